From an optimization exercise on the open Yosys and OpenROAD flow, aimed at small area, a short achievable clock period and few clock cycles per item; shortcuts taken in it are not production practice.
RTL that was checked went through simulation tests only; none was proved equivalent to the original.
Runs are listed by start time; runs that overlapped did not see each other's results, and the first one shown may already differ from the original design.
Some runs may be left out. An edit can pass the tests and still lose a function that they never use.
Only the layout flow was run in runs 13, 14 and 16; the RTL was not checked for function there.

===== design/flow/config.mk =====
export PLATFORM = sky130hd
export DESIGN_NAME = heater_pid_duty_control_unit
export DESIGN_NICKNAME = heater_pid_duty_control_unit
export VERILOG_FILES = /design/flow/design.v
export SDC_FILE = /design/flow/constraint.sdc
export NUM_CORES = 4
export LEC_CHECK = 0
export CAP_MARGIN = 20
export CORE_MARGIN = 2
export CORE_UTILIZATION = 40
export SLEW_MARGIN = 20

===== design/flow/constraint.sdc =====
create_clock -name core_clock -period 19.0 [get_ports {clk}]
set_input_delay 3.8000 -clock core_clock [delete_from_list [all_inputs] [get_ports {clk}]]
set_output_delay 3.8000 -clock core_clock [all_outputs]
set_load 0.01 [all_outputs]

===== design/flow/design.v =====
package hpdc_pkg;
    localparam int TEMP_W     = 15;
    localparam int TARGET_W   = 12;
    localparam int GAIN_W     = 16;
    localparam int DUTY_W     = 7;
    localparam int BAND_W     = 12;
    localparam int ERR_W      = 16;
    localparam int TICK_W     = 8;
    localparam int CFG_ADDR_W = 3;
    localparam int CFG_DATA_W = 16;
    localparam int IN_DATA_W  = 16;
    localparam int OUT_DATA_W = 16;
    localparam int INTEGRAL_WIDTH = 24;
    localparam int CMP_W = 17;
    localparam int DER_W = 18;
    localparam int DUTY_SHIFT = 12;
    localparam int SUM_W = GAIN_W + ((INTEGRAL_WIDTH > DER_W) ? INTEGRAL_WIDTH : DER_W) + 3;
    localparam logic [TICK_W-1:0] TOGGLE_ON_TICKS  = TICK_W'(2);
    localparam logic [TICK_W-1:0] TOGGLE_OFF_TICKS = TICK_W'(2);
    localparam logic [TICK_W-1:0] TICK_MAX         = '1;
    localparam logic signed [CMP_W-1:0] LOW_LIMIT    = CMP_W'(-160);   
    localparam logic signed [CMP_W-1:0] HIGH_LIMIT   = CMP_W'(3360);   
    localparam logic signed [CMP_W-1:0] TOGGLE_LIMIT = CMP_W'(1920);   
    localparam logic signed [CMP_W-1:0] CLEAR_LIMIT  = CMP_W'(-10);    
    localparam logic [DUTY_W-1:0] PCT_LIMIT = DUTY_W'(100);
    typedef enum logic [2:0] {
        MODE_PID    = 3'd0,
        MODE_TOGGLE = 3'd1,
        MODE_FULL   = 3'd2,
        MODE_OFF    = 3'd3,
        MODE_FAULT  = 3'd4
    } mode_t;
    typedef enum logic [CFG_ADDR_W-1:0] {
        REG_TARGET_TEMP  = 3'd0,
        REG_GAIN_P       = 3'd1,
        REG_GAIN_I       = 3'd2,
        REG_GAIN_D       = 3'd3,
        REG_DUTY_FLOOR   = 3'd4,
        REG_DUTY_CEILING = 3'd5,
        REG_BAND_BELOW   = 3'd6,
        REG_BAND_ABOVE   = 3'd7
    } cfg_reg_t;
    localparam logic [TARGET_W-1:0] TARGET_RESET   = '0;
    localparam logic [GAIN_W-1:0]   GAIN_P_RESET   = GAIN_W'(1280);
    localparam logic [GAIN_W-1:0]   GAIN_I_RESET   = GAIN_W'(77);
    localparam logic [GAIN_W-1:0]   GAIN_D_RESET   = GAIN_W'(5120);
    localparam logic [DUTY_W-1:0]   FLOOR_RESET    = DUTY_W'(2);
    localparam logic [DUTY_W-1:0]   CEILING_RESET  = DUTY_W'(100);
    localparam logic [BAND_W-1:0]   BELOW_RESET    = BAND_W'(320);
    localparam logic [BAND_W-1:0]   ABOVE_RESET    = BAND_W'(16);
endpackage
module heater_pid_duty_control_unit (
    input  logic                                 clk,
    input  logic                                 rst_n,
    input  logic                                 cfg_we,
    input  logic [hpdc_pkg::CFG_ADDR_W-1:0]      cfg_addr,
    input  logic [hpdc_pkg::CFG_DATA_W-1:0]      cfg_wdata,
    input  logic                                 s_tvalid,
    output logic                                 s_tready,
    input  logic [hpdc_pkg::IN_DATA_W-1:0]       s_tdata,    
    output logic                                 m_tvalid,
    input  logic                                 m_tready,
    output logic [hpdc_pkg::OUT_DATA_W-1:0]      m_tdata     
);
    localparam int TEMP_W = hpdc_pkg::TEMP_W;
    localparam int TARGET_W = hpdc_pkg::TARGET_W;
    localparam int GAIN_W = hpdc_pkg::GAIN_W;
    localparam int DUTY_W = hpdc_pkg::DUTY_W;
    localparam int BAND_W = hpdc_pkg::BAND_W;
    localparam int ERR_W = hpdc_pkg::ERR_W;
    localparam int TICK_W = hpdc_pkg::TICK_W;
    localparam int CFG_ADDR_W = hpdc_pkg::CFG_ADDR_W;
    localparam int CFG_DATA_W = hpdc_pkg::CFG_DATA_W;
    localparam int IN_DATA_W = hpdc_pkg::IN_DATA_W;
    localparam int OUT_DATA_W = hpdc_pkg::OUT_DATA_W;
    localparam int INTEGRAL_WIDTH = hpdc_pkg::INTEGRAL_WIDTH;
    localparam int CMP_W = hpdc_pkg::CMP_W;
    localparam int DER_W = hpdc_pkg::DER_W;
    localparam int DUTY_SHIFT = hpdc_pkg::DUTY_SHIFT;
    localparam int SUM_W = hpdc_pkg::SUM_W;
    localparam logic [TICK_W-1:0] TOGGLE_ON_TICKS = hpdc_pkg::TOGGLE_ON_TICKS;
    localparam logic [TICK_W-1:0] TOGGLE_OFF_TICKS = hpdc_pkg::TOGGLE_OFF_TICKS;
    localparam logic [TICK_W-1:0] TICK_MAX = hpdc_pkg::TICK_MAX;
    localparam logic signed [CMP_W-1:0] LOW_LIMIT = hpdc_pkg::LOW_LIMIT;
    localparam logic signed [CMP_W-1:0] HIGH_LIMIT = hpdc_pkg::HIGH_LIMIT;
    localparam logic signed [CMP_W-1:0] TOGGLE_LIMIT = hpdc_pkg::TOGGLE_LIMIT;
    localparam logic signed [CMP_W-1:0] CLEAR_LIMIT = hpdc_pkg::CLEAR_LIMIT;
    localparam logic [DUTY_W-1:0] PCT_LIMIT = hpdc_pkg::PCT_LIMIT;
    localparam logic [TARGET_W-1:0] TARGET_RESET = hpdc_pkg::TARGET_RESET;
    localparam logic [GAIN_W-1:0] GAIN_P_RESET = hpdc_pkg::GAIN_P_RESET;
    localparam logic [GAIN_W-1:0] GAIN_I_RESET = hpdc_pkg::GAIN_I_RESET;
    localparam logic [GAIN_W-1:0] GAIN_D_RESET = hpdc_pkg::GAIN_D_RESET;
    localparam logic [DUTY_W-1:0] FLOOR_RESET = hpdc_pkg::FLOOR_RESET;
    localparam logic [DUTY_W-1:0] CEILING_RESET = hpdc_pkg::CEILING_RESET;
    localparam logic [BAND_W-1:0] BELOW_RESET = hpdc_pkg::BELOW_RESET;
    localparam logic [BAND_W-1:0] ABOVE_RESET = hpdc_pkg::ABOVE_RESET;
    typedef hpdc_pkg::mode_t mode_t;
    typedef hpdc_pkg::cfg_reg_t cfg_reg_t;
    localparam mode_t MODE_PID = hpdc_pkg::MODE_PID;
    localparam mode_t MODE_TOGGLE = hpdc_pkg::MODE_TOGGLE;
    localparam mode_t MODE_FULL = hpdc_pkg::MODE_FULL;
    localparam mode_t MODE_OFF = hpdc_pkg::MODE_OFF;
    localparam mode_t MODE_FAULT = hpdc_pkg::MODE_FAULT;
    localparam cfg_reg_t REG_TARGET_TEMP = hpdc_pkg::REG_TARGET_TEMP;
    localparam cfg_reg_t REG_GAIN_P = hpdc_pkg::REG_GAIN_P;
    localparam cfg_reg_t REG_GAIN_I = hpdc_pkg::REG_GAIN_I;
    localparam cfg_reg_t REG_GAIN_D = hpdc_pkg::REG_GAIN_D;
    localparam cfg_reg_t REG_DUTY_FLOOR = hpdc_pkg::REG_DUTY_FLOOR;
    localparam cfg_reg_t REG_DUTY_CEILING = hpdc_pkg::REG_DUTY_CEILING;
    localparam cfg_reg_t REG_BAND_BELOW = hpdc_pkg::REG_BAND_BELOW;
    localparam cfg_reg_t REG_BAND_ABOVE = hpdc_pkg::REG_BAND_ABOVE;
    logic [TARGET_W-1:0] target_reg;
    logic [GAIN_W-1:0]   gain_p_reg;
    logic [GAIN_W-1:0]   gain_i_reg;
    logic [GAIN_W-1:0]   gain_d_reg;
    logic [DUTY_W-1:0]   duty_floor_reg;
    logic [DUTY_W-1:0]   duty_ceiling_reg;
    logic [BAND_W-1:0]   band_below_reg;
    logic [BAND_W-1:0]   band_above_reg;
    logic signed [ERR_W-1:0]   last_error_reg;
    logic [INTEGRAL_WIDTH-1:0] error_sum_reg;
    logic [DUTY_W-1:0]         held_duty_reg;
    logic [TICK_W-1:0]         toggle_ticks_reg;
    logic                      fault_reported_reg;
    logic                      in_valid_reg;
    logic signed [TEMP_W-1:0]  in_temp_reg;
    logic                      out_valid_reg;
    logic [OUT_DATA_W-1:0]     out_data_reg;
    logic                      out_free;
    logic                      fire;
    logic signed [CMP_W-1:0]   temp_x;
    logic signed [CMP_W-1:0]   target_x;
    logic signed [CMP_W-1:0]   below_x;
    logic signed [CMP_W-1:0]   above_x;
    logic signed [CMP_W-1:0]   err;
    logic signed [DER_W-1:0]   deriv;
    logic                      target_on;
    logic                      is_fault;
    logic                      in_band;
    logic                      in_toggle;
    logic                      err_pos;
    logic [INTEGRAL_WIDTH:0]   sum_ext;
    logic [INTEGRAL_WIDTH-1:0] isum_new;
    logic signed [GAIN_W+CMP_W:0]          prod_p;
    logic [GAIN_W+INTEGRAL_WIDTH-1:0]      prod_i;
    logic signed [GAIN_W+DER_W:0]          prod_d;
    logic signed [SUM_W-1:0]               pid_sum;
    logic [DUTY_W-1:0]         ceil_d;
    logic [DUTY_W-1:0]         floor_d;
    logic [DUTY_W-1:0]         pid_clamped;
    logic [DUTY_W-1:0]         pid_duty;
    logic [DUTY_W-1:0]         toggle_duty;
    logic [TICK_W-1:0]         ticks_base;
    logic [DUTY_W-1:0]         duty;
    logic                      first;
    mode_t                     mode;
    assign out_free = !out_valid_reg || m_tready;
    assign fire     = in_valid_reg && out_free;
    assign s_tready = !in_valid_reg || out_free;
    assign m_tvalid = out_valid_reg;
    assign m_tdata  = out_data_reg;
    always_ff @(posedge clk or negedge rst_n)
    begin
        if (!rst_n)
        begin
            target_reg       <= TARGET_RESET;
            gain_p_reg       <= GAIN_P_RESET;
            gain_i_reg       <= GAIN_I_RESET;
            gain_d_reg       <= GAIN_D_RESET;
            duty_floor_reg   <= FLOOR_RESET;
            duty_ceiling_reg <= CEILING_RESET;
            band_below_reg   <= BELOW_RESET;
            band_above_reg   <= ABOVE_RESET;
        end
        else if (cfg_we)
        begin
            case (cfg_addr)
                REG_TARGET_TEMP:  target_reg       <= cfg_wdata[TARGET_W-1:0];
                REG_GAIN_P:       gain_p_reg       <= cfg_wdata[GAIN_W-1:0];
                REG_GAIN_I:       gain_i_reg       <= cfg_wdata[GAIN_W-1:0];
                REG_GAIN_D:       gain_d_reg       <= cfg_wdata[GAIN_W-1:0];
                REG_DUTY_FLOOR:   duty_floor_reg   <= cfg_wdata[DUTY_W-1:0];
                REG_DUTY_CEILING: duty_ceiling_reg <= cfg_wdata[DUTY_W-1:0];
                REG_BAND_BELOW:   band_below_reg   <= cfg_wdata[BAND_W-1:0];
                REG_BAND_ABOVE:   band_above_reg   <= cfg_wdata[BAND_W-1:0];
                default:          ;
            endcase
        end
    end
    always_ff @(posedge clk or negedge rst_n)
    begin
        if (!rst_n)
        begin
            in_valid_reg <= 1'b0;
        end
        else if (s_tready)
        begin
            in_valid_reg <= s_tvalid;
        end
    end
    always_ff @(posedge clk)
    begin
        if (s_tvalid && s_tready)
        begin
            in_temp_reg <= $signed(s_tdata[TEMP_W-1:0]);
        end
    end
    always_comb
    begin
        temp_x    = CMP_W'(in_temp_reg);
        target_x  = $signed(CMP_W'(target_reg));
        below_x   = $signed(CMP_W'(band_below_reg));
        above_x   = $signed(CMP_W'(band_above_reg));
        target_on = (target_reg != '0);
        err       = target_x - temp_x;
        deriv     = DER_W'(err) - DER_W'(last_error_reg);
        ceil_d    = (duty_ceiling_reg > PCT_LIMIT) ? PCT_LIMIT : duty_ceiling_reg;
        floor_d   = (duty_floor_reg > PCT_LIMIT) ? PCT_LIMIT : duty_floor_reg;
    end
    always_comb
    begin
        is_fault  = !((temp_x > LOW_LIMIT) && (temp_x < HIGH_LIMIT));
        in_band   = (temp_x > (target_x - below_x)) && target_on;
        in_toggle = (temp_x > TOGGLE_LIMIT) && target_on;
    end
    always_comb
    begin
        err_pos = !err[CMP_W-1] && (err != '0);
        sum_ext = {1'b0, error_sum_reg} + (INTEGRAL_WIDTH+1)'(unsigned'(err));
        if (err_pos)
        begin
            isum_new = sum_ext[INTEGRAL_WIDTH] ? '1 : sum_ext[INTEGRAL_WIDTH-1:0];
        end
        else if (err <= CLEAR_LIMIT)
        begin
            isum_new = '0;
        end
        else
        begin
            isum_new = error_sum_reg;
        end
    end
    always_comb
    begin
        prod_p  = $signed({1'b0, gain_p_reg}) * err;
        prod_i  = gain_i_reg * isum_new;
        prod_d  = $signed({1'b0, gain_d_reg}) * deriv;
        pid_sum = SUM_W'(prod_p) + SUM_W'(prod_d) + $signed(SUM_W'(prod_i));
    end
    always_comb
    begin
        if (pid_sum[SUM_W-1])
        begin
            pid_clamped = '0;
        end
        else if (pid_sum[SUM_W-2:DUTY_SHIFT] > (SUM_W-1-DUTY_SHIFT)'(ceil_d))
        begin
            pid_clamped = ceil_d;
        end
        else
        begin
            pid_clamped = pid_sum[DUTY_SHIFT+DUTY_W-1:DUTY_SHIFT];
        end
        pid_duty = pid_clamped;
        if ((pid_clamped < floor_d) || (target_x < temp_x))
        begin
            pid_duty = floor_d;
        end
        if (err < -above_x)
        begin
            pid_duty = '0;
        end
    end
    always_comb
    begin
        toggle_duty = held_duty_reg;
        ticks_base  = toggle_ticks_reg;
        if ((held_duty_reg == ceil_d) && (toggle_ticks_reg >= TOGGLE_ON_TICKS))
        begin
            toggle_duty = '0;
            ticks_base  = '0;
        end
        else if ((held_duty_reg == '0) && (toggle_ticks_reg >= TOGGLE_OFF_TICKS))
        begin
            toggle_duty = ceil_d;
            ticks_base  = '0;
        end
    end
    always_comb
    begin
        first = 1'b0;
        if (is_fault)
        begin
            duty  = '0;
            mode  = MODE_FAULT;
            first = !fault_reported_reg;
        end
        else if (in_band)
        begin
            duty = pid_duty;
            mode = MODE_PID;
        end
        else if (in_toggle)
        begin
            duty = toggle_duty;
            mode = MODE_TOGGLE;
        end
        else if (target_on)
        begin
            duty = ceil_d;
            mode = MODE_FULL;
        end
        else
        begin
            duty = '0;
            mode = MODE_OFF;
        end
    end
    always_ff @(posedge clk or negedge rst_n)
    begin
        if (!rst_n)
        begin
            last_error_reg     <= '0;
            error_sum_reg      <= '0;
            held_duty_reg      <= '0;
            toggle_ticks_reg   <= '0;
            fault_reported_reg <= 1'b0;
        end
        else if (fire)
        begin
            held_duty_reg <= duty;
            if (is_fault)
            begin
                fault_reported_reg <= 1'b1;
            end
            else if (in_band)
            begin
                last_error_reg <= err[ERR_W-1:0];
                error_sum_reg  <= isum_new;
            end
            else if (in_toggle)
            begin
                toggle_ticks_reg <= (ticks_base == TICK_MAX) ? ticks_base
                                                             : ticks_base + TICK_W'(1);
            end
        end
    end
    always_ff @(posedge clk or negedge rst_n)
    begin
        if (!rst_n)
        begin
            out_valid_reg <= 1'b0;
        end
        else if (out_free)
        begin
            out_valid_reg <= in_valid_reg;
        end
    end
    always_ff @(posedge clk)
    begin
        if (fire)
        begin
            out_data_reg <= OUT_DATA_W'({mode, first, is_fault, duty});
        end
    end
endmodule

===== design/flow/run.sh =====
#!/bin/bash
# synth_recipe.tcl (not shown) runs the flow's synth.tcl, then flattens the netlist and writes it again
# the make line also repeats each setting of config.mk as NAME=value (left out here)
make -C /OpenROAD-flow-scripts/flow DESIGN_CONFIG=/design/flow/config.mk WORK_HOME=/design/flow/orfs CLKGATE_MAP_FILE= SYNTH_SCRIPT=/design/flow/synth_recipe.tcl finish

==> flow_summary.toml, run 1 <==
[run_status]
status = "finished clean"

[route]
vias = 34240
dr.pass1.iters = 6
drtAntennaViolNets = 0
wl_per_cell_um = 19.0
drc_errors = 0
routed_via_density = 5.13
postRouteWirelength_mm = 127
first_iter_violations = 2200

[critical_path]
ff2ff_setup_slack_ns = 0.81
r2r_start = "in_temp_reg[0]"
worstPathRequired_ns = 19.24
crit_arrival_ns = 18.43
crit_type = "register to register"
r2r_cells = 78
cpMostUsedCell = "fa_1"
end_kind = "register"
r2r_end = "m_tdata[6]"
start_kind = "register"
critPathMaxFanout = 7
slowest_stage = "fa_2"
cpPeakStageDelay_ns = 0.61

[hold_path]
hold_depth = 1
holdCritStartpoint = "fault_reported_reg"
min_to = "fault_reported_reg"
hp-class = "register to register"

[final_layout]
multi_input_area_mm2 = 0.0355
fill_cells = 10815
largest_register_ffs = 24
register_area_mm2 = 0.00473
nets = 6467
syn_to_final_growth_pct = 11.7
layout-drive-gt1-share = 0.119

[floorplanning]
std_cell_rows = 122
io_pins = 58
core_area_mm2 = 0.111
start_util = 0.403
die_h_um = 338
dieArea_mm2 = 0.114
die_w_um = 338

[sta]
fmax_mhz = 55.0
post-route-period-util = 0.958
period_needed_ns = 18.19
drv_slew = 0
worst_slew_pin_slew_ns = 1.07
fin_setup_tns_ns = 0
setup_viol_count_final = 0
hold_violations = 0
slew_headroom = 0.284
finClkSkew_ns = 0.0151

[synth]
synthFlopType = "dfrtp_1"
synthCells = 5011
ys_seq_area_frac = 0.106
netlist.area_leader.share = 0.365
ys_warn_count = 1
synth_common_cells = "1085 x inv_1, 812 x fa_1, 711 x nand2_1"
avgSynthCellArea_um2 = 8.89
synth_area_leaders = "fa_1 36%, ha_1 13%, inv_1 9.1%, dfrtp_1 7.9%, nand2_1 6.0%"
ys_types = 81
ys_ff_latch = 183
synth_edf_count = 27
synth_area_mm2 = 0.0446
synthArstFlopShare = 0.852
synth_most_common_cell = "inv_1"
synth_top_area_cell = "fa_1"

[grt]
overflow = 0
grt_start_max_net_pins = 88
grt_use_total = 0.232
grt_pass1_vias = 35887
antenna_found_initial = 7
grt_first_pass_wirelength_mm = 203

[clock_network]
cts.sinks = 183
numCtsBuffers = 17
cts_hold_buf = 0
cts_max_level = 4
clockBufferDepth = 2
path_clk_slew_ns = 0.08
clk-insertion-delay-late_ns = 0.51
cts_root_buffer = "clkbuf_16"
cts_tree = "done"

[placement]
gp_congestion = 0.928
hpwl_mm = 104
io_buffers = 52

[flow_run]
cap_viol_max_count = 0
==> cell families (layout without fill, tap and decap cells) <==
group	after synthesis	in the layout	share of synthesized area
simple gates	1495	1495	0.161
buf+inv	1316	1479	0.112
fa+ha+maj	1263	1263	0.491
compound gates	518	518	0.0765
flops	183	183	0.106
mux	128	128	0.0318
xor+xnor	107	107	0.0210
other cells	1	9	0.0000842
==> metrics by stage <==
| stage | util | hold slack (ns) | instance area, um^2 | setup WS, ns | std cells |
|---|---|---|---|---|---|
| floorplan | - | 0.444 | 44600 | 0.245 | 5014 |
| global placement | 0.437 | 0.460 | 48300 | -0.343 | 6616 |
| detailed placement | 0.437 | 0.467 | 48300 | -0.576 | 6616 |
| CTS | 0.444 | 0.488 | 49100 | 0.0443 | 6650 |
| global route | 0.450 | 0.510 | 49800 | -0.104 | 6668 |
| finish | 0.450 | 0.484 | 49800 | 0.807 | 6670 |
==> routing by layer <==
metal	track usage	vias to the layer above	routed length [um]
li1	-	15787	-
met1	0.315	17397	56100
met2	0.363	884	57000
met3	0.0435	170	8020
met4	0.0965	2	5440
met5	0	-	13
==> cell type report <==
cell class,instances,area share
flip-flops and latches,183,0.0951
inverters,1086,0.0819
multi-input cells,3515,0.714
clock inverters,15,0.00470
clock buffers,17,0.00855
well taps,1488,0.0374
repair buffers,361,0.0583
diodes,5,0.000251
==> worst max-delay path: cells and delay by family, from the launching register on <==
| family | cells | cell delay [ns] |
|---|---|---|
| xor gates and xnor gates | 3 | 0.53 |
| and+or+nand+nor | 16 | 2.77 |
| adders and majority gates | 20 | 8.63 |
| AOI/OAI and AO/OA | 25 | 4.11 |
| DFF | 1 | 0.42 |
| muxes | 2 | 0.44 |
| buffers and inverters | 12 | 0.99 |
==> worst max-delay path by stage <==
stage,start,endpoint,slack (ns),cells past startpoint
after global placement,in_temp_reg[0],m_tdata[5],-0.34,80
after detailed placement,in_temp_reg[1],held_duty_reg[2],-0.58,81
after CTS,in_temp_reg[1],m_tdata[6],0.04,82
final,in_temp_reg[0],m_tdata[6],0.81,78
after floorplan,in_temp_reg[1],held_duty_reg[2],0.25,79
after global routing,in_temp_reg[1],m_tdata[6],-0.10,82
==> placed cells by master (no fill, tap or decap), drive strengths merged, types with 30 or more instances in the layout <==
cell type	count
inv	1091
fa	812
nand2	711
ha	451
buf	311
and2	308
nor2	148
dfrtp	141
a21oi	135
o21ai	114
mux2	108
xnor2	72
nor2b	67
nand3	56
clkdlybuf4s50	50
a21o	40
o211ai	36
xor2	35
nor4	32
nor3	30
==> timing repair <==
item,in CTS,in global routing
pin swaps,8,82
gates resized for setup,29,112
gates cloned,0,0
setup buffers,2,20
endpoints found under the setup margin,14,14
Testbench counts, summed over its fixed seeds: cycles 24,016, items 24,000.
Power of run 1 is not shown: default switching activity piles up to over one toggle a cycle in this logic, so the estimate is an artifact.
==> run 2: changes to the inputs <==
==> design/flow/design.v (replaced) <==
package hpdc_pkg;
    localparam int TEMP_W     = 15;
    localparam int TARGET_W   = 12;
    localparam int GAIN_W     = 16;
    localparam int DUTY_W     = 7;
    localparam int BAND_W     = 12;
    localparam int ERR_W      = 16;
    localparam int TICK_W     = 8;
    localparam int CFG_ADDR_W = 3;
    localparam int CFG_DATA_W = 16;
    localparam int IN_DATA_W  = 16;
    localparam int OUT_DATA_W = 16;
    localparam int INTEGRAL_WIDTH = 24;
    localparam int CMP_W = 17;
    localparam int DER_W = 18;
    localparam int DUTY_SHIFT = 12;
    localparam int SUM_W = GAIN_W + ((INTEGRAL_WIDTH > DER_W) ? INTEGRAL_WIDTH : DER_W) + 3;
    localparam logic [TICK_W-1:0] TOGGLE_ON_TICKS  = TICK_W'(2);
    localparam logic [TICK_W-1:0] TOGGLE_OFF_TICKS = TICK_W'(2);
    localparam logic [TICK_W-1:0] TICK_MAX         = '1;
    localparam logic signed [CMP_W-1:0] LOW_LIMIT    = CMP_W'(-160);   
    localparam logic signed [CMP_W-1:0] HIGH_LIMIT   = CMP_W'(3360);   
    localparam logic signed [CMP_W-1:0] TOGGLE_LIMIT = CMP_W'(1920);   
    localparam logic signed [CMP_W-1:0] CLEAR_LIMIT  = CMP_W'(-10);    
    localparam logic [DUTY_W-1:0] PCT_LIMIT = DUTY_W'(100);
    typedef enum logic [2:0] {
        MODE_PID    = 3'd0,
        MODE_TOGGLE = 3'd1,
        MODE_FULL   = 3'd2,
        MODE_OFF    = 3'd3,
        MODE_FAULT  = 3'd4
    } mode_t;
    typedef enum logic [CFG_ADDR_W-1:0] {
        REG_TARGET_TEMP  = 3'd0,
        REG_GAIN_P       = 3'd1,
        REG_GAIN_I       = 3'd2,
        REG_GAIN_D       = 3'd3,
        REG_DUTY_FLOOR   = 3'd4,
        REG_DUTY_CEILING = 3'd5,
        REG_BAND_BELOW   = 3'd6,
        REG_BAND_ABOVE   = 3'd7
    } cfg_reg_t;
    localparam logic [TARGET_W-1:0] TARGET_RESET   = '0;
    localparam logic [GAIN_W-1:0]   GAIN_P_RESET   = GAIN_W'(1280);
    localparam logic [GAIN_W-1:0]   GAIN_I_RESET   = GAIN_W'(77);
    localparam logic [GAIN_W-1:0]   GAIN_D_RESET   = GAIN_W'(5120);
    localparam logic [DUTY_W-1:0]   FLOOR_RESET    = DUTY_W'(2);
    localparam logic [DUTY_W-1:0]   CEILING_RESET  = DUTY_W'(100);
    localparam logic [BAND_W-1:0]   BELOW_RESET    = BAND_W'(320);
    localparam logic [BAND_W-1:0]   ABOVE_RESET    = BAND_W'(16);
endpackage
module heater_pid_duty_control_unit (
    input  logic                                 clk,
    input  logic                                 rst_n,
    input  logic                                 cfg_we,
    input  logic [hpdc_pkg::CFG_ADDR_W-1:0]      cfg_addr,
    input  logic [hpdc_pkg::CFG_DATA_W-1:0]      cfg_wdata,
    input  logic                                 s_tvalid,
    output logic                                 s_tready,
    input  logic [hpdc_pkg::IN_DATA_W-1:0]       s_tdata,
    output logic                                 m_tvalid,
    input  logic                                 m_tready,
    output logic [hpdc_pkg::OUT_DATA_W-1:0]      m_tdata
);
    logic [11:0] target_reg;
    logic        target_on_reg;
    logic [15:0] gain_p_reg, gain_i_reg, gain_d_reg;
    logic [6:0]  floor_reg, ceil_reg;
    logic [11:0] below_reg, above_reg;
    always_ff @(posedge clk or negedge rst_n)
    begin
        if (!rst_n)
        begin
            target_reg    <= 12'd0;
            target_on_reg <= 1'b0;
            gain_p_reg    <= 16'd1280;
            gain_i_reg    <= 16'd77;
            gain_d_reg    <= 16'd5120;
            floor_reg     <= 7'd2;
            ceil_reg      <= 7'd100;
            below_reg     <= 12'd320;
            above_reg     <= 12'd16;
        end
        else if (cfg_we)
        begin
            case (cfg_addr)
                3'd0: begin target_reg <= cfg_wdata[11:0]; target_on_reg <= |cfg_wdata[11:0]; end
                3'd1: gain_p_reg <= cfg_wdata;
                3'd2: gain_i_reg <= cfg_wdata;
                3'd3: gain_d_reg <= cfg_wdata;
                3'd4: floor_reg  <= (cfg_wdata[6:0] > 7'd100) ? 7'd100 : cfg_wdata[6:0];
                3'd5: ceil_reg   <= (cfg_wdata[6:0] > 7'd100) ? 7'd100 : cfg_wdata[6:0];
                3'd6: below_reg  <= cfg_wdata[11:0];
                default: above_reg <= cfg_wdata[11:0];
            endcase
        end
    end
    logic en;
    logic v0, v1, v2, v3, v4, out_valid_reg;
    logic skid_valid;
    logic [14:0] skid_temp;
    assign en       = !out_valid_reg || m_tready;
    assign s_tready = !skid_valid;
    assign m_tvalid = out_valid_reg;
    always_ff @(posedge clk or negedge rst_n)
    begin
        if (!rst_n)
        begin
            skid_valid <= 1'b0;
            v0 <= 1'b0; v1 <= 1'b0; v2 <= 1'b0; v3 <= 1'b0; v4 <= 1'b0;
            out_valid_reg <= 1'b0;
        end
        else if (en)
        begin
            skid_valid <= 1'b0;
            v0 <= skid_valid || s_tvalid;
            v1 <= v0; v2 <= v1; v3 <= v2; v4 <= v3;
            out_valid_reg <= v4;
        end
        else if (s_tvalid && !skid_valid)
        begin
            skid_valid <= 1'b1;
        end
    end
    always_ff @(posedge clk)
    begin
        if (!en && s_tvalid && !skid_valid)
            skid_temp <= s_tdata[14:0];
    end
    logic [14:0] t0;
    always_ff @(posedge clk)
    begin
        if (en)
            t0 <= skid_valid ? skid_temp : s_tdata[14:0];
    end
    logic signed [16:0] temp1_x, target1_x, err1;
    logic signed [17:0] tb1, ta1;
    logic f_fault, f_band, f_tog, f_eneg, f_eabove, f_epos, f_clr;
    always_comb
    begin
        temp1_x   = {{2{t0[14]}}, t0};
        target1_x = {5'd0, target_reg};
        err1      = target1_x - temp1_x;
        tb1       = {6'd0, target_reg} - {6'd0, below_reg};
        ta1       = {6'd0, target_reg} + {6'd0, above_reg};
        f_fault   = !(($signed(temp1_x) > -17'sd160) && ($signed(temp1_x) < 17'sd3360));
        f_band    = ($signed({temp1_x[16], temp1_x}) > tb1) && target_on_reg;
        f_tog     = ($signed(temp1_x) > 17'sd1920) && target_on_reg;
        f_eneg    = $signed(temp1_x) > $signed(target1_x);
        f_eabove  = $signed({temp1_x[16], temp1_x}) > ta1;
        f_epos    = $signed(temp1_x) < $signed(target1_x);
        f_clr     = $signed(err1) <= -17'sd10;
    end
    logic signed [12:0] e1;
    logic s1_fault, s1_band, s1_tog, s1_on, s1_eneg, s1_eabove, s1_epos, s1_clr;
    always_ff @(posedge clk)
    begin
        if (en)
        begin
            e1        <= err1[12:0];
            s1_fault  <= f_fault;
            s1_band   <= f_band;
            s1_tog    <= f_tog;
            s1_on     <= target_on_reg;
            s1_eneg   <= f_eneg;
            s1_eabove <= f_eabove;
            s1_epos   <= f_epos;
            s1_clr    <= f_clr;
        end
    end
    logic [23:0] isum_reg;
    logic signed [12:0] last_err_reg;
    logic [24:0] isum_add;
    logic [23:0] isum_new;
    logic pid1;
    assign pid1 = s1_band && !s1_fault;
    always_comb
    begin
        isum_add = {1'b0, isum_reg} + {13'd0, e1[11:0]};
        if (s1_epos)
            isum_new = isum_add[24] ? 24'hffffff : isum_add[23:0];
        else if (s1_clr)
            isum_new = 24'd0;
        else
            isum_new = isum_reg;
    end
    always_ff @(posedge clk or negedge rst_n)
    begin
        if (!rst_n)
        begin
            isum_reg     <= 24'd0;
            last_err_reg <= 13'sd0;
        end
        else if (en && v1 && pid1)
        begin
            isum_reg     <= isum_new;
            last_err_reg <= e1;
        end
    end
    logic signed [13:0] d2;
    logic s2_fault, s2_band, s2_tog, s2_on, s2_eneg, s2_eabove;
    always_ff @(posedge clk)
    begin
        if (en)
        begin
            d2        <= $signed({e1[12], e1}) - $signed({last_err_reg[12], last_err_reg});
            s2_fault  <= s1_fault;
            s2_band   <= s1_band;
            s2_tog    <= s1_tog;
            s2_on     <= s1_on;
            s2_eneg   <= s1_eneg;
            s2_eabove <= s1_eabove;
        end
    end
    logic signed [31:0] pd3;
    logic [27:0] pil3, pih3;
    logic s3_fault, s3_band, s3_tog, s3_on, s3_eneg, s3_eabove;
    always_ff @(posedge clk)
    begin
        if (en)
        begin
            pd3  <= $signed({1'b0, gain_p_reg}) * last_err_reg + $signed({1'b0, gain_d_reg}) * d2;
            pil3 <= gain_i_reg * isum_reg[11:0];
            pih3 <= gain_i_reg * isum_reg[23:12];
            s3_fault  <= s2_fault;
            s3_band   <= s2_band;
            s3_tog    <= s2_tog;
            s3_on     <= s2_on;
            s3_eneg   <= s2_eneg;
            s3_eabove <= s2_eabove;
        end
    end
    logic signed [42:0] sum4;
    assign sum4 = $signed({{11{pd3[31]}}, pd3}) + $signed({15'd0, pil3}) + $signed({3'd0, pih3, 12'd0});
    logic s4_neg, s4_hi;
    logic [6:0] s4_d;
    logic s4_fault, s4_band, s4_tog, s4_on, s4_eneg, s4_eabove;
    always_ff @(posedge clk)
    begin
        if (en)
        begin
            s4_neg    <= sum4[42];
            s4_hi     <= |sum4[41:19];
            s4_d      <= sum4[18:12];
            s4_fault  <= s3_fault;
            s4_band   <= s3_band;
            s4_tog    <= s3_tog;
            s4_on     <= s3_on;
            s4_eneg   <= s3_eneg;
            s4_eabove <= s3_eabove;
        end
    end
    logic [6:0] held_duty_reg;
    logic [1:0] ticks_reg;
    logic       fault_reported_reg;
    logic [6:0] pid_cl, pid_duty, tog_duty, duty;
    logic       tick_rst;
    logic [2:0] mode;
    logic       first;
    always_comb
    begin
        if (s4_neg)
            pid_cl = 7'd0;
        else if (s4_hi || (s4_d > ceil_reg))
            pid_cl = ceil_reg;
        else
            pid_cl = s4_d;
        pid_duty = pid_cl;
        if ((pid_cl < floor_reg) || s4_eneg)
            pid_duty = floor_reg;
        if (s4_eabove)
            pid_duty = 7'd0;
        tog_duty = held_duty_reg;
        tick_rst = 1'b0;
        if ((held_duty_reg == ceil_reg) && ticks_reg[1])
        begin
            tog_duty = 7'd0;
            tick_rst = 1'b1;
        end
        else if ((held_duty_reg == 7'd0) && ticks_reg[1])
        begin
            tog_duty = ceil_reg;
            tick_rst = 1'b1;
        end
        first = 1'b0;
        if (s4_fault)
        begin
            duty = 7'd0; mode = 3'd4; first = !fault_reported_reg;
        end
        else if (s4_band)
        begin
            duty = pid_duty; mode = 3'd0;
        end
        else if (s4_tog)
        begin
            duty = tog_duty; mode = 3'd1;
        end
        else if (s4_on)
        begin
            duty = ceil_reg; mode = 3'd2;
        end
        else
        begin
            duty = 7'd0; mode = 3'd3;
        end
    end
    always_ff @(posedge clk or negedge rst_n)
    begin
        if (!rst_n)
        begin
            held_duty_reg      <= 7'd0;
            ticks_reg          <= 2'd0;
            fault_reported_reg <= 1'b0;
        end
        else if (en && v4)
        begin
            held_duty_reg <= duty;
            if (s4_fault)
                fault_reported_reg <= 1'b1;
            else if (!s4_band && s4_tog)
                ticks_reg <= tick_rst ? 2'd1 : (ticks_reg[1] ? 2'd2 : ticks_reg + 2'd1);
        end
    end
    logic [11:0] out_data_reg;
    always_ff @(posedge clk)
    begin
        if (en && v4)
            out_data_reg <= {mode, first, s4_fault, duty};
    end
    assign m_tdata = {4'd0, out_data_reg};
endmodule
==> flow_summary.toml, run 2 <==
[synth]
synthCells = 4639
synth_common_cells = "895 x inv_1, 678 x fa_1, 593 x nand2_1"
synth_edf_count = 192
ys_warn_count = 1
ys_ff_latch = 345
synthFlopType = "edfxtp_1"
synth_most_common_cell = "inv_1"
synth_area_leaders = "fa_1 30%, edfxtp_1 13%, ha_1 13%, dfrtp_1 7.7%, inv_1 7.4%"
ys_types = 80
synth_top_area_cell = "fa_1"
synthArstFlopShare = 0.443
avgSynthCellArea_um2 = 9.72
synth_area_mm2 = 0.0451
ys_seq_area_frac = 0.213
netlist.area_leader.share = 0.301

[hold_path]
min_to = "s3_on"
hold_depth = 0
holdCritStartpoint = "s2_on"
hp-class = "register to register"

[grt]
use_met1 = 0.263
overflow = 0
grt_first_pass_wirelength_mm = 181
grt-busiest-layer = "met2"
antenna_found_initial = 10
gr-usage-met3 = 0.0315
grt_pass1_vias = 33152
grt_start_max_net_pins = 71
met2_usage = 0.333
grt_use_total = 0.198

[final_layout]
fill_cells = 10827
fin_cells = 6139
final_common_cell = "inv_1"
nets = 5777
layout-drive-gt1-share = 0.0587
layout.cells.most_common_list = "895 x inv_1, 678 x fa_1, 593 x nand2_1"
register_area_mm2 = 0.00961
multi_input_area_mm2 = 0.0315
syn_to_final_growth_pct = 7.76
largest_register_ffs = 32

[floorplanning]
io_pins = 58
die_h_um = 340
die_w_um = 340
start_util = 0.402
dieArea_mm2 = 0.115
core_area_mm2 = 0.112
std_cell_rows = 123

[sta]
worst_slew_pin_slew_ns = 1.12
drv_slew = 0
post-route-period-util = 0.431
slew_headroom = 0.255
period_needed_ns = 8.19
rsz0062_at_grt = "false"
fmax_mhz = 122
hold_violations = 0
holdWs_ns = 0.420
finClkSkew_ns = 0.0418
fin_setup_tns_ns = 0
setup_viol_count_final = 0

[clock_network]
cts_tree = "done"
numCtsBuffers = 46
cts-resized-gates = 0
path_clk_slew_ns = 0.06
clk-insertion-delay-late_ns = 0.62
cts_root_buffer = "clkbuf_16"
cts.sinks = 345
cts_hold_buf = 0
cts_setup_buffers = 0
clockBufferDepth = 3
cts_max_level = 2

[critical_path]
slowest_stage = "edfxtp_1"
end_kind = "register"
cpPeakStageDelay_ns = 0.92
ff2ff_setup_slack_ns = 10.81
r2r_start = "d2[5]"
critPathMaxFanout = 16
r2r_end = "pd3[31]"
crit_arrival_ns = 8.47
path_cells = "nand2_1 > fa_1 > inv_1 > fa_1 > inv_1 > fa_1 > inv_1 > fa_1 > fa_1 > fa_1 > inv_1 > fa_1 > inv_1 > ha_1 > nand2_1 > nor2_1 > nand3_1 > a31oi_1 > a211oi_1 > a211o_1 > a21boi_1 > a221o_1 > a21oi_1 > xnor2_1"
start_kind = "register"
crit_type = "register to register"
cpMostUsedCell = "fa_1"
worstPathRequired_ns = 19.27
r2r_cells = 24

[route]
vias = 31170
first_iter_violations = 1662
postRouteWirelength_mm = 110
routed_via_density = 5.08
dr.pass1.iters = 5
wl_per_cell_um = 17.9
drc_errors = 0
drtAntennaViolNets = 0

[placement]
io_buffers = 52
gp_congestion = 0.850
place_inst = 6052
hpwl_mm = 86.5

[run_status]
status = "finished clean"

[flow_run]
cap_viol_max_count = 0
run 2: changes by cell type in the layout (fill, tap and decap cells not counted), moves of 47 or more:
| cell | change |
|---|---|
| inv_1 | -182 |
| o21ai_0 | +47 |
| edfxtp_1 | +165 |
| buf_4 | -268 |
| fa_1 | -128 |
| nand2_1 | -116 |
run 2: per-layer routing:
layer | up-vias | routed length [um]
met1 | 15754 | 48400
met3 | 164 | 5990
met4 | 8 | 3160
li1 | 14572 | -
met2 | 672 | 52200
met5 | - | 53
run 2: worst max-delay path by stage:
stage | start | end | slack, ns | depth (start not counted)
2_1_floorplan | m_tready | skid_temp[0] | 8.06 | 3
3_3_place_gp | d2[5] | pd3[31] | 10.83 | 24
3_5_place_dp | d2[5] | pd3[31] | 10.78 | 24
4_1_cts | d2[5] | pd3[31] | 10.71 | 24
5_1_grt | d2[5] | pd3[31] | 10.34 | 24
6_report | d2[5] | pd3[31] | 10.81 | 24
run 2: critical path: cells and delay by family (launching register included):
family / cells / cell delay, ns
adders and majority gates: 8 / 3.87
AOI/OAI and AO/OA: 6 / 1.58
DFF: 1 / 0.92
xor gates and xnor gates: 1 / 0.70
and+or+nand+nor: 4 / 0.48
buffers and inverters: 5 / 0.27
run 2: through the flow:
stage	setup WS (ns)	cell area [um^2]	util
global placement	10.83	47100	0.420
floorplan	8.06	45100	-
finish	10.81	48600	0.433
CTS	10.71	48600	0.433
detailed placement	10.78	47100	0.420
global route	10.34	48600	0.433
run 2: kinds of logic (layout without fill, tap and decap cells):
logic type,after synthesis,after routing,share of synthesized area
AO/OA/AOI/OAI,513,513,0.0725
XOR/XNOR,130,130,0.0252
adder cells (fa/ha/maj),1137,1137,0.428
buffers and inverters,1067,1060,0.0892
flip-flops,345,345,0.213
multiplexers,121,121,0.0299
other,1,8,0.0000831
AND/OR/NAND/NOR,1325,1325,0.142
run 2: cell type report:
class                      instances  share of cell area
clock inverter                    26             0.00484
clock buffer                      57              0.0258
tap                             1500              0.0386
inverter                         897              0.0693
multi-input combinational       3230               0.648
antenna                            4            0.000206
timing repair buffer              80              0.0151
sequential                       345               0.198
Testbench counts for the RTL of run 2, summed over its fixed seeds: cycles 24,048, items 24,000.
Power of run 2 is left out for the same reason.
--- run 3: outline of the changes from run 2 ---
design/flow/design.v: 331 -> 3191 lines; modules unchanged: 0
  heater_pid_duty_control_unit: edited, 280 -> 3140 lines, shown in part
==> module heater_pid_duty_control_unit, changes in run 3, first 40 of 2990 lines <==
@@ -45,35 +45,66 @@
         end
     end
+    logic [8:0] bp_one, bp_two, bp_neg, bd_one, bd_two, bd_neg, bi_one, bi_two, bi_neg;
+    logic [18:0] gpx, gdx, gix;
+    assign gpx = {2'b00, gain_p_reg, 1'b0};
+    assign gdx = {2'b00, gain_d_reg, 1'b0};
+    assign gix = {2'b00, gain_i_reg, 1'b0};
+    genvar gj;
+    generate
+        for (gj = 0; gj < 9; gj = gj + 1)
+        begin : g_booth
+            assign bp_one[gj] = gpx[2*gj+1] ^ gpx[2*gj];
+            assign bp_two[gj] = (gpx[2*gj+2] & ~gpx[2*gj+1] & ~gpx[2*gj]) | (~gpx[2*gj+2] & gpx[2*gj+1] & gpx[2*gj]);
+            assign bp_neg[gj] = gpx[2*gj+2] & ~(gpx[2*gj+1] & gpx[2*gj]);
+            assign bd_one[gj] = gdx[2*gj+1] ^ gdx[2*gj];
+            assign bd_two[gj] = (gdx[2*gj+2] & ~gdx[2*gj+1] & ~gdx[2*gj]) | (~gdx[2*gj+2] & gdx[2*gj+1] & gdx[2*gj]);
+            assign bd_neg[gj] = gdx[2*gj+2] & ~(gdx[2*gj+1] & gdx[2*gj]);
+            assign bi_one[gj] = gix[2*gj+1] ^ gix[2*gj];
+            assign bi_two[gj] = (gix[2*gj+2] & ~gix[2*gj+1] & ~gix[2*gj]) | (~gix[2*gj+2] & gix[2*gj+1] & gix[2*gj]);
+            assign bi_neg[gj] = gix[2*gj+2] & ~(gix[2*gj+1] & gix[2*gj]);
+        end
+    endgenerate
     logic en;
-    logic v0, v1, v2, v3, v4, out_valid_reg;
-    logic skid_valid;
-    logic [14:0] skid_temp;
-    assign en       = !out_valid_reg || m_tready;
-    assign s_tready = !skid_valid;
-    assign m_tvalid = out_valid_reg;
+    logic v0, v1, v2, v3, v4;
+    logic o_valid, k_valid;
+    logic [11:0] o_data, k_data, x_data;
+    logic x_valid, take;
+    assign en       = !k_valid;
+    assign s_tready = en;
+    assign m_tvalid = o_valid;
+    assign m_tdata  = {4'd0, o_data};
+    assign x_valid  = en && v4;
+    assign take     = o_valid && m_tready;
==> flow_summary.toml, run 3 <==
[floorplanning]
core_area_mm2 = 0.0917
dieArea_mm2 = 0.0950
io_pins = 58
start_util = 0.404
std_cell_rows = 111
die_h_um = 308
die_w_um = 308

[synth]
ys_types = 81
synth_common_cells = "435 x inv_1, 427 x fa_1, 340 x a22oi_1"
synth_edf_count = 170
synth_area_mm2 = 0.0370
netlist.area_leader.share = 0.231
ys_warn_count = 1
synthFlopType = "edfxtp_1"
avgSynthCellArea_um2 = 9.94
synthArstFlopShare = 0.457
synth_top_area_cell = "fa_1"
synthCells = 3725
ys_seq_area_frac = 0.248
synth_most_common_cell = "inv_1"
synth_area_leaders = "fa_1 23%, edfxtp_1 14%, dfrtp_1 9.3%, a22oi_1 6.9%, xor2_1 6.7%"
ys_ff_latch = 335

[route]
dr.pass1.iters = 6
drc_errors = 0
postRouteWirelength_mm = 108
routed_via_density = 5.67
wl_per_cell_um = 22.3
first_iter_violations = 2604
vias = 27463
drtAntennaViolNets = 0

[sta]
drv_slew = 0
finClkSkew_ns = 0.0341
hold_violations = 0
fmax_mhz = 169
worst_slew_pin_slew_ns = 1.04
slew_headroom = 0.308
rsz0062_at_grt = "false"
post-route-period-util = 0.311
setup_viol_count_final = 0
fin_setup_tns_ns = 0
period_needed_ns = 5.91

[clock_network]
numCtsBuffers = 40
cts.sinks = 335
cts_root_buffer = "clkbuf_16"
clockBufferDepth = 3
cts_max_level = 2
cts_setup_buffers = 0
cts_tree = "done"
path_clk_slew_ns = 0.07
cts-resized-gates = 0
clk-insertion-delay-late_ns = 0.60
cts_hold_buf = 0

[hold_path]
holdCritStartpoint = "s3_eneg"
hold_depth = 0
hp-class = "register to register"
min_to = "s4_eneg"

[critical_path]
crit_arrival_ns = 2.11
r2r_cells = 15
critPathMaxFanout = 32
ff2ff_setup_slack_ns = 13.25
start_kind = "register"
r2r_start = "gain_d_reg[1]"
worstPathRequired_ns = 15.20
crit_type = "register to output port"
end_kind = "output port"
r2r_end = "r3_b[17]"

[final_layout]
layout.cells.most_common_list = "434 x inv_1, 427 x fa_1, 340 x a22oi_1"
syn_to_final_growth_pct = 8.43
num_antenna_cells = 0
final_common_cell = "inv_1"
largest_register_ffs = 41
nets = 4287
layout-drive-gt1-share = 0.0844
fill_cells = 8769
register_area_mm2 = 0.00919
multi_input_area_mm2 = 0.0252

[run_status]
status = "finished clean"

[grt]
overflow = 0
grt_start_max_net_pins = 94
grt_first_pass_wirelength_mm = 169
grt_pass1_vias = 27409
antenna_found_initial = 2
grt_use_total = 0.231

[flow_run]
cap_viol_max_count = 0

[placement]
gp_congestion = 0.876
hpwl_mm = 80.4
io_buffers = 52
==> run 3: layout make-up <==
class,instances,share of cell area
multi-input cells,2676,0.628
clock inverters,19,0.00468
well taps,1186,0.0370
inverters,437,0.0410
clock buffers,54,0.0305
repair buffers,140,0.0295
flip-flops and latches,335,0.229
==> run 3: logic make-up (layout without fill, tap and decap cells) <==
group	Yosys count	count (layout)	share of synthesized area
xor+xnor	474	474	0.112
compound gates	836	836	0.151
fa+ha+maj	617	617	0.295
buf+inv	717	650	0.0737
other cells	1	4	0.000101
simple gates	630	630	0.0857
mux	115	115	0.0342
flops	335	335	0.248
==> run 3: how the worst max path moves through the flow <==
stage / from / to / slack [ns] / cells after the start
floorplan: k_valid / s_tready / 11.64 / 1
global placement: cfg_addr[0] / below_reg[10] / 13.14 / 3
detailed placement: cfg_addr[0] / below_reg[5] / 13.13 / 3
CTS: k_valid / s_tready / 13.01 / 3
global route: k_valid / s_tready / 12.95 / 3
finish: k_valid / s_tready / 13.09 / 3
==> run 3: metal layers <==
layer / GRT usage / routed length (um) / vias up
met5: 0 / 9 / -
met4: 0.0601 / 2670 / 2
met3: 0.0450 / 9310 / 170
met2: 0.362 / 48500 / 1120
met1: 0.327 / 47700 / 13747
li1: - / - / 12424
==> run 3: per-stage QoR <==
step / util / setup slack [ns] / hold slack [ns] / area [um^2] / instances
2_1_floorplan: - / 11.64 / 0.400 / 37000 / 3728
3_3_place_gp: 0.422 / 13.14 / 0.402 / 38700 / 4774
3_5_place_dp: 0.423 / 13.13 / 0.405 / 38700 / 4774
4_1_cts: 0.438 / 13.01 / 0.419 / 40100 / 4847
5_1_grt: 0.438 / 12.95 / 0.423 / 40100 / 4847
6_report: 0.438 / 13.09 / 0.419 / 40100 / 4847
==> run 3: critical path, cell delays in order, from the launching register on <==
cell and delay [ns]:
dfrtp_1 0.37, buf_4 0.25, inv_6 0.26, clkdlybuf4s50_1 0.65
Testbench counts for the RTL of run 3, summed over its fixed seeds: cycles 24,048, items 24,000.
Power of run 3 is left out for the same reason.
==> run 4: too many edits to list; what changed since run 3 <==
design/flow/design.v: 3191 -> 3193 lines; modules unchanged: 0
  heater_pid_duty_control_unit: edited, 3140 -> 3142 lines, shown in part
==> module heater_pid_duty_control_unit, changes in run 4, first 42 of 1881 lines <==
@@ -14,7 +14,21 @@
     logic [11:0] target_reg;
     logic        target_on_reg;
-    logic [15:0] gain_p_reg, gain_i_reg, gain_d_reg;
     logic [6:0]  floor_reg, ceil_reg;
     logic [11:0] below_reg, above_reg;
+    logic [8:0]  bp_one, bp_two, bp_neg, bd_one, bd_two, bd_neg, bi_one, bi_two, bi_neg;
+    function automatic logic [26:0] booth_enc(input logic [15:0] g);
+        logic [18:0] gx;
+        logic [8:0] one, two, neg;
+        gx = {2'b00, g, 1'b0};
+        for (int j = 0; j < 9; j++)
+        begin
+            one[j] = gx[2*j+1] ^ gx[2*j];
+            two[j] = (gx[2*j+2] & ~gx[2*j+1] & ~gx[2*j]) | (~gx[2*j+2] & gx[2*j+1] & gx[2*j]);
+            neg[j] = gx[2*j+2] & ~(gx[2*j+1] & gx[2*j]);
+        end
+        booth_enc = {neg, two, one};
+    endfunction
+    logic [26:0] enc_w;
+    assign enc_w = booth_enc(cfg_wdata);
     always_ff @(posedge clk or negedge rst_n)
     begin
@@ -23,7 +37,7 @@
             target_reg    <= 12'd0;
             target_on_reg <= 1'b0;
-            gain_p_reg    <= 16'd1280;
-            gain_i_reg    <= 16'd77;
-            gain_d_reg    <= 16'd5120;
+            {bp_neg, bp_two, bp_one} <= booth_enc(16'd1280);
+            {bi_neg, bi_two, bi_one} <= booth_enc(16'd77);
+            {bd_neg, bd_two, bd_one} <= booth_enc(16'd5120);
             floor_reg     <= 7'd2;
             ceil_reg      <= 7'd100;
@@ -35,7 +49,7 @@
             case (cfg_addr)
                 3'd0: begin target_reg <= cfg_wdata[11:0]; target_on_reg <= |cfg_wdata[11:0]; end
-                3'd1: gain_p_reg <= cfg_wdata;
-                3'd2: gain_i_reg <= cfg_wdata;
-                3'd3: gain_d_reg <= cfg_wdata;
+                3'd1: {bp_neg, bp_two, bp_one} <= enc_w;
+                3'd2: {bi_neg, bi_two, bi_one} <= enc_w;
==> flow_summary.toml, run 4 <==
[critical_path]
crit_arrival_ns = 1.62
path_cells = "clkdlybuf4s50_1"
r2r_cells = 12
end_kind = "output port"
start_kind = "register"
cpPeakStageDelay_ns = 0.52
critPathBufInv = 1
r2r_end = "r3_b[16]"
slowest_stage = "clkdlybuf4s50_1"
r2r_start = "isum_reg[11]"
cpLargestDelayFamily = "buffers and inverters"
critPathMaxFanout = 1
worstPathRequired_ns = 15.20
crit_type = "register to output port"
ff2ff_setup_slack_ns = 13.65

[sta]
period_needed_ns = 5.42
finClkSkew_ns = 0.0364
drv_slew = 0
fmax_mhz = 184
slew_headroom = 0.165
fin_setup_tns_ns = 0
worst_slew_pin_slew_ns = 1.25
post-route-period-util = 0.285
hold_violations = 0
rsz0062_at_grt = "false"
setup_viol_count_final = 0

[final_layout]
finish.instance_area_mm2 = 0.0400
layout-drive-gt1-share = 0.0651
fill_cells = 8764
largest_register_ffs = 41
layout.cells.most_common_list = "441 x fa_1, 393 x inv_1, 388 x a22oi_1"
final_common_cell = "fa_1"
nets = 4185
multi_input_area_mm2 = 0.0246
syn_to_final_growth_pct = 7.90
register_area_mm2 = 0.00990

[clock_network]
numCtsBuffers = 41
clockBufferDepth = 3
cts_setup_buffers = 0
cts_max_level = 2
cts_hold_buf = 0
clk-insertion-delay-late_ns = 0.60
cts.sinks = 363
cts_root_buffer = "clkbuf_16"
cts_tree = "done"
cts-resized-gates = 0
path_clk_slew_ns = 0.06

[floorplanning]
dieArea_mm2 = 0.0951
io_pins = 58
start_util = 0.404
core_area_mm2 = 0.0918
die_h_um = 308
std_cell_rows = 111
die_w_um = 308

[synth]
synthCells = 3658
synthFlopType = "edfxtp_1"
synth_area_mm2 = 0.0371
synth_most_common_cell = "fa_1"
ys_warn_count = 1
ys_seq_area_frac = 0.267
ys_types = 75
synth_edf_count = 170
avgSynthCellArea_um2 = 10.1
netlist.area_leader.share = 0.238
synth_top_area_cell = "fa_1"
synth_common_cells = "441 x fa_1, 394 x inv_1, 388 x a22oi_1"
synthArstFlopShare = 0.499
synth_area_leaders = "fa_1 24%, edfxtp_1 14%, dfrtp_1 11%, a22oi_1 7.9%, xor2_1 6.5%"
ys_ff_latch = 363

[route]
drc_errors = 0
dr.pass1.iters = 6
first_iter_violations = 3049
vias = 27506
postRouteWirelength_mm = 113
wl_per_cell_um = 23.5
routed_via_density = 5.72
drtAntennaViolNets = 0

[grt]
overflow = 0
grt_first_pass_wirelength_mm = 173
grt_start_max_net_pins = 102
antenna_found_initial = 0
grt_use_total = 0.240
grt_pass1_vias = 27671

[flow_run]
cap_viol_max_count = 0

[placement]
io_buffers = 52
gp_congestion = 0.950
placed_area_mm2 = 0.0386
hpwl_mm = 81.5

[hold_path]
min_to = "s4_fault"
holdCritStartpoint = "s3_fault"
hold_depth = 0
hp-class = "register to register"

[run_status]
status = "finished clean"
run 4: cell types whose count changed after synthesis, sizes merged, moves of 14 or more:
cell and delta:
nand3 -15, nand2b -30, dfrtp +26, fa +14, a21oi -39, nand3b -17, ha -19, clkbuf +28
nand2 +62, mux2 -45, xnor2 +32, a22oi +48, inv -40
run 4: per-stage QoR:
stage          hold slack [ns]   util  cells  setup slack [ns]
2_1_floorplan            0.400      -   3661             13.78
3_3_place_gp             0.401  0.421   4733             13.09
3_5_place_dp             0.405  0.421   4733             13.07
4_1_cts                  0.418  0.436   4809             13.53
5_1_grt                  0.423  0.436   4809             13.45
6_report                 0.416  0.436   4810             13.58
run 4: area by class of cell:
cell class | instances | area share
Tap cell | 1243 | 0.0389
Multi-Input combinational cell | 2602 | 0.614
Clock inverter | 26 | 0.00707
Inverter | 397 | 0.0374
Antenna cell | 1 | 0.0000626
Clock buffer | 50 | 0.0275
Timing Repair Buffer | 128 | 0.0274
Sequential cell | 363 | 0.247
run 4: how the worst max path moves through the flow:
| stage | startpoint | end | slack, ns | depth (start not counted) |
|---|---|---|---|---|
| after floorplan | cfg_we | target_reg[10] | 13.78 | 5 |
| after global placement | rst_n | isum_reg[19] | 13.09 | 3 |
| after detailed placement | cfg_we | target_reg[6] | 13.07 | 4 |
| after CTS | ready_reg | s_tready | 13.53 | 1 |
| after global routing | rst_n | isum_reg[17] | 13.45 | 3 |
| final | ready_reg | s_tready | 13.58 | 1 |
run 4: kinds of logic after synthesis:
| kind of cell | after synthesis | synth area share |
|---|---|---|
| AO/OA/AOI/OAI | 853 | 0.159 |
| multiplexers | 64 | 0.0189 |
| AND/OR/NAND/NOR | 572 | 0.0711 |
| flip-flops | 363 | 0.267 |
| adder cells (fa/ha/maj) | 612 | 0.296 |
| XOR/XNOR | 497 | 0.117 |
| buffers and inverters | 696 | 0.0710 |
| other | 1 | 0.000101 |
run 4: metal layers:
metal	GRT usage	wire, um
met1	0.333	47400
met2	0.367	49700
met3	0.0631	12000
met4	0.0770	3740
met5	0	0
Testbench counts for the RTL of run 4, summed over its fixed seeds: cycles 24,048, items 24,000.
Power of run 4 is left out for the same reason.
==> run 5: too many edits to list; what changed since run 4 <==
design/flow/design.v: 3193 -> 3074 lines; modules unchanged: 0
  heater_pid_duty_control_unit: edited, 3142 -> 3023 lines, shown in part
==> module heater_pid_duty_control_unit, changes in run 5, first 46 of 2344 lines <==
@@ -17,4 +17,5 @@
     logic [11:0] below_reg, above_reg;
     logic [8:0]  bp_one, bp_two, bp_neg, bd_one, bd_two, bd_neg, bi_one, bi_two, bi_neg;
+    logic [15:7] ki_ge;    
     function automatic logic [26:0] booth_enc(input logic [15:0] g);
         logic [18:0] gx;
@@ -30,5 +31,13 @@
     endfunction
     logic [26:0] enc_w;
+    logic [15:7] ge_w;
     assign enc_w = booth_enc(cfg_wdata);
+    genvar gi;
+    generate
+        for (gi = 7; gi < 16; gi = gi + 1)
+        begin : g_ge
+            assign ge_w[gi] = |cfg_wdata[15:gi];
+        end
+    endgenerate
     always_ff @(posedge clk or negedge rst_n)
     begin
@@ -40,4 +49,5 @@
             {bi_neg, bi_two, bi_one} <= booth_enc(16'd77);
             {bd_neg, bd_two, bd_one} <= booth_enc(16'd5120);
+            ki_ge         <= 9'd0;
             floor_reg     <= 7'd2;
             ceil_reg      <= 7'd100;
@@ -50,5 +60,5 @@
                 3'd0: begin target_reg <= cfg_wdata[11:0]; target_on_reg <= |cfg_wdata[11:0]; end
                 3'd1: {bp_neg, bp_two, bp_one} <= enc_w;
-                3'd2: {bi_neg, bi_two, bi_one} <= enc_w;
+                3'd2: begin {bi_neg, bi_two, bi_one} <= enc_w; ki_ge <= ge_w; end
                 3'd3: {bd_neg, bd_two, bd_one} <= enc_w;
                 3'd4: floor_reg  <= (cfg_wdata[6:0] > 7'd100) ? 7'd100 : cfg_wdata[6:0];
@@ -62,5 +72,5 @@
     logic v0, v1, v2, v3, v4;
     logic o_valid, k_valid;
-    logic [11:0] o_data, k_data, x_data;
+    logic [10:0] o_data, k_data, x_data;
     logic x_valid, take;
     logic ready_reg;
@@ -68,5 +78,5 @@
     assign s_tready = ready_reg;
     assign m_tvalid = o_valid;
-    assign m_tdata  = {4'd0, o_data};
+    assign m_tdata  = {4'd0, o_data[10:7], o_data[10], o_data[6:0]};
     assign x_valid  = en && v4;
==> flow_summary.toml, run 5 <==
[synth]
ys_seq_area_frac = 0.269
ys_warn_count = 1
synth_area_mm2 = 0.0346
ys_types = 77
synthXorXnorAreaFrac = 0.121
synthSimpleGateAreaFrac = 0.0719
synth_mux_area_frac = 0.0161
synth_fa_ha_area_frac = 0.297
synthArstFlopShare = 0.549
synthFlopType = "dfrtp_1"
synth_area_leaders = "fa_1 24%, edfxtp_1 12%, dfrtp_1 12%, a22oi_1 8.2%, xor2_1 7.1%"
ys_ff_latch = 344
netlist.area_leader.share = 0.244
synth_comb_area_leader = "adder cells"
synth-compound-area-share = 0.152
synth_edf_count = 144
synth_most_common_cell = "fa_1"
synthCells = 3417
avgSynthCellArea_um2 = 10.1
synth_common_cells = "421 x fa_1, 377 x a22oi_1, 375 x inv_1"
synth_top_area_cell = "fa_1"

[placement]
hpwl_mm = 75.5
io_buffers = 52
gp_congestion = 0.965

[clock_network]
cts-resized-gates = 0
clk-insertion-delay-late_ns = 0.60
cts_tree = "done"
cts_max_level = 2
numCtsBuffers = 40
path_clk_slew_ns = 0.06
cts_hold_buf = 0
cts_setup_buffers = 0
cts.sinks = 344
clockBufferDepth = 3
cts_root_buffer = "clkbuf_16"

[critical_path]
critical_path_depth = 13
cpPeakStageDelay_ns = 0.92
crit_type = "register to register"
end_kind = "register"
r2r_cells = 13
path_cells = "inv_2 > buf_4 > xnor2_1 > fa_1 > fa_1 > fa_1 > fa_1 > inv_1 > fa_1 > inv_1 > fa_1 > inv_1 > fa_1"
start_kind = "register"
crit_arrival_ns = 5.77
slowest_stage = "dfrtp_1"
cpLargestDelayFamily = "adder cells"
critPathMaxFanout = 17
worstPathRequired_ns = 19.32
critPathBufInv = 5
cpMostUsedCell = "fa_1"

[route]
top_layer = "met4"
met3WireLength_mm = 10.8
vias = 25664
drtAntennaViolNets = 0
first_iter_violations = 2648
wl_met2_mm = 47.0
dr.pass1.iters = 6
routed_via_density = 5.72
postRouteWirelength_mm = 107
drc_errors = 0
wl_per_cell_um = 23.9
m1WireLength_mm = 44.7

[floorplanning]
core_area_mm2 = 0.0854
io_pins = 58
dieArea_mm2 = 0.0889
die_h_um = 298
die_w_um = 298
start_util = 0.405
std_cell_rows = 107

[final_layout]
syn_to_final_growth_pct = 8.31
layout-drive-gt1-share = 0.0652
num_antenna_cells = 0
layout.cells.most_common_list = "421 x fa_1, 377 x a22oi_1, 374 x inv_1"
final_common_cell = "fa_1"
nets = 3922

[sta]
post-route-period-util = 0.287
finClkSkew_ns = 0.0312
setup_viol_count_final = 0
rsz0062_at_grt = "false"
period_needed_ns = 5.45
slew_headroom = 0.231
hold_violations = 0
worst_slew_pin_slew_ns = 1.15
fmax_mhz = 183
drv_slew = 0
fin_setup_tns_ns = 0

[grt]
grt_pass1_vias = 26184
grt_use_total = 0.243
antenna_found_initial = 0
overflow = 0
grt_first_pass_wirelength_mm = 165
grt_start_max_net_pins = 116

[flow_run]
cap_viol_max_count = 0

[run_status]
status = "finished clean"

[hold_path]
hold_depth = 0
hp-class = "register to register"
==> run 5: cell types whose count changed in the layout (fill, tap and decap cells not counted), sizes merged, moves of 18 or more <==
cell    delta
nand2     -44
o21ai     -27
edfxtp    -26
a21oi     -24
ha        -22
xnor2     -22
fa        -20
inv       -20
nor2      +20
nor3      +18
==> run 5: layout make-up <==
type | instances | area [um^2]
fill | 8243 | 47900
sequential | 344 | 9300
tap | 1144 | 1430
inverter | 378 | 1420
timing repair buffer | 135 | 1150
multi-input combinational | 2413 | 22800
clock inverter | 17 | 230
clock buffer | 57 | 1140
==> run 5: layer usage <==
metal	track usage	vias to the layer above
met5	0	-
met4	0.0936	0
met3	0.0616	235
met2	0.369	1300
met1	0.334	12873
li1	-	11256
==> run 5: worst reg2reg max path, stage by stage (launching register included) <==
cell and delay (ns):
dfrtp_1 0.92, inv_2 0.23, buf_4 0.36, xnor2_1 0.31, fa_1 0.48, fa_1 0.41, fa_1 0.52, fa_1 0.51
inv_1 0.05, fa_1 0.35, inv_1 0.08, fa_1 0.45, inv_1 0.09, fa_1 0.40
==> run 5: per-stage QoR <==
stage | cells | cell area, um^2 | utilization | setup WS [ns] | hold slack, ns
after detailed placement | 4414 | 36100 | 0.423 | 13.07 | 0.405
final | 4488 | 37500 | 0.439 | 13.55 | 0.412
after global routing | 4488 | 37500 | 0.439 | 13.40 | 0.422
after CTS | 4488 | 37500 | 0.439 | 13.54 | 0.412
after floorplan | 3420 | 34600 | - | 13.82 | 0.400
after global placement | 4414 | 36100 | 0.423 | 13.06 | 0.401
==> run 5: path summary, 6_finish.rpt <==
kind | startpoint | slack [ns] | to
worst max-delay path | bi_neg[0] | 13.55 | r3_b[17]
worst min-delay path | s1_code[0] | 0.41 | s2_code[0]
worst max register to register | bi_neg[0] | 13.55 | r3_b[17]
worst min register to register | s1_code[0] | 0.41 | s2_code[0]
max in group asynchronous | rst_n | 14.05 | bd_two[5]
min in group asynchronous | rst_n | 3.30 | target_reg[7]
==> run 5: logic make-up after synthesis <==
family	after synthesis
other	1
xor gates and xnor gates	479
and+or+nand+nor	542
DFF	344
muxes	51
AOI/OAI and AO/OA	767
adders and majority gates	570
buffers and inverters	663
Testbench counts for the RTL of run 5, summed over its fixed seeds: cycles 24,048, items 24,000.
Power of run 5 is left out for the same reason.
==> run 6: changes to the inputs <==
--- a/design/flow/design.v
+++ b/design/flow/design.v
@@ -121,5 +121,5 @@
     end
     logic en;
-    logic v0, v1, v2, v3, v4;
+    logic v0, v1, v2;
     logic o_valid, k_valid;
     logic [10:0] o_data, k_data, x_data;
@@ -130,5 +130,5 @@
     assign m_tvalid = o_valid;
     assign m_tdata  = {4'd0, o_data[10:7], o_data[10], o_data[6:0]};
-    assign x_valid  = en && v4;
+    assign x_valid  = en && v2;
     assign take     = o_valid && m_tready;
     always_ff @(posedge clk or negedge rst_n)
@@ -136,5 +136,5 @@
         if (!rst_n)
         begin
-            v0 <= 1'b0; v1 <= 1'b0; v2 <= 1'b0; v3 <= 1'b0; v4 <= 1'b0;
+            v0 <= 1'b0; v1 <= 1'b0; v2 <= 1'b0;
             o_valid <= 1'b0;
             k_valid <= 1'b0;
@@ -146,5 +146,5 @@
             begin
                 v0 <= s_tvalid;
-                v1 <= v0; v2 <= v1; v3 <= v2; v4 <= v3;
+                v1 <= v0; v2 <= v1;
             end
             if (k_valid)
@@ -180,5 +180,5 @@
                            C_FAULT = 3'd4, C_PIDF = 3'd5, C_PID0 = 3'd6;
     logic signed [16:0] temp1_x, err1;
-    logic f_fault, f_band, f_tog;
+    logic f_fault, f_band, f_tog, f_epos, f_clr;
     logic [2:0] code1;
     always_comb
@@ -189,4 +189,6 @@
         f_band  = (err1 < $signed({5'd0, below_reg})) && target_on_reg;
         f_tog   = (temp1_x > 17'sd1920) && target_on_reg;
+        f_epos  = !err1[16] && (err1 != 17'sd0);
+        f_clr   = err1 <= -17'sd10;
         if (f_fault)
             code1 = C_FAULT;
@@ -200,18 +202,4 @@
             code1 = C_OFF;
     end
-    logic signed [12:0] e1;
-    logic [2:0] s1_code;
-    logic s1_pid, s1_epos, s1_clr;
-    always_ff @(posedge clk)
-    begin
-        if (en)
-        begin
-            e1      <= err1[12:0];
-            s1_code <= code1;
-            s1_pid  <= f_band && !f_fault;
-            s1_epos <= !err1[16] && (err1 != 17'sd0);
-            s1_clr  <= err1 <= -17'sd10;
-        end
-    end
     logic [23:0] isum_reg;
     logic signed [12:0] last_err_reg;
@@ -220,8 +208,8 @@
     always_comb
     begin
-        isum_add = {1'b0, isum_reg} + {13'd0, e1[11:0]};
-        if (s1_epos)
+        isum_add = {1'b0, isum_reg} + {13'd0, err1[11:0]};
+        if (f_epos)
             isum_new = isum_add[24] ? 24'hffffff : isum_add[23:0];
-        else if (s1_clr)
+        else if (f_clr)
             isum_new = 24'd0;
         else
@@ -235,8 +223,8 @@
             last_err_reg <= 13'sd0;
         end
-        else if (en && v1 && s1_pid)
+        else if (en && v0 && f_band && !f_fault)
         begin
             isum_reg     <= isum_new;
-            last_err_reg <= e1;
+            last_err_reg <= err1[12:0];
         end
     end
@@ -247,6 +235,6 @@
         if (en)
         begin
-            d2      <= $signed({e1[12], e1}) - $signed({last_err_reg[12], last_err_reg});
-            s2_code <= s1_code;
+            d2      <= $signed({err1[12], err1[12:0]}) - $signed({last_err_reg[12], last_err_reg});
+            s2_code <= code1;
         end
     end
@@ -3004,14 +2992,8 @@
     logic [6:0] s4_d;
     logic [2:0] s4_code;
-    always_ff @(posedge clk)
-    begin
-        if (en)
-        begin
-            s4_neg  <= sum4[32] && !s3_big;
-            s4_hi   <= !zero_hi || s3_big;
-            s4_d    <= sum4[18:12];
-            s4_code <= s3_code;
-        end
-    end
+    assign s4_neg  = sum4[32] && !s3_big;
+    assign s4_hi   = !zero_hi || s3_big;
+    assign s4_d    = sum4[18:12];
+    assign s4_code = s3_code;
     logic [6:0] held_duty_reg;
     logic [1:0] ticks_reg;
==> flow_summary.toml, run 6 <==
[run_status]
status = "finished clean"

[sta]
post-route-period-util = 0.340
holdWs_ns = 0.463
fmax_mhz = 155
period_needed_ns = 6.47
setup_ws_ns = 12.53
finClkSkew_ns = 0.0239
fin_setup_tns_ns = 0
hold_violations = 0
drv_slew = 0
rsz0062_at_grt = "false"
worst_slew_pin_slew_ns = 1.25
slew_headroom = 0.168
setup_viol_count_final = 0

[clock_network]
cts-resized-gates = 0
path_clk_slew_ns = 0.06
clockBufferDepth = 3
cts_max_level = 2
cts_tree = "done"
clk-insertion-delay-late_ns = 0.57
numCtsBuffers = 37
cts_hold_buf = 0
cts_setup_buffers = 0
cts.sinks = 311
cts_root_buffer = "clkbuf_16"

[floorplanning]
die_w_um = 294
dieArea_mm2 = 0.0866
die_h_um = 294
io_pins = 58
core_area_mm2 = 0.0836
start_util = 0.403
std_cell_rows = 106

[route]
vias = 25438
postRouteWirelength_mm = 106
wl_per_cell_um = 24.0
first_iter_violations = 2472
dr.pass1.iters = 7
drc_errors = 0
drtAntennaViolNets = 0
routed_via_density = 5.79

[final_layout]
final_common_cell = "fa_1"
num_antenna_cells = 0
syn_to_final_growth_pct = 8.23
nets = 3896
layout-drive-gt1-share = 0.0676
fill_cells = 8001
layout.cells.most_common_list = "421 x fa_1, 379 x a22oi_1, 344 x inv_1"

[synth]
ys_warn_count = 1
synth_edf_count = 113
ys_seq_area_frac = 0.247
synthArstFlopShare = 0.601
synth_most_common_cell = "fa_1"
netlist.area_leader.share = 0.250
synth_area_leaders = "fa_1 25%, dfrtp_1 13%, edfxtp_1 10%, a22oi_1 8.4%, xor2_1 7.0%"
avgSynthCellArea_um2 = 9.94
synth_top_area_cell = "fa_1"
synthFlopType = "dfrtp_1"
synth_common_cells = "421 x fa_1, 379 x a22oi_1, 345 x inv_1"
ys_types = 82
ys_ff_latch = 311
synth_area_mm2 = 0.0337
synthCells = 3390

[grt]
antenna_found_initial = 3
grt_first_pass_wirelength_mm = 163
overflow = 0
grt_use_total = 0.248
grt_start_max_net_pins = 67
grt_pass1_vias = 26068

[critical_path]
critPathMaxFanout = 10
worstPathRequired_ns = 19.36
crit_type = "register to register"
end_kind = "register"
cp-startpoint = "r3_a[1]"
r2r_start = "r3_a[1]"
crit_arrival_ns = 6.83
start_kind = "register"

[hold_path]
hp-class = "register to register"
holdCritStartpoint = "k_data[10]"

[placement]
pre_cts_ws_ns = 12.54
hpwl_mm = 76.8
gp_congestion = 0.931
io_buffers = 52

[flow_run]
cap_viol_max_count = 0
-- run 6: changes by cell type in the layout (fill, tap and decap cells not counted), moves of 12 or more --
cell,before,now
o21ai_1,21,3
nor3_1,42,28
inv_1,374,344
o21ai_0,140,170
xnor2_1,199,211
nand3_1,18,32
edfxtp_1,144,113
nand2_1,247,259
a31oi_1,28,14
-- run 6: path summary, 6_finish.rpt --
kind | end | slack, ns | depth (start not counted)
worst min register to register | k_data[10] | 0.46 | 2
max in group asynchronous | isum_reg[8] | 14.51 | 2
worst max-delay path | o_data[1] | 12.53 | 22
worst min-delay path | k_data[10] | 0.46 | 2
worst max register to register | o_data[1] | 12.53 | 22
min in group asynchronous | target_reg[2] | 3.21 | 1
-- run 6: through the flow --
stage          utilization  instance area, um^2  std cells
5_1_grt              0.436                36500       4395
3_5_place_dp         0.421                35200       4327
3_3_place_gp         0.421                35200       4327
2_1_floorplan            -                33700       3393
4_1_cts              0.436                36500       4395
6_report             0.436                36500       4395
-- run 6: kinds of logic (layout without fill, tap and decap cells) --
| kind of cell | after synthesis | in the layout | share of synthesized area |
|---|---|---|---|
| simple gates | 570 | 570 | 0.0788 |
| compound gates | 776 | 776 | 0.158 |
| buf+inv | 638 | 560 | 0.0719 |
| flops | 311 | 311 | 0.247 |
| other cells | 1 | 4 | 0.000111 |
| xor+xnor | 481 | 481 | 0.125 |
| fa+ha+maj | 570 | 570 | 0.306 |
| mux | 43 | 43 | 0.0140 |
-- run 6: metal layers --
layer / GRT usage / part of all wire / vias up
met3: 0.0602 / 0.099 / 302
met5: 0.00284 / 0 / -
met2: 0.393 / 0.45 / 1300
met1: 0.329 / 0.41 / 12637
met4: 0.0928 / 0.042 / 0
li1: - / - / 11199
-- run 6: area by class of cell --
type,count,area [um^2],area share
multi-input combinational,2444,23000,0.630
sequential,311,8310,0.228
tap,1080,1350,0.0371
inverter,347,1310,0.0358
timing repair buffer,145,1220,0.0335
clock buffer,50,1050,0.0287
clock inverter,18,235,0.00645
-- run 6: critical path, stage by stage, from the launching register on --
cell	delay, ns
edfxtp_1	0.36
ha_1	0.30
a311oi_1	0.29
o21bai_1	0.22
a2111o_1	0.45
a21boi_0	0.38
o21ai_0	0.17
xor2_1	0.29
ha_1	0.32
a21oi_1	0.14
a21o_1	0.12
a21oi_1	0.09
a2111oi_4	0.73
mux2_2	0.43
nor2b_1	0.14
ha_1	0.33
o21a_1	0.12
o21a_1	0.10
o21ai_0	0.07
a211o_1	0.32
a211oi_2	0.43
nand2b_1	0.14
a41oi_1	0.33
Testbench counts for the RTL of run 6, summed over its fixed seeds: cycles 24,032, items 24,000.
Power of run 6 is left out for the same reason.
==> run 7: changes to the inputs <==
==> design/flow/flow/run.sh (new file) <==
#!/bin/bash
# Layout: the standard flow (standard.sh: the standard flow's synthesis and ORFS from floorplan to
# finish, at the design's clock period and constraints), with two changes in how the layout is
# made: the port buffers are buf_4 cells instead of the default delay-buffer choice, and the
# resizer's timing repair aims for 14 ns of setup slack at the 19 ns clock, so that it sizes the
# slowest paths as for a 5 ns clock. make's full output goes to standard.log; each ORFS step
# keeps its own log under orfs/logs/.
export BUFFER_PORTS_ARGS="-buffer_cell sky130_fd_sc_hd__buf_4"
export SETUP_SLACK_MARGIN=14.0
bash standard.sh > standard.log 2>&1
==> design/flow/standard.sh (new file) <==
#!/bin/bash
# synth_recipe.tcl (not shown) runs the flow's synth.tcl, then flattens the netlist and writes it again
# the make line also repeats each setting of config.mk as NAME=value (left out here)
make -C /OpenROAD-flow-scripts/flow DESIGN_CONFIG=/design/flow/config.mk WORK_HOME=/design/flow/orfs CLKGATE_MAP_FILE= SYNTH_SCRIPT=/design/flow/synth_recipe.tcl "${@:-finish}"
removed: design/flow/run.sh
==> flow_summary.toml, run 7 <==
[run_status]
status = "finished clean"

[floorplanning]
die_w_um = 294
core_area_mm2 = 0.0836
io_pins = 58
dieArea_mm2 = 0.0866
die_h_um = 294
std_cell_rows = 106
start_util = 0.403

[final_layout]
final_common_cell = "fa_1"
layout-drive-gt1-share = 0.111
layout.cells.most_common_list = "421 x fa_1, 379 x a22oi_1, 343 x inv_1"
syn_to_final_growth_pct = 9.92
fin_cells = 4442
nets = 3942

[critical_path]
slowest_stage = "a2111o_1"
crit_arrival_ns = 5.98
cpMostUsedCell = "ha_1"
cp-startpoint = "r3_a[1]"
path_cells = "ha_1 > a311oi_2 > o21bai_2 > a2111o_1 > a21boi_4 > o21ai_1 > xor2_2 > ha_1 > a21oi_1 > a21o_1 > a21oi_2 > a2111oi_4 > buf_6 > mux2i_2 > nor2_1 > ha_1 > nor2b_1 > o21a_1 > o21a_1 > o21ai_1 > a211o_1 > a211oi_2 > a221o_1 > mux2_4"
cpLargestDelayFamily = "compound AO/OA/AOI/OAI gates"
critPathBufInv = 1
r2r_start = "r3_a[1]"
cpPeakStageDelay_ns = 0.45
worstPathRequired_ns = 19.30
end_kind = "register"
start_kind = "register"
critPathMaxFanout = 6
crit_type = "register to register"

[grt]
grt_pass1_vias = 26568
grt_first_pass_wirelength_mm = 165
overflow = 0
grt_use_total = 0.251
antenna_found_initial = 1
grt_start_max_net_pins = 114

[hold_path]
holdCritStartpoint = "k_data[10]"
hp-class = "register to register"

[synth]
synth_most_common_cell = "fa_1"
synth_area_leaders = "fa_1 25%, dfrtp_1 13%, edfxtp_1 10%, a22oi_1 8.4%, xor2_1 7.0%"
ys_seq_area_frac = 0.247
ys_ff_latch = 311
netlist.area_leader.share = 0.250
synthFlopType = "dfrtp_1"
synth_area_mm2 = 0.0337
ys_types = 82
synth_top_area_cell = "fa_1"
synthArstFlopShare = 0.601
synth_edf_count = 113
synth_common_cells = "421 x fa_1, 379 x a22oi_1, 345 x inv_1"
synthCells = 3390
ys_warn_count = 1
avgSynthCellArea_um2 = 9.94

[placement]
place_inst = 4319
hpwl_mm = 76.7
io_buffers = 52
gp_congestion = 0.944

[route]
wl_per_cell_um = 24.2
drc_errors = 0
vias = 25873
routed_via_density = 5.82
drtAntennaViolNets = 0
dr.pass1.iters = 9
postRouteWirelength_mm = 108
first_iter_violations = 2447

[flow_run]
cap_viol_max_count = 0

[clock_network]
cts_root_buffer = "clkbuf_16"
cts_max_level = 2
clockBufferDepth = 3
cts_tree = "done"
numCtsBuffers = 37
cts_hold_buf = 0
cts.sinks = 311
path_clk_slew_ns = 0.06
clk-insertion-delay-late_ns = 0.57

[sta]
slew_headroom = 0.283
period_needed_ns = 5.67
setup_viol_count_final = 0
finClkSkew_ns = 0.0254
worst_slew_pin_slew_ns = 1.08
post-route-period-util = 0.299
fin_setup_tns_ns = 0
hold_violations = 0
drv_slew = 0
rsz0062_at_grt = "true"
fmax_mhz = 176
==> run 7: cell count changes in the layout (fill, tap and decap cells not counted), sizes merged, moves of 2 or more <==
cell | before | now
clkinvlp | 0 | 3
bufinv | 4 | 2
clkinv | 10 | 13
clkbuf | 51 | 48
clkdlybuf4s50 | 51 | 0
buf | 93 | 187
a31oi | 15 | 17
==> run 7: logic make-up (layout without fill, tap and decap cells) <==
group / Yosys count / count (layout) / share of synthesized area
and+or+nand+nor: 570 / 571 / 0.0788
adders and majority gates: 570 / 570 / 0.306
muxes: 43 / 43 / 0.0140
AOI/OAI and AO/OA: 776 / 778 / 0.158
buffers and inverters: 638 / 603 / 0.0719
other: 1 / 5 / 0.000111
DFF: 311 / 311 / 0.247
xor gates and xnor gates: 481 / 481 / 0.125
==> run 7: final timing paths <==
path	end	slack, ns	depth (start not counted)
setup / recovery	o_data[6]	13.33	24
hold / removal	k_data[10]	0.46	2
setup reg to reg	o_data[6]	13.33	24
hold reg to reg	k_data[10]	0.46	2
max in group asynchronous	bd_one[0]	14.44	2
min in group asynchronous	target_reg[4]	3.28	1
==> run 7: repair_timing <==
action | 4_1_cts | 5_1_grt
resized for setup | 31 | 39
gates cloned | 4 | 0
setup buffers | 33 | 17
pin swaps | 6 | 5
endpoints found under the setup margin | 93 | 80
==> run 7: worst min-delay path, stage by stage, from the launching register on <==
cell	delay, ns
dfxtp_1	0.31
nand2_1	0.05
o31ai_1	0.07
==> run 7: layout make-up <==
class	instances	area [um^2]
Antenna cell	1	2.50
Timing Repair Buffer	188	1510
Clock inverter	21	198
Inverter	347	1310
Fill cell	8050	46500
Sequential cell	311	8360
Tap cell	1080	1350
Clock buffer	47	1020
Multi-Input combinational cell	2447	23300
==> run 7: metal layers <==
metal / global-route usage / share of wire / wire length (um)
met2: 0.400 / 0.45 / 48300
met5: 0 / 0 / 0
met4: 0.0907 / 0.043 / 4610
met3: 0.0568 / 0.099 / 10600
met1: 0.336 / 0.41 / 44000
==> run 7: through the flow <==
stage	util	setup WS (ns)	instance area (um^2)	hold WS [ns]
floorplan	-	13.58	33800	0.400
global placement	0.419	12.70	35000	0.439
detailed placement	0.419	12.69	35000	0.444
CTS	0.440	13.29	36700	0.460
global route	0.443	13.00	37000	0.486
finish	0.443	13.33	37000	0.458
Power of run 7 is left out for the same reason.
==> run 8: changes to the inputs <==
--- a/design/flow/design.v
+++ b/design/flow/design.v
@@ -121,5 +121,5 @@
     end
     logic en;
-    logic v0, v1, v2;
+    logic v0, v1, v2, v3;
     logic o_valid, k_valid;
     logic [10:0] o_data, k_data, x_data;
@@ -130,5 +130,5 @@
     assign m_tvalid = o_valid;
     assign m_tdata  = {4'd0, o_data[10:7], o_data[10], o_data[6:0]};
-    assign x_valid  = en && v2;
+    assign x_valid  = en && v3;
     assign take     = o_valid && m_tready;
     always_ff @(posedge clk or negedge rst_n)
@@ -136,5 +136,5 @@
         if (!rst_n)
         begin
-            v0 <= 1'b0; v1 <= 1'b0; v2 <= 1'b0;
+            v0 <= 1'b0; v1 <= 1'b0; v2 <= 1'b0; v3 <= 1'b0;
             o_valid <= 1'b0;
             k_valid <= 1'b0;
@@ -146,5 +146,5 @@
             begin
                 v0 <= s_tvalid;
-                v1 <= v0; v2 <= v1;
+                v1 <= v0; v2 <= v1; v3 <= v2;
             end
             if (k_valid)
@@ -2992,8 +2992,14 @@
     logic [6:0] s4_d;
     logic [2:0] s4_code;
-    assign s4_neg  = sum4[32] && !s3_big;
-    assign s4_hi   = !zero_hi || s3_big;
-    assign s4_d    = sum4[18:12];
-    assign s4_code = s3_code;
+    always_ff @(posedge clk)
+    begin
+        if (en)
+        begin
+            s4_neg  <= sum4[32] && !s3_big;
+            s4_hi   <= !zero_hi || s3_big;
+            s4_d    <= sum4[18:12];
+            s4_code <= s3_code;
+        end
+    end
     logic [6:0] held_duty_reg;
     logic [1:0] ticks_reg;
==> flow_summary.toml, run 8 <==
[clock_network]
clockBufferDepth = 3
cts_tree = "done"
cts.sinks = 324
cts_max_level = 2
path_clk_slew_ns = 0.06
cts_root_buffer = "clkbuf_16"
numCtsBuffers = 39
clk-insertion-delay-late_ns = 0.61

[critical_path]
end_kind = "output port"
critPathMaxFanout = 1
ff2ff_setup_slack_ns = 14.10
worstPathRequired_ns = 15.20
start_kind = "register"
crit_type = "register to output port"
r2r_end = "r3_b[15]"
path_cells = "buf_6"
cpLargestDelayFamily = "flip-flops"
slowest_stage = "dfstp_2"
r2r_cells = 11
critPathBufInv = 1
cpPeakStageDelay_ns = 0.52
crit_arrival_ns = 1.20
r2r_start = "last_err_reg[9]"

[final_layout]
final_common_cell = "fa_1"
nets = 3912
layout-drive-gt1-share = 0.0993
syn_to_final_growth_pct = 8.58
layout.cells.most_common_list = "421 x fa_1, 381 x inv_1, 377 x a22oi_1"

[synth]
synth_common_cells = "421 x fa_1, 383 x inv_1, 377 x a22oi_1"
ys_seq_area_frac = 0.254
synthArstFlopShare = 0.580
synthCells = 3409
synth_area_mm2 = 0.0343
synth_top_area_cell = "fa_1"
avgSynthCellArea_um2 = 10.1
ys_warn_count = 1
ys_types = 81
synthFlopType = "dfrtp_1"
netlist.area_leader.share = 0.246
ys_ff_latch = 324
synth_area_leaders = "fa_1 25%, dfrtp_1 12%, edfxtp_1 11%, a22oi_1 8.3%, xor2_1 7.2%"
synth_most_common_cell = "fa_1"
synth_edf_count = 125

[sta]
hold_violations = 0
slew_headroom = 0.269
rsz0062_at_grt = "true"
setup_viol_count_final = 0
drv_slew = 0
fmax_mhz = 200
post-route-period-util = 0.263
period_needed_ns = 5.00
finClkSkew_ns = 0.0504
worst_slew_pin_slew_ns = 1.10
fin_setup_tns_ns = 0

[flow_run]
cap_viol_max_count = 0

[route]
dr.pass1.iters = 7
drc_errors = 0
vias = 25632
first_iter_violations = 2644
drtAntennaViolNets = 0
postRouteWirelength_mm = 107
wl_per_cell_um = 23.8
routed_via_density = 5.72

[grt]
overflow = 0
grt_first_pass_wirelength_mm = 163
grt_start_max_net_pins = 94
grt_use_total = 0.247
antenna_found_initial = 0
grt_pass1_vias = 26050

[floorplanning]
io_pins = 58
std_cell_rows = 107
start_util = 0.403
core_area_mm2 = 0.0850
dieArea_mm2 = 0.0880
die_h_um = 297
die_w_um = 297

[placement]
io_buffers = 52
gp_congestion = 0.947
hpwl_mm = 76.4

[hold_path]
hp-class = "register to register"
hold_depth = 0
holdCritStartpoint = "s3_code[0]"
min_to = "s4_code[0]"

[run_status]
status = "finished clean"
[run 8: cell types whose count changed in the layout (fill, tap and decap cells not counted), sizes merged, moves of 11 or more]
cell,delta
buf,-50
inv,+39
a21oi,-18
nand2,-14
edfxtp,+12
o211ai,+11
xnor2,-14
o21ai,-21
xor2,+14
mux2,+20
[run 8: area by class of cell]
type,instances,area [um^2]
inverter,386,1460
fill,8080,47800
clock inverter,23,324
sequential,324,8740
antenna,1,2.50
timing repair buffer,138,1090
multi-input combinational,2413,23100
clock buffer,49,1080
tap,1144,1430
[run 8: worst register-to-register path, delay by kind of cell (launching register included)]
kind            cells  cell delay (ns)
compound gates      1             0.25
xor+xnor            1             0.22
fa+ha+maj           6             3.04
buf+inv             3             0.14
flops               1             1.07
[run 8: worst max path at each step]
| stage | startpoint | slack (ns) | depth (start not counted) | to |
|---|---|---|---|---|
| after floorplan | cfg_addr[1] | 14.01 | 6 | target_reg[10] |
| final | ready_reg | 14.00 | 1 | s_tready |
| after global routing | target_reg[0] | 13.92 | 20 | isum_reg[15] |
| after CTS | ready_reg | 13.97 | 1 | s_tready |
| after global placement | cfg_addr[0] | 13.65 | 4 | target_reg[10] |
| after detailed placement | cfg_addr[0] | 13.61 | 4 | target_reg[7] |
[run 8: cell families after synthesis]
logic type      share of synthesized area
fa+ha+maj                           0.300
other cells                      0.000109
flops                               0.254
simple gates                       0.0734
mux                                0.0201
xor+xnor                            0.123
buf+inv                            0.0754
compound gates                      0.154
[run 8: timing repair]
item | CTS | global route
pin swaps | 0 | 5
setup buffers | 5 | 6
endpoints found under the setup margin | 32 | 38
hold buffers | 0 | 0
gates resized for setup | 11 | 30
[run 8: stage by stage]
| step | area, um^2 | worst slack [ns] | std cells | utilization | hold WS (ns) |
|---|---|---|---|---|---|
| after floorplan | 34300 | 14.01 | 3412 | - | 0.400 |
| after global placement | 35500 | 13.65 | 4394 | 0.418 | 0.404 |
| after detailed placement | 35500 | 13.61 | 4394 | 0.418 | 0.407 |
| after CTS | 37100 | 13.97 | 4471 | 0.436 | 0.416 |
| after global routing | 37200 | 13.92 | 4477 | 0.438 | 0.419 |
| final | 37200 | 14.00 | 4478 | 0.438 | 0.416 |
[run 8: per-layer routing]
layer	track usage	vias up	wire, um
met5	0	-	0
met4	0.108	0	5060
met3	0.0557	299	10600
met2	0.378	1394	46500
met1	0.337	12753	44400
li1	-	11186	-
Testbench counts for the RTL of run 8, summed over its fixed seeds: cycles 24,040, items 24,000.
Power of run 8 is left out for the same reason.
==> run 9: changes to the inputs <==
==> design/flow/design.v: back to that of run 5 <==
==> flow_summary.toml, run 9 <==
[clock_network]
cts_root_buffer = "clkbuf_16"
cts_max_level = 2
cts.sinks = 344
clk-insertion-delay-late_ns = 0.62
clockBufferDepth = 3
cts_tree = "done"
numCtsBuffers = 40
path_clk_slew_ns = 0.06
cts_hold_buf = 0

[synth]
synth_most_common_cell = "fa_1"
synthCells = 3417
synth_edf_count = 144
synth_common_cells = "421 x fa_1, 377 x a22oi_1, 375 x inv_1"
ys_seq_area_frac = 0.269
synth_area_leaders = "fa_1 24%, edfxtp_1 12%, dfrtp_1 12%, a22oi_1 8.2%, xor2_1 7.1%"
ys_warn_count = 1
netlist.area_leader.share = 0.244
synth_top_area_cell = "fa_1"
synthArstFlopShare = 0.549
avgSynthCellArea_um2 = 10.1
ys_ff_latch = 344
synth_area_mm2 = 0.0346
synthFlopType = "dfrtp_1"
ys_types = 77

[critical_path]
path_cells = "buf_6"
start_kind = "register"
r2r_cells = 11
cpPeakStageDelay_ns = 0.52
cp-startpoint = "ready_reg"
crit_arrival_ns = 1.23
r2r_start = "last_err_reg[7]"
endpoint = "s_tready"
cpLargestDelayFamily = "flip-flops"
critical_path_depth = 1
r2r_end = "r3_b[15]"
slowest_stage = "dfstp_2"
ff2ff_setup_slack_ns = 14.10
worstPathRequired_ns = 15.20
end_kind = "output port"
crit_type = "register to output port"
critPathBufInv = 1
critPathMaxFanout = 1

[sta]
period_needed_ns = 5.03
hold_violations = 0
post-route-period-util = 0.265
finClkSkew_ns = 0.0306
rsz0062_at_grt = "true"
worst_slew_pin_slew_ns = 1.17
fin_setup_tns_ns = 0
slew_headroom = 0.223
setup_viol_count_final = 0
drv_slew = 0
fmax_mhz = 199

[grt]
grt_start_max_net_pins = 111
grt_first_pass_wirelength_mm = 167
antenna_found_initial = 2
grt_pass1_vias = 26651
grt_use_total = 0.247
overflow = 0

[run_status]
status = "finished clean"

[final_layout]
syn_to_final_growth_pct = 8.76
layout.cells.most_common_list = "421 x fa_1, 377 x a22oi_1, 373 x inv_1"
final_common_cell = "fa_1"
fill_cells = 8283
layout-drive-gt1-share = 0.0924
num_antenna_cells = 0
nets = 3933

[flow_run]
cap_viol_max_count = 0

[hold_path]
holdCritStartpoint = "s1_code[2]"
hp-class = "register to register"

[route]
drc_errors = 0
wl_per_cell_um = 24.1
drtAntennaViolNets = 0
vias = 25859
first_iter_violations = 2934
dr.pass1.iters = 8
routed_via_density = 5.75
postRouteWirelength_mm = 108

[placement]
gp_congestion = 0.978
hpwl_mm = 75.9
io_buffers = 52

[floorplanning]
std_cell_rows = 107
start_util = 0.405
io_pins = 58
die_w_um = 298
dieArea_mm2 = 0.0889
core_area_mm2 = 0.0854
die_h_um = 298
==> run 9: metrics by stage <==
stage | util | hold WS [ns] | std cells | worst slack, ns | area [um^2]
floorplan | - | 0.400 | 3420 | 14.04 | 34600
global placement | 0.421 | 0.402 | 4410 | 13.30 | 36000
detailed placement | 0.421 | 0.405 | 4410 | 13.30 | 36000
CTS | 0.439 | 0.420 | 4491 | 13.94 | 37500
global route | 0.441 | 0.427 | 4499 | 13.93 | 37600
finish | 0.441 | 0.418 | 4499 | 13.97 | 37600
==> run 9: worst min path at each step <==
stage / to / slack (ns) / cells after the start
finish: s2_code[2] / 0.42 / 0
global route: s3_code[1] / 0.43 / 0
CTS: s2_code[2] / 0.42 / 0
detailed placement: s2_code[2] / 0.40 / 0
global placement: s3_code[1] / 0.40 / 0
floorplan: s2_code[0] / 0.40 / 0
==> run 9: what timing repair did <==
action	in CTS	in global routing
setup buffers	7	8
setup endpoints to repair	88	15
gates resized for setup	10	32
==> run 9: cell type report <==
cell class / instances / area (um^2) / area share
Multi-Input combinational cell: 2413 / 22800 / 0.606
Sequential cell: 344 / 9350 / 0.248
Inverter: 378 / 1440 / 0.0381
Tap cell: 1144 / 1430 / 0.0380
Timing Repair Buffer: 146 / 1190 / 0.0316
Clock buffer: 53 / 1160 / 0.0308
Clock inverter: 21 / 251 / 0.00668
==> run 9: logic make-up after synthesis <==
group | count (synthesis) | share of synthesized area
adder cells (fa/ha/maj) | 570 | 0.297
flip-flops | 344 | 0.269
AND/OR/NAND/NOR | 542 | 0.0719
buffers and inverters | 663 | 0.0727
AO/OA/AOI/OAI | 767 | 0.152
XOR/XNOR | 479 | 0.121
other | 1 | 0.000108
multiplexers | 51 | 0.0161
==> run 9: metal layers <==
layer	share of wire	up-vias	global-route usage
met4	0.044	2	0.102
met3	0.11	272	0.0642
met5	0.00012	-	0
li1	-	11279	-
met1	0.42	12891	0.341
met2	0.43	1415	0.368
==> run 9: worst reg2reg max path, cell delays in order (launching register included) <==
cell and delay [ns]:
dfrtp_1 0.99, a22oi_1 0.24, xor2_1 0.22, fa_1 0.49, fa_1 0.55, fa_1 0.52
fa_1 0.54, inv_1 0.05, fa_1 0.50, inv_1 0.05, fa_1 0.47, inv_1 0.04
Testbench counts for the RTL of run 9, summed over its fixed seeds: cycles 24,048, items 24,000.
Power of run 9 is left out for the same reason.
--- run 10: outline of the changes from run 9 ---
design/flow/design.v: 3074 -> 3099 lines; modules unchanged: 0
  heater_pid_duty_control_unit: edited, 3023 -> 3048 lines, shown in part
==> module heater_pid_duty_control_unit, changes in run 10, first 47 of 2929 lines <==
@@ -16,28 +16,8 @@
     logic [6:0]  floor_reg, ceil_reg;
     logic [11:0] below_reg, above_reg;
-    logic [8:0]  bp_one, bp_two, bp_neg, bd_one, bd_two, bd_neg, bi_one, bi_two, bi_neg;
-    logic [15:7] ki_ge;    
-    function automatic logic [26:0] booth_enc(input logic [15:0] g);
-        logic [18:0] gx;
-        logic [8:0] one, two, neg;
-        gx = {2'b00, g, 1'b0};
-        for (int j = 0; j < 9; j++)
-        begin
-            one[j] = gx[2*j+1] ^ gx[2*j];
-            two[j] = (gx[2*j+2] & ~gx[2*j+1] & ~gx[2*j]) | (~gx[2*j+2] & gx[2*j+1] & gx[2*j]);
-            neg[j] = gx[2*j+2] & ~(gx[2*j+1] & gx[2*j]);
-        end
-        booth_enc = {neg, two, one};
-    endfunction
-    logic [26:0] enc_w;
-    logic [15:7] ge_w;
-    assign enc_w = booth_enc(cfg_wdata);
-    genvar gi;
-    generate
-        for (gi = 7; gi < 16; gi = gi + 1)
-        begin : g_ge
-            assign ge_w[gi] = |cfg_wdata[15:gi];
-        end
-    endgenerate
+    logic [15:0] kp_reg, ki_reg, kd_reg;
+    logic [17:0] kp3_reg, ki3_reg, kd3_reg;
+    logic [17:0] wdata3;
+    assign wdata3 = {2'b00, cfg_wdata} + {1'b0, cfg_wdata, 1'b0};
     always_ff @(posedge clk or negedge rst_n)
     begin
@@ -46,8 +26,10 @@
             target_reg    <= 12'd0;
             target_on_reg <= 1'b0;
-            {bp_neg, bp_two, bp_one} <= booth_enc(16'd1280);
-            {bi_neg, bi_two, bi_one} <= booth_enc(16'd77);
-            {bd_neg, bd_two, bd_one} <= booth_enc(16'd5120);
-            ki_ge         <= 9'd0;
+            kp_reg        <= 16'd1280;
+            kp3_reg       <= 18'd3840;
+            ki_reg        <= 16'd77;
+            ki3_reg       <= 18'd231;
+            kd_reg        <= 16'd5120;
+            kd3_reg       <= 18'd15360;
             floor_reg     <= 7'd2;
--- a/design/flow/config.mk
+++ b/design/flow/config.mk
@@ -6,4 +6,5 @@
 export NUM_CORES = 4
 export LEC_CHECK = 0
+export ABC_AREA = 1
 export CAP_MARGIN = 20
 export CORE_MARGIN = 2
==> flow_summary.toml, run 10 <==
[sta]
finClkSkew_ns = 0.0316
setup_viol_count_final = 0
period_needed_ns = 5.12
slew_headroom = 0.306
worst_slew_pin_slew_ns = 1.04
post-route-period-util = 0.269
hold_violations = 0
drv_slew = 0
rsz0062_at_grt = "true"
fin_setup_tns_ns = 0
fmax_mhz = 195

[synth]
synthCells = 3872
synth_area_mm2 = 0.0332
ys_types = 58
avgSynthCellArea_um2 = 8.57
ys_warn_count = 1
synthArstFlopShare = 0.600
ys_seq_area_frac = 0.275
synthFlopType = "dfrtp_1"
synth_most_common_cell = "nand2_1"
synth_top_area_cell = "fa_1"
netlist.area_leader.share = 0.241
synth_area_leaders = "fa_1 24%, dfrtp_1 13%, edfxtp_1 11%, nand2_1 7.4%, inv_1 7.1%"
synth_edf_count = 125
synth_common_cells = "656 x nand2_1, 623 x inv_1, 399 x fa_1"
ys_ff_latch = 340

[clock_network]
numCtsBuffers = 44
cts.sinks = 340
cts_max_level = 2
cts_root_buffer = "clkbuf_16"
clk-insertion-delay-late_ns = 0.62
path_clk_slew_ns = 0.06
cts_tree = "done"
clockBufferDepth = 3
cts_hold_buf = 0

[grt]
overflow = 0
grt_first_pass_wirelength_mm = 199
grt_use_total = 0.318
grt_start_max_net_pins = 89
antenna_found_initial = 1
grt_pass1_vias = 29101

[route]
dr.pass1.iters = 7
routed_via_density = 5.97
drc_errors = 0
first_iter_violations = 4261
vias = 30248
wl_per_cell_um = 27.0
drtAntennaViolNets = 0
postRouteWirelength_mm = 137

[final_layout]
syn_to_final_growth_pct = 14.7
layout-drive-gt1-share = 0.139
layout.cells.most_common_list = "621 x nand2_1, 578 x inv_1, 386 x fa_1"
nets = 4564
finish.instance_area_mm2 = 0.0381
num_antenna_cells = 0
final_common_cell = "nand2_1"

[critical_path]
critPathMaxFanout = 4
crit_arrival_ns = 5.58
start_kind = "primary input"
end_kind = "register"
crit_type = "primary input to register"
worstPathRequired_ns = 19.46

[floorplanning]
core_area_mm2 = 0.0821
io_pins = 58
die_w_um = 292
die_h_um = 292
std_cell_rows = 105
start_util = 0.404
dieArea_mm2 = 0.0852

[placement]
io_buffers = 52
gp_congestion = 1.01
hpwl_mm = 104
placed_area_mm2 = 0.0345

[run_status]
status = "finished clean"

[hold_path]
hp-class = "register to register"

[flow_run]
cap_viol_max_count = 0
==> run 10: logic make-up after synthesis <==
family / Yosys count / synth area share
and+or+nand+nor: 1061 / 0.131
xor gates and xnor gates: 63 / 0.0169
other: 1 / 0.000113
adders and majority gates: 564 / 0.303
buffers and inverters: 822 / 0.0950
AOI/OAI and AO/OA: 1021 / 0.179
DFF: 340 / 0.275
==> run 10: critical path, stage by stage <==
cell and delay, ns:
buf_12 0.08, clkinvlp_4 0.14, ha_4 0.30, a21oi_2 0.13
nand2_2 0.09, a21oi_4 0.18, o21ai_4 0.09, buf_6 0.13
buf_6 0.11, nand3_4 0.06, nand2_4 0.05, or2_4 0.26
nand3_1 0.06, o21ai_0 0.08
==> run 10: per-stage QoR <==
stage / util / instances / setup WS [ns] / hold WS, ns
floorplan: - / 3875 / 13.42 / 0.400
finish: 0.463 / 5065 / 13.88 / 0.429
detailed placement: 0.420 / 4857 / 12.67 / 0.406
global placement: 0.420 / 4857 / 12.71 / 0.402
global route: 0.463 / 5065 / 13.74 / 0.443
CTS: 0.452 / 4998 / 13.86 / 0.428
==> run 10: final cells by class <==
cell class,instances,area (um^2)
clock buffer,50,1150
clock inverter,31,450
fill,7926,44100
inverter,647,2600
multi-input combinational,2713,21600
sequential,340,9150
tap,1070,1340
timing repair buffer,212,1740
timing repair inverter,2,15.0
==> run 10: per-layer routing <==
metal  up-vias  track usage  routed length (um)
met5         -            0                  13
met1     14755        0.443               55700
li1      13099            -                   -
met4         2        0.101                5970
met3       423       0.0982               17500
met2      1969        0.472               57300
==> run 10: final timing paths <==
path / startpoint / end / slack (ns) / depth (start not counted)
max reg2reg: isum_reg[12] / r3_b[21] / 13.94 / 11
min reg2reg: s3_code[0] / s4_code[0] / 0.43 / 0
max in group asynchronous: rst_n / kd_reg[8] / 14.26 / 3
min: s3_code[0] / s4_code[0] / 0.43 / 0
min in group asynchronous: rst_n / target_reg[7] / 3.16 / 1
max: cfg_wdata[2] / ki3_reg[16] / 13.88 / 14
==> run 10: what timing repair did <==
item                       CTS  global route
setup endpoints to repair  114           126
gates cloned                 0             2
setup buffers               60            65
pin swaps                   18            29
gates resized for setup    148           127
Testbench counts for the RTL of run 10, summed over its fixed seeds: cycles 24,040, items 24,000.
Power of run 10 is not shown: the default activity estimate is doubtful for this run.
==> run 11: changes to the inputs <==
==> design/flow/design.v: back to that of run 8 <==
--- a/design/flow/config.mk
+++ b/design/flow/config.mk
@@ -6,7 +6,8 @@
 export NUM_CORES = 4
 export LEC_CHECK = 0
-export ABC_AREA = 1
 export CAP_MARGIN = 20
 export CORE_MARGIN = 2
 export CORE_UTILIZATION = 40
+export CTS_CLUSTER_DIAMETER = 100
+export CTS_CLUSTER_SIZE = 24
 export SLEW_MARGIN = 20
==> flow_summary.toml, run 11 <==
[run_status]
status = "finished clean"

[route]
wl_per_cell_um = 23.9
dr.pass1.iters = 7
postRouteWirelength_mm = 106
vias = 25382
drc_errors = 0
first_iter_violations = 2575
drtAntennaViolNets = 0
routed_via_density = 5.70

[sta]
finClkSkew_ns = 0.0312
worst_slew_pin_slew_ns = 1.08
fmax_mhz = 199
slew_headroom = 0.273
rsz0062_at_grt = "true"
setup_ws_ns = 13.98
setup_viol_count_final = 0
period_needed_ns = 5.02
hold_violations = 0
drv_slew = 0
fin_setup_tns_ns = 0
post-route-period-util = 0.264

[clock_network]
clk-insertion-delay-late_ns = 0.60
cts_tree = "done"
cts_hold_buf = 0
clockBufferDepth = 3
cts_root_buffer = "clkbuf_16"
numCtsBuffers = 21
cts_max_level = 1
path_clk_slew_ns = 0.10
cts.sinks = 324

[grt]
grt_pass1_vias = 25860
antenna_found_initial = 1
grt_start_max_net_pins = 94
grt_first_pass_wirelength_mm = 162
grt_use_total = 0.245
overflow = 0

[synth]
synth_area_leaders = "fa_1 25%, dfrtp_1 12%, edfxtp_1 11%, a22oi_1 8.3%, xor2_1 7.2%"
ys_warn_count = 1
avgSynthCellArea_um2 = 10.1
synth_area_mm2 = 0.0343
synth_edf_count = 125
synth_top_area_cell = "fa_1"
synthArstFlopShare = 0.580
ys_seq_area_frac = 0.254
synth_common_cells = "421 x fa_1, 383 x inv_1, 377 x a22oi_1"
netlist.area_leader.share = 0.246
synth_most_common_cell = "fa_1"
ys_ff_latch = 324
synthFlopType = "dfrtp_1"
ys_types = 81
synthCells = 3409

[floorplanning]
std_cell_rows = 107
io_pins = 58
core_area_mm2 = 0.0850
die_h_um = 297
dieArea_mm2 = 0.0880
start_util = 0.403
die_w_um = 297

[critical_path]
worstPathRequired_ns = 15.20
crit_type = "register to output port"
cpLargestDelayFamily = "flip-flops"
start_kind = "register"
crit_arrival_ns = 1.22
critPathBufInv = 1
critPathMaxFanout = 1
path_cells = "buf_6"
slowest_stage = "dfstp_2"
cpPeakStageDelay_ns = 0.54
end_kind = "output port"

[final_layout]
multi_input_area_mm2 = 0.0231
register_area_mm2 = 0.00877
layout-drive-gt1-share = 0.0959
finish.instance_area_mm2 = 0.0366
syn_to_final_growth_pct = 6.82
final_common_cell = "fa_1"
nets = 3900
layout.cells.most_common_list = "421 x fa_1, 381 x inv_1, 377 x a22oi_1"
final_core_util = 0.431
fill_cells = 8129

[placement]
pre_cts_ws_ns = 13.61
placed_area_mm2 = 0.0355
io_buffers = 52
gp_congestion = 0.947
hpwl_mm = 76.4

[flow_run]
cap_viol_max_count = 0

[hold_path]
hp-class = "register to register"
run 11: cell types whose count changed after synthesis, moves of 34 or more:
cell      before  now
mux2_2         0   54
a21oi_1      386   55
clkbuf_1     150  242
o22ai_1      301    5
nor2_1       218   91
and2_1         1   35
nand2_1      656  245
xnor2_1       24  197
inv_1        623  383
o221ai_1      79    1
xor2_1        38  283
a22oi_1        3  377
nand3_1       99   33
o21ai_0      201  147
run 11: path summary, 6_finish.rpt:
check	depth (start not counted)	endpoint	slack, ns	startpoint
worst min-delay path	0	s4_code[0]	0.43	s3_code[0]
worst min register to register	0	s4_code[0]	0.43	s3_code[0]
min in group asynchronous	1	target_reg[5]	3.25	rst_n
max in group asynchronous	2	isum_reg[10]	14.48	rst_n
worst max-delay path	1	s_tready	13.98	ready_reg
worst max register to register	11	r3_b[15]	14.10	last_err_reg[9]
run 11: area by class of cell:
type,count,share of cell area
well taps,1144,0.0391
flip-flops and latches,324,0.240
clock inverters,9,0.00359
multi-input cells,2413,0.631
repair buffers,144,0.0321
clock buffers,29,0.0152
inverters,386,0.0399
diodes,1,0.0000684
run 11: stage by stage:
stage	hold WS, ns	cells
after global routing	0.429	4449
after CTS	0.428	4441
after global placement	0.404	4394
final	0.425	4450
after detailed placement	0.407	4394
after floorplan	0.400	3412
run 11: cell families after synthesis:
group	share of synthesized area
other cells	0.000109
simple gates	0.0734
flops	0.254
fa+ha+maj	0.300
buf+inv	0.0754
mux	0.0201
compound gates	0.154
xor+xnor	0.123
run 11: what timing repair did:
| action | in CTS | in global routing |
|---|---|---|
| pin swaps | 0 | 5 |
| resized for setup | 17 | 46 |
| setup endpoints to repair | 32 | 43 |
| setup buffers | 9 | 8 |
| gates cloned | 0 | 0 |
run 11: routing by layer:
| metal | vias to the layer above | track usage | wire [um] |
|---|---|---|---|
| met2 | 1323 | 0.376 | 46700 |
| met3 | 265 | 0.0577 | 10600 |
| met5 | - | 0 | 0 |
| met4 | 0 | 0.0979 | 4720 |
| li1 | 11146 | - | - |
| met1 | 12648 | 0.334 | 44300 |
Testbench counts for the RTL of run 11, summed over its fixed seeds: cycles 24,040, items 24,000.
Power of run 11 is left out: the tool's default activity adds up to more than one toggle a clock period on the data nets, which glitch-free logic cannot reach.
==> run 12: changes to the inputs <==
--- a/design/flow/config.mk
+++ b/design/flow/config.mk
@@ -10,4 +10,4 @@
 export CORE_UTILIZATION = 40
 export CTS_CLUSTER_DIAMETER = 100
-export CTS_CLUSTER_SIZE = 24
+export CTS_CLUSTER_SIZE = 30
 export SLEW_MARGIN = 20
==> flow_summary.toml, run 12 <==
[run_status]
status = "finished clean"

[placement]
gp_congestion = 0.947
hpwl_mm = 76.4
io_buffers = 52

[critical_path]
cp-startpoint = "ready_reg"
cpPeakStageDelay_ns = 0.54
critPathMaxFanout = 1
r2r_cells = 13
endpoint = "s_tready"
path_cells = "buf_6"
cpLargestDelayFamily = "flip-flops"
critPathBufInv = 1
r2r_start = "bi_neg[0]"
worstPathRequired_ns = 15.20
crit_arrival_ns = 1.24
end_kind = "output port"
r2r_end = "r3_b[16]"
ff2ff_setup_slack_ns = 14.12
start_kind = "register"
slowest_stage = "dfstp_2"
critical_path_depth = 1
crit_type = "register to output port"

[synth]
avgSynthCellArea_um2 = 10.1
ys_warn_count = 1
synth_mux_area_frac = 0.0201
synth_area_leaders = "fa_1 25%, dfrtp_1 12%, edfxtp_1 11%, a22oi_1 8.3%, xor2_1 7.2%"
synth_most_common_cell = "fa_1"
synthXorXnorAreaFrac = 0.123
synthFlopType = "dfrtp_1"
synthSimpleGateAreaFrac = 0.0734
synth_area_mm2 = 0.0343
synth_common_cells = "421 x fa_1, 383 x inv_1, 377 x a22oi_1"
ys_seq_area_frac = 0.254
synth_comb_area_leader = "adder cells"
synth_fa_ha_area_frac = 0.300
synth-compound-area-share = 0.154
synthArstFlopShare = 0.580
ys_types = 81
synthCells = 3409
ys_ff_latch = 324
synth_edf_count = 125
synth_top_area_cell = "fa_1"
netlist.area_leader.share = 0.246

[grt]
grt_pass1_vias = 25864
grt_start_max_net_pins = 94
grt_use_total = 0.245
overflow = 0
antenna_found_initial = 2
grt_first_pass_wirelength_mm = 162

[sta]
period_needed_ns = 5.04
setup_viol_count_final = 0
finClkSkew_ns = 0.0581
slew_headroom = 0.262
post-route-period-util = 0.265
fin_setup_tns_ns = 0
hold_violations = 0
worst_slew_pin_slew_ns = 1.10
drv_slew = 0
rsz0062_at_grt = "true"
fmax_mhz = 198

[route]
first_iter_violations = 2675
postRouteWirelength_mm = 106
wl_per_cell_um = 23.9
drtAntennaViolNets = 0
dr.pass1.iters = 6
drc_errors = 0
routed_via_density = 5.72
vias = 25429

[clock_network]
numCtsBuffers = 18
cts_hold_buf = 0
cts.sinks = 324
clk-insertion-delay-late_ns = 0.61
cts_max_level = 1
clockBufferDepth = 3
cts_tree = "done"
path_clk_slew_ns = 0.11
cts_root_buffer = "clkbuf_16"

[floorplanning]
std_cell_rows = 107
core_area_mm2 = 0.0850
start_util = 0.403
die_w_um = 297
dieArea_mm2 = 0.0880
die_h_um = 297
io_pins = 58

[final_layout]
nets = 3900
num_antenna_cells = 0
layout-drive-gt1-share = 0.0981
layout.cells.most_common_list = "420 x fa_1, 381 x inv_1, 376 x a22oi_1"
syn_to_final_growth_pct = 6.97
final_common_cell = "fa_1"

[hold_path]
holdCritStartpoint = "s3_code[1]"
hp-class = "register to register"

[flow_run]
cap_viol_max_count = 0
==> run 12: cell count changes in the layout (fill, tap and decap cells not counted), moves of 2 or more <==
cell	previous run	this run
clkinv_8	2	0
dfrtp_1	139	137
clkbuf_16	21	19
clkbuf_1	8	2
buf_6	8	11
clkinv_16	0	2
==> run 12: what timing repair did <==
action / 4_1_cts / 5_1_grt
setup buffers: 10 / 10
resized for setup: 19 / 53
setup endpoints to repair: 36 / 47
pin swaps: 0 / 5
==> run 12: layer usage <==
layer	vias up	wire, um	global-route usage
met5	-	32	0
met4	2	5160	0.0979
met3	286	10800	0.0518
met2	1381	46200	0.376
met1	12625	44000	0.337
li1	11135	-	-
==> run 12: area by class of cell <==
type,instances,area (um^2)
Fill cell,8125,48400
Multi-Input combinational cell,2413,23100
Sequential cell,324,8780
Inverter,386,1460
Tap cell,1144,1430
Timing Repair Buffer,147,1220
Clock buffer,21,483
Clock inverter,11,200
==> run 12: stage by stage <==
| stage | area (um^2) | setup slack [ns] | instances | hold slack (ns) | util |
|---|---|---|---|---|---|
| 2_1_floorplan | 34300 | 14.01 | 3412 | 0.400 | - |
| 3_3_place_gp | 35500 | 13.65 | 4394 | 0.404 | 0.418 |
| 3_5_place_dp | 35500 | 13.61 | 4394 | 0.407 | 0.418 |
| 4_1_cts | 36400 | 13.93 | 4436 | 0.435 | 0.428 |
| 5_1_grt | 36700 | 13.91 | 4446 | 0.440 | 0.431 |
| 6_report | 36700 | 13.96 | 4446 | 0.434 | 0.431 |
==> run 12: worst min path at each step <==
stage	end	slack (ns)	cells after the start
after global routing	s4_code[0]	0.44	0
after global placement	s4_code[0]	0.40	0
after detailed placement	s4_code[0]	0.41	0
after CTS	s4_code[0]	0.43	0
final	s4_code[1]	0.43	0
after floorplan	s3_code[0]	0.40	0
==> run 12: logic make-up (layout without fill, tap and decap cells) <==
group | after synthesis | in the layout
AO/OA/AOI/OAI | 751 | 751
XOR/XNOR | 481 | 481
adder cells (fa/ha/maj) | 570 | 570
buffers and inverters | 675 | 565
flip-flops | 324 | 324
multiplexers | 62 | 62
other | 1 | 4
AND/OR/NAND/NOR | 545 | 545
Power of run 12 is left out for the same reason.
==> run 13: changes to the inputs <==
--- a/design/flow/design.v
+++ b/design/flow/design.v
@@ -81,12 +81,27 @@
         booth_enc = {neg, two, one};
     endfunction
+    logic        cfg_we_r;
+    logic [2:0]  cfg_addr_r;
+    logic [15:0] cfg_wdata_r;
+    always_ff @(posedge clk or negedge rst_n)
+    begin
+        if (!rst_n)
+            cfg_we_r <= 1'b0;
+        else
+            cfg_we_r <= cfg_we;
+    end
+    always_ff @(posedge clk)
+    begin
+        cfg_addr_r  <= cfg_addr;
+        cfg_wdata_r <= cfg_wdata;
+    end
     logic [26:0] enc_w;
     logic [15:7] ge_w;
-    assign enc_w = booth_enc(cfg_wdata);
+    assign enc_w = booth_enc(cfg_wdata_r);
     genvar gi;
     generate
         for (gi = 7; gi < 16; gi = gi + 1)
         begin : g_ge
-            assign ge_w[gi] = |cfg_wdata[15:gi];
+            assign ge_w[gi] = |cfg_wdata_r[15:gi];
         end
     endgenerate
@@ -106,15 +121,15 @@
             above_reg     <= 12'd16;
         end
-        else if (cfg_we)
+        else if (cfg_we_r)
         begin
-            case (cfg_addr)
-                3'd0: begin target_reg <= cfg_wdata[11:0]; target_on_reg <= |cfg_wdata[11:0]; end
+            case (cfg_addr_r)
+                3'd0: begin target_reg <= cfg_wdata_r[11:0]; target_on_reg <= |cfg_wdata_r[11:0]; end
                 3'd1: {bp_neg, bp_two, bp_one} <= enc_w;
                 3'd2: begin {bi_neg, bi_two, bi_one} <= enc_w; ki_ge <= ge_w; end
                 3'd3: {bd_neg, bd_two, bd_one} <= enc_w;
-                3'd4: floor_reg  <= (cfg_wdata[6:0] > 7'd100) ? 7'd100 : cfg_wdata[6:0];
-                3'd5: ceil_reg   <= (cfg_wdata[6:0] > 7'd100) ? 7'd100 : cfg_wdata[6:0];
-                3'd6: below_reg  <= cfg_wdata[11:0];
-                default: above_reg <= cfg_wdata[11:0];
+                3'd4: floor_reg  <= (cfg_wdata_r[6:0] > 7'd100) ? 7'd100 : cfg_wdata_r[6:0];
+                3'd5: ceil_reg   <= (cfg_wdata_r[6:0] > 7'd100) ? 7'd100 : cfg_wdata_r[6:0];
+                3'd6: below_reg  <= cfg_wdata_r[11:0];
+                default: above_reg <= cfg_wdata_r[11:0];
             endcase
         end
--- a/design/flow/config.mk
+++ b/design/flow/config.mk
@@ -10,4 +10,4 @@
 export CORE_UTILIZATION = 40
 export CTS_CLUSTER_DIAMETER = 100
-export CTS_CLUSTER_SIZE = 30
+export CTS_CLUSTER_SIZE = 24
 export SLEW_MARGIN = 20
==> flow_summary.toml, run 13 <==
[clock_network]
clockBufferDepth = 3
cts_hold_buf = 0
clk-insertion-delay-late_ns = 0.59
path_clk_slew_ns = 0.10
cts_root_buffer = "clkbuf_16"
cts_tree = "done"
numCtsBuffers = 21
cts.sinks = 344
cts_max_level = 1

[sta]
slew_headroom = 0.294
setup_viol_count_final = 0
drv_slew = 0
fmax_mhz = 199
fin_setup_tns_ns = 0
post-route-period-util = 0.265
hold_violations = 0
period_needed_ns = 5.04
finClkSkew_ns = 0.0393
worst_slew_pin_slew_ns = 1.06
rsz0062_at_grt = "true"

[final_layout]
fin_cells = 4504
layout-drive-gt1-share = 0.0971
layout.cells.most_common_list = "419 x fa_1, 380 x a22oi_1, 372 x inv_1"
syn_to_final_growth_pct = 7.20
final_common_cell = "fa_1"
nets = 3954

[synth]
netlist.area_leader.share = 0.243
ys_ff_latch = 344
ys_warn_count = 1
synth_area_mm2 = 0.0347
synthFlopType = "dfrtp_1"
ys_seq_area_frac = 0.263
avgSynthCellArea_um2 = 10.1
ys_types = 85
synthArstFlopShare = 0.549
synth_edf_count = 125
synth_top_area_cell = "fa_1"
synthCells = 3442
synth_most_common_cell = "fa_1"
synth_common_cells = "421 x fa_1, 381 x a22oi_1, 374 x inv_1"
synth_area_leaders = "fa_1 24%, dfrtp_1 12%, edfxtp_1 11%, a22oi_1 8.2%, xor2_1 7.0%"

[grt]
grt_first_pass_wirelength_mm = 165
overflow = 0
grt_pass1_vias = 26352
antenna_found_initial = 2
grt_use_total = 0.241
grt_start_max_net_pins = 71

[placement]
place_inst = 4431
gp_congestion = 0.974
io_buffers = 52
hpwl_mm = 76.2

[critical_path]
worstPathRequired_ns = 15.20
path_cells = "buf_6"
crit_arrival_ns = 1.24
critPathBufInv = 1
critPathMaxFanout = 1
cpPeakStageDelay_ns = 0.55
start_kind = "register"
slowest_stage = "dfstp_2"
crit_type = "register to output port"
end_kind = "output port"
cpLargestDelayFamily = "flip-flops"

[route]
first_iter_violations = 3032
wl_per_cell_um = 23.9
dr.pass1.iters = 9
vias = 25771
postRouteWirelength_mm = 108
routed_via_density = 5.72
drtAntennaViolNets = 0
drc_errors = 0

[floorplanning]
core_area_mm2 = 0.0855
std_cell_rows = 107
die_w_um = 298
start_util = 0.405
io_pins = 58
dieArea_mm2 = 0.0891
die_h_um = 298

[hold_path]
hp-class = "register to register"

[run_status]
status = "finished clean"

[flow_run]
cap_viol_max_count = 0
run 13: changes by cell type in the layout (fill, tap and decap cells not counted), moves of 10 or more:
cell,before,now
a21oi_1,54,77
buf_4,129,154
dfxtp_1,11,30
mux2_2,54,33
nor2_1,91,113
o211ai_1,18,3
o22a_1,10,0
run 13: layer usage:
metal  vias to the layer above  wire length (um)  GRT usage
li1                      11304                 -          -
met1                     12901             44700      0.329
met2                      1302             48100      0.378
met3                       264             10300     0.0508
met4                         0              4550     0.0875
met5                         -                 0          0
run 13: worst paths after layout:
path                            startpoint            end  slack [ns]  cells after the start
worst max-delay path             ready_reg       s_tready       13.96                      1
worst min-delay path            s3_code[2]     s4_code[2]        0.42                      0
worst max register to register   bd_two[5]       r3_b[20]       14.14                     13
worst min register to register  s3_code[2]     s4_code[2]        0.42                      0
max in group asynchronous            rst_n    isum_reg[5]       14.35                      3
min in group asynchronous            rst_n  target_reg[4]        3.13                      1
run 13: cell type report:
| cell class | count | area [um^2] |
|---|---|---|
| repair buffers | 169 | 1370 |
| fillers | 8216 | 48400 |
| diodes | 1 | 2.50 |
| multi-input cells | 2431 | 23100 |
| clock buffers | 27 | 548 |
| clock inverters | 11 | 161 |
| inverters | 377 | 1430 |
| flip-flops and latches | 344 | 9170 |
| well taps | 1144 | 1430 |
run 13: logic make-up (layout without fill, tap and decap cells):
kind of cell,after synthesis,in the layout,share of synthesized area
AO/OA/AOI/OAI,762,762,0.153
XOR/XNOR,483,483,0.122
adder cells (fa/ha/maj),570,570,0.297
buffers and inverters,670,584,0.0747
flip-flops,344,344,0.263
multiplexers,48,48,0.0150
other,1,5,0.000108
AND/OR/NAND/NOR,564,564,0.0756
run 13: what timing repair did:
action,CTS,global route
endpoints found under the setup margin,107,112
gates resized for setup,16,45
setup buffers,19,14
pin swaps,0,0
run 13: metrics by stage:
step | cell area [um^2] | hold slack [ns] | setup WS (ns) | utilization
6_report | 37200 | 0.425 | 13.96 | 0.435
5_1_grt | 37200 | 0.446 | 13.92 | 0.434
3_3_place_gp | 36000 | 0.409 | 12.93 | 0.421
3_5_place_dp | 36000 | 0.405 | 12.92 | 0.421
2_1_floorplan | 34700 | 0.400 | 14.13 | -
4_1_cts | 36900 | 0.427 | 13.95 | 0.432
Power of run 13 is left out for the same reason.
==> run 14: changes to the inputs <==
--- a/design/flow/config.mk
+++ b/design/flow/config.mk
@@ -8,5 +8,5 @@
 export CAP_MARGIN = 20
 export CORE_MARGIN = 2
-export CORE_UTILIZATION = 40
+export CORE_UTILIZATION = 60
 export CTS_CLUSTER_DIAMETER = 100
 export CTS_CLUSTER_SIZE = 24
==> flow_summary.toml, run 14 <==
[synth]
ys_warn_count = 1
synth_area_mm2 = 0.0347
synth_edf_count = 125
synth_area_leaders = "fa_1 24%, dfrtp_1 12%, edfxtp_1 11%, a22oi_1 8.2%, xor2_1 7.0%"
synth_top_area_cell = "fa_1"
ys_ff_latch = 344
synthFlopType = "dfrtp_1"
synthCells = 3442
avgSynthCellArea_um2 = 10.1
ys_seq_area_frac = 0.263
synth_most_common_cell = "fa_1"
synthArstFlopShare = 0.549
netlist.area_leader.share = 0.243
synth_common_cells = "421 x fa_1, 381 x a22oi_1, 374 x inv_1"
ys_types = 85

[route]
wl_per_cell_um = 26.7
drc_errors = 0
postRouteWirelength_mm = 110
dr.pass1.iters = 11
routed_via_density = 6.48
drtAntennaViolNets = 0
vias = 26648
first_iter_violations = 2802

[critical_path]
crit_arrival_ns = 1.19
critPathBufInv = 1
ff2ff_setup_slack_ns = 14.10
cpLargestDelayFamily = "flip-flops"
crit_type = "register to output port"
cpPeakStageDelay_ns = 0.54
critPathMaxFanout = 1
path_cells = "buf_6"
worstPathRequired_ns = 15.20
critical_path_depth = 1
slowest_stage = "dfstp_2"
start_kind = "register"
end_kind = "output port"
r2r_end = "r3_b[15]"
r2r_cells = 11
r2r_start = "last_err_reg[8]"

[sta]
slew_headroom = 0.251
hold_violations = 0
worst_slew_pin_slew_ns = 1.11
setup_viol_count_final = 0
fin_setup_tns_ns = 0
finClkSkew_ns = 0.0219
setup_ws_ns = 14.01
drv_slew = 0
period_needed_ns = 4.99
fmax_mhz = 200
rsz0062_at_grt = "true"
post-route-period-util = 0.263

[placement]
gp_congestion = 0.980
io_buffers = 52
place_inst = 4039
pre_cts_ws_ns = 13.37
hpwl_mm = 77.9

[clock_network]
clockBufferDepth = 3
cts_root_buffer = "clkbuf_16"
cts_max_level = 1
cts_hold_buf = 0
cts_tree = "done"
clk-insertion-delay-late_ns = 0.57
numCtsBuffers = 20
path_clk_slew_ns = 0.10
cts.sinks = 344

[grt]
antenna_found_initial = 4
grt_first_pass_wirelength_mm = 166
grt_start_max_net_pins = 125
grt_pass1_vias = 27210
grt_use_total = 0.371
overflow = 0

[floorplanning]
dieArea_mm2 = 0.0597
die_h_um = 244
die_w_um = 244
core_area_mm2 = 0.0574
start_util = 0.604
std_cell_rows = 88
io_pins = 58

[hold_path]
hold_depth = 0
holdCritStartpoint = "s3_code[2]"
min_to = "s4_code[2]"
hp-class = "register to register"

[final_layout]
final_common_cell = "fa_1"
nets = 3939
layout-drive-gt1-share = 0.0933
fin_cells = 4112
layout.cells.most_common_list = "420 x fa_1, 381 x a22oi_1, 373 x inv_1"
final_core_util = 0.639
syn_to_final_growth_pct = 5.63
fill_cells = 4707

[run_status]
status = "finished clean"

[flow_run]
cap_viol_max_count = 0
run 14: metal layers:
metal	share of wire	vias up	track usage
met5	0.00027	-	0
met4	0.050	4	0.152
met3	0.12	408	0.112
met2	0.43	1662	0.554
met1	0.40	13292	0.506
li1	-	11282	-
run 14: how the worst max path moves through the flow:
stage,start,endpoint,slack [ns]
floorplan,bd_neg[4],r3_b[16],14.13
global placement,rst_n,bi_neg[5],13.46
detailed placement,rst_n,bi_neg[5],13.37
CTS,ready_reg,s_tready,13.99
global route,ready_reg,s_tready,13.98
finish,ready_reg,s_tready,14.01
run 14: logic make-up after synthesis:
logic type	synth area share
compound gates	0.153
buf+inv	0.0747
fa+ha+maj	0.297
flops	0.263
other cells	0.000108
mux	0.0150
simple gates	0.0756
xor+xnor	0.122
run 14: final cells by class:
| type | instances | area [um^2] | area share |
|---|---|---|---|
| well taps | 765 | 957 | 0.0261 |
| repair buffers | 153 | 1300 | 0.0355 |
| flip-flops and latches | 344 | 9180 | 0.250 |
| clock inverters | 6 | 85.1 | 0.00232 |
| multi-input cells | 2433 | 23100 | 0.631 |
| inverters | 377 | 1430 | 0.0389 |
| clock buffers | 30 | 569 | 0.0155 |
| diodes | 4 | 10.0 | 0.000273 |
run 14: repair_timing:
| action | CTS | global route |
|---|---|---|
| endpoints found under the hold margin | 0 | 0 |
| setup buffers | 19 | 11 |
| resized for setup | 16 | 46 |
| setup endpoints to repair | 34 | 39 |
| gates cloned | 0 | 2 |
| pin swaps | 0 | 0 |
run 14: through the flow:
stage	hold WS, ns	area [um^2]
after global placement	0.405	35400
after detailed placement	0.405	35400
final	0.419	36600
after floorplan	0.400	34700
after global routing	0.446	36600
after CTS	0.423	36300
Power of run 14 is left out for the same reason.
==> run 15: changes to the inputs <==
--- a/design/flow/design.v
+++ b/design/flow/design.v
@@ -81,27 +81,12 @@
         booth_enc = {neg, two, one};
     endfunction
-    logic        cfg_we_r;
-    logic [2:0]  cfg_addr_r;
-    logic [15:0] cfg_wdata_r;
-    always_ff @(posedge clk or negedge rst_n)
-    begin
-        if (!rst_n)
-            cfg_we_r <= 1'b0;
-        else
-            cfg_we_r <= cfg_we;
-    end
-    always_ff @(posedge clk)
-    begin
-        cfg_addr_r  <= cfg_addr;
-        cfg_wdata_r <= cfg_wdata;
-    end
     logic [26:0] enc_w;
     logic [15:7] ge_w;
-    assign enc_w = booth_enc(cfg_wdata_r);
+    assign enc_w = booth_enc(cfg_wdata);
     genvar gi;
     generate
         for (gi = 7; gi < 16; gi = gi + 1)
         begin : g_ge
-            assign ge_w[gi] = |cfg_wdata_r[15:gi];
+            assign ge_w[gi] = |cfg_wdata[15:gi];
         end
     endgenerate
@@ -121,15 +106,15 @@
             above_reg     <= 12'd16;
         end
-        else if (cfg_we_r)
+        else if (cfg_we)
         begin
-            case (cfg_addr_r)
-                3'd0: begin target_reg <= cfg_wdata_r[11:0]; target_on_reg <= |cfg_wdata_r[11:0]; end
+            case (cfg_addr)
+                3'd0: begin target_reg <= cfg_wdata[11:0]; target_on_reg <= |cfg_wdata[11:0]; end
                 3'd1: {bp_neg, bp_two, bp_one} <= enc_w;
                 3'd2: begin {bi_neg, bi_two, bi_one} <= enc_w; ki_ge <= ge_w; end
                 3'd3: {bd_neg, bd_two, bd_one} <= enc_w;
-                3'd4: floor_reg  <= (cfg_wdata_r[6:0] > 7'd100) ? 7'd100 : cfg_wdata_r[6:0];
-                3'd5: ceil_reg   <= (cfg_wdata_r[6:0] > 7'd100) ? 7'd100 : cfg_wdata_r[6:0];
-                3'd6: below_reg  <= cfg_wdata_r[11:0];
-                default: above_reg <= cfg_wdata_r[11:0];
+                3'd4: floor_reg  <= (cfg_wdata[6:0] > 7'd100) ? 7'd100 : cfg_wdata[6:0];
+                3'd5: ceil_reg   <= (cfg_wdata[6:0] > 7'd100) ? 7'd100 : cfg_wdata[6:0];
+                3'd6: below_reg  <= cfg_wdata[11:0];
+                default: above_reg <= cfg_wdata[11:0];
             endcase
         end
==> design/flow/flow/run.sh (replaced) <==
#!/bin/bash
# Layout: the standard flow (standard.sh: the standard flow's synthesis and ORFS from floorplan to
# finish, at the design's clock period and constraints), with two changes in how the layout is
# made: the port buffers are buf_4 cells instead of the default delay-buffer choice, and the
# resizer's timing repair aims for 14.3 ns of setup slack at the 19 ns clock, so that it sizes the
# slowest paths as for a 4.7 ns clock. make's full output goes to standard.log; each ORFS step
# keeps its own log under orfs/logs/.
export BUFFER_PORTS_ARGS="-buffer_cell sky130_fd_sc_hd__buf_4"
export SETUP_SLACK_MARGIN=14.3
bash standard.sh > standard.log 2>&1
--- a/design/flow/config.mk
+++ b/design/flow/config.mk
@@ -8,5 +8,5 @@
 export CAP_MARGIN = 20
 export CORE_MARGIN = 2
-export CORE_UTILIZATION = 60
+export CORE_UTILIZATION = 40
 export CTS_CLUSTER_DIAMETER = 100
 export CTS_CLUSTER_SIZE = 24
==> flow_summary.toml, run 15 <==
[critical_path]
r2r_start = "bd_one[5]"
path_cells = "buf_6"
cpLargestDelayFamily = "flip-flops"
end_kind = "output port"
worstPathRequired_ns = 15.20
r2r_cells = 13
start_kind = "register"
ff2ff_setup_slack_ns = 14.32
crit_arrival_ns = 1.24
crit_type = "register to output port"
critPathMaxFanout = 1
slowest_stage = "dfstp_2"
r2r_end = "r3_b[16]"
critPathBufInv = 1
cpPeakStageDelay_ns = 0.54

[sta]
finClkSkew_ns = 0.0419
slew_headroom = 0.334
drv_slew = 0
fin_setup_tns_ns = 0
fmax_mhz = 198
setup_viol_count_final = 0
holdWs_ns = 0.432
post-route-period-util = 0.265
hold_violations = 0
rsz0062_at_grt = "true"
worst_slew_pin_slew_ns = 1.00
period_needed_ns = 5.04

[clock_network]
cts_max_level = 1
numCtsBuffers = 20
cts.sinks = 324
cts_tree = "done"
clk-insertion-delay-late_ns = 0.61
cts_root_buffer = "clkbuf_16"
clockBufferDepth = 3
path_clk_slew_ns = 0.10

[route]
routed_via_density = 5.71
wl_per_cell_um = 24.3
drc_errors = 0
vias = 25984
dr.pass1.iters = 8
first_iter_violations = 3059
drtAntennaViolNets = 0
postRouteWirelength_mm = 110

[final_layout]
syn_to_final_growth_pct = 11.8
layout.cells.most_common_list = "373 x fa_1, 368 x inv_1, 347 x a22oi_1"
layout-drive-gt1-share = 0.166
num_antenna_cells = 0
final_common_cell = "fa_1"
nets = 4005

[placement]
hpwl_mm = 75.1
gp_congestion = 0.946
io_buffers = 52

[synth]
ys_types = 81
synth_top_area_cell = "fa_1"
synthFlopType = "dfrtp_1"
synthSimpleGateAreaFrac = 0.0734
synth_most_common_cell = "fa_1"
synth_common_cells = "421 x fa_1, 383 x inv_1, 377 x a22oi_1"
synth_fa_ha_area_frac = 0.300
synth_mux_area_frac = 0.0201
ys_ff_latch = 324
synthCells = 3409
netlist.area_leader.share = 0.246
synthArstFlopShare = 0.580
synth_comb_area_leader = "adder cells"
avgSynthCellArea_um2 = 10.1
ys_seq_area_frac = 0.254
ys_warn_count = 1
synth_edf_count = 125
synth_area_mm2 = 0.0343
synth-compound-area-share = 0.154
synthXorXnorAreaFrac = 0.123
synth_area_leaders = "fa_1 25%, dfrtp_1 12%, edfxtp_1 11%, a22oi_1 8.3%, xor2_1 7.2%"

[run_status]
status = "finished clean"

[floorplanning]
dieArea_mm2 = 0.0880
start_util = 0.403
die_h_um = 297
std_cell_rows = 107
core_area_mm2 = 0.0850
io_pins = 58
die_w_um = 297

[grt]
antenna_found_initial = 1
grt_first_pass_wirelength_mm = 165
grt_use_total = 0.251
overflow = 0
grt_pass1_vias = 26271
grt_start_max_net_pins = 75

[hold_path]
min_to = "s3_code[0]"
hold_depth = 0
holdCritStartpoint = "s2_code[0]"
hp-class = "register to register"

[flow_run]
cap_viol_max_count = 0
==> run 15: cell count changes after synthesis, sizes merged, moves of 7 or more <==
cell     delta
o22ai       -7
buf         -8
nor2       -25
o211ai     +15
o2bb2ai    -13
xnor2       -7
a21oi      -23
o22a       +10
inv         +9
mux2i       -7
dfxtp      -19
mux2       +21
==> run 15: cells by family (layout without fill, tap and decap cells) <==
logic type,Yosys count,in the layout
xor+xnor,481,481
buf+inv,675,672
mux,62,62
other cells,1,4
simple gates,545,545
fa+ha+maj,570,570
flops,324,324
compound gates,751,751
==> run 15: worst max-delay path by stage <==
stage | start | to | cells after the start
after floorplan | cfg_we | target_reg[10] | 6
after global placement | rst_n | bi_neg[5] | 3
after detailed placement | rst_n | bi_neg[5] | 3
after CTS | ready_reg | s_tready | 1
after global routing | ready_reg | s_tready | 1
final | ready_reg | s_tready | 1
==> run 15: repair_timing <==
action | CTS | global route
cloned | 0 | 1
pin swaps | 13 | 83
setup buffers | 47 | 70
hold buffers | 0 | 0
gates resized for setup | 95 | 200
endpoints found under the setup margin | 129 | 133
==> run 15: layer usage <==
layer | vias up | global-route usage | routed length, um
met5 | - | 0 | 13
met4 | 2 | 0.104 | 5510
met3 | 313 | 0.0619 | 11400
met2 | 1472 | 0.385 | 48900
met1 | 12836 | 0.339 | 44600
li1 | 11361 | - | -
==> run 15: per-stage QoR <==
step	area (um^2)	utilization	worst slack (ns)	cells
2_1_floorplan	34400	-	14.10	3412
3_3_place_gp	35600	0.419	13.04	4399
3_5_place_dp	35600	0.419	12.97	4399
4_1_cts	37000	0.435	13.94	4482
5_1_grt	38300	0.451	13.92	4553
6_report	38300	0.451	13.96	4553
==> run 15: cell type report <==
| class | instances | area [um^2] |
|---|---|---|
| clock buffer | 26 | 533 |
| clock inverter | 10 | 131 |
| fill | 8086 | 46700 |
| inverter | 386 | 1470 |
| multi-input combinational | 2413 | 23600 |
| sequential | 324 | 8830 |
| tap | 1144 | 1430 |
| timing repair buffer | 250 | 2330 |
Testbench counts for the RTL of run 15, summed over its fixed seeds: cycles 24,040, items 24,000.
Power of run 15 is left out for the same reason.
==> run 16: changes to the inputs <==
--- a/design/flow/design.v
+++ b/design/flow/design.v
@@ -81,12 +81,27 @@
         booth_enc = {neg, two, one};
     endfunction
+    logic        cfg_we_r;
+    logic [2:0]  cfg_addr_r;
+    logic [15:0] cfg_wdata_r;
+    always_ff @(posedge clk or negedge rst_n)
+    begin
+        if (!rst_n)
+            cfg_we_r <= 1'b0;
+        else
+            cfg_we_r <= cfg_we;
+    end
+    always_ff @(posedge clk)
+    begin
+        cfg_addr_r  <= cfg_addr;
+        cfg_wdata_r <= cfg_wdata;
+    end
     logic [26:0] enc_w;
     logic [15:7] ge_w;
-    assign enc_w = booth_enc(cfg_wdata);
+    assign enc_w = booth_enc(cfg_wdata_r);
     genvar gi;
     generate
         for (gi = 7; gi < 16; gi = gi + 1)
         begin : g_ge
-            assign ge_w[gi] = |cfg_wdata[15:gi];
+            assign ge_w[gi] = |cfg_wdata_r[15:gi];
         end
     endgenerate
@@ -106,15 +121,15 @@
             above_reg     <= 12'd16;
         end
-        else if (cfg_we)
+        else if (cfg_we_r)
         begin
-            case (cfg_addr)
-                3'd0: begin target_reg <= cfg_wdata[11:0]; target_on_reg <= |cfg_wdata[11:0]; end
+            case (cfg_addr_r)
+                3'd0: begin target_reg <= cfg_wdata_r[11:0]; target_on_reg <= |cfg_wdata_r[11:0]; end
                 3'd1: {bp_neg, bp_two, bp_one} <= enc_w;
                 3'd2: begin {bi_neg, bi_two, bi_one} <= enc_w; ki_ge <= ge_w; end
                 3'd3: {bd_neg, bd_two, bd_one} <= enc_w;
-                3'd4: floor_reg  <= (cfg_wdata[6:0] > 7'd100) ? 7'd100 : cfg_wdata[6:0];
-                3'd5: ceil_reg   <= (cfg_wdata[6:0] > 7'd100) ? 7'd100 : cfg_wdata[6:0];
-                3'd6: below_reg  <= cfg_wdata[11:0];
-                default: above_reg <= cfg_wdata[11:0];
+                3'd4: floor_reg  <= (cfg_wdata_r[6:0] > 7'd100) ? 7'd100 : cfg_wdata_r[6:0];
+                3'd5: ceil_reg   <= (cfg_wdata_r[6:0] > 7'd100) ? 7'd100 : cfg_wdata_r[6:0];
+                3'd6: below_reg  <= cfg_wdata_r[11:0];
+                default: above_reg <= cfg_wdata_r[11:0];
             endcase
         end
==> flow_summary.toml, run 16 <==
[sta]
fin_setup_tns_ns = 0
drv_slew = 0
finClkSkew_ns = 0.0495
worst_slew_pin_slew_ns = 1.04
slew_headroom = 0.298
period_needed_ns = 5.03
hold_violations = 0
holdWs_ns = 0.427
fmax_mhz = 199
setup_viol_count_final = 0
rsz0062_at_grt = "true"
post-route-period-util = 0.265

[clock_network]
cts_tree = "done"
cts.sinks = 344
clockBufferDepth = 3
path_clk_slew_ns = 0.09
numCtsBuffers = 22
cts_max_level = 1
cts_hold_buf = 0
clk-insertion-delay-late_ns = 0.61
cts_root_buffer = "clkbuf_16"

[flow_run]
cap_viol_max_count = 0

[synth]
synthCells = 3442
ys_ff_latch = 344
synthArstFlopShare = 0.549
synthFlopType = "dfrtp_1"
synth_most_common_cell = "fa_1"
synth_comb_area_leader = "adder cells"
synth-compound-area-share = 0.153
avgSynthCellArea_um2 = 10.1
synth_fa_ha_area_frac = 0.297
ys_warn_count = 1
synth_mux_area_frac = 0.0150
synth_top_area_cell = "fa_1"
synthSimpleGateAreaFrac = 0.0756
synth_common_cells = "421 x fa_1, 381 x a22oi_1, 374 x inv_1"
synth_area_leaders = "fa_1 24%, dfrtp_1 12%, edfxtp_1 11%, a22oi_1 8.2%, xor2_1 7.0%"
ys_types = 85
ys_seq_area_frac = 0.263
netlist.area_leader.share = 0.243
synthXorXnorAreaFrac = 0.122
synth_edf_count = 125
synth_area_mm2 = 0.0347

[floorplanning]
io_pins = 58
core_area_mm2 = 0.0855
start_util = 0.405
die_w_um = 298
die_h_um = 298
std_cell_rows = 107
dieArea_mm2 = 0.0891

[route]
dr.pass1.iters = 6
first_iter_violations = 2870
drc_errors = 0
drtAntennaViolNets = 0
vias = 26405
postRouteWirelength_mm = 110
wl_per_cell_um = 24.0
routed_via_density = 5.77

[critical_path]
cpLargestDelayFamily = "flip-flops"
crit_type = "register to output port"
slowest_stage = "dfstp_2"
crit_arrival_ns = 1.23
end_kind = "output port"
critPathBufInv = 1
path_cells = "buf_6"
start_kind = "register"
cpPeakStageDelay_ns = 0.53
worstPathRequired_ns = 15.20
critPathMaxFanout = 1

[final_layout]
layout.cells.most_common_list = "367 x fa_1, 362 x inv_1, 348 x a22oi_1"
multi_input_area_mm2 = 0.0236
layout-drive-gt1-share = 0.153
register_area_mm2 = 0.00921
final_common_cell = "fa_1"
num_antenna_cells = 0
syn_to_final_growth_pct = 11.4
fill_cells = 8058
nets = 4025

[hold_path]
hp-class = "register to register"

[grt]
grt_start_max_net_pins = 90
antenna_found_initial = 1
grt_use_total = 0.242
grt_pass1_vias = 26232
grt_first_pass_wirelength_mm = 165
overflow = 0

[placement]
gp_congestion = 0.951
io_buffers = 52
hpwl_mm = 75.5

[run_status]
status = "finished clean"
[run 16: changes by cell type after synthesis, moves of 7 or more]
| cell | previous run | this run |
|---|---|---|
| a21oi_1 | 55 | 78 |
| dfxtp_1 | 11 | 30 |
| inv_1 | 383 | 374 |
| mux2_2 | 54 | 33 |
| mux2i_1 | 8 | 15 |
| nor2_1 | 91 | 115 |
| o211ai_1 | 18 | 3 |
| o22a_1 | 10 | 0 |
| o22ai_1 | 5 | 12 |
| o2bb2ai_2 | 0 | 8 |
| xnor2_1 | 197 | 204 |
[run 16: worst paths after layout]
kind,start,to,slack [ns],depth (start not counted)
hold / removal,s3_code[2],s4_code[2],0.43,0
setup reg to reg,bi_one[0],r3_b[16],14.25,13
min in group asynchronous,rst_n,target_reg[2],3.22,1
setup / recovery,ready_reg,s_tready,13.97,1
max in group asynchronous,rst_n,bi_neg[5],14.49,2
hold reg to reg,s3_code[2],s4_code[2],0.43,0
[run 16: kinds of logic after synthesis]
| group | count (synthesis) |
|---|---|
| other | 1 |
| muxes | 48 |
| AOI/OAI and AO/OA | 762 |
| buffers and inverters | 670 |
| xor gates and xnor gates | 483 |
| and+or+nand+nor | 564 |
| adders and majority gates | 570 |
| DFF | 344 |
[run 16: metrics by stage]
step            util  cell area (um^2)  setup WS, ns  cells
6_report       0.452             38600         13.97   4575
5_1_grt        0.452             38600         13.92   4575
4_1_cts        0.436             37300         13.94   4511
3_5_place_dp   0.421             36000         13.67   4433
3_3_place_gp   0.421             36000         13.66   4433
2_1_floorplan      -             34700         14.18   3445
[run 16: area by class of cell]
type	instances	area share
Clock buffer	29	0.0149
Multi-Input combinational cell	2432	0.610
Timing Repair Buffer	238	0.0582
Clock inverter	11	0.00463
Tap cell	1144	0.0370
Sequential cell	344	0.238
Inverter	377	0.0374
[run 16: metal layers]
metal | share of wire | track usage | routed length, um
met1 | 0.40 | 0.329 | 44500
met2 | 0.44 | 0.381 | 48500
met3 | 0.10 | 0.0487 | 11400
met4 | 0.051 | 0.0950 | 5590
met5 | 0.00013 | 0 | 14
[run 16: what timing repair did]
item,4_1_cts,5_1_grt
gates resized for setup,70,204
pin swaps,3,83
cloned,0,2
setup endpoints to repair,63,114
setup buffers,38,62
[run 16: worst register-to-register path, stage by stage (launching register included)]
cell	delay, ns
dfstp_4	0.74
buf_4	0.15
a22oi_2	0.06
xnor2_2	0.16
fa_2	0.44
fa_1	0.56
fa_2	0.43
fa_1	0.49
inv_1	0.05
fa_2	0.34
fa_1	0.52
inv_1	0.05
fa_1	0.47
inv_1	0.04
Power of run 16 is left out for the same reason.
==> run 17: changes to the inputs <==
--- a/design/flow/design.v
+++ b/design/flow/design.v
@@ -81,27 +81,12 @@
         booth_enc = {neg, two, one};
     endfunction
-    logic        cfg_we_r;
-    logic [2:0]  cfg_addr_r;
-    logic [15:0] cfg_wdata_r;
-    always_ff @(posedge clk or negedge rst_n)
-    begin
-        if (!rst_n)
-            cfg_we_r <= 1'b0;
-        else
-            cfg_we_r <= cfg_we;
-    end
-    always_ff @(posedge clk)
-    begin
-        cfg_addr_r  <= cfg_addr;
-        cfg_wdata_r <= cfg_wdata;
-    end
     logic [26:0] enc_w;
     logic [15:7] ge_w;
-    assign enc_w = booth_enc(cfg_wdata_r);
+    assign enc_w = booth_enc(cfg_wdata);
     genvar gi;
     generate
         for (gi = 7; gi < 16; gi = gi + 1)
         begin : g_ge
-            assign ge_w[gi] = |cfg_wdata_r[15:gi];
+            assign ge_w[gi] = |cfg_wdata[15:gi];
         end
     endgenerate
@@ -121,15 +106,15 @@
             above_reg     <= 12'd16;
         end
-        else if (cfg_we_r)
+        else if (cfg_we)
         begin
-            case (cfg_addr_r)
-                3'd0: begin target_reg <= cfg_wdata_r[11:0]; target_on_reg <= |cfg_wdata_r[11:0]; end
+            case (cfg_addr)
+                3'd0: begin target_reg <= cfg_wdata[11:0]; target_on_reg <= |cfg_wdata[11:0]; end
                 3'd1: {bp_neg, bp_two, bp_one} <= enc_w;
                 3'd2: begin {bi_neg, bi_two, bi_one} <= enc_w; ki_ge <= ge_w; end
                 3'd3: {bd_neg, bd_two, bd_one} <= enc_w;
-                3'd4: floor_reg  <= (cfg_wdata_r[6:0] > 7'd100) ? 7'd100 : cfg_wdata_r[6:0];
-                3'd5: ceil_reg   <= (cfg_wdata_r[6:0] > 7'd100) ? 7'd100 : cfg_wdata_r[6:0];
-                3'd6: below_reg  <= cfg_wdata_r[11:0];
-                default: above_reg <= cfg_wdata_r[11:0];
+                3'd4: floor_reg  <= (cfg_wdata[6:0] > 7'd100) ? 7'd100 : cfg_wdata[6:0];
+                3'd5: ceil_reg   <= (cfg_wdata[6:0] > 7'd100) ? 7'd100 : cfg_wdata[6:0];
+                3'd6: below_reg  <= cfg_wdata[11:0];
+                default: above_reg <= cfg_wdata[11:0];
             endcase
         end
@@ -137,7 +122,7 @@
     logic en;
     logic v0, v1, v2, v3;
-    logic o_valid, k_valid;
+    logic o_valid, o_empty, k_valid;
     logic [10:0] o_data, k_data, x_data;
-    logic x_valid, take;
+    logic x_valid, take, o_next, k_next;
     logic ready_reg;
     assign en       = !k_valid;
@@ -146,5 +131,7 @@
     assign m_tdata  = {4'd0, o_data[10:7], o_data[10], o_data[6:0]};
     assign x_valid  = en && v3;
-    assign take     = o_valid && m_tready;
+    assign take     = !o_empty && m_tready;
+    assign k_next   = k_valid ? !take : (x_valid && !o_empty && !m_tready);
+    assign o_next   = k_valid || x_valid || (!o_empty && !m_tready);
     always_ff @(posedge clk or negedge rst_n)
     begin
@@ -152,7 +139,8 @@
         begin
             v0 <= 1'b0; v1 <= 1'b0; v2 <= 1'b0; v3 <= 1'b0;
-            o_valid <= 1'b0;
-            k_valid <= 1'b0;
-            ready_reg <= 1'b1;
+            o_valid   <= 1'b0;
+            o_empty   <= 1'b1;
+            k_valid   <= 1'b0;
+            ready_reg <= 1'b0;
         end
         else
@@ -160,21 +148,11 @@
             if (en)
             begin
-                v0 <= s_tvalid;
+                v0 <= s_tvalid && ready_reg;
                 v1 <= v0; v2 <= v1; v3 <= v2;
             end
-            if (k_valid)
-            begin
-                k_valid   <= !take;
-                ready_reg <= take;
-            end
-            else
-            begin
-                k_valid   <= x_valid && o_valid && !m_tready;
-                ready_reg <= !(x_valid && o_valid && !m_tready);
-            end
-            if (!k_valid && x_valid)
-                o_valid <= 1'b1;
-            else if (!k_valid && take)
-                o_valid <= 1'b0;
+            k_valid   <= k_next;
+            ready_reg <= !k_next;
+            o_valid   <= o_next;
+            o_empty   <= !o_next;
         end
     end
@@ -183,5 +161,5 @@
         if (en)
             k_data <= x_data;
-        if (k_valid ? take : (x_valid && (!o_valid || m_tready)))
+        if (k_valid ? take : (x_valid && (o_empty || m_tready)))
             o_data <= k_valid ? k_data : x_data;
     end
==> design/flow/flow/run.sh (replaced) <==
#!/bin/bash
# Layout: the standard flow (standard.sh: the standard flow's synthesis and ORFS from floorplan to
# finish, at the design's clock period and constraints), with two changes in how the layout is
# made: the port buffers are buf_4 cells instead of the default delay-buffer choice, and the
# resizer's timing repair aims for 14.1 ns of setup slack at the 19 ns clock, so that it sizes the
# slowest paths as for a 4.9 ns clock. make's full output goes to standard.log; each ORFS step
# keeps its own log under orfs/logs/.
export BUFFER_PORTS_ARGS="-buffer_cell sky130_fd_sc_hd__buf_4"
export SETUP_SLACK_MARGIN=14.1
bash standard.sh > standard.log 2>&1
==> flow_summary.toml, run 17 <==
[run_status]
status = "finished clean"

[flow_run]
cap_viol_max_count = 0

[synth]
ys_seq_area_frac = 0.255
synth_area_mm2 = 0.0342
ys_types = 81
synth_fa_ha_area_frac = 0.301
synth_common_cells = "421 x fa_1, 382 x a22oi_1, 374 x inv_1"
synth_top_area_cell = "fa_1"
synth_area_leaders = "fa_1 25%, dfrtp_1 13%, edfxtp_1 11%, a22oi_1 8.4%, xor2_1 7.3%"
synthSimpleGateAreaFrac = 0.0731
synth_mux_area_frac = 0.0190
synthXorXnorAreaFrac = 0.124
synth-compound-area-share = 0.154
netlist.area_leader.share = 0.246
synth_edf_count = 125
synth_most_common_cell = "fa_1"
ys_warn_count = 1
synthFlopType = "dfrtp_1"
synthCells = 3406
synthArstFlopShare = 0.582
ys_ff_latch = 325
avgSynthCellArea_um2 = 10.1
synth_comb_area_leader = "adder cells"

[grt]
overflow = 0
antenna_found_initial = 0
grt_first_pass_wirelength_mm = 164
grt_pass1_vias = 26349
grt_use_total = 0.248
grt_start_max_net_pins = 72

[hold_path]
min_to = "s3_code[2]"
hp-class = "register to register"
hold_depth = 0
holdCritStartpoint = "s2_code[2]"

[route]
postRouteWirelength_mm = 108
routed_via_density = 5.72
drtAntennaViolNets = 0
wl_per_cell_um = 24.1
first_iter_violations = 2910
vias = 25544
dr.pass1.iters = 7
drc_errors = 0

[clock_network]
clk-insertion-delay-late_ns = 0.60
cts_max_level = 1
clockBufferDepth = 3
cts_hold_buf = 0
cts_tree = "done"
path_clk_slew_ns = 0.10
cts_root_buffer = "clkbuf_16"
numCtsBuffers = 19
cts.sinks = 325

[floorplanning]
dieArea_mm2 = 0.0879
std_cell_rows = 107
die_h_um = 297
io_pins = 58
die_w_um = 297
core_area_mm2 = 0.0850
start_util = 0.403

[critical_path]
ff2ff_setup_slack_ns = 14.16
critPathBufInv = 1
worstPathRequired_ns = 15.20
r2r_cells = 13
slowest_stage = "edfxtp_1"
end_kind = "output port"
start_kind = "register"
critPathMaxFanout = 2
path_cells = "buf_4"
crit_type = "register to output port"
cpLargestDelayFamily = "flip-flops"
crit_arrival_ns = 1.17
r2r_start = "last_err_reg[11]"
r2r_end = "r3_b[16]"
cpPeakStageDelay_ns = 0.41

[final_layout]
final_common_cell = "fa_1"
finish.instance_area_mm2 = 0.0367
num_antenna_cells = 0
layout-drive-gt1-share = 0.0963
layout.cells.most_common_list = "421 x fa_1, 379 x a22oi_1, 373 x inv_1"
nets = 3920
syn_to_final_growth_pct = 7.21

[sta]
drv_slew = 0
fin_setup_tns_ns = 0
worst_slew_pin_slew_ns = 1.18
post-route-period-util = 0.262
hold_violations = 0
slew_headroom = 0.213
period_needed_ns = 4.97
setup_viol_count_final = 0
fmax_mhz = 201
setup_ws_ns = 14.03
rsz0062_at_grt = "true"
finClkSkew_ns = 0.0453

[placement]
gp_congestion = 0.973
placed_area_mm2 = 0.0356
pre_cts_ws_ns = 12.88
hpwl_mm = 75.8
io_buffers = 52
-- run 17: cell types whose count changed in the layout (fill, tap and decap cells not counted), sizes merged, moves of 11 or more --
cell	delta
buf	-70
nand3	-11
o2bb2ai	-13
dfxtp	-19
o21ai	+14
nor2	-12
o22a	+12
-- run 17: layout make-up --
cell class                      count  area [um^2]
Clock buffer                       28          531
Inverter                          377         1430
Multi-Input combinational cell   2420        23000
Sequential cell                   325         8800
Clock inverter                      6         72.6
Timing Repair Buffer              167         1410
Fill cell                        8170        48300
Tap cell                         1144         1430
-- run 17: cell families (layout without fill, tap and decap cells) --
logic type / after synthesis / count (layout)
buffers and inverters: 665 / 578
AOI/OAI and AO/OA: 756 / 756
DFF: 325 / 325
muxes: 60 / 60
adders and majority gates: 570 / 570
xor gates and xnor gates: 485 / 485
other: 1 / 4
and+or+nand+nor: 544 / 545
-- run 17: layer usage --
metal  GRT usage  up-vias  wire length [um]
li1            -    11169                 -
met4       0.104        0              5330
met1       0.335    12700             44100
met5           0        -                 0
met2       0.380     1376             47000
met3      0.0602      299             11200
-- run 17: worst max-delay path by stage --
stage,depth (start not counted),endpoint,start,slack [ns]
finish,1,m_tdata[11],o_data[10],14.03
CTS,1,m_tdata[11],o_data[10],14.01
global placement,3,bi_neg[5],rst_n,12.89
floorplan,5,target_reg[10],cfg_we,14.12
detailed placement,3,bi_neg[5],rst_n,12.88
global route,13,r3_b[16],d2[8],14.00
-- run 17: repair_timing --
item | CTS | global route
pin swaps | 1 | 2
gates resized for setup | 39 | 36
gates cloned | 1 | 0
endpoints found under the setup margin | 124 | 117
setup buffers | 21 | 12
-- run 17: through the flow --
stage | cells | hold WS (ns) | util
after floorplan | 3409 | 0.400 | -
after global placement | 4399 | 0.405 | 0.419
after detailed placement | 4399 | 0.405 | 0.419
after CTS | 4455 | 0.426 | 0.429
after global routing | 4467 | 0.435 | 0.432
final | 4467 | 0.420 | 0.432
Testbench counts for the RTL of run 17, summed over its fixed seeds: cycles 24,040, items 24,000.
Power of run 17 is left out for the same reason.
==> run 18: changes to the inputs <==
==> design/flow/flow/run.sh (replaced) <==
#!/bin/bash
# Layout: the standard flow (standard.sh: the standard flow's synthesis and ORFS from floorplan to
# finish, at the design's clock period and constraints), with two changes in how the layout is
# made: the port buffers are buf_4 cells instead of the default delay-buffer choice, and the
# resizer's timing repair aims for 14 ns of setup slack at the 19 ns clock, so that it sizes the
# slowest paths as for a 5 ns clock. make's full output goes to standard.log; each ORFS step
# keeps its own log under orfs/logs/.
export BUFFER_PORTS_ARGS="-buffer_cell sky130_fd_sc_hd__buf_4"
export SETUP_SLACK_MARGIN=14.0
bash standard.sh > standard.log 2>&1
==> flow_summary.toml, run 18 <==
[run_status]
status = "finished clean"

[floorplanning]
die_w_um = 297
std_cell_rows = 107
core_area_mm2 = 0.0850
die_h_um = 297
io_pins = 58
start_util = 0.403
dieArea_mm2 = 0.0879

[flow_run]
cap_viol_max_count = 0

[synth]
synthCells = 3406
synth_edf_count = 125
synth_area_leaders = "fa_1 25%, dfrtp_1 13%, edfxtp_1 11%, a22oi_1 8.4%, xor2_1 7.3%"
synth_area_mm2 = 0.0342
synth_most_common_cell = "fa_1"
netlist.area_leader.share = 0.246
synth_top_area_cell = "fa_1"
avgSynthCellArea_um2 = 10.1
ys_ff_latch = 325
ys_warn_count = 1
synth_common_cells = "421 x fa_1, 382 x a22oi_1, 374 x inv_1"
ys_types = 81
synthFlopType = "dfrtp_1"
synthArstFlopShare = 0.582
ys_seq_area_frac = 0.255

[final_layout]
syn_to_final_growth_pct = 6.53
layout.cells.most_common_list = "421 x fa_1, 382 x a22oi_1, 373 x inv_1"
final_common_cell = "fa_1"
layout-drive-gt1-share = 0.0874
num_antenna_cells = 0
nets = 3904

[sta]
fmax_mhz = 203
finClkSkew_ns = 0.0233
fin_setup_tns_ns = 0
post-route-period-util = 0.260
setup_viol_count_final = 0
worst_slew_pin_slew_ns = 1.15
period_needed_ns = 4.94
slew_headroom = 0.233
rsz0062_at_grt = "true"
drv_slew = 0
hold_violations = 0

[critical_path]
cp-startpoint = "o_data[10]"
end_kind = "output port"
crit_arrival_ns = 1.14
slowest_stage = "edfxtp_1"
start_kind = "register"
endpoint = "m_tdata[11]"
cpLargestDelayFamily = "flip-flops"
ff2ff_setup_slack_ns = 14.10
critPathMaxFanout = 2
r2r_end = "r3_b[16]"
path_cells = "buf_4"
worstPathRequired_ns = 15.20
r2r_start = "last_err_reg[7]"
cpPeakStageDelay_ns = 0.40
r2r_cells = 11
critPathBufInv = 1
crit_type = "register to output port"
critical_path_depth = 1

[hold_path]
hp-class = "register to register"

[route]
dr.pass1.iters = 6
routed_via_density = 5.72
drtAntennaViolNets = 0
wl_per_cell_um = 24.1
first_iter_violations = 3036
postRouteWirelength_mm = 107
drc_errors = 0
vias = 25453

[clock_network]
cts_root_buffer = "clkbuf_16"
clk-insertion-delay-late_ns = 0.58
cts_hold_buf = 0
cts_max_level = 1
clockBufferDepth = 3
cts_tree = "done"
numCtsBuffers = 19
path_clk_slew_ns = 0.10
cts.sinks = 325

[placement]
gp_congestion = 0.961
hpwl_mm = 75.7
io_buffers = 52

[grt]
grt_use_total = 0.248
antenna_found_initial = 0
overflow = 0
grt_start_max_net_pins = 78
grt_first_pass_wirelength_mm = 164
grt_pass1_vias = 25900
run 18: cell counts after synthesis:
Identical to the previous run, type by type.
run 18: how the worst min path moves through the flow:
stage	from	to	slack [ns]	depth (start not counted)
2_1_floorplan	s2_code[0]	s3_code[0]	0.40	0
3_5_place_dp	s2_code[2]	s3_code[2]	0.40	0
4_1_cts	s2_code[2]	s3_code[2]	0.43	0
6_report	s3_code[0]	s4_code[0]	0.43	0
5_1_grt	s2_code[0]	s3_code[0]	0.44	0
3_3_place_gp	s2_code[1]	s3_code[1]	0.40	0
run 18: routing by layer:
metal | track usage | wire length, um
met5 | 0 | 0
met4 | 0.0926 | 4910
met3 | 0.0563 | 10800
met2 | 0.385 | 47400
met1 | 0.340 | 44300
run 18: final cells by class:
class | count | area (um^2)
clock buffers | 27 | 505
fillers | 8181 | 48500
well taps | 1144 | 1430
multi-input cells | 2420 | 23000
repair buffers | 151 | 1230
flip-flops and latches | 325 | 8780
clock inverters | 7 | 76.3
inverters | 377 | 1430
run 18: kinds of logic (layout without fill, tap and decap cells):
logic type	after synthesis	after routing	share of synthesized area
XOR/XNOR	485	485	0.124
AO/OA/AOI/OAI	756	756	0.154
buffers and inverters	665	562	0.0744
flip-flops	325	325	0.255
other	1	4	0.000110
adder cells (fa/ha/maj)	570	570	0.301
AND/OR/NAND/NOR	544	545	0.0731
multiplexers	60	60	0.0190
run 18: through the flow:
stage	instance area, um^2	std cells	hold WS, ns	setup slack (ns)	utilization
4_1_cts	36400	4446	0.430	14.02	0.428
2_1_floorplan	34300	3409	0.400	14.01	-
3_5_place_dp	35600	4399	0.405	13.50	0.419
3_3_place_gp	35600	4399	0.404	13.50	0.419
6_report	36500	4451	0.427	14.06	0.429
5_1_grt	36500	4451	0.439	13.99	0.429
run 18: timing repair:
action,in CTS,in global routing
pin swaps,0,2
setup buffers,13,3
gates cloned,0,1
resized for setup,12,31
endpoints found under the setup margin,34,37
Power of run 18 is left out for the same reason.
==> run 19: changes to the inputs <==
--- a/design/flow/config.mk
+++ b/design/flow/config.mk
@@ -9,5 +9,5 @@
 export CORE_MARGIN = 2
 export CORE_UTILIZATION = 40
-export CTS_CLUSTER_DIAMETER = 100
-export CTS_CLUSTER_SIZE = 24
+export CTS_CLUSTER_DIAMETER = 80
+export CTS_CLUSTER_SIZE = 20
 export SLEW_MARGIN = 20
==> flow_summary.toml, run 19 <==
[critical_path]
critPathMaxFanout = 2
worstPathRequired_ns = 15.20
slowest_stage = "edfxtp_1"
r2r_start = "isum_reg[10]"
r2r_cells = 13
endpoint = "m_tdata[11]"
critical_path_depth = 1
cpLargestDelayFamily = "flip-flops"
critPathBufInv = 1
r2r_end = "r3_b[18]"
end_kind = "output port"
cpPeakStageDelay_ns = 0.40
cp-startpoint = "o_data[10]"
path_cells = "buf_4"
start_kind = "register"
crit_type = "register to output port"
ff2ff_setup_slack_ns = 14.04
crit_arrival_ns = 1.16

[sta]
period_needed_ns = 4.96
finClkSkew_ns = 0.0439
fmax_mhz = 202
worst_slew_pin_slew_ns = 1.13
setup_ws_ns = 14.04
holdWs_ns = 0.424
post-route-period-util = 0.261
hold_violations = 0
drv_slew = 0
slew_headroom = 0.247
setup_viol_count_final = 0
rsz0062_at_grt = "true"
fin_setup_tns_ns = 0

[clock_network]
numCtsBuffers = 25
cts.sinks = 325
path_clk_slew_ns = 0.09
cts_tree = "done"
clk-insertion-delay-late_ns = 0.63
cts_root_buffer = "clkbuf_16"
cts_max_level = 1
cts_hold_buf = 0
clockBufferDepth = 3

[synth]
synthArstFlopShare = 0.582
synthCells = 3406
synth_edf_count = 125
avgSynthCellArea_um2 = 10.1
synth_most_common_cell = "fa_1"
synth_top_area_cell = "fa_1"
netlist.area_leader.share = 0.246
synth_area_leaders = "fa_1 25%, dfrtp_1 13%, edfxtp_1 11%, a22oi_1 8.4%, xor2_1 7.3%"
ys_seq_area_frac = 0.255
synthFlopType = "dfrtp_1"
ys_types = 81
ys_ff_latch = 325
synth_common_cells = "421 x fa_1, 382 x a22oi_1, 374 x inv_1"
synth_area_mm2 = 0.0342
ys_warn_count = 1

[floorplanning]
die_w_um = 297
start_util = 0.403
die_h_um = 297
dieArea_mm2 = 0.0879
io_pins = 58
std_cell_rows = 107
core_area_mm2 = 0.0850

[final_layout]
syn_to_final_growth_pct = 7.28
layout-drive-gt1-share = 0.0907
num_antenna_cells = 0
final_common_cell = "fa_1"
nets = 3910
layout.cells.most_common_list = "421 x fa_1, 382 x a22oi_1, 373 x inv_1"

[placement]
io_buffers = 52
gp_congestion = 0.961
pre_cts_ws_ns = 13.50
hpwl_mm = 75.7

[route]
dr.pass1.iters = 6
routed_via_density = 5.72
vias = 25514
first_iter_violations = 3024
wl_per_cell_um = 24.1
drtAntennaViolNets = 0
postRouteWirelength_mm = 107
drc_errors = 0

[grt]
grt_start_max_net_pins = 78
overflow = 0
grt_pass1_vias = 25991
grt_use_total = 0.249
antenna_found_initial = 0
grt_first_pass_wirelength_mm = 165

[hold_path]
hp-class = "register to register"
hold_depth = 0

[flow_run]
cap_viol_max_count = 0

[run_status]
status = "finished clean"
run 19: layout make-up:
type,count,area [um^2]
fillers,8143,48300
multi-input cells,2420,23000
flip-flops and latches,325,8780
well taps,1144,1430
inverters,377,1430
repair buffers,151,1230
clock buffers,35,683
clock inverters,11,155
run 19: per-stage QoR:
stage / utilization / area, um^2 / std cells
6_report: 0.432 / 36700 / 4463
5_1_grt: 0.432 / 36700 / 4463
4_1_cts: 0.431 / 36600 / 4458
3_5_place_dp: 0.419 / 35600 / 4399
3_3_place_gp: 0.419 / 35600 / 4399
2_1_floorplan: - / 34300 / 3409
run 19: what timing repair did:
| item | CTS | global route |
|---|---|---|
| hold endpoints to repair | 0 | 0 |
| gates cloned | 0 | 1 |
| resized for setup | 13 | 31 |
| endpoints found under the setup margin | 35 | 40 |
| pin swaps | 0 | 2 |
| setup buffers | 13 | 3 |
run 19: logic make-up after synthesis:
family / Yosys count / share of synthesized area
xor+xnor: 485 / 0.124
simple gates: 544 / 0.0731
mux: 60 / 0.0190
flops: 325 / 0.255
compound gates: 756 / 0.154
buf+inv: 665 / 0.0744
fa+ha+maj: 570 / 0.301
other cells: 1 / 0.000110
run 19: layer usage:
metal,vias to the layer above,GRT usage,wire length [um]
li1,11153,-,-
met1,12742,0.340,44500
met2,1346,0.387,47700
met3,271,0.0557,10600
met4,2,0.0921,4600
met5,-,0.00776,92
run 19: worst min-delay path by stage:
stage	startpoint	end
finish	s2_code[2]	s3_code[2]
global route	s2_code[0]	s3_code[0]
CTS	s3_code[1]	s4_code[1]
detailed placement	s2_code[2]	s3_code[2]
global placement	s2_code[1]	s3_code[1]
floorplan	s2_code[0]	s3_code[0]
Power of run 19 is left out for the same reason.
==> run 20: too many edits to list; what changed since run 19 <==
design/flow/design.v: 3055 -> 3102 lines; modules unchanged: 0
  heater_pid_duty_control_unit: edited, 3004 -> 3051 lines, shown in part
==> module heater_pid_duty_control_unit, changes in run 20, first 34 of 2795 lines <==
@@ -16,5 +16,6 @@
     logic [6:0]  floor_reg, ceil_reg;
     logic [11:0] below_reg, above_reg;
-    logic [8:0]  bp_one, bp_two, bp_neg, bd_one, bd_two, bd_neg, bi_one, bi_two, bi_neg;
+    logic [15:0] kp_reg, kd_reg;
+    logic [8:0]  bi_one, bi_two, bi_neg;
     logic [15:7] ki_ge;    
     function automatic logic [26:0] booth_enc(input logic [15:0] g);
@@ -46,7 +47,7 @@
             target_reg    <= 12'd0;
             target_on_reg <= 1'b0;
-            {bp_neg, bp_two, bp_one} <= booth_enc(16'd1280);
+            kp_reg        <= 16'd1280;
             {bi_neg, bi_two, bi_one} <= booth_enc(16'd77);
-            {bd_neg, bd_two, bd_one} <= booth_enc(16'd5120);
+            kd_reg        <= 16'd5120;
             ki_ge         <= 9'd0;
             floor_reg     <= 7'd2;
@@ -59,7 +60,7 @@
             case (cfg_addr)
                 3'd0: begin target_reg <= cfg_wdata[11:0]; target_on_reg <= |cfg_wdata[11:0]; end
-                3'd1: {bp_neg, bp_two, bp_one} <= enc_w;
+                3'd1: kp_reg <= cfg_wdata;
                 3'd2: begin {bi_neg, bi_two, bi_one} <= enc_w; ki_ge <= ge_w; end
-                3'd3: {bd_neg, bd_two, bd_one} <= enc_w;
+                3'd3: kd_reg <= cfg_wdata;
                 3'd4: floor_reg  <= (cfg_wdata[6:0] > 7'd100) ? 7'd100 : cfg_wdata[6:0];
                 3'd5: ceil_reg   <= (cfg_wdata[6:0] > 7'd100) ? 7'd100 : cfg_wdata[6:0];
@@ -1538,1362 +1539,1408 @@
     logic w1354;
     logic w1355;
-    assign w0 = ((bp_one[0] & last_err_reg[0])) ^ bp_neg[0];
-    assign w1 = ((bp_one[0] & last_err_reg[1]) | (bp_two[0] & last_err_reg[0])) ^ bp_neg[0];
-    assign w2 = ((bp_one[0] & last_err_reg[2]) | (bp_two[0] & last_err_reg[1])) ^ bp_neg[0];
--- a/design/flow/config.mk
+++ b/design/flow/config.mk
@@ -9,5 +9,5 @@
 export CORE_MARGIN = 2
 export CORE_UTILIZATION = 40
-export CTS_CLUSTER_DIAMETER = 80
-export CTS_CLUSTER_SIZE = 20
+export CTS_CLUSTER_DIAMETER = 100
+export CTS_CLUSTER_SIZE = 24
 export SLEW_MARGIN = 20
==> flow_summary.toml, run 20 <==
[floorplanning]
io_pins = 58
start_util = 0.403
dieArea_mm2 = 0.0864
die_h_um = 294
core_area_mm2 = 0.0834
std_cell_rows = 106
die_w_um = 294

[sta]
finClkSkew_ns = 0.0178
fmax_mhz = 204
fin_setup_tns_ns = 0
setup_viol_count_final = 0
drv_slew = 0
period_needed_ns = 4.91
hold_violations = 0
rsz0062_at_grt = "false"
worst_slew_pin_slew_ns = 1.02
post-route-period-util = 0.259
slew_headroom = 0.320
holdWs_ns = 0.427

[critical_path]
worstPathRequired_ns = 15.20
critical_path_depth = 1
end_kind = "output port"
crit_type = "register to output port"
critPathBufInv = 1
r2r_end = "r3_b[17]"
cpLargestDelayFamily = "flip-flops"
crit_arrival_ns = 1.11
r2r_cells = 12
r2r_start = "bi_one[1]"
path_cells = "buf_4"
slowest_stage = "edfxtp_1"
endpoint = "m_tdata[7]"
ff2ff_setup_slack_ns = 14.11
cp-startpoint = "o_data[10]"
start_kind = "register"
critPathMaxFanout = 2
cpPeakStageDelay_ns = 0.40

[synth]
ys_ff_latch = 307
synth_common_cells = "412 x fa_1, 372 x inv_1, 343 x a22oi_1"
ys_types = 80
ys_warn_count = 1
synthCells = 3367
synth_top_area_cell = "fa_1"
synth_most_common_cell = "fa_1"
synth_area_leaders = "fa_1 25%, dfrtp_1 11%, edfxtp_1 11%, xnor2_1 8.7%, a22oi_1 7.7%"
synthArstFlopShare = 0.557
avgSynthCellArea_um2 = 9.99
ys_seq_area_frac = 0.246
netlist.area_leader.share = 0.245
synth_edf_count = 125
synthFlopType = "dfrtp_1"
synth_area_mm2 = 0.0336

[route]
drc_errors = 0
vias = 25382
dr.pass1.iters = 6
first_iter_violations = 2984
drtAntennaViolNets = 0
wl_per_cell_um = 24.2
routed_via_density = 5.80
postRouteWirelength_mm = 106

[clock_network]
clk-insertion-delay-late_ns = 0.57
cts_tree = "done"
cts_root_buffer = "clkbuf_16"
numCtsBuffers = 17
cts_max_level = 1
clockBufferDepth = 3
cts.sinks = 307
path_clk_slew_ns = 0.10

[placement]
hpwl_mm = 74.6
io_buffers = 52
gp_congestion = 0.947

[run_status]
status = "finished clean"

[final_layout]
fill_cells = 7922
layout-drive-gt1-share = 0.104
final_common_cell = "fa_1"
num_antenna_cells = 0
nets = 3899
syn_to_final_growth_pct = 7.79
layout.cells.most_common_list = "409 x fa_1, 368 x inv_1, 341 x a22oi_1"

[flow_run]
cap_viol_max_count = 0

[grt]
overflow = 0
grt_use_total = 0.242
grt_start_max_net_pins = 103
antenna_found_initial = 1
grt_first_pass_wirelength_mm = 160
grt_pass1_vias = 25450

[hold_path]
hp-class = "register to register"
## run 20: cell types whose count changed in the layout (fill, tap and decap cells not counted), moves of 12 or more
cell     change
o31ai_2     -12
xnor2_1    +129
nor3_1      +13
dfrtp_2     -13
xor2_1     -134
a21oi_1     +32
o21ai_0     -27
fa_1        -12
nand2_1     -36
nor2b_1     +14
a31oi_1     +15
a22oi_1     -41
and2_1      -17
## run 20: layer usage
metal / wire [um] / vias to the layer above / GRT usage
li1: - / 11123 / -
met1: 43600 / 12636 / 0.332
met2: 46800 / 1375 / 0.375
met3: 10800 / 248 / 0.0532
met4: 4490 / 0 / 0.0857
met5: 0 / - / 0
## run 20: metrics by stage
| stage | worst slack, ns | util | std cells | instance area [um^2] |
|---|---|---|---|---|
| after floorplan | 14.01 | - | 3370 | 33600 |
| after global placement | 13.23 | 0.418 | 4305 | 34900 |
| after detailed placement | 13.22 | 0.418 | 4305 | 34900 |
| after CTS | 13.97 | 0.427 | 4346 | 35700 |
| after global routing | 13.98 | 0.434 | 4373 | 36200 |
| final | 14.09 | 0.434 | 4373 | 36200 |
## run 20: worst min-delay path by stage
stage | startpoint | endpoint | slack (ns) | cells after the start
after detailed placement | s2_code[0] | s3_code[0] | 0.40 | 0
after global routing | s2_code[0] | s3_code[0] | 0.43 | 0
final | s2_code[0] | s3_code[0] | 0.43 | 0
after CTS | s3_code[1] | s4_code[1] | 0.43 | 0
after global placement | s2_code[0] | s3_code[0] | 0.40 | 0
after floorplan | s2_code[0] | s3_code[0] | 0.40 | 0
## run 20: area by class of cell
cell class / instances / area, um^2 / area share
Clock buffer: 25 / 465 / 0.0128
Clock inverter: 5 / 46.3 / 0.00128
Inverter: 382 / 1470 / 0.0407
Multi-Input combinational cell: 2421 / 23300 / 0.642
Sequential cell: 307 / 8330 / 0.230
Tap cell: 1080 / 1350 / 0.0373
Timing Repair Buffer: 153 / 1290 / 0.0356
## run 20: kinds of logic after synthesis
logic type	Yosys count	share of synthesized area
compound gates	726	0.145
simple gates	562	0.0804
xor+xnor	488	0.127
buf+inv	642	0.0726
flops	307	0.246
fa+ha+maj	577	0.307
mux	64	0.0218
other cells	1	0.000112
## run 20: what timing repair did
action                     in CTS  in global routing
setup buffers                  11                 27
pin swaps                       1                  9
setup endpoints to repair      76                153
hold buffers                    0                  0
resized for setup              47                 76
Testbench counts for the RTL of run 20, summed over its fixed seeds: cycles 24,040, items 24,000.
Power of run 20 is left out for the same reason.
==> run 21: changes to the inputs <==
--- a/design/flow/config.mk
+++ b/design/flow/config.mk
@@ -8,5 +8,5 @@
 export CAP_MARGIN = 20
 export CORE_MARGIN = 2
-export CORE_UTILIZATION = 40
+export CORE_UTILIZATION = 50
 export CTS_CLUSTER_DIAMETER = 100
 export CTS_CLUSTER_SIZE = 24
==> flow_summary.toml, run 21 <==
[flow_run]
cap_viol_max_count = 0

[clock_network]
cts_tree = "done"
clockBufferDepth = 3
path_clk_slew_ns = 0.10
numCtsBuffers = 18
cts_hold_buf = 0
clk-insertion-delay-late_ns = 0.59
cts_root_buffer = "clkbuf_16"
cts_max_level = 1
cts.sinks = 307

[grt]
grt_start_max_net_pins = 101
grt_first_pass_wirelength_mm = 164
grt_pass1_vias = 26747
overflow = 0
antenna_found_initial = 1
grt_use_total = 0.311

[placement]
hpwl_mm = 77.3
io_buffers = 52
placed_area_mm2 = 0.0347
place_inst = 4097
gp_congestion = 0.928

[final_layout]
fill_cells = 5882
fin_cells = 4166
final_core_util = 0.538
layout.cells.most_common_list = "402 x fa_1, 366 x inv_1, 343 x a22oi_1"
num_antenna_cells = 0
syn_to_final_growth_pct = 7.15
finish.instance_area_mm2 = 0.0360
final_common_cell = "fa_1"
nets = 3898
layout-drive-gt1-share = 0.103

[critical_path]
crit_type = "register to register"
ff2ff_setup_slack_ns = 14.01
endpoint = "r3_b[17]"
worstPathRequired_ns = 19.30
end_kind = "register"
cp-startpoint = "bi_neg[1]"
r2r_start = "bi_neg[1]"
critPathMaxFanout = 8
start_kind = "register"
r2r_cells = 13
crit_arrival_ns = 5.29
r2r_end = "r3_b[17]"

[floorplanning]
start_util = 0.502
dieArea_mm2 = 0.0693
die_w_um = 263
io_pins = 58
core_area_mm2 = 0.0669
std_cell_rows = 95
die_h_um = 263

[synth]
synth_area_leaders = "fa_1 25%, dfrtp_1 11%, edfxtp_1 11%, xnor2_1 8.7%, a22oi_1 7.7%"
ys_types = 80
ys_ff_latch = 307
synth_area_mm2 = 0.0336
netlist.area_leader.share = 0.245
synthArstFlopShare = 0.557
ys_seq_area_frac = 0.246
ys_warn_count = 1
synth_top_area_cell = "fa_1"
synth_edf_count = 125
synthFlopType = "dfrtp_1"
synth_common_cells = "412 x fa_1, 372 x inv_1, 343 x a22oi_1"
synth_most_common_cell = "fa_1"
synthCells = 3367
avgSynthCellArea_um2 = 9.99

[route]
vias = 25924
dr.pass1.iters = 7
drc_errors = 0
wl_per_cell_um = 26.0
routed_via_density = 6.22
drtAntennaViolNets = 0
postRouteWirelength_mm = 108
first_iter_violations = 2853

[sta]
hold_violations = 0
period_needed_ns = 4.99
rsz0062_at_grt = "true"
worst_slew_pin_slew_ns = 1.06
slew_headroom = 0.290
fin_setup_tns_ns = 0
setup_viol_count_final = 0
finClkSkew_ns = 0.0386
fmax_mhz = 201
drv_slew = 0
post-route-period-util = 0.262

[hold_path]
hp-class = "register to register"

[run_status]
status = "finished clean"
-- run 21: changes by cell type in the layout (fill, tap and decap cells not counted), moves of 3 or more --
cell / delta
xor2_2: -3
dfrtp_1: +5
fa_2: +7
buf_6: -5
buf_12: +4
fa_1: -7
dfrtp_4: -5
xor2_1: +4
-- run 21: how the worst min path moves through the flow --
stage | startpoint | end | slack, ns | cells after the start
6_report | s3_code[1] | s4_code[1] | 0.43 | 0
5_1_grt | s2_code[1] | s3_code[1] | 0.44 | 0
4_1_cts | s3_code[1] | s4_code[1] | 0.44 | 0
3_5_place_dp | s2_code[1] | s3_code[1] | 0.41 | 0
3_3_place_gp | s2_code[0] | s3_code[0] | 0.41 | 0
2_1_floorplan | s2_code[0] | s3_code[0] | 0.40 | 0
-- run 21: per-layer routing --
| metal | global-route usage | share of wire | up-vias |
|---|---|---|---|
| li1 | - | - | 11122 |
| met1 | 0.425 | 0.41 | 13034 |
| met2 | 0.485 | 0.45 | 1415 |
| met3 | 0.0631 | 0.10 | 351 |
| met4 | 0.126 | 0.046 | 2 |
| met5 | 0.00901 | 0.00046 | - |
-- run 21: what timing repair did --
| item | in CTS | in global routing |
|---|---|---|
| endpoints found under the setup margin | 76 | 147 |
| setup buffers | 5 | 30 |
| resized for setup | 50 | 60 |
| pin swaps | 1 | 11 |
| gates cloned | 1 | 1 |
-- run 21: stage by stage --
step | setup WS [ns] | hold slack, ns
floorplan | 14.01 | 0.400
global placement | 13.32 | 0.405
detailed placement | 13.35 | 0.411
CTS | 13.98 | 0.435
global route | 13.87 | 0.443
finish | 14.01 | 0.434
-- run 21: critical path, stage by stage (launching register included) --
cell,delay [ns]
dfstp_4,0.69
clkinvlp_4,0.16
buf_12,0.18
xnor2_2,0.19
fa_2,0.48
fa_2,0.58
fa_2,0.46
fa_1,0.58
inv_1,0.07
fa_1,0.35
inv_1,0.07
fa_1,0.40
inv_1,0.08
fa_1,0.40
-- run 21: kinds of logic (layout without fill, tap and decap cells) --
kind of cell             count (synthesis)  after routing  share of synthesized area
adder cells (fa/ha/maj)                577            577                      0.307
XOR/XNOR                               488            488                      0.127
flip-flops                             307            307                      0.246
multiplexers                            64             64                     0.0218
buffers and inverters                  642            563                     0.0726
AO/OA/AOI/OAI                          726            726                      0.145
AND/OR/NAND/NOR                        562            564                     0.0804
other                                    1              4                   0.000112
-- run 21: final cells by class --
cell class,instances,area (um^2),share of cell area
Clock inverter,7,95.1,0.00264
Sequential cell,307,8310,0.231
Multi-Input combinational cell,2423,23300,0.646
Clock buffer,25,477,0.0132
Inverter,382,1480,0.0410
Tap cell,873,1090,0.0303
Timing Repair Buffer,149,1280,0.0357
Power of run 21 is left out for the same reason.
==> run 22: changes to the inputs <==
==> design/flow/flow/run.sh (replaced) <==
#!/bin/bash
# Layout: the standard flow (standard.sh: the standard flow's synthesis and ORFS from floorplan to
# finish, at the design's clock period and constraints), with two changes in how the layout is
# made: the port buffers are buf_4 cells instead of the default delay-buffer choice, and the
# resizer's timing repair aims for 13.9 ns of setup slack at the 19 ns clock, so that it sizes the
# slowest paths as for a 5.1 ns clock. make's full output goes to standard.log; each ORFS step
# keeps its own log under orfs/logs/.
export BUFFER_PORTS_ARGS="-buffer_cell sky130_fd_sc_hd__buf_4"
export SETUP_SLACK_MARGIN=13.9
bash standard.sh > standard.log 2>&1
--- a/design/flow/config.mk
+++ b/design/flow/config.mk
@@ -8,5 +8,5 @@
 export CAP_MARGIN = 20
 export CORE_MARGIN = 2
-export CORE_UTILIZATION = 50
+export CORE_UTILIZATION = 40
 export CTS_CLUSTER_DIAMETER = 100
 export CTS_CLUSTER_SIZE = 24
==> flow_summary.toml, run 22 <==
[run_status]
status = "finished clean"

[synth]
ys_warn_count = 1
synth_top_area_cell = "fa_1"
ys_ff_latch = 307
synth_area_mm2 = 0.0336
synthCells = 3367
ys_seq_area_frac = 0.246
synth_most_common_cell = "fa_1"
synthFlopType = "dfrtp_1"
ys_types = 80
synth_common_cells = "412 x fa_1, 372 x inv_1, 343 x a22oi_1"
avgSynthCellArea_um2 = 9.99
netlist.area_leader.share = 0.245
synthArstFlopShare = 0.557
synth_edf_count = 125
synth_area_leaders = "fa_1 25%, dfrtp_1 11%, edfxtp_1 11%, xnor2_1 8.7%, a22oi_1 7.7%"

[clock_network]
cts_root_buffer = "clkbuf_16"
cts.sinks = 307
cts_tree = "done"
numCtsBuffers = 18
clk-insertion-delay-late_ns = 0.59
clockBufferDepth = 3
cts_max_level = 1
path_clk_slew_ns = 0.10

[sta]
slew_headroom = 0.255
drv_slew = 0
finClkSkew_ns = 0.0404
worst_slew_pin_slew_ns = 1.11
fmax_mhz = 201
period_needed_ns = 4.98
fin_setup_tns_ns = 0
post-route-period-util = 0.262
setup_viol_count_final = 0
rsz0062_at_grt = "false"
hold_violations = 0

[critical_path]
path_cells = "inv_6 > xnor2_1 > fa_1 > fa_1 > fa_1 > fa_1 > inv_1 > fa_1 > inv_1 > fa_1 > inv_1 > fa_1"
crit_type = "register to register"
worstPathRequired_ns = 19.30
critPathBufInv = 4
cpLargestDelayFamily = "adder cells"
start_kind = "register"
cpMostUsedCell = "fa_1"
r2r_cells = 12
critical_path_depth = 12
cpPeakStageDelay_ns = 0.64
critPathMaxFanout = 25
end_kind = "register"
slowest_stage = "dfrtp_1"
crit_arrival_ns = 5.28

[final_layout]
nets = 3874
fill_cells = 7994
register_area_mm2 = 0.00831
final_common_cell = "fa_1"
multi_input_area_mm2 = 0.0231
syn_to_final_growth_pct = 6.74
finish.instance_area_mm2 = 0.0359
num_antenna_cells = 0
layout.cells.most_common_list = "412 x fa_1, 369 x inv_1, 343 x a22oi_1"
layout-drive-gt1-share = 0.0930

[floorplanning]
die_h_um = 294
die_w_um = 294
start_util = 0.403
core_area_mm2 = 0.0834
std_cell_rows = 106
io_pins = 58
dieArea_mm2 = 0.0864

[grt]
grt_first_pass_wirelength_mm = 159
overflow = 0
grt_use_total = 0.241
grt_start_max_net_pins = 70
antenna_found_initial = 1
grt_pass1_vias = 25381

[placement]
io_buffers = 52
placed_area_mm2 = 0.0349
gp_congestion = 0.947
hpwl_mm = 74.8

[flow_run]
cap_viol_max_count = 0

[route]
routed_via_density = 5.79
drc_errors = 0
wl_per_cell_um = 24.1
dr.pass1.iters = 6
vias = 25189
first_iter_violations = 2891
drtAntennaViolNets = 0
postRouteWirelength_mm = 105

[hold_path]
hp-class = "register to register"
hold_depth = 0
-- run 22: through the flow --
stage,instances,worst slack (ns),hold WS [ns],util
6_report,4349,14.02,0.426,0.430
5_1_grt,4349,13.90,0.437,0.430
4_1_cts,4343,13.89,0.429,0.427
3_5_place_dp,4305,13.39,0.405,0.418
3_3_place_gp,4305,13.39,0.401,0.418
2_1_floorplan,3370,13.94,0.400,-
-- run 22: cell families (layout without fill, tap and decap cells) --
logic type | Yosys count | in the layout | share of synthesized area
flops | 307 | 307 | 0.246
other cells | 1 | 4 | 0.000112
simple gates | 562 | 562 | 0.0804
xor+xnor | 488 | 488 | 0.127
compound gates | 726 | 726 | 0.145
fa+ha+maj | 577 | 577 | 0.307
buf+inv | 642 | 541 | 0.0726
mux | 64 | 64 | 0.0218
-- run 22: final cells by class --
type / instances / area share
Multi-Input combinational cell: 2421 / 0.645
Inverter: 382 / 0.0411
Clock buffer: 27 / 0.0135
Tap cell: 1080 / 0.0377
Timing Repair Buffer: 127 / 0.0284
Clock inverter: 5 / 0.00265
Sequential cell: 307 / 0.232
-- run 22: repair_timing --
action | 4_1_cts | 5_1_grt
endpoints found under the hold margin | 0 | 0
gates resized for setup | 32 | 44
hold buffers | 0 | 0
pin swaps | 1 | 1
setup buffers | 6 | 6
setup endpoints to repair | 74 | 60
-- run 22: metal layers --
metal / track usage / share of wire / vias to the layer above
li1: - / - / 11060
met1: 0.331 / 0.41 / 12552
met2: 0.371 / 0.44 / 1320
met3: 0.0560 / 0.10 / 255
met4: 0.0896 / 0.043 / 2
met5: 0 / 0.00012 / -
-- run 22: path summary, 6_finish.rpt --
check                            from             to  slack [ns]
min                        s3_code[0]     s4_code[0]        0.43
max                         bi_neg[3]       r3_b[17]       14.02
min in group asynchronous       rst_n  target_reg[5]        3.12
max in group asynchronous       rst_n      bi_neg[0]       14.59
max reg2reg                 bi_neg[3]       r3_b[17]       14.02
min reg2reg                s3_code[0]     s4_code[0]        0.43
Power of run 22 is left out for the same reason.
==> run 23: changes to the inputs <==
==> design/flow/flow/run.sh (replaced) <==
#!/bin/bash
# Layout: the standard flow (standard.sh: the standard flow's synthesis and ORFS from floorplan to
# finish, at the design's clock period and constraints), with two changes in how the layout is
# made: the port buffers are buf_4 cells instead of the default delay-buffer choice, and the
# resizer's timing repair aims for 14 ns of setup slack at the 19 ns clock, so that it sizes the
# slowest paths as for a 5 ns clock. make's full output goes to standard.log; each ORFS step
# keeps its own log under orfs/logs/.
export BUFFER_PORTS_ARGS="-buffer_cell sky130_fd_sc_hd__buf_4"
export SETUP_SLACK_MARGIN=14.0
export CTS_ARGS="-sink_clustering_enable -repair_clock_nets -sink_clustering_size 24 -sink_clustering_max_diameter 100 -num_static_layers 1"
bash standard.sh > standard.log 2>&1
==> flow_summary.toml, run 23 <==
[route]
dr.pass1.iters = 8
drtAntennaViolNets = 0
wl_per_cell_um = 24.2
drc_errors = 0
first_iter_violations = 2986
routed_via_density = 5.79
vias = 25290
postRouteWirelength_mm = 106

[grt]
antenna_found_initial = 1
grt_use_total = 0.242
grt_first_pass_wirelength_mm = 159
overflow = 0
grt_start_max_net_pins = 103
grt_pass1_vias = 25453

[critical_path]
cpLargestDelayFamily = "flip-flops"
slowest_stage = "edfxtp_1"
crit_type = "register to output port"
critPathBufInv = 1
path_cells = "buf_4"
r2r_end = "r3_b[17]"
ff2ff_setup_slack_ns = 14.11
r2r_cells = 12
critPathMaxFanout = 1
start_kind = "register"
r2r_start = "bi_one[1]"
cpPeakStageDelay_ns = 0.39
worstPathRequired_ns = 15.20
crit_arrival_ns = 1.12
end_kind = "output port"

[final_layout]
register_area_mm2 = 0.00833
multi_input_area_mm2 = 0.0232
nets = 3895
final_common_cell = "fa_1"
syn_to_final_growth_pct = 7.60
num_antenna_cells = 0
layout.cells.most_common_list = "410 x fa_1, 367 x inv_1, 342 x a22oi_1"
fill_cells = 7920
layout-drive-gt1-share = 0.102

[synth]
synthArstFlopShare = 0.557
synth_mux_area_frac = 0.0218
ys_types = 80
synth_fa_ha_area_frac = 0.307
avgSynthCellArea_um2 = 9.99
synthCells = 3367
netlist.area_leader.share = 0.245
ys_ff_latch = 307
synthSimpleGateAreaFrac = 0.0804
synthXorXnorAreaFrac = 0.127
synth-compound-area-share = 0.145
synth_area_mm2 = 0.0336
synth_area_leaders = "fa_1 25%, dfrtp_1 11%, edfxtp_1 11%, xnor2_1 8.7%, a22oi_1 7.7%"
synth_comb_area_leader = "adder cells"
synthFlopType = "dfrtp_1"
synth_edf_count = 125
synth_common_cells = "412 x fa_1, 372 x inv_1, 343 x a22oi_1"
synth_most_common_cell = "fa_1"
synth_top_area_cell = "fa_1"
ys_seq_area_frac = 0.246
ys_warn_count = 1

[placement]
hpwl_mm = 74.6
gp_congestion = 0.947
io_buffers = 52
pre_cts_ws_ns = 13.22

[sta]
hold_violations = 0
post-route-period-util = 0.259
fin_setup_tns_ns = 0
drv_slew = 0
fmax_mhz = 203
worst_slew_pin_slew_ns = 1.09
rsz0062_at_grt = "false"
slew_headroom = 0.269
finClkSkew_ns = 0.0162
period_needed_ns = 4.92
setup_ws_ns = 14.08
setup_viol_count_final = 0

[run_status]
status = "finished clean"

[flow_run]
cap_viol_max_count = 0

[floorplanning]
io_pins = 58
dieArea_mm2 = 0.0864
core_area_mm2 = 0.0834
die_w_um = 294
start_util = 0.403
std_cell_rows = 106
die_h_um = 294

[clock_network]
cts_root_buffer = "clkbuf_16"
path_clk_slew_ns = 0.10
cts_hold_buf = 0
clk-insertion-delay-late_ns = 0.57
numCtsBuffers = 17
clockBufferDepth = 3
cts_tree = "done"
cts_max_level = 1
cts.sinks = 307

[hold_path]
hp-class = "register to register"
holdCritStartpoint = "s3_code[1]"
hold_depth = 0
min_to = "s4_code[1]"
[run 23: changes by cell type in the layout (fill, tap and decap cells not counted), moves of 4 or more]
cell     before  now
buf_6         9   14
buf_8         1    5
ha_2         10    6
dfrtp_2      16   11
dfrtp_4       0    7
buf_4       115  125
ha_4          2    6
[run 23: routing by layer]
layer / up-vias / global-route usage / wire [um]
li1: 11117 / - / -
met1: 12651 / 0.332 / 43800
met2: 1280 / 0.374 / 46500
met3: 242 / 0.0540 / 10600
met4: 0 / 0.0895 / 4780
met5: - / 0 / 0
[run 23: how the worst max path moves through the flow]
| stage | from | to | slack, ns | cells past startpoint |
|---|---|---|---|---|
| 4_1_cts | isum_reg[3] | r3_b[17] | 13.92 | 12 |
| 5_1_grt | d2[1] | r3_b[20] | 13.99 | 14 |
| 2_1_floorplan | bi_neg[1] | r3_b[20] | 14.01 | 14 |
| 6_report | o_data[3] | m_tdata[3] | 14.08 | 1 |
| 3_3_place_gp | last_err_reg[9] | r3_b[18] | 13.23 | 14 |
| 3_5_place_dp | last_err_reg[9] | r3_b[19] | 13.22 | 14 |
[run 23: cells by family after synthesis]
| family | after synthesis |
|---|---|
| AOI/OAI and AO/OA | 726 |
| xor gates and xnor gates | 488 |
| adders and majority gates | 577 |
| buffers and inverters | 642 |
| DFF | 307 |
| muxes | 64 |
| other | 1 |
| and+or+nand+nor | 562 |
[run 23: final cells by class]
type	count	share of cell area
sequential	307	0.230
timing repair buffer	149	0.0348
clock inverter	5	0.00128
multi-input combinational	2421	0.643
tap	1080	0.0374
inverter	382	0.0407
clock buffer	25	0.0129
[run 23: per-stage QoR]
stage | util | cells | area, um^2 | hold WS (ns)
floorplan | - | 3370 | 33600 | 0.400
global placement | 0.418 | 4305 | 34900 | 0.402
finish | 0.434 | 4369 | 36200 | 0.428
global route | 0.434 | 4369 | 36200 | 0.434
CTS | 0.427 | 4345 | 35600 | 0.429
detailed placement | 0.418 | 4305 | 34900 | 0.405
[run 23: repair_timing]
action / CTS / global route
endpoints found under the setup margin: 76 / 139
resized for setup: 46 / 73
pin swaps: 1 / 8
setup buffers: 10 / 24
cloned: 0 / 0
Power of run 23 is left out for the same reason.
==> run 24: changes to the inputs <==
--- a/design/flow/flow/run.sh
+++ b/design/flow/flow/run.sh
@@ -8,4 +8,4 @@
 export BUFFER_PORTS_ARGS="-buffer_cell sky130_fd_sc_hd__buf_4"
 export SETUP_SLACK_MARGIN=14.0
-export CTS_ARGS="-sink_clustering_enable -repair_clock_nets -sink_clustering_size 24 -sink_clustering_max_diameter 100 -num_static_layers 1"
+export CTS_ARGS="-sink_clustering_enable -repair_clock_nets -sink_clustering_size 24 -sink_clustering_max_diameter 100 -sink_clustering_levels 1"
 bash standard.sh > standard.log 2>&1
==> flow_summary.toml, run 24 <==
[run_status]
status = "finished clean"

[final_layout]
syn_to_final_growth_pct = 7.79
nets = 3899
num_antenna_cells = 0
finish.instance_area_mm2 = 0.0362
final_common_cell = "fa_1"
layout-drive-gt1-share = 0.104
layout.cells.most_common_list = "409 x fa_1, 368 x inv_1, 341 x a22oi_1"

[route]
postRouteWirelength_mm = 106
drc_errors = 0
routed_via_density = 5.80
drtAntennaViolNets = 0
vias = 25382
wl_per_cell_um = 24.2
dr.pass1.iters = 6
first_iter_violations = 2984

[synth]
synth_top_area_cell = "fa_1"
ys_seq_area_frac = 0.246
ys_types = 80
netlist.area_leader.share = 0.245
synth_area_mm2 = 0.0336
ys_warn_count = 1
synth_most_common_cell = "fa_1"
ys_ff_latch = 307
synthArstFlopShare = 0.557
synth_edf_count = 125
synth_area_leaders = "fa_1 25%, dfrtp_1 11%, edfxtp_1 11%, xnor2_1 8.7%, a22oi_1 7.7%"
synthFlopType = "dfrtp_1"
avgSynthCellArea_um2 = 9.99
synth_common_cells = "412 x fa_1, 372 x inv_1, 343 x a22oi_1"
synthCells = 3367

[grt]
overflow = 0
grt_pass1_vias = 25450
grt_use_total = 0.242
antenna_found_initial = 1
grt_first_pass_wirelength_mm = 160
grt_start_max_net_pins = 103

[sta]
slew_headroom = 0.320
period_needed_ns = 4.91
drv_slew = 0
hold_violations = 0
finClkSkew_ns = 0.0178
fmax_mhz = 204
setup_viol_count_final = 0
post-route-period-util = 0.259
fin_setup_tns_ns = 0
worst_slew_pin_slew_ns = 1.02
rsz0062_at_grt = "false"
setup_ws_ns = 14.09

[critical_path]
critPathMaxFanout = 2
r2r_end = "r3_b[17]"
crit_type = "register to output port"
worstPathRequired_ns = 15.20
end_kind = "output port"
r2r_cells = 12
crit_arrival_ns = 1.11
cpLargestDelayFamily = "flip-flops"
critPathBufInv = 1
cpPeakStageDelay_ns = 0.40
start_kind = "register"
r2r_start = "bi_one[1]"
ff2ff_setup_slack_ns = 14.11
slowest_stage = "edfxtp_1"
path_cells = "buf_4"

[clock_network]
clockBufferDepth = 3
path_clk_slew_ns = 0.10
numCtsBuffers = 17
clk-insertion-delay-late_ns = 0.57
cts_tree = "done"
cts.sinks = 307
cts_hold_buf = 0
cts_max_level = 1
cts_root_buffer = "clkbuf_16"

[floorplanning]
die_w_um = 294
io_pins = 58
start_util = 0.403
std_cell_rows = 106
die_h_um = 294
core_area_mm2 = 0.0834
dieArea_mm2 = 0.0864

[hold_path]
min_to = "s3_code[0]"
hold_depth = 0
holdCritStartpoint = "s2_code[0]"
hp-class = "register to register"

[placement]
io_buffers = 52
pre_cts_ws_ns = 13.22
gp_congestion = 0.947
placed_area_mm2 = 0.0349
hpwl_mm = 74.6

[flow_run]
cap_viol_max_count = 0
==> run 24: cell counts after synthesis <==
Identical to the previous run, type by type.
==> run 24: per-layer routing <==
| layer | routed length (um) | track usage | share of wire |
|---|---|---|---|
| met3 | 10800 | 0.0532 | 0.10 |
| met1 | 43600 | 0.332 | 0.41 |
| met2 | 46800 | 0.375 | 0.44 |
| met4 | 4490 | 0.0857 | 0.043 |
| met5 | 0 | 0 | 0 |
==> run 24: worst max path at each step <==
stage                    startpoint           end  slack [ns]  depth (start not counted)
CTS                           rst_n  isum_reg[12]       13.97                          2
finish                   o_data[10]    m_tdata[7]       14.09                          1
detailed placement  last_err_reg[9]      r3_b[19]       13.22                         14
global route                  d2[1]      r3_b[20]       13.98                         14
floorplan                 bi_neg[1]      r3_b[20]       14.01                         14
global placement    last_err_reg[9]      r3_b[18]       13.23                         14
==> run 24: per-stage QoR <==
stage / hold slack, ns / std cells / util
6_report: 0.427 / 4373 / 0.434
5_1_grt: 0.434 / 4373 / 0.434
4_1_cts: 0.429 / 4346 / 0.427
3_5_place_dp: 0.405 / 4305 / 0.418
2_1_floorplan: 0.400 / 3370 / -
3_3_place_gp: 0.402 / 4305 / 0.418
==> run 24: final cells by class <==
cell class	count	area, um^2
Fill cell	7922	47200
Multi-Input combinational cell	2421	23300
Sequential cell	307	8330
Inverter	382	1470
Tap cell	1080	1350
Timing Repair Buffer	153	1290
Clock buffer	25	465
Clock inverter	5	46.3
==> run 24: logic make-up after synthesis <==
group | synth area share
flip-flops | 0.246
AO/OA/AOI/OAI | 0.145
AND/OR/NAND/NOR | 0.0804
adder cells (fa/ha/maj) | 0.307
buffers and inverters | 0.0726
multiplexers | 0.0218
other | 0.000112
XOR/XNOR | 0.127
==> run 24: what timing repair did <==
item,4_1_cts,5_1_grt
gates resized for setup,47,76
cloned,0,0
endpoints found under the setup margin,76,153
setup buffers,11,27
pin swaps,1,9
==> run 24: worst register-to-register path: stages (launching register included) <==
cell and delay, ns:
dfstp_4 0.77, a22oi_1 0.18, xnor2_2 0.18, fa_1 0.49, fa_1 0.58, fa_1 0.45, fa_1 0.58, inv_1 0.08
fa_1 0.36, inv_1 0.07, fa_1 0.40, inv_1 0.08, fa_1 0.41
Power of run 24 is left out for the same reason.
==> run 25: changes to the inputs <==
==> design/flow/flow/run.sh (replaced) <==
#!/bin/bash
# Layout: the standard flow (standard.sh: the standard flow's synthesis and ORFS from floorplan to
# finish, at the design's clock period and constraints), with three changes in how the layout
# is made:
# - synthesis skips Yosys's early "abc -fast" (SYNTH_ARGS=-noabc), so that the full adders of
#   the generated adder tree are extracted as written, without polarity inverters between them
#   (the registers are the same as the standard synthesis's);
# - the port buffers are buf_4 cells instead of the default delay-buffer choice;
# - the resizer's timing repair aims for 14 ns of setup slack at the 19 ns clock, so that it
#   sizes the slowest paths as for a 5 ns clock.
# make's full output goes to standard.log; each ORFS step keeps its own log under orfs/logs/.
export SYNTH_ARGS="-noabc"
export BUFFER_PORTS_ARGS="-buffer_cell sky130_fd_sc_hd__buf_4"
export SETUP_SLACK_MARGIN=14.0
bash standard.sh > standard.log 2>&1
==> flow_summary.toml, run 25 <==
[critical_path]
critical_path_depth = 1
r2r_cells = 9
worstPathRequired_ns = 15.20
r2r_start = "last_err_reg[2]"
ff2ff_setup_slack_ns = 14.09
start_kind = "register"
cpLargestDelayFamily = "flip-flops"
path_cells = "buf_4"
crit_arrival_ns = 1.13
r2r_end = "r3_b[16]"
end_kind = "output port"
cpPeakStageDelay_ns = 0.40
critPathBufInv = 1
slowest_stage = "edfxtp_1"
crit_type = "register to output port"
critPathMaxFanout = 1

[synth]
netlist.area_leader.share = 0.251
synth_common_cells = "412 x fa_1, 410 x xnor2_1, 342 x a22oi_1"
synthCells = 3134
synth_edf_count = 125
synth_area_leaders = "fa_1 25%, dfrtp_1 12%, edfxtp_1 11%, xnor2_1 11%, a22oi_1 7.8%"
ys_warn_count = 1
synth_top_area_cell = "fa_1"
ys_seq_area_frac = 0.252
synth_most_common_cell = "fa_1"
ys_ff_latch = 307
synthFlopType = "dfrtp_1"
avgSynthCellArea_um2 = 10.5
synthArstFlopShare = 0.557
synth_area_mm2 = 0.0329
ys_types = 91

[final_layout]
syn_to_final_growth_pct = 7.05
nets = 3655
layout-drive-gt1-share = 0.105
num_antenna_cells = 0
final_common_cell = "fa_1"
fin_cells = 4116
layout.cells.most_common_list = "412 x fa_1, 409 x xnor2_1, 342 x a22oi_1"

[sta]
finClkSkew_ns = 0.0205
slew_headroom = 0.325
rsz0062_at_grt = "false"
fin_setup_tns_ns = 0
hold_violations = 0
drv_slew = 0
setup_ws_ns = 14.07
period_needed_ns = 4.93
worst_slew_pin_slew_ns = 1.01
fmax_mhz = 203
setup_viol_count_final = 0
post-route-period-util = 0.259

[route]
postRouteWirelength_mm = 103
vias = 24362
drtAntennaViolNets = 0
routed_via_density = 5.92
drc_errors = 0
first_iter_violations = 2683
dr.pass1.iters = 6
wl_per_cell_um = 24.9

[clock_network]
clockBufferDepth = 3
cts_tree = "done"
numCtsBuffers = 19
path_clk_slew_ns = 0.10
cts_max_level = 1
cts.sinks = 307
clk-insertion-delay-late_ns = 0.58
cts_root_buffer = "clkbuf_16"

[grt]
grt_start_max_net_pins = 72
grt_first_pass_wirelength_mm = 156
antenna_found_initial = 0
grt_pass1_vias = 24728
overflow = 0
grt_use_total = 0.239

[placement]
pre_cts_ws_ns = 13.35
hpwl_mm = 72.7
place_inst = 4061
io_buffers = 52
gp_congestion = 0.880

[floorplanning]
io_pins = 58
core_area_mm2 = 0.0817
die_w_um = 291
die_h_um = 291
start_util = 0.402
std_cell_rows = 105
dieArea_mm2 = 0.0845

[hold_path]
hold_depth = 0
holdCritStartpoint = "s2_code[1]"
min_to = "s3_code[1]"
hp-class = "register to register"

[run_status]
status = "finished clean"

[flow_run]
cap_viol_max_count = 0
[run 25: worst max-delay path by stage]
stage	slack, ns	endpoint	start
global route	14.00	below_reg[2]	cfg_addr[1]
detailed placement	13.35	kp_reg[13]	cfg_addr[2]
global placement	13.36	kp_reg[14]	cfg_addr[2]
finish	14.07	m_tdata[8]	o_data[7]
CTS	13.97	r3_b[19]	last_err_reg[7]
floorplan	13.93	below_reg[11]	cfg_addr[1]
[run 25: repair_timing]
action,in CTS,in global routing
cloned,0,1
setup buffers,5,14
resized for setup,27,50
endpoints found under the setup margin,40,58
hold buffers,0,0
pin swaps,1,3
[run 25: metal layers]
layer  track usage  up-vias  part of all wire
li1              -    10638                 -
met1         0.336    12327              0.42
met2         0.372     1215              0.45
met3        0.0502      182             0.097
met4        0.0703        0             0.030
met5             0        -                 0
[run 25: stage by stage]
stage | hold slack [ns] | utilization | cell area [um^2]
6_report | 0.430 | 0.431 | 35200
5_1_grt | 0.445 | 0.431 | 35200
4_1_cts | 0.435 | 0.426 | 34800
3_5_place_dp | 0.405 | 0.417 | 34100
3_3_place_gp | 0.405 | 0.417 | 34100
2_1_floorplan | 0.400 | - | 32900
[run 25: logic make-up after synthesis]
logic type | synth area share
other cells | 0.000114
flops | 0.252
xor+xnor | 0.120
compound gates | 0.149
simple gates | 0.0904
mux | 0.0244
fa+ha+maj | 0.316
buf+inv | 0.0492
[run 25: final cells by class]
cell class,count,area (um^2)
multi-input combinational,2419,23200
fill,7826,46500
inverter,157,663
tap,1070,1340
sequential,307,8310
clock inverter,8,105
clock buffer,26,512
timing repair buffer,129,1060
[run 25: worst register-to-register path: stages (launching register included)]
cell	delay [ns]
dfrtp_1	0.42
ha_1	0.81
a22oi_1	0.24
xnor2_1	0.37
fa_1	0.48
fa_1	0.49
fa_1	0.45
fa_1	0.46
fa_1	0.53
fa_1	0.40
Power of run 25 is left out for the same reason.
==> run 26: changes to the inputs <==
--- a/design/flow/config.mk
+++ b/design/flow/config.mk
@@ -6,4 +6,5 @@
 export NUM_CORES = 4
 export LEC_CHECK = 0
+export ABC_AREA = 1
 export CAP_MARGIN = 20
 export CORE_MARGIN = 2
==> flow_summary.toml, run 26 <==
[route]
routed_via_density = 5.79
wl_per_cell_um = 23.8
drtAntennaViolNets = 0
postRouteWirelength_mm = 112
dr.pass1.iters = 6
vias = 27239
first_iter_violations = 3064
drc_errors = 0

[clock_network]
cts_max_level = 1
cts_hold_buf = 0
cts.sinks = 307
cts_root_buffer = "clkbuf_16"
clockBufferDepth = 3
path_clk_slew_ns = 0.10
numCtsBuffers = 20
cts_tree = "done"
clk-insertion-delay-late_ns = 0.61

[synth]
ys_warn_count = 1
synth_area_mm2 = 0.0332
ys_types = 53
synth_top_area_cell = "fa_1"
ys_ff_latch = 307
synth_area_leaders = "fa_1 25%, dfrtp_1 12%, xor2_1 12%, edfxtp_1 11%, o22ai_1 7.2%"
avgSynthCellArea_um2 = 9.19
synthCells = 3613
synth_common_cells = "594 x nand2_1, 437 x xor2_1, 412 x fa_1"
ys_seq_area_frac = 0.249
synth_most_common_cell = "nand2_1"
synthArstFlopShare = 0.557
synth_edf_count = 125
netlist.area_leader.share = 0.248
synthFlopType = "dfrtp_1"

[critical_path]
critPathBufInv = 1
cpPeakStageDelay_ns = 0.43
r2r_end = "r3_b[15]"
crit_arrival_ns = 1.17
end_kind = "output port"
r2r_cells = 11
crit_type = "register to output port"
r2r_start = "bi_one[0]"
ff2ff_setup_slack_ns = 14.08
cpLargestDelayFamily = "flip-flops"
worstPathRequired_ns = 15.20
path_cells = "buf_6"
slowest_stage = "edfxtp_1"
start_kind = "register"
critPathMaxFanout = 2

[grt]
grt_use_total = 0.261
grt_pass1_vias = 27143
overflow = 0
grt_start_max_net_pins = 96
grt_first_pass_wirelength_mm = 169
antenna_found_initial = 0

[sta]
slew_headroom = 0.349
fmax_mhz = 201
fin_setup_tns_ns = 0
worst_slew_pin_slew_ns = 0.977
period_needed_ns = 4.97
hold_violations = 0
drv_slew = 0
rsz0062_at_grt = "true"
post-route-period-util = 0.262
setup_viol_count_final = 0
finClkSkew_ns = 0.0284

[hold_path]
hold_depth = 0
min_to = "s3_code[0]"
holdCritStartpoint = "s2_code[0]"
hp-class = "register to register"

[final_layout]
fill_cells = 7947
syn_to_final_growth_pct = 9.65
multi_input_area_mm2 = 0.0228
final_common_cell = "nand2_1"
fin_cells = 4707
layout.cells.most_common_list = "592 x nand2_1, 435 x xor2_1, 399 x fa_1"
layout-drive-gt1-share = 0.0990
nets = 4245
finish.instance_area_mm2 = 0.0364
register_area_mm2 = 0.00829
num_antenna_cells = 0

[run_status]
status = "finished clean"

[floorplanning]
start_util = 0.404
io_pins = 58
dieArea_mm2 = 0.0853
die_w_um = 292
die_h_um = 292
core_area_mm2 = 0.0821
std_cell_rows = 105

[placement]
gp_congestion = 1.00
place_inst = 4584
io_buffers = 52
hpwl_mm = 80.1
placed_area_mm2 = 0.0345

[flow_run]
cap_viol_max_count = 0
## run 26: cell types whose count changed after synthesis, sizes merged, moves of 78 or more
cell	previous run	this run
xor2	39	437
o22ai	4	382
xnor2	411	42
nand2	246	601
a22oi	342	0
inv	156	388
clkbuf	197	119
## run 26: layout make-up
cell class,instances,area share
well taps,1070,0.0368
inverters,400,0.0449
repair inverters,4,0.000687
multi-input cells,2712,0.627
clock inverters,10,0.00402
clock buffers,26,0.0144
flip-flops and latches,307,0.228
repair buffers,178,0.0449
## run 26: per-layer routing
metal,GRT usage,wire [um]
met1,0.349,45700
met2,0.394,48500
met3,0.0610,11200
met4,0.136,6520
met5,0,0
## run 26: worst max-delay path by stage
stage                          from       endpoint  depth (start not counted)
CTS                          d2[11]       r3_b[20]                         10
global route            cfg_addr[2]  target_on_reg                          5
global placement              rst_n   ticks_reg[1]                          2
floorplan           last_err_reg[1]       r3_b[20]                         11
detailed placement      cfg_addr[2]     kp_reg[10]                          4
finish                   o_data[10]     m_tdata[7]                          1
## run 26: what timing repair did
item / in CTS / in global routing
resized for setup: 49 / 78
setup buffers: 55 / 26
endpoints found under the setup margin: 31 / 128
cloned: 4 / 1
pin swaps: 0 / 11
## run 26: cell families after synthesis
logic type	after synthesis	share of synthesized area
DFF	307	0.249
buffers and inverters	598	0.0702
other	1	0.000113
xor gates and xnor gates	479	0.126
adders and majority gates	582	0.312
and+or+nand+nor	933	0.116
AOI/OAI and AO/OA	713	0.126
## run 26: per-stage QoR
step	hold WS, ns	utilization	setup slack [ns]
floorplan	0.400	-	14.03
global placement	0.400	0.420	13.40
detailed placement	0.405	0.420	13.34
CTS	0.428	0.436	14.00
global route	0.432	0.443	13.87
finish	0.427	0.443	14.03
Power of run 26 is left out for the same reason.
==> run 27: changes to the inputs <==
--- a/design/flow/design.v
+++ b/design/flow/design.v
@@ -165,29 +165,34 @@
             o_data <= k_valid ? k_data : x_data;
     end
-    logic [14:0] t0;
+    logic signed [14:0] temp0;
+    logic [13:0] e0;
+    logic s0_fault, s0_tog;
+    assign temp0 = s_tdata[14:0];
     always_ff @(posedge clk)
     begin
         if (en)
-            t0 <= s_tdata[14:0];
+        begin
+            e0       <= {2'b00, target_reg} - temp0[13:0];
+            s0_fault <= !((temp0 > -15'sd160) && (temp0 < 15'sd3360));
+            s0_tog   <= temp0 > 15'sd1920;
+        end
     end
     localparam logic [2:0] C_PID = 3'd0, C_TOG = 3'd1, C_FULL = 3'd2, C_OFF = 3'd3,
                            C_FAULT = 3'd4, C_PIDF = 3'd5, C_PID0 = 3'd6;
-    logic signed [16:0] temp1_x, err1;
-    logic f_fault, f_band, f_tog, f_epos, f_clr;
+    logic signed [13:0] err1;
+    logic f_band, f_pid, f_epos, f_clr;
     logic [2:0] code1;
     always_comb
     begin
-        temp1_x = {{2{t0[14]}}, t0};
-        err1    = $signed({5'd0, target_reg}) - temp1_x;
-        f_fault = !((temp1_x > -17'sd160) && (temp1_x < 17'sd3360));
-        f_band  = (err1 < $signed({5'd0, below_reg})) && target_on_reg;
-        f_tog   = (temp1_x > 17'sd1920) && target_on_reg;
-        f_epos  = !err1[16] && (err1 != 17'sd0);
-        f_clr   = err1 <= -17'sd10;
-        if (f_fault)
+        err1   = e0;
+        f_band = (err1 < $signed({2'b00, below_reg})) && target_on_reg;
+        f_pid  = f_band && !s0_fault;
+        f_epos = !err1[13] && (err1 != 14'sd0);
+        f_clr  = err1 <= -14'sd10;
+        if (s0_fault)
             code1 = C_FAULT;
         else if (f_band)
-            code1 = (err1 <= $signed(~{5'd0, above_reg})) ? C_PID0 : (err1[16] ? C_PIDF : C_PID);
-        else if (f_tog)
+            code1 = (err1 <= $signed(~{2'b00, above_reg})) ? C_PID0 : (err1[13] ? C_PIDF : C_PID);
+        else if (s0_tog && target_on_reg)
             code1 = C_TOG;
         else if (target_on_reg)
@@ -217,5 +222,5 @@
             last_err_reg <= 13'sd0;
         end
-        else if (en && v0 && f_band && !f_fault)
+        else if (en && v0 && f_pid)
         begin
             isum_reg     <= isum_new;
--- a/design/flow/config.mk
+++ b/design/flow/config.mk
@@ -6,5 +6,4 @@
 export NUM_CORES = 4
 export LEC_CHECK = 0
-export ABC_AREA = 1
 export CAP_MARGIN = 20
 export CORE_MARGIN = 2
==> flow_summary.toml, run 27 <==
[run_status]
status = "finished clean"

[placement]
hpwl_mm = 72.5
placed_area_mm2 = 0.0337
gp_congestion = 0.911
pre_cts_ws_ns = 13.09
io_buffers = 52

[critical_path]
crit_arrival_ns = 5.46
worstPathRequired_ns = 19.35
crit_type = "primary input to register"
cp-startpoint = "s_tdata[0]"
critPathMaxFanout = 2
r2r_start = "isum_reg[9]"
start_kind = "primary input"
end_kind = "register"

[final_layout]
finish.instance_area_mm2 = 0.0350
num_antenna_cells = 0
syn_to_final_growth_pct = 7.52
fill_cells = 7695
layout.cells.most_common_list = "411 x xnor2_1, 410 x fa_1, 343 x a22oi_1"
nets = 3627
final_common_cell = "xnor2_1"
layout-drive-gt1-share = 0.109

[synth]
synth_area_mm2 = 0.0326
ys_warn_count = 1
synth_common_cells = "412 x fa_1, 411 x xnor2_1, 343 x a22oi_1"
ys_seq_area_frac = 0.255
netlist.area_leader.share = 0.253
synth_edf_count = 126
synthFlopType = "dfrtp_1"
ys_types = 76
synthArstFlopShare = 0.555
synth_area_leaders = "fa_1 25%, dfrtp_1 12%, edfxtp_1 12%, xnor2_1 11%, a22oi_1 7.9%"
synthCells = 3103
synth_most_common_cell = "fa_1"
synth_top_area_cell = "fa_1"
avgSynthCellArea_um2 = 10.5
ys_ff_latch = 308

[grt]
grt_use_total = 0.247
grt_start_max_net_pins = 100
antenna_found_initial = 0
overflow = 0
grt_pass1_vias = 24736
grt_first_pass_wirelength_mm = 156

[floorplanning]
dieArea_mm2 = 0.0838
start_util = 0.405
std_cell_rows = 104
die_h_um = 289
die_w_um = 289
io_pins = 58
core_area_mm2 = 0.0805

[sta]
period_needed_ns = 5.11
post-route-period-util = 0.269
rsz0062_at_grt = "true"
drv_slew = 0
fmax_mhz = 196
worst_slew_pin_slew_ns = 0.977
finClkSkew_ns = 0.0251
holdWs_ns = 0.428
setup_ws_ns = 13.89
fin_setup_tns_ns = 0
slew_headroom = 0.348
setup_viol_count_final = 0
hold_violations = 0

[route]
dr.pass1.iters = 6
drtAntennaViolNets = 0
vias = 24209
postRouteWirelength_mm = 103
first_iter_violations = 2367
routed_via_density = 5.94
wl_per_cell_um = 25.2
drc_errors = 0

[hold_path]
holdCritStartpoint = "s2_code[2]"
hp-class = "register to register"

[clock_network]
cts_root_buffer = "clkbuf_16"
cts.sinks = 308
cts_tree = "done"
clockBufferDepth = 3
numCtsBuffers = 18
clk-insertion-delay-late_ns = 0.59
cts_max_level = 1
path_clk_slew_ns = 0.10

[flow_run]
cap_viol_max_count = 0
run 27: cell types whose count changed after synthesis, sizes merged, moves of 64 or more:
cell,previous run,this run
a21oi,117,53
clkbuf,119,197
nand2,601,259
a22oi,0,343
nor2,162,83
xor2,437,46
inv,388,156
xnor2,42,411
o22ai,382,3
run 27: cells by family after synthesis:
group	synth area share
AO/OA/AOI/OAI	0.152
adder cells (fa/ha/maj)	0.319
AND/OR/NAND/NOR	0.0820
XOR/XNOR	0.123
buffers and inverters	0.0484
flip-flops	0.255
multiplexers	0.0215
other	0.000115
run 27: metrics by stage:
step,utilization,cells
floorplan,-,3106
global placement,0.419,4008
detailed placement,0.419,4008
CTS,0.430,4055
global route,0.435,4076
finish,0.435,4076
run 27: final timing paths:
kind	to	cells after the start	slack, ns
worst max-delay path	e0[12]	11	13.89
worst min-delay path	s3_code[2]	0	0.43
worst max register to register	r3_b[15]	9	14.06
worst min register to register	s3_code[2]	0	0.43
max in group asynchronous	bi_two[0]	2	14.47
min in group asynchronous	target_reg[6]	1	3.29
run 27: per-layer routing:
layer  global-route usage  share of wire  vias to the layer above
met2                0.374           0.44                     1170
met1                0.339           0.42                    12302
met3               0.0667           0.10                      232
met5                    0              0                        -
met4               0.0907          0.039                        0
li1                     -              -                    10505
run 27: worst max-delay path, stage by stage:
cell and delay (ns):
buf_8 0.08, ha_4 0.13, fa_2 0.21, inv_2 0.04, a21oi_2 0.13, o21bai_2 0.10, a21oi_2 0.20, o21ai_2 0.11
a41o_1 0.21, o41a_1 0.33, xnor2_1 0.13
run 27: area by class of cell:
| type | count | area (um^2) | area share |
|---|---|---|---|
| Multi-Input combinational cell | 2391 | 23000 | 0.656 |
| Inverter | 156 | 703 | 0.0201 |
| Timing Repair Buffer | 129 | 1110 | 0.0316 |
| Tap cell | 1060 | 1330 | 0.0378 |
| Clock inverter | 8 | 92.6 | 0.00264 |
| Sequential cell | 308 | 8350 | 0.238 |
| Clock buffer | 24 | 473 | 0.0135 |
run 27: timing repair:
action,4_1_cts,5_1_grt
pin swaps,12,8
gates cloned,0,1
gates resized for setup,56,52
hold buffers,0,0
endpoints found under the setup margin,35,98
setup buffers,15,20
Testbench counts for the RTL of run 27, summed over its fixed seeds: cycles 24,040, items 24,000.
Power of run 27 is left out for the same reason.
==> run 28: changes to the inputs <==
--- a/design/flow/design.v
+++ b/design/flow/design.v
@@ -165,34 +165,29 @@
             o_data <= k_valid ? k_data : x_data;
     end
-    logic signed [14:0] temp0;
-    logic [13:0] e0;
-    logic s0_fault, s0_tog;
-    assign temp0 = s_tdata[14:0];
+    logic [14:0] t0;
     always_ff @(posedge clk)
     begin
         if (en)
-        begin
-            e0       <= {2'b00, target_reg} - temp0[13:0];
-            s0_fault <= !((temp0 > -15'sd160) && (temp0 < 15'sd3360));
-            s0_tog   <= temp0 > 15'sd1920;
-        end
+            t0 <= s_tdata[14:0];
     end
     localparam logic [2:0] C_PID = 3'd0, C_TOG = 3'd1, C_FULL = 3'd2, C_OFF = 3'd3,
                            C_FAULT = 3'd4, C_PIDF = 3'd5, C_PID0 = 3'd6;
-    logic signed [13:0] err1;
-    logic f_band, f_pid, f_epos, f_clr;
+    logic signed [16:0] temp1_x, err1;
+    logic f_fault, f_band, f_tog, f_epos, f_clr;
     logic [2:0] code1;
     always_comb
     begin
-        err1   = e0;
-        f_band = (err1 < $signed({2'b00, below_reg})) && target_on_reg;
-        f_pid  = f_band && !s0_fault;
-        f_epos = !err1[13] && (err1 != 14'sd0);
-        f_clr  = err1 <= -14'sd10;
-        if (s0_fault)
+        temp1_x = {{2{t0[14]}}, t0};
+        err1    = $signed({5'd0, target_reg}) - temp1_x;
+        f_fault = !((temp1_x > -17'sd160) && (temp1_x < 17'sd3360));
+        f_band  = (err1 < $signed({5'd0, below_reg})) && target_on_reg;
+        f_tog   = (temp1_x > 17'sd1920) && target_on_reg;
+        f_epos  = !err1[16] && (err1 != 17'sd0);
+        f_clr   = err1 <= -17'sd10;
+        if (f_fault)
             code1 = C_FAULT;
         else if (f_band)
-            code1 = (err1 <= $signed(~{2'b00, above_reg})) ? C_PID0 : (err1[13] ? C_PIDF : C_PID);
-        else if (s0_tog && target_on_reg)
+            code1 = (err1 <= $signed(~{5'd0, above_reg})) ? C_PID0 : (err1[16] ? C_PIDF : C_PID);
+        else if (f_tog)
             code1 = C_TOG;
         else if (target_on_reg)
@@ -222,5 +217,5 @@
             last_err_reg <= 13'sd0;
         end
-        else if (en && v0 && f_pid)
+        else if (en && v0 && f_band && !f_fault)
         begin
             isum_reg     <= isum_new;
--- a/design/flow/config.mk
+++ b/design/flow/config.mk
@@ -11,3 +11,4 @@
 export CTS_CLUSTER_DIAMETER = 100
 export CTS_CLUSTER_SIZE = 24
+export GPL_TIMING_DRIVEN = 0
 export SLEW_MARGIN = 20
==> flow_summary.toml, run 28 <==
[run_status]
status = "finished clean"

[final_layout]
layout.cells.most_common_list = "394 x xnor2_1, 386 x fa_1, 318 x a22oi_1"
num_antenna_cells = 0
final_common_cell = "xnor2_1"
nets = 3871
syn_to_final_growth_pct = 12.4
layout-drive-gt1-share = 0.160
final_core_util = 0.452

[synth]
netlist.area_leader.share = 0.251
synthCells = 3134
synth_top_area_cell = "fa_1"
synthArstFlopShare = 0.557
synthFlopType = "dfrtp_1"
ys_warn_count = 1
ys_seq_area_frac = 0.252
synth_most_common_cell = "fa_1"
synth_edf_count = 125
ys_types = 91
synth_common_cells = "412 x fa_1, 410 x xnor2_1, 342 x a22oi_1"
avgSynthCellArea_um2 = 10.5
synth_area_leaders = "fa_1 25%, dfrtp_1 12%, edfxtp_1 11%, xnor2_1 11%, a22oi_1 7.8%"
ys_ff_latch = 307
synth_area_mm2 = 0.0329

[sta]
setup_ws_ns = 13.91
slew_headroom = 0.203
finClkSkew_ns = 0.0381
fmax_mhz = 197
post-route-period-util = 0.268
holdWs_ns = 0.424
period_needed_ns = 5.09
setup_viol_count_final = 0
fin_setup_tns_ns = 0
hold_violations = 0
drv_slew = 0
worst_slew_pin_slew_ns = 1.18
rsz0062_at_grt = "true"

[critical_path]
critical_path_depth = 2
endpoint = "m_tdata[11]"
r2r_start = "bi_two[2]"
r2r_cells = 11
cp-startpoint = "o_data[10]"
end_kind = "output port"
r2r_end = "r3_b[16]"
ff2ff_setup_slack_ns = 14.02
crit_type = "register to output port"
critPathMaxFanout = 2
path_cells = "buf_4 > buf_6"
critPathBufInv = 2
cpLargestDelayFamily = "flip-flops"
start_kind = "register"
worstPathRequired_ns = 15.20
crit_arrival_ns = 1.29
cpPeakStageDelay_ns = 0.41
slowest_stage = "edfxtp_1"

[placement]
pre_cts_ws_ns = 13.12
hpwl_mm = 93.4
io_buffers = 49
gp_congestion = 1.04

[clock_network]
clk-insertion-delay-late_ns = 0.62
cts_max_level = 1
numCtsBuffers = 23
path_clk_slew_ns = 0.10
cts_hold_buf = 0
clockBufferDepth = 3
cts_root_buffer = "clkbuf_16"
cts.sinks = 307
cts_tree = "done"

[grt]
overflow = 0
grt_pass1_vias = 26232
grt_use_total = 0.280
antenna_found_initial = 2
grt_start_max_net_pins = 92
grt_first_pass_wirelength_mm = 176

[route]
dr.pass1.iters = 6
drtAntennaViolNets = 0
vias = 25938
drc_errors = 0
routed_via_density = 5.98
postRouteWirelength_mm = 119
wl_per_cell_um = 27.4
first_iter_violations = 2802

[floorplanning]
dieArea_mm2 = 0.0845
die_h_um = 291
core_area_mm2 = 0.0817
start_util = 0.402
io_pins = 58
die_w_um = 291
std_cell_rows = 105

[hold_path]
hp-class = "register to register"

[flow_run]
cap_viol_max_count = 0
-- run 28: cell types whose count changed after synthesis, moves of 7 or more --
cell and delta:
xor2_1 -7, a21oi_1 -8, a221o_1 +13, a211oi_1 -7, o221ai_1 -8, nor2_1 +26, mux2i_1 +9, nand2_1 -13
o21ai_0 -33, nand3_1 +13, o31ai_1 +11
-- run 28: kinds of logic after synthesis --
| family | after synthesis | synth area share |
|---|---|---|
| AOI/OAI and AO/OA | 687 | 0.149 |
| and+or+nand+nor | 622 | 0.0904 |
| adders and majority gates | 582 | 0.316 |
| xor gates and xnor gates | 450 | 0.120 |
| buffers and inverters | 412 | 0.0492 |
| DFF | 307 | 0.252 |
| muxes | 73 | 0.0244 |
| other | 1 | 0.000114 |
-- run 28: routing by layer --
| layer | global-route usage | wire length (um) | up-vias |
|---|---|---|---|
| met5 | 0 | 13 | - |
| met4 | 0.134 | 7060 | 2 |
| met3 | 0.0602 | 11300 | 316 |
| met2 | 0.430 | 52100 | 1322 |
| met1 | 0.377 | 48400 | 13219 |
| li1 | - | - | 11079 |
-- run 28: how the worst min path moves through the flow --
stage                    start    endpoint  slack (ns)  depth (start not counted)
finish              s2_code[1]  s3_code[1]        0.42                          0
global route        s2_code[1]  s3_code[1]        0.43                          0
CTS                 s2_code[0]  s3_code[0]        0.43                          0
detailed placement  s2_code[0]  s3_code[0]        0.40                          0
global placement    s2_code[0]  s3_code[0]        0.40                          0
floorplan           s2_code[0]  s3_code[0]        0.40                          0
-- run 28: metrics by stage --
step	instance area, um^2	instances
floorplan	32900	3137
global placement	34600	4256
detailed placement	34700	4259
CTS	36200	4312
global route	37000	4336
finish	37000	4336
-- run 28: final cells by class --
class | instances | area [um^2]
Inverter | 157 | 612
Clock inverter | 15 | 180
Tap cell | 1070 | 1340
Multi-Input combinational cell | 2418 | 23500
Clock buffer | 27 | 601
Sequential cell | 307 | 8290
Buffer | 255 | 1700
Fill cell | 7854 | 44700
Timing Repair Buffer | 87 | 729
-- run 28: repair_timing --
item,in CTS,in global routing
gates resized for setup,274,261
hold endpoints to repair,0,0
setup buffers,11,23
setup endpoints to repair,65,110
gates cloned,0,1
pin swaps,12,47
Testbench counts for the RTL of run 28, summed over its fixed seeds: cycles 24,040, items 24,000.
Power of run 28 is left out for the same reason.

[re-timing with driven ports]
How much do the figures lean on ideal ports? The routed layouts below were timed once more, with nothing changed but the port constraints. Step 1 (the two cells are an assumption about what drives the block):
set clk [get_ports {clk}]
set_driving_cell -lib_cell sky130_fd_sc_hd__clkbuf_16 $clk
set_driving_cell -lib_cell sky130_fd_sc_hd__buf_2 [delete_from_list [all_inputs] $clk]
Step 2 adds t to the input delays and takes it off the output delays; t is the mean of the earliest and latest rising clock arrival at the registers after step 1. Input paths then give back, and output paths get back, about the clock's delay inside the block. Three values: ideal, step 1, step 2; two values: the first two.
run | t (ns) | setup WS [ns] | latest minus earliest clock arrival (ns)
run 1 | 0.554 | 0.807 / 0.807 / 0.807 | 0.022 / 0.022
run 2 | 0.670 | 10.808 / 10.808 / 10.808 | 0.042 / 0.043
run 3 | 0.645 | 13.092 / 13.031 / 13.084 | 0.035 / 0.034
run 4 | 0.649 | 13.576 / 13.507 / 13.057 | 0.037 / 0.036
run 5 | 0.649 | 13.548 / 13.514 / 13.114 | 0.032 / 0.032
run 6 | 0.623 | 12.531 / 12.531 / 12.531 | 0.029 / 0.030
run 7 | 0.623 | 13.328 / 13.328 / 13.328 | 0.026 / 0.026
run 8 | 0.653 | 14.002 / 13.938 / 13.599 | 0.052 / 0.052
run 9 | 0.670 | 13.968 / 13.899 / 13.520 | 0.030 / 0.030
run 10 | 0.669 | 13.881 / 13.876 / 13.206 | 0.032 / 0.031
run 11 | 0.647 | 13.981 / 13.919 / 13.612 | 0.034 / 0.033
run 12 | 0.642 | 13.960 / 13.900 / 13.629 | 0.058 / 0.058
run 13 | 0.636 | 13.963 / 13.903 / 13.740 | 0.041 / 0.040
run 14 | 0.629 | 14.008 / 13.940 / 14.099 | 0.023 / 0.023
run 15 | 0.655 | 13.961 / 13.896 / 13.852 | 0.042 / 0.043
run 16 | 0.647 | 13.971 / 13.909 / 13.873 | 0.050 / 0.051
run 17 | 0.645 | 14.027 / 13.963 / 13.588 | 0.047 / 0.047
run 18 | 0.637 | 14.062 / 13.998 / 13.452 | 0.027 / 0.027
run 19 | 0.679 | 14.038 / 13.969 / 13.426 | 0.044 / 0.044
run 20 | 0.616 | 14.087 / 14.030 / 13.578 | 0.018 / 0.018
run 21 | 0.629 | 14.013 / 13.996 / 13.652 | 0.040 / 0.040
run 22 | 0.625 | 14.020 / 14.006 / 13.584 | 0.041 / 0.040
run 23 | 0.621 | 14.085 / 14.026 / 13.586 | 0.016 / 0.016
run 24 | 0.616 | 14.087 / 14.030 / 13.578 | 0.018 / 0.018
run 25 | 0.627 | 14.074 / 14.013 / 13.504 | 0.023 / 0.023
run 26 | 0.659 | 14.029 / 13.961 / 13.474 | 0.029 / 0.029
run 27 | 0.638 | 13.890 / 13.896 / 13.258 | 0.026 / 0.026
run 28 | 0.659 | 13.912 / 13.854 / 13.412 | 0.041 / 0.041
After both steps every run listed still meets setup and hold. The setup slack of run 10, which loses most, moves by -0.005 ns with the drivers and by -0.675 ns with both steps. Setup slack includes reset recovery checks.
